From an optimization exercise on the open Yosys and OpenROAD flow, aimed at small area; shortcuts taken in it are not production practice.
The RTL was checked by simulation tests, not by an equivalence proof against the original design.
The runs stand in the order in which they began. Some may have run side by side, so a run need not build on the results above it, and the first need not be the original design.
Some runs may be left out. An edit can pass the tests and still lose a function that they never use.
Power and IR drop assume default switching activity. The flow treats the clock pin as an ideal source, which a real chip does not have.

<file path="run.sh">
#!/bin/bash
# synth_recipe.tcl (not shown) runs the flow's synth.tcl, then flattens the netlist and writes it again
# the make line also repeats each setting of config.mk as NAME=value (left out here)
make -C /OpenROAD-flow-scripts/flow DESIGN_CONFIG=/design/flow/config.mk WORK_HOME=/design/flow/orfs CLKGATE_MAP_FILE= SYNTH_SCRIPT=/design/flow/synth_recipe.tcl finish
</file>
<file path="config.mk">
export PLATFORM = sky130hd
export DESIGN_NAME = regfile_pipe
export DESIGN_NICKNAME = regfile_pipe
export VERILOG_FILES = /design/flow/design.v
export SDC_FILE = /design/flow/constraint.sdc
export NUM_CORES = 4
export LEC_CHECK = 0
export CAP_MARGIN = 20
export CORE_MARGIN = 2
export CORE_UTILIZATION = 40
export SLEW_MARGIN = 20
</file>
<file path="constraint.sdc">
create_clock -name core_clock -period 5.0 [get_ports {clk}]
set_input_delay 1.0000 -clock core_clock [delete_from_list [all_inputs] [get_ports {clk}]]
set_output_delay 1.0000 -clock core_clock [all_outputs]
set_load 0.01 [all_outputs]
</file>
<file path="design.v">
package regfile_pipe_pkg;
  localparam int unsigned DefDataW = 32;
  localparam int unsigned DefAddrW = 5;
  localparam int unsigned DefNrd   = 2;
  typedef logic [DefAddrW-1:0] reg_idx_t;
  function automatic logic is_reg_zero(input reg_idx_t idx);
    is_reg_zero = (idx == '0);
  endfunction
endpackage
module regfile_rdport #(
  parameter int unsigned DATA_W   = regfile_pipe_pkg::DefDataW,
  parameter int unsigned ADDR_W   = regfile_pipe_pkg::DefAddrW,
  parameter int unsigned ZERO_REG = 1
) (
  input  logic              clk,
  input  logic              rst,
  input  logic              rd_en_i,
  input  logic [ADDR_W-1:0] rd_addr_i,
  input  logic              wr_en_i,
  input  logic [ADDR_W-1:0] wr_addr_i,
  input  logic [DATA_W-1:0] wr_data_i,
  input  logic [DATA_W-1:0] reg_rdata_i,
  input  logic              busy_nxt_i,
  output logic [DATA_W-1:0] rd_data_o,
  output logic              rd_valid_o,
  output logic              rd_busy_o
);
  logic [DATA_W-1:0] data_d, data_q;
  logic              valid_q;
  logic              busy_q;
  always_comb begin
    data_d = reg_rdata_i;
    if (wr_en_i && (wr_addr_i == rd_addr_i)) begin
      data_d = wr_data_i;
    end
    if ((ZERO_REG != 0) && (rd_addr_i == '0)) begin
      data_d = '0;
    end
  end
  always_ff @(posedge clk) begin
    if (rst) begin
      data_q  <= '0;
      valid_q <= 1'b0;
      busy_q  <= 1'b0;
    end else begin
      valid_q <= rd_en_i;
      if (rd_en_i) begin
        data_q <= data_d;
        busy_q <= busy_nxt_i;
      end
    end
  end
  assign rd_data_o  = data_q;
  assign rd_valid_o = valid_q;
  assign rd_busy_o  = busy_q;
endmodule
module regfile_pipe #(
  parameter int unsigned       DATA_W    = regfile_pipe_pkg::DefDataW,
  parameter int unsigned       ADDR_W    = regfile_pipe_pkg::DefAddrW,
  parameter int unsigned       NRD       = regfile_pipe_pkg::DefNrd,
  parameter int unsigned       ZERO_REG  = 1,
  parameter logic [DATA_W-1:0] RESET_VAL = '0
) (
  input  logic                  clk,
  input  logic                  rst,
  input  logic [NRD-1:0]        rd_en,
  input  logic [NRD*ADDR_W-1:0] rd_addr,
  output logic [NRD*DATA_W-1:0] rd_data,
  output logic [NRD-1:0]        rd_valid,
  output logic [NRD-1:0]        rd_busy,
  input  logic                  wr_en,
  input  logic [ADDR_W-1:0]     wr_addr,
  input  logic [DATA_W-1:0]     wr_data,
  input  logic                  rsv_en,
  input  logic [ADDR_W-1:0]     rsv_addr,
  output logic                  busy_any
);
  localparam int unsigned DEPTH = 1 << ADDR_W;
  logic [DATA_W-1:0]     regs_q [DEPTH];
  logic [DEPTH-1:0]      busy_d, busy_q;
  logic                  busy_any_q;
  logic                  wr_ok;
  assign wr_ok = wr_en && !((ZERO_REG != 0) && (wr_addr == '0));
  always_comb begin
    busy_d = busy_q;
    if (wr_en) begin
      busy_d[wr_addr] = 1'b0;
    end
    if (rsv_en) begin
      busy_d[rsv_addr] = 1'b1;
    end
    if (ZERO_REG != 0) begin
      busy_d[0] = 1'b0;
    end
  end
  always_ff @(posedge clk) begin
    if (rst) begin
      for (int i = 0; i < int'(DEPTH); i++) begin
        regs_q[i] <= ((ZERO_REG != 0) && (i == 0)) ? '0 : RESET_VAL;
      end
      busy_q     <= '0;
      busy_any_q <= 1'b0;
    end else begin
      if (wr_ok) begin
        regs_q[wr_addr] <= wr_data;
      end
      busy_q     <= busy_d;
      busy_any_q <= |busy_d;
    end
  end
  for (genvar p = 0; p < NRD; p++) begin : g_rdport
    logic [ADDR_W-1:0] addr;
    assign addr = rd_addr[p*ADDR_W +: ADDR_W];
    regfile_rdport #(
      .DATA_W   (DATA_W),
      .ADDR_W   (ADDR_W),
      .ZERO_REG (ZERO_REG)
    ) u_rdport (
      .clk         (clk),
      .rst         (rst),
      .rd_en_i     (rd_en[p]),
      .rd_addr_i   (addr),
      .wr_en_i     (wr_en),
      .wr_addr_i   (wr_addr),
      .wr_data_i   (wr_data),
      .reg_rdata_i (regs_q[addr]),
      .busy_nxt_i  (busy_d[addr]),
      .rd_data_o   (rd_data[p*DATA_W +: DATA_W]),
      .rd_valid_o  (rd_valid[p]),
      .rd_busy_o   (rd_busy[p])
    );
  end
  assign busy_any = busy_any_q;
endmodule
</file>
==> results of run 1 <==
## worst min-delay path: cells and delay by family, from the launching register on
family,cells,cell delay [ps]
and+or+nand+nor,1,50
AOI/OAI and AO/OA,1,50
DFF,1,310
## registers in the layout, summed over array words and instances, names as in the netlist
signal	cells
g_rdport.u_rdport.busy_q	2
regs_q	1024
g_rdport.u_rdport.data_q	64
busy_any_q	1
g_rdport.u_rdport.valid_q	2
busy_q	31
## per-layer routing
metal  up-vias  wire length [µm]  track usage
li1      15133                 -            -
met1     19758             80200        0.377
met2      2429            100000        0.444
met3       388             22900       0.0582
met4         0              6970       0.0878
met5         -                 0            0
## cell type report
type,instances,area [µm²]
Clock inverter,68,592
Clock buffer,157,3220
Sequential cell,1124,32800
Inverter,15,58.8
Antenna cell,11,27.5
Fill cell,12673,79900
Timing Repair Buffer,335,3440
Tap cell,1930,2410
Multi-Input combinational cell,2351,25500
## kinds of logic after synthesis
group / Yosys count / share of synthesized area
multiplexers: 705 / 0.254
buffers and inverters: 428 / 0.0277
flip-flops: 1124 / 0.550
adder cells (fa/ha/maj): 9 / 0.00189
XOR/XNOR: 16 / 0.00235
AND/OR/NAND/NOR: 1396 / 0.139
AO/OA/AOI/OAI: 225 / 0.0253
## final timing paths
check                                          to  slack (ps)
setup reg to reg   g_rdport[1].u_rdport.data_q[9]        2500
hold / removal    g_rdport[1].u_rdport.data_q[31]         460
hold reg to reg   g_rdport[1].u_rdport.data_q[31]         460
setup / recovery      g_rdport[0].u_rdport.busy_q         900
## Yosys cell counts, types with 7 or more instances
cell type / number
and2_1: 1028
a21oi_1: 65
ha_1: 9
nor3b_1: 7
a31oi_1: 9
edfxtp_1: 1024
nand4_1: 10
mux2i_1: 58
xor2_1: 11
nand2b_1: 35
nor2_1: 68
dfxtp_1: 100
nor2b_1: 14
or3_1: 9
o211ai_1: 66
a32oi_1: 8
buf_1: 51
mux4_2: 644
o21a_1: 13
clkbuf_1: 345
inv_1: 12
or2_2: 34
o21ai_0: 26
nand3_1: 25
buf_2: 10
nand2_1: 131
## power by group
| part | switching [W] | internal, W | leakage [nW] | total [W] |
|---|---|---|---|---|
| combinational | 0.00167 | 0.00137 | 10.6 | 0.00304 |
| sequential | 0.000253 | 0.0108 | 10.6 | 0.0110 |
| clock | 0.00390 | 0.00498 | 1.88 | 0.00888 |
## layout by cell type, fill, tap and decap left out, drive strengths merged, types with 4 or more instances in the layout
master and count:
a211oi 4, a21oi 65, a2bb2oi 4, a31oi 9, a32oi 8, and2 1029, buf 237, bufinv 9
clkbuf 157, clkdlybuf4s50 98, clkinv 54, dfxtp 100, diode 11, edfxtp 1024, ha 9, inv 18
mux2i 58, mux4 645, nand2 131, nand2b 35, nand3 25, nand4 10, nor2 68, nor2b 14
nor3 5, nor3b 8, nor4 7, o2111ai 4, o211ai 66, o21a 13, o21ai 26, o31ai 5
or2 35, or3 9, xnor2 5, xor2 11
## stage by stage
step / util / setup slack [ps] / hold slack [ps] / cells / cell area, µm²
after floorplan: - / 1040 / 460 / 3903 / 59600
after global placement: 0.434 / 262 / 455 / 5755 / 64200
after detailed placement: 0.434 / 239 / 451 / 5755 / 64200
after CTS: 0.460 / 1010 / 459 / 5980 / 68000
after global routing: 0.460 / 717 / 481 / 5981 / 67900
final: 0.460 / 896 / 456 / 5991 / 68000
==> impl_metrics.sql, run 1 <==
INSERT INTO impl_metrics (metric_group, metric, value, unit) VALUES
('outcome', 'run_status', 'complete, no violations', ''),
('cts', 'root_buffer', 'clkbuf_16', ''),
('global_route', 'global_route.overflow_total', '0', ''),
('worst_hold_path', 'hold_depth', '2', ''),
('sta', 'worstMarginPinSlew', '1080', 'ps'),
('place', 'numPortBuffers', '126', ''),
('cts', 'clock_sinks', '1124', ''),
('critical_path', 'crit_buf_inv', '2', ''),
('sta', 'timing_max_transition_violations_final', '0', ''),
('critical_path', 'worst_r2r_startpoint', 'regs_q[30][9]', ''),
('critical_path', 'startpoint_of_the_worst_setup_timing_path', 'wr_addr[0]', ''),
('detailed_routing', 'post_drt_wl_per_cell', '35.1', 'µm'),
('sta', 'setup_total_negative_slack', '0', 'ps'),
('critical_path', 'critical_path_class', 'input pin to flop', ''),
('detailed_routing', 'detail-route-antenna-nets', '0', ''),
('sta', 'slew_headroom', '0.278', ''),
('die', 'initial_utilization', '0.403', ''),
('yosys', 'postSynthRegisterBits', '1124', ''),
('power', 'irDropWorstVdd', '0.000306', 'V'),
('final_layout', 'layout-area-overhead-vs-synth', '14.1', '%'),
('power', 'fin_total_pwr', '0.0229', 'W'),
('yosys', 'synth_top_area_frac', '0.516', ''),
('worst_hold_path', 'holdCritPathClass', 'flop to flop', ''),
('die', 'dieHeight', '390', 'µm'),
('cts', 'clkTransAtPathRegs', '60', 'ps'),
('sta', 'post-route-period-util', '0.821', ''),
('yosys', 'synth.yosys.seq_area_share', '0.550', ''),
('yosys', 'synth_area', '59600', 'µm²'),
('place', 'routabilityCongestion', '0.892', ''),
('critical_path', 'maximum_single_stage_delay_on_the_critical_path', '670', 'ps'),
('die', 'chipWidth', '390', 'µm'),
('critical_path', 'critPathMaxFanout', '6', ''),
('place', 'detailedPlacementHpwl', '125000', 'µm'),
('yosys', 'synthDominantAreaCellType', 'edfxtp_1', ''),
('critical_path', 'worstPathCellList', 'clkdlybuf4s50_1, inv_1, ha_1, nor3b_1, ha_1, nor2b_1, nand2_1, or3_1, a32oi_1, and3_1, nor4_1, o311ai_0, a31oi_1', ''),
('die', 'std_cell_rows', '141', ''),
('cts', 'ctsResizeCount', '0', ''),
('critical_path', 'crit_path_end_kind', 'flop', ''),
('cts', 'cts-buffers-inserted', '120', ''),
('sta', 'timing_hold_violations_final', '0', ''),
('die', 'top_level_ports', '127', ''),
('critical_path', 'path_common_cell', 'ha_1', ''),
('yosys', 'yosys.cell_types.count', '71', ''),
('cts', 'cts_max_level', '3', ''),
('yosys', 'number_of_enable_flip_flop_cells_after_synthesis', '1024', ''),
('yosys', 'dominantRegCellSynth', 'edfxtp_1', ''),
('detailed_routing', 'routed-via-count', '37708', ''),
('sta', 'rsz0062_at_grt', 'no', ''),
('yosys', 'async_reset_ff_frac', '0', ''),
('global_route', 'grt.total_usage', '0.276', ''),
('yosys', 'yosysWarnings', '2', ''),
('sta', 'period_minus_slack', '4100', 'ps'),
('critical_path', 'worst_ep_required_time', '5600', 'ps'),
('critical_path', 'critPathLaunchType', 'input pin', ''),
('worst_hold_path', 'min_from', 'g_rdport[1].u_rdport.data_q[31]', ''),
('sta', 'fmax', '0.244', 'GHz'),
('global_route', 'grt_pass1_wl', '294000', 'µm'),
('global_route', 'first_global_vias', '37491', ''),
('die', 'design.core.area', '148000', 'µm²'),
('sta', 'fin_skew', '30.2', 'ps'),
('global_route', 'antenna_found_initial', '33', ''),
('critical_path', 'timing.critical_path.max_delay_family', 'simple AND/OR/NAND/NOR gates', ''),
('final_layout', 'finish.net_count', '4014', ''),
('cts', 'cts_setup_buffers', '0', ''),
('detailed_routing', 'post-route-drc-count', '0', ''),
('cts', 'clock_tree_from_tritoncts', 'built', ''),
('cts', 'clkLatencyLatePin', '770', 'ps'),
('cts', 'cts-root-to-sink-buffers', '3', ''),
('cts', 'ctsHoldBuffers', '0', ''),
('die', 'die_area', '152000', 'µm²'),
('detailed_routing', 'via_per_inst', '6.29', '');
==> run 2, diff against run 1 <==
==> design.v (replaced) <==
package regfile_pipe_pkg;
  localparam int unsigned DefDataW = 32;
  localparam int unsigned DefAddrW = 5;
  localparam int unsigned DefNrd   = 2;
  typedef logic [DefAddrW-1:0] reg_idx_t;
  function automatic logic is_reg_zero(input reg_idx_t idx);
    is_reg_zero = (idx == '0);
  endfunction
endpackage
module regfile_rdport #(
  parameter int unsigned DATA_W = regfile_pipe_pkg::DefDataW,
  parameter int unsigned DEPTH  = 32
) (
  input  logic                    clk,
  input  logic                    rst,
  input  logic                    rd_en_i,
  input  logic [DEPTH-1:0]        sel_i,
  input  logic                    byp_i,
  input  logic [DEPTH*DATA_W-1:0] regs_i,
  input  logic [DATA_W-1:0]       wr_data_i,
  input  logic                    busy_nxt_i,
  output logic [DATA_W-1:0]       rd_data_o,
  output logic                    rd_valid_o,
  output logic                    rd_busy_o
);
  logic [DATA_W-1:0] data_d, data_q;
  logic              valid_q;
  logic              busy_q;
  always_comb begin
    data_d = {DATA_W{byp_i}} & wr_data_i;
    for (int i = 0; i < int'(DEPTH); i++) begin
      data_d = data_d | ({DATA_W{sel_i[i]}} & regs_i[i*DATA_W +: DATA_W]);
    end
  end
  always_ff @(posedge clk) begin
    if (rst) begin
      data_q  <= '0;
      valid_q <= 1'b0;
      busy_q  <= 1'b0;
    end else begin
      valid_q <= rd_en_i;
      if (rd_en_i) begin
        data_q <= data_d;
        busy_q <= busy_nxt_i;
      end
    end
  end
  assign rd_data_o  = data_q;
  assign rd_valid_o = valid_q;
  assign rd_busy_o  = busy_q;
endmodule
module regfile_pipe #(
  parameter int unsigned       DATA_W    = regfile_pipe_pkg::DefDataW,
  parameter int unsigned       ADDR_W    = regfile_pipe_pkg::DefAddrW,
  parameter int unsigned       NRD       = regfile_pipe_pkg::DefNrd,
  parameter int unsigned       ZERO_REG  = 1,
  parameter logic [DATA_W-1:0] RESET_VAL = '0
) (
  input  logic                  clk,
  input  logic                  rst,
  input  logic [NRD-1:0]        rd_en,
  input  logic [NRD*ADDR_W-1:0] rd_addr,
  output logic [NRD*DATA_W-1:0] rd_data,
  output logic [NRD-1:0]        rd_valid,
  output logic [NRD-1:0]        rd_busy,
  input  logic                  wr_en,
  input  logic [ADDR_W-1:0]     wr_addr,
  input  logic [DATA_W-1:0]     wr_data,
  input  logic                  rsv_en,
  input  logic [ADDR_W-1:0]     rsv_addr,
  output logic                  busy_any
);
  localparam int unsigned DEPTH = 1 << ADDR_W;
  logic [DEPTH*DATA_W-1:0] regs_flat;
  logic [DEPTH-1:0]        wsel;        
  logic [DEPTH-1:0]        vld_q;       
  logic [DEPTH-1:0]        busy_d, busy_q;
  logic                    busy_any_q;
  for (genvar i = 0; i < int'(DEPTH); i++) begin : g_dec
    assign wsel[i] = wr_en && (wr_addr == ADDR_W'(i)) && (i != 0);
  end
  always_comb begin
    busy_d = busy_q;
    if (wr_en) begin
      busy_d[wr_addr] = 1'b0;
    end
    if (rsv_en) begin
      busy_d[rsv_addr] = 1'b1;
    end
    busy_d[0] = 1'b0;
  end
  always_ff @(posedge clk) begin
    if (rst) begin
      vld_q      <= '0;
      busy_q     <= '0;
      busy_any_q <= 1'b0;
    end else begin
      vld_q      <= vld_q | wsel;
      busy_q     <= busy_d;
      busy_any_q <= |busy_d;
    end
  end
  logic [DATA_W-1:0] regs_q [1:DEPTH-1];
  always_ff @(posedge clk) begin
    for (int i = 1; i < int'(DEPTH); i++) begin
      if (wsel[i]) begin
        regs_q[i] <= wr_data;
      end
    end
  end
  assign regs_flat[DATA_W-1:0] = '0;
  for (genvar i = 1; i < int'(DEPTH); i++) begin : g_reg
    assign regs_flat[i*DATA_W +: DATA_W] = regs_q[i];
  end
  for (genvar p = 0; p < int'(NRD); p++) begin : g_rdport
    logic [ADDR_W-1:0] addr;
    logic              byp;
    logic [DEPTH-1:0]  sel;
    assign addr = rd_addr[p*ADDR_W +: ADDR_W];
    assign byp  = wr_en && (wr_addr == addr) && (addr != '0);
    for (genvar i = 0; i < int'(DEPTH); i++) begin : g_sel
      assign sel[i] = (addr == ADDR_W'(i)) && vld_q[i] && !wsel[i];
    end
    regfile_rdport #(
      .DATA_W (DATA_W),
      .DEPTH  (DEPTH)
    ) u_rdport (
      .clk        (clk),
      .rst        (rst),
      .rd_en_i    (rd_en[p]),
      .sel_i      (sel),
      .byp_i      (byp),
      .regs_i     (regs_flat),
      .wr_data_i  (wr_data),
      .busy_nxt_i (busy_d[addr]),
      .rd_data_o  (rd_data[p*DATA_W +: DATA_W]),
      .rd_valid_o (rd_valid[p]),
      .rd_busy_o  (rd_busy[p])
    );
  end
  assign busy_any = busy_any_q;
endmodule
==> impl_metrics.sql, run 2 <==
INSERT INTO impl_metrics (metric_group, metric, value, unit) VALUES
('yosys', 'synthCells', '3378', ''),
('sta', 'period_minus_slack', '4250', 'ps'),
('detailed_routing', 'post_drt_wl_per_cell', '44.7', 'µm'),
('critical_path', 'timing.critical_path.arrival', '4840', 'ps'),
('final_layout', 'final_cell_area', '56700', 'µm²'),
('detailed_routing', 'post-route-drc-count', '0', ''),
('die', 'chipWidth', '349', 'µm'),
('place', 'placement.cell_area', '52900', 'µm²'),
('critical_path', 'path_common_cell', 'buf_4', ''),
('critical_path', 'critPathMaxFanout', '16', ''),
('sta', 'fin_skew', '39.2', 'ps'),
('cts', 'clkTransAtPathRegs', '60', 'ps'),
('cts', 'cts-root-to-sink-buffers', '3', ''),
('worst_hold_path', 'holdCritPathClass', 'flop to flop', ''),
('critical_path', 'timing.critical_path.max_delay_family', 'compound AO/OA/AOI/OAI gates', ''),
('detailed_routing', 'drt-total-wl', '235000', 'µm'),
('final_layout', 'final_cells', '5252', ''),
('detailed_routing', 'router_iterations_before_antenna_repair', '10', ''),
('global_route', 'first_global_vias', '37965', ''),
('cts', 'clkLatencyLatePin', '750', 'ps'),
('yosys', 'yosys.cell_types.count', '83', ''),
('sta', 'rsz0062_at_grt', 'no', ''),
('cts', 'ctsHoldBuffers', '0', ''),
('power', 'total_leakage_power', '17.6', 'nW'),
('yosys', 'yosys-top-cells-count', 'edfxtp_1, a22oi_1, a22o_1', ''),
('place', 'post-place-ws', '127', 'ps'),
('power', 'cellPowerDensity', '353', 'nW/µm²'),
('yosys', 'synth_top_area_frac', '0.625', ''),
('sta', 'hold_slack', '455', 'ps'),
('final_layout', 'reg.largest.list', 'regs_q (992), g_rdport.u_rdport.data_q (64)', ''),
('power', 'irDropWorstVdd', '0.000323', 'V'),
('sta', 'post-route-period-util', '0.851', ''),
('sta', 'timing_max_transition_violations_final', '0', ''),
('sta', 'worstMarginPinSlew', '1260', 'ps'),
('critical_path', 'worstPathCellList', 'clkdlybuf4s50_1, buf_4, ha_1, nand2b_1, buf_4, o21ai_0, nor3_2, buf_4, a221o_1, a221o_1, a2111oi_0, a211oi_1', ''),
('critical_path', 'crit_path_end_kind', 'flop', ''),
('critical_path', 'critPathSlowestCell', 'a2111oi_0', ''),
('place', 'post-place-cells', '5034', ''),
('final_layout', 'final_cell_mix', 'edfxtp_1, a22oi_1, a22o_1, a221oi_1, buf_4', ''),
('sta', 'worst_slack', '747', 'ps'),
('detailed_routing', 'detail-route-antenna-nets', '0', ''),
('sta', 'finalSetupViolations', '0', ''),
('place', 'routabilityCongestion', '0.956', ''),
('yosys', 'dominantRegCellSynth', 'edfxtp_1', ''),
('critical_path', 'crit_buf_inv', '4', ''),
('critical_path', 'critPathLaunchType', 'input pin', ''),
('global_route', 'antenna_found_initial', '6', ''),
('critical_path', 'critical_path_class', 'input pin to flop', ''),
('critical_path', 'worst_ep_required_time', '5580', 'ps'),
('yosys', 'synth.yosys.seq_area_share', '0.680', ''),
('cts', 'cts_setup_buffers', '0', ''),
('sta', 'fmax', '0.235', 'GHz'),
('yosys', 'synth_most_common_cell', 'edfxtp_1', ''),
('cts', 'ctsResizeCount', '0', ''),
('die', 'die_area', '122000', 'µm²'),
('global_route', 'grt_max_degree', '50', ''),
('cts', 'clock_tree_from_tritoncts', 'built', ''),
('place', 'numPortBuffers', '126', ''),
('cts', 'cts-buffers-inserted', '113', ''),
('detailed_routing', 'dr.first_iter.drc_count', '8462', ''),
('cts', 'clock_sinks', '1123', ''),
('die', 'top_level_ports', '127', ''),
('sta', 'slew_headroom', '0.157', ''),
('yosys', 'post_synth_main_area_contributors', 'edfxtp_1, dfxtp_1, a22oi_1', ''),
('final_layout', 'largest_register_ff_count', '992', ''),
('final_layout', 'finish.net_count', '3680', ''),
('global_route', 'grt_pass1_wl', '316000', 'µm'),
('global_route', 'global_route.overflow_total', '0', ''),
('die', 'dieHeight', '349', 'µm'),
('outcome', 'run_status', 'complete, no violations', ''),
('cts', 'cts_max_level', '3', ''),
('cts', 'root_buffer', 'clkbuf_16', ''),
('global_route', 'grt.total_usage', '0.376', ''),
('die', 'std_cell_rows', '126', ''),
('detailed_routing', 'routed-via-count', '40652', ''),
('final_layout', 'most_common_library_cell_in_the_layout_ignoring_fill_and_taps', 'edfxtp_1', ''),
('yosys', 'yosysWarnings', '3', ''),
('die', 'design.core.area', '118000', 'µm²'),
('critical_path', 'maximum_single_stage_delay_on_the_critical_path', '720', 'ps'),
('die', 'initial_utilization', '0.403', ''),
('run', 'drv_cap', '0', ''),
('yosys', 'synthDominantAreaCellType', 'edfxtp_1', ''),
('yosys', 'mean_instance_size_in_the_synthesized_netlist', '14.1', 'µm²'),
('place', 'detailedPlacementHpwl', '130000', 'µm'),
('sta', 'timing_hold_violations_final', '0', ''),
('sta', 'setup_total_negative_slack', '0', 'ps'),
('final_layout', 'drive_gt1_frac', '0.155', ''),
('final_layout', 'largest-register', 'regs_q', ''),
('detailed_routing', 'via_per_inst', '7.74', ''),
('yosys', 'synth_area', '47600', 'µm²'),
('yosys', 'async_reset_ff_frac', '0', ''),
('yosys', 'number_of_enable_flip_flop_cells_after_synthesis', '992', ''),
('yosys', 'postSynthRegisterBits', '1123', ''),
('final_layout', 'layout-area-overhead-vs-synth', '18.9', '%');
[run 2: power by group]
group	switching, W	internal [W]
Clock	0.00384	0.00494
Sequential	0.0000942	0.0103
Combinational	0.000560	0.000244
[run 2: logic make-up after synthesis]
group                    share of synthesized area
AO/OA/AOI/OAI                                0.205
XOR/XNOR                                   0.00252
adder cells (fa/ha/maj)                    0.00236
buffers and inverters                       0.0276
flip-flops                                   0.680
AND/OR/NAND/NOR                             0.0822
[run 2: layer usage]
layer,GRT usage,vias to the layer above,share of wire,wire [µm]
met2,0.532,4779,0.40,93700
met1,0.481,19593,0.33,78500
met4,0.224,6,0.087,20300
met3,0.154,1426,0.18,42300
li1,-,14848,-,-
met5,0,-,0.00016,38
[run 2: worst register-to-register path, stage by stage, from the launching register on]
cell and delay [ps]:
dfxtp_1 310, nor2b_1 180, and3_2 490, buf_4 300, a22o_1 190, a221oi_1 220
nand4_1 140, a2111oi_0 650, a211oi_1 180
[run 2: final timing paths]
| check | startpoint | endpoint | slack, ps | cells after the start |
|---|---|---|---|---|
| setup / recovery | wr_addr[0] | g_rdport[0].u_rdport.data_q[17] | 750 | 12 |
| hold / removal | vld_q[11] | vld_q[11] | 460 | 2 |
| setup reg to reg | vld_q[17] | g_rdport[0].u_rdport.data_q[17] | 2180 | 8 |
| hold reg to reg | vld_q[11] | vld_q[11] | 460 | 2 |
[run 2: metrics by stage]
| stage | utilization | power [W] |
|---|---|---|
| floorplan | - | 0.0109 |
| global route | 0.480 | 0.0204 |
| CTS | 0.480 | 0.0200 |
| detailed placement | 0.448 | 0.0114 |
| finish | 0.480 | 0.0200 |
| global placement | 0.448 | 0.0114 |
[run 2: cell type report]
cell class	instances	area, µm²
diodes	4	10.0
clock buffers	134	3020
clock inverters	80	767
fillers	10146	61400
inverters	21	78.8
multi-input cells	1959	14400
flip-flops and latches	1123	32400
well taps	1536	1920
repair buffers	395	4050
==> run 3, diff against run 2 <==
==> design.v (replaced) <==
package regfile_pipe_pkg;
  localparam int unsigned DefDataW = 32;
  localparam int unsigned DefAddrW = 5;
  localparam int unsigned DefNrd   = 2;
  typedef logic [DefAddrW-1:0] reg_idx_t;
  function automatic logic is_reg_zero(input reg_idx_t idx);
    is_reg_zero = (idx == '0);
  endfunction
endpackage
module regfile_aoi3 #(
  parameter int unsigned W = 32
) (
  input  logic         s0,
  input  logic         s1,
  input  logic         s2,
  input  logic [W-1:0] d0,
  input  logic [W-1:0] d1,
  input  logic [W-1:0] d2,
  output logic [W-1:0] y_n
);
  assign y_n = ~(({W{s0}} & d0) | ({W{s1}} & d1) | ({W{s2}} & d2));
endmodule
module regfile_rdport #(
  parameter int unsigned DATA_W = regfile_pipe_pkg::DefDataW,
  parameter int unsigned NT     = 33
) (
  input  logic [NT-1:0]        t_sel,
  input  logic [NT*DATA_W-1:0] t_dat,
  output logic [DATA_W-1:0]    data_d
);
  localparam int unsigned NG = 11;   
  logic [DATA_W-1:0] g_n [NG];
  for (genvar g = 0; g < int'(NG); g++) begin : g_grp
    regfile_aoi3 #(.W(DATA_W)) u_aoi (
      .s0  (t_sel[3*g]),
      .s1  (t_sel[3*g+1]),
      .s2  (t_sel[3*g+2]),
      .d0  (t_dat[(3*g)*DATA_W +: DATA_W]),
      .d1  (t_dat[(3*g+1)*DATA_W +: DATA_W]),
      .d2  (t_dat[(3*g+2)*DATA_W +: DATA_W]),
      .y_n (g_n[g])
    );
  end
  assign data_d = ~(g_n[0] & g_n[1] & g_n[2] & g_n[3]) |
                  ~(g_n[4] & g_n[5] & g_n[6] & g_n[7]) |
                  ~(g_n[8] & g_n[9] & g_n[10]);
endmodule
module regfile_pipe #(
  parameter int unsigned       DATA_W    = regfile_pipe_pkg::DefDataW,
  parameter int unsigned       ADDR_W    = regfile_pipe_pkg::DefAddrW,
  parameter int unsigned       NRD       = regfile_pipe_pkg::DefNrd,
  parameter int unsigned       ZERO_REG  = 1,
  parameter logic [DATA_W-1:0] RESET_VAL = '0
) (
  input  logic                  clk,
  input  logic                  rst,
  input  logic [NRD-1:0]        rd_en,
  input  logic [NRD*ADDR_W-1:0] rd_addr,
  output logic [NRD*DATA_W-1:0] rd_data,
  output logic [NRD-1:0]        rd_valid,
  output logic [NRD-1:0]        rd_busy,
  input  logic                  wr_en,
  input  logic [ADDR_W-1:0]     wr_addr,
  input  logic [DATA_W-1:0]     wr_data,
  input  logic                  rsv_en,
  input  logic [ADDR_W-1:0]     rsv_addr,
  output logic                  busy_any
);
  localparam int unsigned DEPTH = 1 << ADDR_W;
  localparam int unsigned NT    = DEPTH + 1;
  logic [DATA_W-1:0]     regs_q [1:DEPTH-1];
  logic [DEPTH-1:0]      wsel;        
  logic [DEPTH-1:0]      vld_q;       
  logic [DEPTH-1:0]      busy_d, busy_q;
  logic                  busy_any_q;
  logic [DATA_W-1:0]     rdata_q [NRD];
  logic [NRD-1:0]        rvalid_q, rbusy_q;
  for (genvar i = 0; i < int'(DEPTH); i++) begin : g_dec
    assign wsel[i] = wr_en && (wr_addr == ADDR_W'(i)) && (i != 0);
  end
  always_comb begin
    busy_d = busy_q;
    if (wr_en) begin
      busy_d[wr_addr] = 1'b0;
    end
    if (rsv_en) begin
      busy_d[rsv_addr] = 1'b1;
    end
    busy_d[0] = 1'b0;
  end
  always_ff @(posedge clk) begin
    if (rst) begin
      vld_q      <= '0;
      busy_q     <= '0;
      busy_any_q <= 1'b0;
    end else begin
      vld_q      <= vld_q | wsel;
      busy_q     <= busy_d;
      busy_any_q <= |busy_d;
    end
  end
  always_ff @(posedge clk) begin
    for (int i = 1; i < int'(DEPTH); i++) begin
      if (wsel[i]) begin
        regs_q[i] <= wr_data;
      end
    end
  end
  for (genvar p = 0; p < int'(NRD); p++) begin : g_rdport
    logic [ADDR_W-1:0]    addr;
    logic                 act;
    logic [NT-1:0]        t_sel;
    logic [NT*DATA_W-1:0] t_dat;
    logic [DATA_W-1:0]    data_d;
    assign addr = rd_addr[p*ADDR_W +: ADDR_W];
    assign act  = rd_en[p] && !rst;
    assign t_sel[0] = act && wr_en && (wr_addr == addr) && (addr != '0);
    assign t_dat[0 +: DATA_W] = wr_data;
    assign t_sel[1] = !rst && !rd_en[p];
    assign t_dat[DATA_W +: DATA_W] = rdata_q[p];
    for (genvar i = 1; i < int'(DEPTH); i++) begin : g_sel
      assign t_sel[i+1] = act && (addr == ADDR_W'(i)) && vld_q[i] && !wsel[i];
      assign t_dat[(i+1)*DATA_W +: DATA_W] = regs_q[i];
    end
    regfile_rdport #(
      .DATA_W (DATA_W),
      .NT     (NT)
    ) u_rdport (
      .t_sel  (t_sel),
      .t_dat  (t_dat),
      .data_d (data_d)
    );
    always_ff @(posedge clk) begin
      rdata_q[p] <= data_d;
      if (rst) begin
        rvalid_q[p] <= 1'b0;
        rbusy_q[p]  <= 1'b0;
      end else begin
        rvalid_q[p] <= rd_en[p];
        if (rd_en[p]) begin
          rbusy_q[p] <= busy_d[addr];
        end
      end
    end
    assign rd_data[p*DATA_W +: DATA_W] = rdata_q[p];
  end
  assign rd_valid = rvalid_q;
  assign rd_busy  = rbusy_q;
  assign busy_any = busy_any_q;
endmodule
--- a/config.mk
+++ b/config.mk
@@ -9,3 +9,7 @@
 export CORE_MARGIN = 2
-export CORE_UTILIZATION = 40
+export CORE_UTILIZATION = 65
+export CTS_BUF_LIST = sky130_fd_sc_hd__clkbuf_16
+export CTS_CLUSTER_DIAMETER = 150
+export CTS_CLUSTER_SIZE = 30
 export SLEW_MARGIN = 20
+export SYNTH_HIERARCHICAL = 1
==> impl_metrics.sql, run 3 <==
INSERT INTO impl_metrics (metric_group, metric, value, unit) VALUES
('worst_hold_path', 'holdCritPathClass', 'flop to flop', ''),
('yosys', 'mean_instance_size_in_the_synthesized_netlist', '16.0', 'µm²'),
('sta', 'rsz0062_at_grt', 'no', ''),
('yosys', 'post_synth_main_area_contributors', 'edfxtp_1, a222oi_1, dfxtp_1', ''),
('yosys', 'dominantRegCellSynth', 'edfxtp_1', ''),
('final_layout', 'drive_gt1_frac', '0.121', ''),
('detailed_routing', 'routed-via-count', '35021', ''),
('yosys', 'yosys.cell_types.count', '72', ''),
('yosys', 'async_reset_ff_frac', '0', ''),
('place', 'numPortBuffers', '126', ''),
('critical_path', 'critPathLaunchType', 'input pin', ''),
('outcome', 'run_status', 'complete, no violations', ''),
('power', 'total_leakage_power', '15.8', 'nW'),
('sta', 'worstMarginPinSlew', '1100', 'ps'),
('sta', 'finalSetupViolations', '0', ''),
('critical_path', 'r2r_cells', '7', ''),
('yosys', 'yosys-top-cells-count', 'edfxtp_1, a222oi_1, buf_6', ''),
('yosys', 'synth.yosys.seq_area_share', '0.697', ''),
('worst_hold_path', 'holdPathEnd', 'vld_q[10]', ''),
('cts', 'cts_setup_buffers', '0', ''),
('detailed_routing', 'dr.first_iter.drc_count', '9984', ''),
('yosys', 'synth_most_common_cell', 'edfxtp_1', ''),
('worst_hold_path', 'min_from', 'vld_q[10]', ''),
('yosys', 'synth_area', '46500', 'µm²'),
('cts', 'clock_sinks', '1123', ''),
('die', 'initial_utilization', '0.654', ''),
('sta', 'slew_headroom', '0.265', ''),
('final_layout', 'final_cell_mix', 'edfxtp_1, a222oi_1, buf_4, nand4_1, dfxtp_1', ''),
('cts', 'ctsHoldBuffers', '0', ''),
('critical_path', 'r2r_slack', '2420', 'ps'),
('global_route', 'grt_max_degree', '40', ''),
('die', 'die_area', '73700', 'µm²'),
('critical_path', 'timing.critical_path.arrival', '4620', 'ps'),
('critical_path', 'startpoint_of_the_worst_setup_timing_path', 'wr_addr[0]', ''),
('place', 'detailedPlacementHpwl', '100000', 'µm'),
('yosys', 'synth_top_area_frac', '0.641', ''),
('sta', 'fin_skew', '29.3', 'ps'),
('detailed_routing', 'post-route-drc-count', '0', ''),
('sta', 'fmax', '0.243', 'GHz'),
('detailed_routing', 'drt-total-wl', '171000', 'µm'),
('critical_path', 'critPathMaxFanout', '7', ''),
('run', 'drv_cap', '0', ''),
('yosys', 'number_of_enable_flip_flop_cells_after_synthesis', '992', ''),
('final_layout', 'largest_register_ff_count', '992', ''),
('sta', 'setup_total_negative_slack', '0', 'ps'),
('cts', 'clock_tree_from_tritoncts', 'built', ''),
('die', 'chipWidth', '271', 'µm'),
('critical_path', 'crit_path_end_kind', 'flop', ''),
('sta', 'period_minus_slack', '4110', 'ps'),
('detailed_routing', 'post_drt_wl_per_cell', '42.7', 'µm'),
('detailed_routing', 'router_iterations_before_antenna_repair', '15', ''),
('final_layout', 'most_common_library_cell_in_the_layout_ignoring_fill_and_taps', 'edfxtp_1', ''),
('cts', 'root_buffer', 'clkbuf_16', ''),
('yosys', 'synthDominantAreaCellType', 'edfxtp_1', ''),
('die', 'std_cell_rows', '98', ''),
('global_route', 'grt_pass1_wl', '237000', 'µm'),
('cts', 'ctsResizeCount', '0', ''),
('detailed_routing', 'detail-route-antenna-nets', '0', ''),
('detailed_routing', 'via_per_inst', '8.77', ''),
('critical_path', 'critical_path_class', 'input pin to flop', ''),
('power', 'fin_total_pwr', '0.0154', 'W'),
('global_route', 'global_route.overflow_total', '0', ''),
('global_route', 'grt.total_usage', '0.453', ''),
('critical_path', 'worst_ep_required_time', '5510', 'ps'),
('global_route', 'antenna_found_initial', '7', ''),
('sta', 'post-route-period-util', '0.823', ''),
('final_layout', 'layout-area-overhead-vs-synth', '7.52', '%'),
('final_layout', 'largest-register', 'regs_q', ''),
('critical_path', 'worst_r2r_startpoint', 'vld_q[11]', ''),
('die', 'dieHeight', '271', 'µm'),
('cts', 'clkLatencyLatePin', '670', 'ps'),
('global_route', 'first_global_vias', '34253', ''),
('final_layout', 'finish.net_count', '3073', ''),
('sta', 'hold_slack', '459', 'ps'),
('cts', 'cts-root-to-sink-buffers', '3', ''),
('yosys', 'synthCells', '2915', ''),
('sta', 'timing_hold_violations_final', '0', ''),
('cts', 'cts-buffers-inserted', '43', ''),
('yosys', 'postSynthRegisterBits', '1123', ''),
('worst_hold_path', 'hold_depth', '2', ''),
('cts', 'clkTransAtPathRegs', '120', 'ps'),
('critical_path', 'critical_path.reg2reg.endpoint', 'rdata_q[1][15]', ''),
('cts', 'cts_max_level', '2', ''),
('power', 'irDropWorstVdd', '0.000430', 'V'),
('sta', 'timing_max_transition_violations_final', '0', ''),
('die', 'design.core.area', '71100', 'µm²'),
('die', 'top_level_ports', '127', ''),
('power', 'cellPowerDensity', '308', 'nW/µm²'),
('place', 'routabilityCongestion', '0.971', ''),
('yosys', 'yosysWarnings', '11', ''),
('final_layout', 'reg.largest.list', 'regs_q (992), rdata_q (64)', '');
[run 3: worst max-delay path, cell delays in order]
cell	delay, ps
clkdlybuf4s50_1	660
inv_1	140
ha_1	240
nand2b_1	100
nor2_1	50
ha_1	350
and2_1	170
nand2_1	210
o31ai_1	540
o21ai_1	340
nor4_1	330
nand4b_1	150
nor3_1	220
a41oi_1	120
[run 3: final cells by class]
class,count,area (µm²)
multi-input combinational,1500,12300
clock inverter,33,153
tap,950,1190
timing repair buffer,314,2680
antenna,3,7.51
sequential,1123,32400
inverter,24,90.1
fill,4694,21100
clock buffer,45,1130
[run 3: metal layers]
metal	track usage	wire length [µm]	vias up
li1	-	-	13336
met1	0.576	52900	16765
met2	0.662	72800	4029
met3	0.191	32600	879
met4	0.252	12000	12
met5	0.00899	265	-
[run 3: metrics by stage]
| step | std cells | cell area (µm²) | util | worst slack [ps] |
|---|---|---|---|---|
| floorplan | 2915 | 46600 | - | 196 |
| global placement | 3910 | 48700 | 0.685 | 234 |
| detailed placement | 3911 | 48800 | 0.686 | 266 |
| CTS | 3989 | 50000 | 0.704 | 938 |
| global route | 3991 | 50000 | 0.703 | 707 |
| finish | 3992 | 50000 | 0.703 | 887 |
[run 3: report_power, final]
part | internal, W | leakage [nW] | switching (W)
registers | 0.0103 | 9.99 | 0.0000580
logic | 0.000144 | 5.10 | 0.000427
clock network | 0.00168 | 0.733 | 0.00280
total | 0.0121 | 15.8 | 0.00329
[run 3: logic make-up after synthesis]
group | synth area share
DFF | 0.697
buffers and inverters | 0.0500
muxes | 0.00229
AOI/OAI and AO/OA | 0.169
and+or+nand+nor | 0.0763
xor gates and xnor gates | 0.00264
adders and majority gates | 0.00242
[run 3: worst max-delay path by stage]
| stage | end | slack, ps | cells past startpoint |
|---|---|---|---|
| 2_1_floorplan | rdata_q[1][10] | 200 | 10 |
| 3_3_place_gp | rdata_q[1][15] | 230 | 10 |
| 3_5_place_dp | busy_any_q | 270 | 14 |
| 4_1_cts | busy_any_q | 940 | 14 |
| 5_1_grt | busy_any_q | 710 | 12 |
| 6_report | busy_any_q | 890 | 14 |
==> run 4, diff against run 3 <==
==> flow/run.sh (new file) <==
#!/bin/bash
set -euo pipefail
bash standard.sh \
  "BUFFER_PORTS_ARGS=-buffer_cell sky130_fd_sc_hd__buf_1" \
  "CTS_ARGS=-sink_clustering_enable -repair_clock_nets -dont_use_dummy_load -buf_list sky130_fd_sc_hd__clkbuf_16 -sink_clustering_size 30 -sink_clustering_max_diameter 150" \
  finish > flow_standard.log 2>&1
==> standard.sh (new file) <==
#!/bin/bash
# synth_recipe.tcl (not shown) runs the flow's synth.tcl, then flattens the netlist and writes it again
# the make line also repeats each setting of config.mk as NAME=value (left out here)
make -C /OpenROAD-flow-scripts/flow DESIGN_CONFIG=/design/flow/config.mk WORK_HOME=/design/flow/orfs CLKGATE_MAP_FILE= SYNTH_SCRIPT=/design/flow/synth_recipe.tcl "${@:-finish}"
removed: run.sh
==> impl_metrics.sql, run 4 <==
INSERT INTO impl_metrics (metric_group, metric, value, unit) VALUES
('critical_path', 'timing.critical_path.arrival', '4500', 'ps'),
('power', 'cellPowerDensity', '308', 'nW/µm²'),
('yosys', 'yosys-top-cells-count', 'edfxtp_1, a222oi_1, buf_6', ''),
('final_layout', 'fin_util', '0.692', ''),
('cts', 'cts-root-to-sink-buffers', '3', ''),
('critical_path', 'maximum_single_stage_delay_on_the_critical_path', '570', 'ps'),
('sta', 'hold_slack', '458', 'ps'),
('cts', 'ctsHoldBuffers', '0', ''),
('die', 'std_cell_rows', '98', ''),
('yosys', 'postSynthRegisterBits', '1123', ''),
('final_layout', 'largest-register', 'regs_q', ''),
('place', 'post-place-cells', '3933', ''),
('detailed_routing', 'router_iterations_before_antenna_repair', '17', ''),
('sta', 'post-route-period-util', '0.794', ''),
('cts', 'cts_setup_buffers', '0', ''),
('final_layout', 'drive_gt1_frac', '0.128', ''),
('critical_path', 'worstPathCellList', 'buf_1, buf_4, nand2_1, nor2_1, and2_2, nand2b_1, nor3_2, buf_4, a222oi_1, nand4_1, or3_1', ''),
('sta', 'fmax', '0.252', 'GHz'),
('place', 'numPortBuffers', '126', ''),
('final_layout', 'final.fill_count', '4832', ''),
('final_layout', 'most_common_library_cell_in_the_layout_ignoring_fill_and_taps', 'edfxtp_1', ''),
('cts', 'cts_max_level', '2', ''),
('yosys', 'dominantRegCellSynth', 'edfxtp_1', ''),
('yosys', 'synth_top_area_frac', '0.641', ''),
('critical_path', 'critPathMaxFanout', '14', ''),
('sta', 'finalSetupViolations', '0', ''),
('final_layout', 'largest_register_ff_count', '992', ''),
('final_layout', 'layout-area-overhead-vs-synth', '5.89', '%'),
('die', 'initial_utilization', '0.654', ''),
('die', 'dieHeight', '271', 'µm'),
('sta', 'fin_skew', '53.0', 'ps'),
('outcome', 'run_status', 'complete, no violations', ''),
('global_route', 'grt_pass1_wl', '241000', 'µm'),
('worst_hold_path', 'holdCritPathClass', 'flop to flop', ''),
('critical_path', 'path_common_cell', 'buf_4', ''),
('yosys', 'post_synth_main_area_contributors', 'edfxtp_1, a222oi_1, dfxtp_1', ''),
('critical_path', 'cp.depth', '11', ''),
('cts', 'root_buffer', 'clkbuf_16', ''),
('global_route', 'first_global_vias', '34287', ''),
('sta', 'timing_max_transition_violations_final', '0', ''),
('global_route', 'antenna_found_initial', '8', ''),
('detailed_routing', 'detail-route-antenna-nets', '0', ''),
('die', 'top_level_ports', '127', ''),
('cts', 'cts-buffers-inserted', '43', ''),
('yosys', 'synthCells', '2915', ''),
('yosys', 'synth.yosys.seq_area_share', '0.697', ''),
('critical_path', 'timing.critical_path.max_delay_family', 'simple AND/OR/NAND/NOR gates', ''),
('final_layout', 'multiInputGateArea', '12300', 'µm²'),
('yosys', 'synth_most_common_cell', 'edfxtp_1', ''),
('cts', 'clock_tree_from_tritoncts', 'built', ''),
('cts', 'clock_sinks', '1123', ''),
('critical_path', 'r2r_slack', '2270', 'ps'),
('die', 'die_area', '73700', 'µm²'),
('run', 'drv_cap', '0', ''),
('sta', 'rsz0062_at_grt', 'no', ''),
('cts', 'clkTransAtPathRegs', '120', 'ps'),
('critical_path', 'startpoint_of_the_worst_setup_timing_path', 'wr_addr[2]', ''),
('final_layout', 'final_cell_mix', 'edfxtp_1, a222oi_1, buf_4, nand4_1, dfxtp_1', ''),
('final_layout', 'reg.largest.list', 'regs_q (992), rdata_q (64)', ''),
('die', 'chipWidth', '271', 'µm'),
('detailed_routing', 'post-route-drc-count', '0', ''),
('critical_path', 'crit_buf_inv', '3', ''),
('power', 'total_leakage_power', '15.5', 'nW'),
('die', 'design.core.area', '71100', 'µm²'),
('critical_path', 'critPathSlowestCell', 'nand4_1', ''),
('power', 'irDropWorstVdd', '0.000356', 'V'),
('yosys', 'async_reset_ff_frac', '0', ''),
('yosys', 'synth_area', '46500', 'µm²'),
('critical_path', 'critPathLaunchType', 'input pin', ''),
('yosys', 'mean_instance_size_in_the_synthesized_netlist', '16.0', 'µm²'),
('detailed_routing', 'dr.first_iter.drc_count', '10215', ''),
('global_route', 'grt_max_degree', '44', ''),
('yosys', 'synthDominantAreaCellType', 'edfxtp_1', ''),
('global_route', 'grt.total_usage', '0.461', ''),
('place', 'routabilityCongestion', '0.973', ''),
('detailed_routing', 'drt-total-wl', '173000', 'µm'),
('final_layout', 'seq_area', '32400', 'µm²'),
('critical_path', 'crit_path_end_kind', 'flop', ''),
('yosys', 'yosysWarnings', '11', ''),
('cts', 'clkLatencyLatePin', '640', 'ps'),
('critical_path', 'critical_path.reg2reg.endpoint', 'rdata_q[1][29]', ''),
('yosys', 'yosys.cell_types.count', '72', ''),
('place', 'detailedPlacementHpwl', '103000', 'µm'),
('detailed_routing', 'routed-via-count', '35134', ''),
('sta', 'period_minus_slack', '3970', 'ps'),
('sta', 'worstMarginPinSlew', '1250', 'ps'),
('final_layout', 'final_cells', '3981', ''),
('critical_path', 'r2r_cells', '6', ''),
('sta', 'setup_total_negative_slack', '0', 'ps'),
('critical_path', 'critical_path_class', 'input pin to flop', ''),
('sta', 'timing_hold_violations_final', '0', ''),
('critical_path', 'cp_capture_point', 'rdata_q[1][31]', ''),
('yosys', 'number_of_enable_flip_flop_cells_after_synthesis', '992', ''),
('detailed_routing', 'via_per_inst', '8.83', ''),
('final_layout', 'finish.net_count', '3096', ''),
('critical_path', 'worst_r2r_startpoint', 'vld_q[20]', ''),
('sta', 'slew_headroom', '0.165', ''),
('global_route', 'global_route.overflow_total', '0', ''),
('critical_path', 'worst_ep_required_time', '5520', 'ps'),
('cts', 'ctsResizeCount', '0', ''),
('detailed_routing', 'post_drt_wl_per_cell', '43.4', 'µm');
==> run 4: cell counts after synthesis <==
No cell type changed its count.
==> run 4: how the worst min path moves through the flow <==
stage | to | cells past startpoint | slack (ps) | start
3_5_place_dp | vld_q[26] | 2 | 440 | vld_q[26]
5_1_grt | vld_q[25] | 2 | 470 | vld_q[25]
2_1_floorplan | vld_q[10] | 2 | 430 | vld_q[10]
4_1_cts | vld_q[2] | 2 | 450 | vld_q[2]
3_3_place_gp | vld_q[25] | 2 | 430 | vld_q[25]
6_report | vld_q[2] | 2 | 460 | vld_q[2]
==> run 4: cells by family after synthesis <==
kind of cell / count (synthesis) / share of synthesized area
AO/OA/AOI/OAI: 815 / 0.169
XOR/XNOR: 14 / 0.00264
adder cells (fa/ha/maj): 9 / 0.00242
buffers and inverters: 292 / 0.0500
flip-flops: 1123 / 0.697
multiplexers: 9 / 0.00229
AND/OR/NAND/NOR: 653 / 0.0763
==> run 4: final cells by class <==
class / count / area share
inverters: 24 / 0.00183
multi-input cells: 1500 / 0.251
flip-flops and latches: 1123 / 0.658
repair buffers: 337 / 0.0430
clock buffers: 43 / 0.0219
diodes: 4 / 0.000203
well taps: 950 / 0.0241
==> run 4: tightest hold or removal path, delay by kind of cell (launching register included) <==
kind | cells | cell delay [ps]
flops | 1 | 330
buf+inv | 1 | 50
compound gates | 1 | 50
==> run 4: stage by stage <==
step | worst slack [ps] | total power, W | cell area [µm²]
finish | 1030 | 0.0152 | 49200
global placement | 630 | 0.0111 | 48100
global route | 968 | 0.0154 | 49200
CTS | 1310 | 0.0151 | 49200
floorplan | 196 | 0.0108 | 46600
detailed placement | 678 | 0.0111 | 48100
==> run 4: where the power goes <==
| group | switching, W | leakage, nW | internal (W) |
|---|---|---|---|
| Clock | 0.00269 | 0.530 | 0.00156 |
| Sequential | 0.0000566 | 9.99 | 0.0103 |
| Combinational | 0.000427 | 4.94 | 0.000118 |
| Total | 0.00317 | 15.5 | 0.0120 |
==> run 4: per-layer routing <==
metal	up-vias	wire [µm]	GRT usage
li1	13348	-	-
met1	17038	54100	0.593
met2	3879	75000	0.686
met3	861	31300	0.162
met4	8	12500	0.264
met5	-	46	0
==> run 5, diff against run 4 <==
==> run.sh (new file) <==
#!/bin/bash
# synth_recipe.tcl (not shown) runs the flow's synth.tcl, then flattens the netlist and writes it again
# the make line also repeats each setting of config.mk as NAME=value (left out here)
make -C /OpenROAD-flow-scripts/flow DESIGN_CONFIG=/design/flow/config.mk WORK_HOME=/design/flow/orfs CLKGATE_MAP_FILE= SYNTH_SCRIPT=/design/flow/synth_recipe.tcl finish
--- a/config.mk
+++ b/config.mk
@@ -7,3 +7,3 @@
 export LEC_CHECK = 0
-export CAP_MARGIN = 20
+export CAP_MARGIN = 10
 export CORE_MARGIN = 2
@@ -12,4 +12,4 @@
 export CTS_CLUSTER_DIAMETER = 150
-export CTS_CLUSTER_SIZE = 30
-export SLEW_MARGIN = 20
+export CTS_CLUSTER_SIZE = 25
+export SLEW_MARGIN = 10
 export SYNTH_HIERARCHICAL = 1
removed: flow/run.sh
removed: standard.sh
==> impl_metrics.sql, run 5 <==
INSERT INTO impl_metrics (metric_group, metric, value, unit) VALUES
('detailed_routing', 'via_per_inst', '8.81', ''),
('sta', 'rsz0062_at_grt', 'no', ''),
('yosys', 'post_synth_fa_ha_maj_area_fraction', '0.00242', ''),
('cts', 'clock_tree_from_tritoncts', 'built', ''),
('cts', 'root_buffer', 'clkbuf_16', ''),
('global_route', 'global_route.overflow_total', '0', ''),
('worst_hold_path', 'holdCritPathClass', 'flop to flop', ''),
('detailed_routing', 'router_iterations_before_antenna_repair', '15', ''),
('yosys', 'yosysWarnings', '11', ''),
('die', 'dieHeight', '271', 'µm'),
('global_route', 'grt_pass1_wl', '238000', 'µm'),
('power', 'fin_total_pwr', '0.0157', 'W'),
('final_layout', 'largest_register_ff_count', '992', ''),
('yosys', 'number_of_enable_flip_flop_cells_after_synthesis', '992', ''),
('yosys', 'dominantRegCellSynth', 'edfxtp_1', ''),
('critical_path', 'worstPathCellList', 'clkdlybuf4s50_1, inv_1, ha_1, nand2b_1, nor2_1, ha_1, and2_1, nand2_1, o31ai_1, o21ai_1, nor4_1, nand4b_1, nor3_1, a41oi_1', ''),
('detailed_routing', 'dr.first_iter.drc_count', '9757', ''),
('critical_path', 'cp.depth', '14', ''),
('cts', 'cts-root-to-sink-buffers', '3', ''),
('power', 'cellPowerDensity', '312', 'nW/µm²'),
('cts', 'cts_setup_buffers', '0', ''),
('cts', 'ctsHoldBuffers', '0', ''),
('final_layout', 'fin_util', '0.707', ''),
('yosys', 'yosys.cell_types.count', '72', ''),
('critical_path', 'critPathLaunchType', 'input pin', ''),
('sta', 'post-route-period-util', '0.824', ''),
('critical_path', 'timing.critical_path.arrival', '4630', 'ps'),
('detailed_routing', 'post-route-drc-count', '0', ''),
('critical_path', 'timing.critical_path.max_delay_family', 'simple AND/OR/NAND/NOR gates', ''),
('sta', 'setup_total_negative_slack', '0', 'ps'),
('die', 'initial_utilization', '0.654', ''),
('final_layout', 'final.fill_count', '4725', ''),
('die', 'die_area', '73700', 'µm²'),
('cts', 'clock_sinks', '1123', ''),
('sta', 'worstMarginPinSlew', '1200', 'ps'),
('die', 'top_level_ports', '127', ''),
('cts', 'ctsResizeCount', '0', ''),
('final_layout', 'finish.net_count', '3080', ''),
('sta', 'worst_slack', '881', 'ps'),
('yosys', 'yosys-top-cells-count', 'edfxtp_1, a222oi_1, buf_6', ''),
('critical_path', 'path_common_cell', 'ha_1', ''),
('sta', 'hold_slack', '456', 'ps'),
('die', 'design.core.area', '71100', 'µm²'),
('detailed_routing', 'drt-total-wl', '171000', 'µm'),
('sta', 'finalSetupViolations', '0', ''),
('yosys', 'synth_top_area_frac', '0.641', ''),
('sta', 'fin_skew', '27.0', 'ps'),
('sta', 'slew_headroom', '0.195', ''),
('global_route', 'groute.layer.met1.usage', '0.578', ''),
('detailed_routing', 'routed-via-count', '35351', ''),
('worst_hold_path', 'hold_depth', '2', ''),
('place', 'post-place-ws', '138', 'ps'),
('critical_path', 'critical_path_class', 'input pin to flop', ''),
('detailed_routing', 'detail-route-antenna-nets', '0', ''),
('detailed_routing', 'post_drt_wl_per_cell', '42.5', 'µm'),
('global_route', 'first_global_vias', '34487', ''),
('power', 'total_leakage_power', '16.0', 'nW'),
('final_layout', 'most_common_library_cell_in_the_layout_ignoring_fill_and_taps', 'edfxtp_1', ''),
('critical_path', 'crit_buf_inv', '2', ''),
('final_layout', 'drive_gt1_frac', '0.119', ''),
('yosys', 'synth.yosys.seq_area_share', '0.697', ''),
('yosys', 'synthDominantAreaCellType', 'edfxtp_1', ''),
('final_layout', 'largest-register', 'regs_q', ''),
('yosys', 'synthCells', '2915', ''),
('cts', 'cts_max_level', '2', ''),
('global_route', 'antenna_found_initial', '8', ''),
('yosys', 'xor_xnor_fraction_of_synth_area', '0.00264', ''),
('yosys', 'mean_instance_size_in_the_synthesized_netlist', '16.0', 'µm²'),
('place', 'numPortBuffers', '126', ''),
('critical_path', 'worst_ep_required_time', '5510', 'ps'),
('global_route', 'grt.total_usage', '0.453', ''),
('final_layout', 'layout-area-overhead-vs-synth', '8.09', '%'),
('sta', 'period_minus_slack', '4120', 'ps'),
('yosys', 'postSynthRegisterBits', '1123', ''),
('cts', 'clkLatencyLatePin', '660', 'ps'),
('critical_path', 'crit_path_end_kind', 'flop', ''),
('final_layout', 'final_cell_mix', 'edfxtp_1, a222oi_1, buf_4, nand4_1, dfxtp_1', ''),
('critical_path', 'critPathSlowestCell', 'clkdlybuf4s50_1', ''),
('place', 'detailedPlacementHpwl', '100000', 'µm'),
('critical_path', 'maximum_single_stage_delay_on_the_critical_path', '650', 'ps'),
('global_route', 'grt_busiest_layer', 'met2', ''),
('die', 'chipWidth', '271', 'µm'),
('global_route', 'grt.met3_usage', '0.184', ''),
('yosys', 'async_reset_ff_frac', '0', ''),
('sta', 'timing_hold_violations_final', '0', ''),
('yosys', 'synth_most_common_cell', 'edfxtp_1', ''),
('sta', 'timing_max_transition_violations_final', '0', ''),
('yosys', 'synth_compound_gate_area_share', '0.169', ''),
('cts', 'clkTransAtPathRegs', '110', 'ps'),
('global_route', 'grt_max_degree', '40', ''),
('sta', 'fmax', '0.243', 'GHz'),
('yosys', 'synth_area', '46500', 'µm²'),
('critical_path', 'r2r_cells', '6', ''),
('power', 'irDropWorstVdd', '0.000335', 'V'),
('yosys', 'synthSimpleGateAreaFrac', '0.0763', ''),
('yosys', 'yosys-mux-area-fraction', '0.00229', ''),
('cts', 'cts-buffers-inserted', '50', ''),
('die', 'std_cell_rows', '98', ''),
('critical_path', 'critPathMaxFanout', '7', ''),
('run', 'drv_cap', '0', ''),
('yosys', 'post_synth_main_area_contributors', 'edfxtp_1, a222oi_1, dfxtp_1', ''),
('place', 'routabilityCongestion', '0.971', ''),
('global_route', 'grt.met2_usage', '0.666', ''),
('final_layout', 'reg.largest.list', 'regs_q (992), rdata_q (64)', ''),
('outcome', 'run_status', 'complete, no violations', ''),
('yosys', 'combinational_family_with_the_most_area_after_synthesis', 'compound AO/OA/AOI/OAI gates', '');
run 5: changes by cell type in the layout (fill, tap and decap cells not counted), moves of 3 or more:
cell,change
buf_1,-115
buf_12,+3
buf_4,-26
clkbuf_16,+9
clkbuf_2,-11
clkdlybuf4s50_1,+125
inv_1,+41
run 5: path summary, 6_finish.rpt:
check,startpoint,endpoint,slack [ps]
worst min register to register,vld_q[10],vld_q[10],460
worst max register to register,vld_q[29],rdata_q[0][1],2480
worst max-delay path,wr_addr[0],busy_any_q,880
worst min-delay path,vld_q[10],vld_q[10],460
run 5: cells by family after synthesis:
family,Yosys count
compound gates,815
simple gates,653
fa+ha+maj,9
flops,1123
mux,9
buf+inv,292
xor+xnor,14
run 5: metrics by stage:
stage	instances	instance area, µm²
after global placement	3910	48700
after CTS	4004	50200
after floorplan	2915	46600
final	4011	50300
after detailed placement	3910	48700
after global routing	4007	50200
run 5: final cells by class:
cell class	instances	area, µm²	share of cell area
antenna	6	15.0	0.000299
timing repair buffer	314	2740	0.0545
inverter	24	90.1	0.00179
clock buffer	52	1300	0.0259
multi-input combinational	1500	12300	0.245
clock inverter	42	184	0.00366
tap	950	1190	0.0237
sequential	1123	32400	0.645
run 5: power by group:
group          total [W]  switching [W]  internal (W)
combinational   0.000575       0.000426      0.000149
sequential        0.0104      0.0000583        0.0103
clock            0.00474        0.00283       0.00191
run 5: worst register-to-register path, cell delays in order (launching register included):
cell	delay, ps
dfxtp_1	390
nand2b_1	160
nor3_4	790
buf_4	490
a222oi_1	220
nand4_1	270
or3_1	160
run 5: layer usage:
metal / part of all wire / wire length [µm]
met2: 0.43 / 74200
met4: 0.066 / 11200
met3: 0.19 / 32400
met1: 0.31 / 52700
met5: 0.00074 / 126
==> run 6, diff against run 5 <==
==> flow/run.sh (new file) <==
#!/bin/bash
set -euo pipefail
bash standard.sh \
  "BUFFER_PORTS_ARGS=-buffer_cell sky130_fd_sc_hd__buf_1" \
  "CTS_ARGS=-sink_clustering_enable -repair_clock_nets -dont_use_dummy_load -buf_list sky130_fd_sc_hd__clkbuf_16 -sink_clustering_size 25 -sink_clustering_max_diameter 150" \
  finish > flow_standard.log 2>&1
==> standard.sh (new file) <==
#!/bin/bash
# synth_recipe.tcl (not shown) runs the flow's synth.tcl, then flattens the netlist and writes it again
# the make line also repeats each setting of config.mk as NAME=value (left out here)
make -C /OpenROAD-flow-scripts/flow DESIGN_CONFIG=/design/flow/config.mk WORK_HOME=/design/flow/orfs CLKGATE_MAP_FILE= SYNTH_SCRIPT=/design/flow/synth_recipe.tcl "${@:-finish}"
--- a/config.mk
+++ b/config.mk
@@ -10,5 +10,2 @@
 export CORE_UTILIZATION = 65
-export CTS_BUF_LIST = sky130_fd_sc_hd__clkbuf_16
-export CTS_CLUSTER_DIAMETER = 150
-export CTS_CLUSTER_SIZE = 25
 export SLEW_MARGIN = 10
removed: run.sh
==> impl_metrics.sql, run 6 <==
INSERT INTO impl_metrics (metric_group, metric, value, unit) VALUES
('outcome', 'run_status', 'complete, no violations', ''),
('cts', 'cts_setup_buffers', '0', ''),
('critical_path', 'critPathMaxFanout', '14', ''),
('cts', 'clkTransAtPathRegs', '100', 'ps'),
('yosys', 'xor_xnor_fraction_of_synth_area', '0.00264', ''),
('critical_path', 'critPathSlowestCell', 'nand4_1', ''),
('sta', 'period_minus_slack', '3970', 'ps'),
('yosys', 'mean_instance_size_in_the_synthesized_netlist', '16.0', 'µm²'),
('detailed_routing', 'detail-route-antenna-nets', '0', ''),
('detailed_routing', 'router_iterations_before_antenna_repair', '15', ''),
('yosys', 'combinational_family_with_the_most_area_after_synthesis', 'compound AO/OA/AOI/OAI gates', ''),
('power', 'irDropWorstVdd', '0.000331', 'V'),
('critical_path', 'critical_path.reg2reg.endpoint', 'rdata_q[1][29]', ''),
('critical_path', 'maximum_single_stage_delay_on_the_critical_path', '560', 'ps'),
('final_layout', 'final_cell_area', '49400', 'µm²'),
('critical_path', 'r2r_slack', '2170', 'ps'),
('worst_hold_path', 'min_from', 'vld_q[2]', ''),
('yosys', 'yosys-top-cells-count', 'edfxtp_1, a222oi_1, buf_6', ''),
('yosys', 'dominantRegCellSynth', 'edfxtp_1', ''),
('critical_path', 'crit_buf_inv', '3', ''),
('yosys', 'postSynthRegisterBits', '1123', ''),
('yosys', 'synthDominantAreaCellType', 'edfxtp_1', ''),
('final_layout', 'largest-register', 'regs_q', ''),
('sta', 'worstMarginPinSlew', '1410', 'ps'),
('sta', 'slew_headroom', '0.0553', ''),
('cts', 'cts-buffers-inserted', '50', ''),
('die', 'std_cell_rows', '98', ''),
('power', 'total_leakage_power', '15.5', 'nW'),
('place', 'numPortBuffers', '126', ''),
('worst_hold_path', 'holdPathEnd', 'vld_q[2]', ''),
('yosys', 'synth_most_common_cell', 'edfxtp_1', ''),
('critical_path', 'worstPathCellList', 'buf_1, buf_4, nand2_1, nor2_1, and2_2, nand2b_1, nor3_2, buf_4, a222oi_1, nand4_1, or3_1', ''),
('die', 'chipWidth', '271', 'µm'),
('critical_path', 'r2r_cells', '6', ''),
('sta', 'finalSetupViolations', '0', ''),
('yosys', 'yosys.cell_types.count', '72', ''),
('final_layout', 'largest_register_ff_count', '992', ''),
('yosys', 'yosysWarnings', '11', ''),
('detailed_routing', 'dr.first_iter.drc_count', '10494', ''),
('worst_hold_path', 'hold_depth', '2', ''),
('power', 'cellPowerDensity', '312', 'nW/µm²'),
('final_layout', 'drive_gt1_frac', '0.129', ''),
('detailed_routing', 'post-route-drc-count', '0', ''),
('global_route', 'global_route.overflow_total', '0', ''),
('cts', 'clock_sinks', '1123', ''),
('global_route', 'first_global_vias', '34561', ''),
('sta', 'timing_max_transition_violations_final', '0', ''),
('sta', 'rsz0062_at_grt', 'no', ''),
('detailed_routing', 'routed-via-count', '35260', ''),
('place', 'detailedPlacementHpwl', '103000', 'µm'),
('cts', 'clock_tree_from_tritoncts', 'built', ''),
('global_route', 'antenna_found_initial', '6', ''),
('yosys', 'synth_compound_gate_area_share', '0.169', ''),
('yosys', 'synth_area', '46500', 'µm²'),
('yosys', 'yosys-mux-area-fraction', '0.00229', ''),
('sta', 'setup_total_negative_slack', '0', 'ps'),
('sta', 'timing_hold_violations_final', '0', ''),
('cts', 'cts_max_level', '2', ''),
('critical_path', 'critPathLaunchType', 'input pin', ''),
('critical_path', 'worst_r2r_startpoint', 'vld_q[22]', ''),
('final_layout', 'final_cell_mix', 'edfxtp_1, a222oi_1, buf_4, nand4_1, dfxtp_1', ''),
('sta', 'post-route-period-util', '0.794', ''),
('detailed_routing', 'drt-total-wl', '173000', 'µm'),
('cts', 'clkLatencyLatePin', '670', 'ps'),
('yosys', 'number_of_enable_flip_flop_cells_after_synthesis', '992', ''),
('die', 'design.core.area', '71100', 'µm²'),
('cts', 'root_buffer', 'clkbuf_16', ''),
('critical_path', 'timing.critical_path.arrival', '4480', 'ps'),
('yosys', 'synthCells', '2915', ''),
('yosys', 'post_synth_fa_ha_maj_area_fraction', '0.00242', ''),
('yosys', 'synthSimpleGateAreaFrac', '0.0763', ''),
('yosys', 'synth.yosys.seq_area_share', '0.697', ''),
('critical_path', 'crit_path_end_kind', 'flop', ''),
('detailed_routing', 'via_per_inst', '8.84', ''),
('sta', 'fmax', '0.252', 'GHz'),
('critical_path', 'timing.critical_path.max_delay_family', 'simple AND/OR/NAND/NOR gates', ''),
('run', 'drv_cap', '0', ''),
('final_layout', 'layout-area-overhead-vs-synth', '6.16', '%'),
('cts', 'cts-root-to-sink-buffers', '3', ''),
('place', 'post-place-ws', '736', 'ps'),
('die', 'top_level_ports', '127', ''),
('final_layout', 'final.fill_count', '4843', ''),
('place', 'placement.cell_area', '48100', 'µm²'),
('die', 'initial_utilization', '0.654', ''),
('global_route', 'grt_pass1_wl', '241000', 'µm'),
('die', 'die_area', '73700', 'µm²'),
('detailed_routing', 'post_drt_wl_per_cell', '43.4', 'µm'),
('worst_hold_path', 'holdCritPathClass', 'flop to flop', ''),
('die', 'dieHeight', '271', 'µm'),
('final_layout', 'finish.net_count', '3101', ''),
('critical_path', 'worst_ep_required_time', '5510', 'ps'),
('critical_path', 'path_common_cell', 'buf_4', ''),
('critical_path', 'critical_path_class', 'input pin to flop', ''),
('yosys', 'post_synth_main_area_contributors', 'edfxtp_1, a222oi_1, dfxtp_1', ''),
('place', 'routabilityCongestion', '0.973', ''),
('yosys', 'async_reset_ff_frac', '0', ''),
('global_route', 'grt.total_usage', '0.461', ''),
('sta', 'worst_slack', '1030', 'ps'),
('global_route', 'grt_max_degree', '44', ''),
('cts', 'ctsResizeCount', '0', ''),
('cts', 'ctsHoldBuffers', '0', ''),
('final_layout', 'reg.largest.list', 'regs_q (992), rdata_q (64)', ''),
('yosys', 'synth_top_area_frac', '0.641', ''),
('sta', 'fin_skew', '55.5', 'ps'),
('final_layout', 'most_common_library_cell_in_the_layout_ignoring_fill_and_taps', 'edfxtp_1', '');
-- run 6: logic make-up (layout without fill, tap and decap cells) --
kind of cell    count (synthesis)  in the layout
simple gates                  653            653
buf+inv                       292            409
mux                             9              9
flops                        1123           1123
xor+xnor                       14             14
fa+ha+maj                       9              9
compound gates                815            815
other cells                     0              5
-- run 6: final cells by class --
class | instances | area, µm² | share of cell area
sequential | 1123 | 32400 | 0.657
multi-input combinational | 1500 | 12300 | 0.250
timing repair buffer | 335 | 2080 | 0.0421
clock buffer | 50 | 1250 | 0.0253
tap | 950 | 1190 | 0.0241
inverter | 24 | 90.1 | 0.00183
antenna | 5 | 12.5 | 0.000253
-- run 6: layer usage --
metal	track usage	part of all wire	up-vias
met1	0.591	0.31	16914
li1	-	-	13372
met3	0.161	0.18	920
met4	0.265	0.077	8
met5	0	0.00025	-
met2	0.690	0.43	4046
-- run 6: stage by stage --
step           std cells  power [W]  utilization  hold slack [ps]
2_1_floorplan       2915     0.0108            -              426
3_3_place_gp        3932     0.0111        0.676              434
3_5_place_dp        3932     0.0111        0.676              437
4_1_cts             3982     0.0154        0.694              453
5_1_grt             3983     0.0157        0.694              471
6_report            3987     0.0154        0.694              455
-- run 6: worst min-delay path, stage by stage, from the launching register on --
cell and delay (ps):
dfxtp_1 320, inv_1 50, a21oi_1 50
-- run 6: worst max-delay path by stage --
| stage | start | to | cells after the start |
|---|---|---|---|
| 2_1_floorplan | wr_addr[0] | rdata_q[1][10] | 10 |
| 3_3_place_gp | wr_addr[0] | rdata_q[1][3] | 11 |
| 3_5_place_dp | wr_addr[2] | rbusy_q[0] | 12 |
| 4_1_cts | wr_addr[2] | rbusy_q[0] | 12 |
| 5_1_grt | wr_addr[2] | rbusy_q[0] | 12 |
| 6_report | wr_addr[2] | rdata_q[1][31] | 11 |
-- run 6: power breakdown --
part           switching [W]  internal (W)  leakage, nW
clock                0.00273       0.00179        0.616
sequential         0.0000565        0.0103         9.99
combinational       0.000427      0.000118         4.89
total                0.00321        0.0122         15.5
==> run 7, diff against run 6 <==
--- a/design.v
+++ b/design.v
@@ -10,7 +10,5 @@
 module regfile_aoi3 #(
-  parameter int unsigned W = 32
+  parameter int unsigned W = 16
 ) (
-  input  logic         s0,
-  input  logic         s1,
-  input  logic         s2,
+  input  logic [2:0]   s,
   input  logic [W-1:0] d0,
@@ -20,3 +18,12 @@
 );
-  assign y_n = ~(({W{s0}} & d0) | ({W{s1}} & d1) | ({W{s2}} & d2));
+  assign y_n = ~(({W{s[0]}} & d0) | ({W{s[1]}} & d1) | ({W{s[2]}} & d2));
+endmodule
+module regfile_nor #(
+  parameter int unsigned W = 3
+) (
+  input  logic [W-1:0] a_n,
+  input  logic [W-1:0] b_n,
+  output logic [W-1:0] y
+);
+  assign y = ~(a_n | b_n);
 endmodule
@@ -24,5 +31,7 @@
   parameter int unsigned DATA_W = regfile_pipe_pkg::DefDataW,
-  parameter int unsigned NT     = 33
+  parameter int unsigned NT     = 33,
+  parameter int unsigned NS     = 2     
 ) (
-  input  logic [NT-1:0]        t_sel,
+  input  logic [NT-1:0]        t_an,
+  input  logic [NT-1:0]        t_bn,
   input  logic [NT*DATA_W-1:0] t_dat,
@@ -31,13 +40,20 @@
   localparam int unsigned NG = 11;   
+  localparam int unsigned SW = DATA_W / NS;
   logic [DATA_W-1:0] g_n [NG];
   for (genvar g = 0; g < int'(NG); g++) begin : g_grp
-    regfile_aoi3 #(.W(DATA_W)) u_aoi (
-      .s0  (t_sel[3*g]),
-      .s1  (t_sel[3*g+1]),
-      .s2  (t_sel[3*g+2]),
-      .d0  (t_dat[(3*g)*DATA_W +: DATA_W]),
-      .d1  (t_dat[(3*g+1)*DATA_W +: DATA_W]),
-      .d2  (t_dat[(3*g+2)*DATA_W +: DATA_W]),
-      .y_n (g_n[g])
-    );
+    for (genvar h = 0; h < int'(NS); h++) begin : g_slice
+      logic [2:0] s;
+      regfile_nor #(.W(3)) u_sel (
+        .a_n (t_an[3*g +: 3]),
+        .b_n (t_bn[3*g +: 3]),
+        .y   (s)
+      );
+      regfile_aoi3 #(.W(SW)) u_aoi (
+        .s   (s),
+        .d0  (t_dat[(3*g)*DATA_W + h*SW +: SW]),
+        .d1  (t_dat[(3*g+1)*DATA_W + h*SW +: SW]),
+        .d2  (t_dat[(3*g+2)*DATA_W + h*SW +: SW]),
+        .y_n (g_n[g][h*SW +: SW])
+      );
+    end
   end
@@ -46,2 +62,21 @@
                   ~(g_n[8] & g_n[9] & g_n[10]);
+endmodule
+module regfile_inv #(
+  parameter int unsigned W = 32
+) (
+  input  logic [W-1:0] a,
+  output logic [W-1:0] y
+);
+  assign y = ~a;
+endmodule
+module regfile_dec #(
+  parameter int unsigned AW = 5
+) (
+  input  logic               en,
+  input  logic [AW-1:0]      a,
+  output logic [(1<<AW)-1:0] y_n
+);
+  for (genvar i = 0; i < (1 << AW); i++) begin : g_y
+    assign y_n[i] = !(en && (a == AW'(i)));
+  end
 endmodule
@@ -77,15 +112,8 @@
   logic [NRD-1:0]        rvalid_q, rbusy_q;
-  for (genvar i = 0; i < int'(DEPTH); i++) begin : g_dec
-    assign wsel[i] = wr_en && (wr_addr == ADDR_W'(i)) && (i != 0);
-  end
-  always_comb begin
-    busy_d = busy_q;
-    if (wr_en) begin
-      busy_d[wr_addr] = 1'b0;
-    end
-    if (rsv_en) begin
-      busy_d[rsv_addr] = 1'b1;
-    end
-    busy_d[0] = 1'b0;
-  end
+  logic [DEPTH-1:0] wdec_n, sdec_n, ok_n;
+  regfile_dec #(.AW(ADDR_W)) u_wdec (.en(wr_en),  .a(wr_addr),  .y_n(wdec_n));
+  regfile_dec #(.AW(ADDR_W)) u_sdec (.en(rsv_en), .a(rsv_addr), .y_n(sdec_n));
+  assign wsel = {~wdec_n[DEPTH-1:1], 1'b0};
+  assign busy_d = {(busy_q[DEPTH-1:1] & wdec_n[DEPTH-1:1]) | ~sdec_n[DEPTH-1:1], 1'b0};
+  assign ok_n = ~vld_q | ~wdec_n;
   always_ff @(posedge clk) begin
@@ -101,6 +129,12 @@
   end
+  logic [DEPTH-1:0] wen_lo, wen_hi;
+  regfile_inv #(.W(DEPTH)) u_wen_lo (.a(wdec_n), .y(wen_lo));
+  regfile_inv #(.W(DEPTH)) u_wen_hi (.a(wdec_n), .y(wen_hi));
   always_ff @(posedge clk) begin
     for (int i = 1; i < int'(DEPTH); i++) begin
-      if (wsel[i]) begin
-        regs_q[i] <= wr_data;
+      if (wen_lo[i]) begin
+        regs_q[i][DATA_W/2-1:0] <= wr_data[DATA_W/2-1:0];
+      end
+      if (wen_hi[i]) begin
+        regs_q[i][DATA_W-1:DATA_W/2] <= wr_data[DATA_W-1:DATA_W/2];
       end
@@ -110,4 +144,5 @@
     logic [ADDR_W-1:0]    addr;
-    logic                 act;
-    logic [NT-1:0]        t_sel;
+    logic                 act, hold;
+    logic [DEPTH-1:0]     rdec_n;      
+    logic [NT-1:0]        t_an, t_bn;
     logic [NT*DATA_W-1:0] t_dat;
@@ -116,8 +151,13 @@
     assign act  = rd_en[p] && !rst;
-    assign t_sel[0] = act && wr_en && (wr_addr == addr) && (addr != '0);
+    assign hold = !rd_en[p] && !rst;
+    regfile_dec #(.AW(ADDR_W)) u_rdec (.en(act), .a(addr), .y_n(rdec_n));
+    assign t_an[0] = !(act && wr_en && (wr_addr == addr) && (addr != '0));
+    assign t_bn[0] = 1'b0;
     assign t_dat[0 +: DATA_W] = wr_data;
-    assign t_sel[1] = !rst && !rd_en[p];
+    assign t_an[1] = !hold;
+    assign t_bn[1] = 1'b0;
     assign t_dat[DATA_W +: DATA_W] = rdata_q[p];
     for (genvar i = 1; i < int'(DEPTH); i++) begin : g_sel
-      assign t_sel[i+1] = act && (addr == ADDR_W'(i)) && vld_q[i] && !wsel[i];
+      assign t_an[i+1] = rdec_n[i];
+      assign t_bn[i+1] = ok_n[i];
       assign t_dat[(i+1)*DATA_W +: DATA_W] = regs_q[i];
@@ -128,3 +168,4 @@
     ) u_rdport (
-      .t_sel  (t_sel),
+      .t_an   (t_an),
+      .t_bn   (t_bn),
       .t_dat  (t_dat),
@@ -133,12 +174,5 @@
     always_ff @(posedge clk) begin
-      rdata_q[p] <= data_d;
-      if (rst) begin
-        rvalid_q[p] <= 1'b0;
-        rbusy_q[p]  <= 1'b0;
-      end else begin
-        rvalid_q[p] <= rd_en[p];
-        if (rd_en[p]) begin
-          rbusy_q[p] <= busy_d[addr];
-        end
-      end
+      rdata_q[p]  <= data_d;
+      rbusy_q[p]  <= |(~rdec_n & busy_d) || (hold && rbusy_q[p]);
+      rvalid_q[p] <= act;
     end
==> impl_metrics.sql, run 7 <==
INSERT INTO impl_metrics (metric_group, metric, value, unit) VALUES
('sta', 'fin_skew', '92.5', 'ps'),
('final_layout', 'finish.net_count', '3118', ''),
('global_route', 'grt_pass1_wl', '239000', 'µm'),
('yosys', 'synth_area', '45600', 'µm²'),
('final_layout', 'largest_register_ff_count', '992', ''),
('critical_path', 'crit_path_end_kind', 'flop', ''),
('power', 'total_leakage_power', '15.7', 'nW'),
('detailed_routing', 'routed-via-count', '34776', ''),
('global_route', 'antenna_found_initial', '14', ''),
('place', 'post-place-ws', '762', 'ps'),
('final_layout', 'largest-register', 'regs_q', ''),
('die', 'chipWidth', '269', 'µm'),
('die', 'initial_utilization', '0.653', ''),
('die', 'dieHeight', '269', 'µm'),
('critical_path', 'timing.critical_path.arrival', '4720', 'ps'),
('yosys', 'synthCells', '2866', ''),
('final_layout', 'drive_gt1_frac', '0.0978', ''),
('detailed_routing', 'dr.first_iter.drc_count', '10257', ''),
('cts', 'ctsHoldBuffers', '0', ''),
('sta', 'finalSetupViolations', '0', ''),
('critical_path', 'critical_path_class', 'input pin to flop', ''),
('cts', 'root_buffer', 'clkbuf_16', ''),
('run', 'drv_cap', '0', ''),
('power', 'comb_power_share', '0.027', ''),
('cts', 'cts_max_level', '2', ''),
('yosys', 'yosysWarnings', '11', ''),
('critical_path', 'critPathMaxFanout', '16', ''),
('place', 'numPortBuffers', '126', ''),
('sta', 'post-route-period-util', '0.828', ''),
('critical_path', 'worst_ep_required_time', '5580', 'ps'),
('cts', 'ctsResizeCount', '0', ''),
('power', 'irDropWorstVdd', '0.000302', 'V'),
('detailed_routing', 'drt-total-wl', '174000', 'µm'),
('global_route', 'grt_max_degree', '67', ''),
('place', 'post-place-cells', '3948', ''),
('final_layout', 'reg.largest.list', 'regs_q (992), rdata_q (64)', ''),
('sta', 'worstMarginPinSlew', '1310', 'ps'),
('die', 'die_area', '72300', 'µm²'),
('cts', 'clkLatencyLatePin', '700', 'ps'),
('power', 'netSwitchingFraction', '0.206', ''),
('worst_hold_path', 'holdCritPathClass', 'flop to flop', ''),
('sta', 'slew_headroom', '0.125', ''),
('detailed_routing', 'detail-route-antenna-nets', '0', ''),
('global_route', 'grt.total_usage', '0.476', ''),
('global_route', 'first_global_vias', '32415', ''),
('power', 'internal_power', '0.0122', 'W'),
('detailed_routing', 'post-route-drc-count', '0', ''),
('power', 'seqPwrFrac', '0.676', ''),
('place', 'routabilityCongestion', '1.06', ''),
('cts', 'clkTransAtPathRegs', '100', 'ps'),
('cts', 'cts-buffers-inserted', '50', ''),
('sta', 'worst_slack', '860', 'ps'),
('detailed_routing', 'post_drt_wl_per_cell', '43.3', 'µm'),
('sta', 'setup_total_negative_slack', '0', 'ps'),
('final_layout', 'final_cell_mix', 'edfxtp_1, a222oi_1, buf_4, nor2_1, nand2_1', ''),
('die', 'design.core.area', '69800', 'µm²'),
('power', 'cellPowerDensity', '316', 'nW/µm²'),
('cts', 'cts_setup_buffers', '0', ''),
('cts', 'clock_tree_from_tritoncts', 'built', ''),
('global_route', 'global_route.overflow_total', '0', ''),
('die', 'std_cell_rows', '97', ''),
('sta', 'timing_hold_violations_final', '0', ''),
('critical_path', 'critPathLaunchType', 'input pin', ''),
('detailed_routing', 'router_iterations_before_antenna_repair', '22', ''),
('sta', 'period_minus_slack', '4140', 'ps'),
('final_layout', 'layout-area-overhead-vs-synth', '6.30', '%'),
('place', 'detailedPlacementHpwl', '113000', 'µm'),
('cts', 'cts-root-to-sink-buffers', '3', ''),
('cts', 'clock_sinks', '1123', ''),
('sta', 'fmax', '0.242', 'GHz'),
('final_layout', 'fin_util', '0.694', ''),
('yosys', 'mean_instance_size_in_the_synthesized_netlist', '15.9', 'µm²'),
('final_layout', 'most_common_library_cell_in_the_layout_ignoring_fill_and_taps', 'edfxtp_1', ''),
('die', 'top_level_ports', '127', ''),
('power', 'total_switching_power', '0.00315', 'W'),
('outcome', 'run_status', 'complete, no violations', ''),
('sta', 'timing_max_transition_violations_final', '0', ''),
('sta', 'rsz0062_at_grt', 'no', ''),
('power', 'power.clock.fraction', '0.297', ''),
('final_layout', 'final_cells', '4009', ''),
('detailed_routing', 'via_per_inst', '8.67', '');
-- run 7: metrics by stage --
step	hold WS (ps)	area [µm²]	power, W
2_1_floorplan	426	45600	0.0107
3_3_place_gp	436	47200	0.0109
3_5_place_dp	440	47200	0.0110
4_1_cts	455	48400	0.0152
5_1_grt	466	48400	0.0156
6_report	457	48500	0.0153
-- run 7: layout make-up --
| type | count | area (µm²) |
|---|---|---|
| fill | 4710 | 21300 |
| tap | 940 | 1180 |
| timing repair buffer | 318 | 1920 |
| inverter | 95 | 357 |
| sequential | 1123 | 32400 |
| clock buffer | 50 | 1250 |
| antenna | 11 | 27.5 |
| multi-input combinational | 1472 | 11300 |
-- run 7: final timing paths --
| kind | startpoint | end | slack (ps) | cells past startpoint |
|---|---|---|---|---|
| hold / removal | vld_q[4] | vld_q[4] | 460 | 2 |
| setup reg to reg | vld_q[17] | rdata_q[0][25] | 2060 | 6 |
| hold reg to reg | vld_q[4] | vld_q[4] | 460 | 2 |
| setup / recovery | wr_addr[0] | rdata_q[0][25] | 860 | 9 |
-- run 7: power groups by stage --
stage          registers (W)  clock network [W]  logic, W
2_1_floorplan         0.0105                  0  0.000112
3_3_place_gp          0.0106                  0  0.000382
3_5_place_dp          0.0106                  0  0.000393
4_1_cts               0.0103            0.00450  0.000392
5_1_grt               0.0104            0.00479  0.000419
6_report              0.0104            0.00454  0.000412
-- run 7: per-layer routing --
layer | up-vias | global-route usage | part of all wire
li1 | 13208 | - | -
met1 | 16530 | 0.577 | 0.30
met2 | 4058 | 0.726 | 0.44
met3 | 976 | 0.143 | 0.16
met4 | 4 | 0.359 | 0.11
met5 | - | 0.000676 | 0.00016
-- run 7: worst max-delay path: stages --
cell and delay (ps):
buf_1 240, nor2b_1 530, nand2_1 310, nand2_1 310, nor2_1 100, buf_4 230
a222oi_1 840, nand4_1 620, or3_1 530
==> run 8, diff against run 7 <==
--- a/config.mk
+++ b/config.mk
@@ -10,2 +10,3 @@
 export CORE_UTILIZATION = 65
+export GPL_TIMING_DRIVEN = 0
 export SLEW_MARGIN = 10
==> impl_metrics.sql, run 8 <==
INSERT INTO impl_metrics (metric_group, metric, value, unit) VALUES
('critical_path', 'critical_path_class', 'input pin to flop', ''),
('cts', 'clkLatencyLatePin', '670', 'ps'),
('sta', 'timing_hold_violations_final', '0', ''),
('die', 'initial_utilization', '0.653', ''),
('cts', 'clock_sinks', '1123', ''),
('sta', 'timing_max_transition_violations_final', '0', ''),
('sta', 'period_minus_slack', '4230', 'ps'),
('sta', 'worst_slack', '768', 'ps'),
('detailed_routing', 'dr.first_iter.drc_count', '8977', ''),
('run', 'drv_cap', '0', ''),
('place', 'detailedPlacementHpwl', '108000', 'µm'),
('die', 'design.core.area', '69800', 'µm²'),
('yosys', 'synthCells', '2866', ''),
('cts', 'ctsHoldBuffers', '0', ''),
('die', 'std_cell_rows', '97', ''),
('global_route', 'grt_max_degree', '34', ''),
('power', 'internal_power', '0.0121', 'W'),
('place', 'numPortBuffers', '126', ''),
('cts', 'cts_setup_buffers', '0', ''),
('place', 'routabilityCongestion', '1.01', ''),
('final_layout', 'most_common_library_cell_in_the_layout_ignoring_fill_and_taps', 'edfxtp_1', ''),
('final_layout', 'final_cell_mix', 'edfxtp_1, a222oi_1, nor2_1, nand2_1, nand4_1', ''),
('yosys', 'yosysWarnings', '11', ''),
('power', 'total_leakage_power', '15.8', 'nW'),
('die', 'die_area', '72300', 'µm²'),
('final_layout', 'largest_register_ff_count', '992', ''),
('critical_path', 'critPathMaxFanout', '10', ''),
('final_layout', 'drive_gt1_frac', '0.102', ''),
('sta', 'fmax', '0.236', 'GHz'),
('final_layout', 'fin_util', '0.697', ''),
('cts', 'root_buffer', 'clkbuf_16', ''),
('power', 'irDropWorstVdd', '0.000324', 'V'),
('outcome', 'run_status', 'complete, no violations', ''),
('place', 'post-place-ws', '365', 'ps'),
('global_route', 'first_global_vias', '31291', ''),
('power', 'total_switching_power', '0.00308', 'W'),
('final_layout', 'final_cells', '3995', ''),
('detailed_routing', 'drt-total-wl', '151000', 'µm'),
('cts', 'cts-buffers-inserted', '50', ''),
('place', 'post-place-cells', '3940', ''),
('power', 'cellPowerDensity', '313', 'nW/µm²'),
('critical_path', 'crit_path_end_kind', 'flop', ''),
('die', 'chipWidth', '269', 'µm'),
('critical_path', 'worst_ep_required_time', '5540', 'ps'),
('sta', 'post-route-period-util', '0.846', ''),
('power', 'power.clock.fraction', '0.296', ''),
('sta', 'worstMarginPinSlew', '1460', 'ps'),
('sta', 'setup_total_negative_slack', '0', 'ps'),
('power', 'seqPwrFrac', '0.680', ''),
('detailed_routing', 'post-route-drc-count', '0', ''),
('die', 'top_level_ports', '127', ''),
('yosys', 'mean_instance_size_in_the_synthesized_netlist', '15.9', 'µm²'),
('final_layout', 'reg.largest.list', 'regs_q (992), rdata_q (64)', ''),
('detailed_routing', 'via_per_inst', '8.33', ''),
('cts', 'cts-root-to-sink-buffers', '3', ''),
('detailed_routing', 'detail-route-antenna-nets', '0', ''),
('yosys', 'synth_area', '45600', 'µm²'),
('critical_path', 'timing.critical_path.arrival', '4770', 'ps'),
('final_layout', 'largest-register', 'regs_q', ''),
('global_route', 'global_route.overflow_total', '0', ''),
('worst_hold_path', 'holdCritPathClass', 'flop to flop', ''),
('die', 'dieHeight', '269', 'µm'),
('global_route', 'grt_pass1_wl', '211000', 'µm'),
('global_route', 'grt.total_usage', '0.409', ''),
('power', 'netSwitchingFraction', '0.202', ''),
('sta', 'rsz0062_at_grt', 'no', ''),
('cts', 'cts_max_level', '2', ''),
('final_layout', 'finish.net_count', '3112', ''),
('sta', 'slew_headroom', '0.0205', ''),
('detailed_routing', 'routed-via-count', '33270', ''),
('sta', 'fin_skew', '67.7', 'ps'),
('cts', 'clkTransAtPathRegs', '90', 'ps'),
('detailed_routing', 'router_iterations_before_antenna_repair', '14', ''),
('sta', 'finalSetupViolations', '0', ''),
('cts', 'ctsResizeCount', '0', ''),
('power', 'comb_power_share', '0.024', ''),
('global_route', 'antenna_found_initial', '4', ''),
('final_layout', 'layout-area-overhead-vs-synth', '6.62', '%'),
('cts', 'clock_tree_from_tritoncts', 'built', ''),
('critical_path', 'critPathLaunchType', 'input pin', ''),
('detailed_routing', 'post_drt_wl_per_cell', '37.7', 'µm');
-- run 8: changes by cell type in the layout (fill, tap and decap cells not counted) --
| cell | delta |
|---|---|
| nor2b_2 | -1 |
| diode_2 | -8 |
| buf_1 | -29 |
| nor2_2 | +3 |
| buf_8 | +1 |
| buf_4 | -160 |
| buf_6 | +90 |
| clkbuf_1 | +14 |
| nor2_1 | -3 |
| buf_2 | +64 |
| nor2b_1 | +1 |
| clkbuf_2 | +14 |
-- run 8: power by group through the flow --
stage | Clock (W) | Sequential (W) | Combinational, W
2_1_floorplan | 0 | 0.0105 | 0.000112
3_3_place_gp | 0 | 0.0106 | 0.000326
3_5_place_dp | 0 | 0.0106 | 0.000346
4_1_cts | 0.00450 | 0.0104 | 0.000345
5_1_grt | 0.00479 | 0.0104 | 0.000378
6_report | 0.00451 | 0.0104 | 0.000360
-- run 8: metal layers --
layer / wire [µm] / global-route usage / share of wire / up-vias
met5: 32 / 0 / 0.00021 / -
met4: 10600 / 0.221 / 0.070 / 4
met3: 20100 / 0.0837 / 0.13 / 583
met2: 70400 / 0.658 / 0.47 / 3217
met1: 49500 / 0.528 / 0.33 / 16254
li1: - / - / - / 13212
-- run 8: path summary, 6_finish.rpt --
path	startpoint	endpoint	slack, ps	depth (start not counted)
worst min-delay path	vld_q[31]	vld_q[31]	450	2
worst min register to register	vld_q[31]	vld_q[31]	450	2
worst max register to register	vld_q[25]	rdata_q[1][26]	2460	6
worst max-delay path	rst	rdata_q[0][25]	770	10
-- run 8: area by class of cell --
type,instances,area [µm²]
diodes,3,7.51
plain buffers,183,1530
clock buffers,50,1250
fillers,4613,21200
inverters,95,357
multi-input cells,1472,11300
flip-flops and latches,1123,32400
well taps,940,1180
repair buffers,129,548
-- run 8: metrics by stage --
stage	power, W	hold WS (ps)	cell area, µm²
2_1_floorplan	0.0107	426	45600
5_1_grt	0.0155	472	48600
3_3_place_gp	0.0109	434	47300
4_1_cts	0.0152	452	48500
3_5_place_dp	0.0109	438	47300
6_report	0.0152	451	48600
-- run 8: worst max-delay path: stages --
cell	delay, ps
buf_1	230
clkbuf_1	580
nor2b_1	390
and4bb_2	380
nand2_1	220
nor2_1	230
buf_6	210
a222oi_1	540
nand4_1	500
or3_1	470
==> run 9, diff against run 8 <==
==> flow/run.sh (replaced) <==
#!/bin/bash
set -euo pipefail
bash standard.sh \
  "REMOVE_ABC_BUFFERS=1" \
  "BUFFER_PORTS_ARGS=-buffer_cell sky130_fd_sc_hd__buf_1" \
  "CTS_ARGS=-sink_clustering_enable -repair_clock_nets -dont_use_dummy_load -buf_list sky130_fd_sc_hd__clkbuf_16 -sink_clustering_size 25 -sink_clustering_max_diameter 80" \
  finish > flow_standard.log 2>&1
==> impl_metrics.sql, run 9 <==
INSERT INTO impl_metrics (metric_group, metric, value, unit) VALUES
('critical_path', 'startpoint_of_the_worst_setup_timing_path', 'rst', ''),
('cts', 'clkTransAtPathRegs', '90', 'ps'),
('global_route', 'grt_pass1_wl', '214000', 'µm'),
('sta', 'worstMarginPinSlew', '1300', 'ps'),
('sta', 'post-route-period-util', '0.860', ''),
('cts', 'cts_max_level', '2', ''),
('worst_hold_path', 'holdCritPathClass', 'flop to flop', ''),
('cts', 'cts-buffers-inserted', '54', ''),
('detailed_routing', 'dr.first_iter.drc_count', '9101', ''),
('final_layout', 'final_cells', '3880', ''),
('cts', 'cts-root-to-sink-buffers', '3', ''),
('power', 'fin_total_pwr', '0.0154', 'W'),
('final_layout', 'finish.net_count', '2986', ''),
('global_route', 'first_global_vias', '30338', ''),
('yosys', 'synthCells', '2866', ''),
('final_layout', 'drive_gt1_frac', '0.110', ''),
('critical_path', 'critical_path_class', 'input pin to flop', ''),
('detailed_routing', 'detail-route-antenna-nets', '0', ''),
('place', 'placement.cell_area', '46800', 'µm²'),
('worst_hold_path', 'min_from', 'vld_q[31]', ''),
('cts', 'clkLatencyLatePin', '660', 'ps'),
('critical_path', 'critPathSlowestCell', 'nor2b_1', ''),
('final_layout', 'largest_register_ff_count', '992', ''),
('cts', 'clock_sinks', '1123', ''),
('critical_path', 'timing.critical_path.arrival', '4890', 'ps'),
('power', 'irDropWorstVdd', '0.000410', 'V'),
('yosys', 'yosysWarnings', '11', ''),
('critical_path', 'r2r_cells', '5', ''),
('place', 'numPortBuffers', '126', ''),
('critical_path', 'critical_path.reg2reg.endpoint', 'rdata_q[0][12]', ''),
('critical_path', 'r2r_slack', '2580', 'ps'),
('outcome', 'run_status', 'complete, no violations', ''),
('power', 'cellPowerDensity', '319', 'nW/µm²'),
('critical_path', 'crit_path_end_kind', 'flop', ''),
('sta', 'timing_hold_violations_final', '0', ''),
('sta', 'slew_headroom', '0.128', ''),
('yosys', 'synth_area', '45600', 'µm²'),
('run', 'drv_cap', '0', ''),
('die', 'top_level_ports', '127', ''),
('final_layout', 'reg.largest.list', 'regs_q (992), rdata_q (64)', ''),
('global_route', 'grt.total_usage', '0.422', ''),
('cts', 'cts_setup_buffers', '0', ''),
('die', 'std_cell_rows', '97', ''),
('place', 'detailedPlacementHpwl', '105000', 'µm'),
('detailed_routing', 'router_iterations_before_antenna_repair', '15', ''),
('die', 'dieHeight', '269', 'µm'),
('final_layout', 'largest-register', 'regs_q', ''),
('global_route', 'global_route.overflow_total', '0', ''),
('critical_path', 'worst_r2r_startpoint', 'vld_q[29]', ''),
('sta', 'fin_skew', '72.0', 'ps'),
('final_layout', 'final_cell_mix', 'edfxtp_1, a222oi_1, nand2_1, nand4_1, dfxtp_1', ''),
('die', 'design.core.area', '69800', 'µm²'),
('cts', 'ctsHoldBuffers', '0', ''),
('sta', 'hold_slack', '452', 'ps'),
('place', 'post-place-cells', '3812', ''),
('detailed_routing', 'via_per_inst', '8.53', ''),
('sta', 'timing_max_transition_violations_final', '0', ''),
('die', 'chipWidth', '269', 'µm'),
('cts', 'clock_tree_from_tritoncts', 'built', ''),
('die', 'initial_utilization', '0.653', ''),
('yosys', 'mean_instance_size_in_the_synthesized_netlist', '15.9', 'µm²'),
('sta', 'rsz0062_at_grt', 'no', ''),
('critical_path', 'worstPathCellList', 'buf_2, nor2b_1, and4_2, nand2_1, nor2_2, a222oi_1, nand3_1, or3_1', ''),
('power', 'total_leakage_power', '15.2', 'nW'),
('detailed_routing', 'routed-via-count', '33088', ''),
('critical_path', 'worst_ep_required_time', '5590', 'ps'),
('place', 'routabilityCongestion', '1.01', ''),
('critical_path', 'maximum_single_stage_delay_on_the_critical_path', '1040', 'ps'),
('cts', 'root_buffer', 'clkbuf_16', ''),
('global_route', 'antenna_found_initial', '21', ''),
('critical_path', 'cp_capture_point', 'rdata_q[0][18]', ''),
('sta', 'finalSetupViolations', '0', ''),
('final_layout', 'most_common_library_cell_in_the_layout_ignoring_fill_and_taps', 'edfxtp_1', ''),
('detailed_routing', 'post-route-drc-count', '0', ''),
('sta', 'fmax', '0.233', 'GHz'),
('die', 'die_area', '72300', 'µm²'),
('critical_path', 'critPathLaunchType', 'input pin', ''),
('detailed_routing', 'drt-total-wl', '156000', 'µm'),
('cts', 'ctsResizeCount', '0', ''),
('global_route', 'grt_max_degree', '40', ''),
('final_layout', 'layout-area-overhead-vs-synth', '5.85', '%'),
('critical_path', 'critPathMaxFanout', '39', ''),
('sta', 'period_minus_slack', '4300', 'ps'),
('detailed_routing', 'post_drt_wl_per_cell', '40.3', 'µm'),
('final_layout', 'final_cell_area', '48300', 'µm²');
run 9: changes by cell type in the layout (fill, tap and decap cells not counted), sizes merged:
cell and delta:
buf -118, clkbuf -8, diode +11
run 9: per-stage QoR:
| step | utilization | worst slack, ps | TNS (ps) |
|---|---|---|---|
| after floorplan | - | 2230 | 0 |
| after detailed placement | 0.671 | 410 | 0 |
| after global placement | 0.655 | -1720 | -88810 |
| final | 0.691 | 701 | 0 |
| after CTS | 0.691 | 1080 | 0 |
| after global routing | 0.691 | 763 | 0 |
run 9: how the worst min path moves through the flow:
stage	endpoint	slack, ps	cells past startpoint
floorplan	vld_q[31]	420	2
global placement	vld_q[31]	440	2
detailed placement	vld_q[23]	440	2
CTS	vld_q[31]	450	2
global route	vld_q[20]	470	2
finish	vld_q[31]	450	2
run 9: cell type report:
class                      instances  area [µm²]
fill                            4696       21500
antenna                           14        35.0
sequential                      1123       32400
timing repair buffer             182        1290
multi-input combinational       1472       11600
clock buffer                      54        1350
inverter                          95         357
tap                              940        1180
run 9: report_power, final:
| part | internal, W | switching [W] | leakage, nW | total (W) |
|---|---|---|---|---|
| clock network | 0.00192 | 0.00273 | 0.666 | 0.00466 |
| registers | 0.0103 | 0.0000537 | 9.99 | 0.0104 |
| logic | 0.0000571 | 0.000322 | 4.57 | 0.000379 |
run 9: metal layers:
layer | share of wire | global-route usage | vias up | routed length, µm
met1 | 0.34 | 0.589 | 16291 | 52900
met3 | 0.20 | 0.183 | 443 | 31200
met5 | 0.00057 | 0.000676 | - | 89
met2 | 0.43 | 0.615 | 3389 | 66900
met4 | 0.033 | 0.107 | 14 | 5190
li1 | - | - | 12951 | -
run 9: critical path: cells and delay by family:
family | cells | cell delay, ps
AND/OR/NAND/NOR | 6 | 3230
AO/OA/AOI/OAI | 1 | 200
buffers and inverters | 1 | 380
==> run 10, diff against run 9 <==
--- a/config.mk
+++ b/config.mk
@@ -9,3 +9,3 @@
 export CORE_MARGIN = 2
-export CORE_UTILIZATION = 65
+export CORE_UTILIZATION = 72
 export GPL_TIMING_DRIVEN = 0
==> impl_metrics.sql, run 10 <==
INSERT INTO impl_metrics (metric_group, metric, value, unit) VALUES
('global_route', 'grt_max_degree', '45', ''),
('power', 'fin_total_pwr', '0.0153', 'W'),
('cts', 'clkLatencyLatePin', '660', 'ps'),
('sta', 'slew_headroom', '0.130', ''),
('sta', 'post-route-period-util', '0.889', ''),
('detailed_routing', 'via_per_inst', '8.99', ''),
('detailed_routing', 'routed-via-count', '33826', ''),
('power', 'internal_power', '0.0122', 'W'),
('cts', 'clock_sinks', '1123', ''),
('die', 'initial_utilization', '0.725', ''),
('place', 'placement.cell_area', '46400', 'µm²'),
('final_layout', 'layout-area-overhead-vs-synth', '4.77', '%'),
('die', 'chipWidth', '256', 'µm'),
('run', 'drv_cap', '0', ''),
('power', 'power.clock.fraction', '0.298', ''),
('final_layout', 'most_common_library_cell_in_the_layout_ignoring_fill_and_taps', 'edfxtp_1', ''),
('final_layout', 'final_cell_area', '47800', 'µm²'),
('yosys', 'synthCells', '2866', ''),
('sta', 'setup_total_negative_slack', '0', 'ps'),
('global_route', 'groute.layer.met1.usage', '0.627', ''),
('die', 'std_cell_rows', '92', ''),
('global_route', 'grt.met2_usage', '0.675', ''),
('worst_hold_path', 'holdCritPathClass', 'flop to flop', ''),
('sta', 'worstMarginPinSlew', '1300', 'ps'),
('cts', 'ctsResizeCount', '0', ''),
('final_layout', 'largest-register', 'regs_q', ''),
('critical_path', 'worst_ep_required_time', '5600', 'ps'),
('sta', 'finalSetupViolations', '0', ''),
('place', 'routabilityCongestion', '1.02', ''),
('critical_path', 'critical_path_class', 'input pin to flop', ''),
('power', 'total_leakage_power', '15.0', 'nW'),
('power', 'netSwitchingFraction', '0.202', ''),
('detailed_routing', 'post-route-drc-count', '0', ''),
('detailed_routing', 'drt-total-wl', '155000', 'µm'),
('detailed_routing', 'router_iterations_before_antenna_repair', '15', ''),
('cts', 'cts-root-to-sink-buffers', '3', ''),
('final_layout', 'drive_gt1_frac', '0.103', ''),
('outcome', 'run_status', 'complete, no violations', ''),
('cts', 'root_buffer', 'clkbuf_16', ''),
('final_layout', 'final_cell_mix', 'edfxtp_1, a222oi_1, nand2_1, nand4_1, dfxtp_1', ''),
('sta', 'hold_slack', '447', 'ps'),
('yosys', 'synth_area', '45600', 'µm²'),
('global_route', 'antenna_found_initial', '25', ''),
('die', 'die_area', '65300', 'µm²'),
('critical_path', 'timing.critical_path.arrival', '5040', 'ps'),
('detailed_routing', 'post_drt_wl_per_cell', '41.3', 'µm'),
('global_route', 'grt.total_usage', '0.464', ''),
('sta', 'period_minus_slack', '4440', 'ps'),
('global_route', 'grt_busiest_layer', 'met2', ''),
('power', 'irDropWorstVdd', '0.000349', 'V'),
('yosys', 'mean_instance_size_in_the_synthesized_netlist', '15.9', 'µm²'),
('power', 'cellPowerDensity', '320', 'nW/µm²'),
('final_layout', 'finish.net_count', '2962', ''),
('place', 'numPortBuffers', '126', ''),
('power', 'seqPwrFrac', '0.677', ''),
('sta', 'rsz0062_at_grt', 'no', ''),
('critical_path', 'crit_path_end_kind', 'flop', ''),
('detailed_routing', 'dr.first_iter.drc_count', '11162', ''),
('cts', 'cts-buffers-inserted', '52', ''),
('cts', 'cts_setup_buffers', '0', ''),
('die', 'dieHeight', '256', 'µm'),
('power', 'total_switching_power', '0.00308', 'W'),
('sta', 'timing_max_transition_violations_final', '0', ''),
('global_route', 'global_route.overflow_total', '0', ''),
('global_route', 'grt.met3_usage', '0.231', ''),
('cts', 'clkTransAtPathRegs', '90', 'ps'),
('yosys', 'yosysWarnings', '11', ''),
('global_route', 'first_global_vias', '31678', ''),
('critical_path', 'critPathMaxFanout', '44', ''),
('final_layout', 'reg.largest.list', 'regs_q (992), rdata_q (64)', ''),
('place', 'detailedPlacementHpwl', '103000', 'µm'),
('final_layout', 'fin_util', '0.760', ''),
('die', 'top_level_ports', '127', ''),
('cts', 'clock_tree_from_tritoncts', 'built', ''),
('global_route', 'grt_pass1_wl', '219000', 'µm'),
('sta', 'fin_skew', '79.2', 'ps'),
('critical_path', 'critPathLaunchType', 'input pin', ''),
('detailed_routing', 'detail-route-antenna-nets', '0', ''),
('power', 'comb_power_share', '0.025', ''),
('sta', 'timing_hold_violations_final', '0', ''),
('final_layout', 'largest_register_ff_count', '992', ''),
('sta', 'fmax', '0.225', 'GHz'),
('cts', 'cts_max_level', '2', ''),
('cts', 'ctsHoldBuffers', '0', ''),
('die', 'design.core.area', '62900', 'µm²');
[run 10: through the flow]
stage,setup slack [ps],instances
after global placement,-1690,3662
after global routing,603,3758
after CTS,779,3748
after detailed placement,110,3696
final,557,3761
after floorplan,2230,2690
[run 10: final cells by class]
cell class                 count  area, µm²
antenna                       13       32.5
multi-input combinational   1472      11600
fill                        3703      15100
inverter                      95        357
sequential                  1123      32400
tap                          846       1060
timing repair buffer         160        968
clock buffer                  52       1300
[run 10: worst max-delay path, cell delays in order]
cell	delay, ps
buf_2	290
buf_12	280
nor2b_1	980
and4bb_2	410
nand2_1	150
nor2_1	1050
a222oi_1	420
nand4_1	280
or3_1	130
[run 10: metal layers]
layer,vias up,part of all wire
met4,20,0.048
met3,750,0.23
li1,12904,-
met2,4086,0.42
met5,-,0.0013
met1,16066,0.31
[run 10: power groups by stage]
| stage | clock, W | combinational (W) | sequential [W] |
|---|---|---|---|
| CTS | 0.00452 | 0.000347 | 0.0104 |
| detailed placement | 0 | 0.000346 | 0.0106 |
| floorplan | 0 | 0.0000968 | 0.0105 |
| global placement | 0 | 0.000318 | 0.0106 |
| global route | 0.00484 | 0.000384 | 0.0104 |
| finish | 0.00456 | 0.000379 | 0.0104 |
[run 10: final timing paths]
| path | from | end | slack [ps] | depth (start not counted) |
|---|---|---|---|---|
| min | vld_q[17] | vld_q[17] | 450 | 2 |
| max reg2reg | vld_q[18] | rdata_q[0][10] | 2560 | 5 |
| min reg2reg | vld_q[17] | vld_q[17] | 450 | 2 |
| max | rst | rdata_q[0][10] | 560 | 9 |
==> run 11, diff against run 10 <==
--- a/design.v
+++ b/design.v
@@ -32,3 +32,3 @@
   parameter int unsigned NT     = 33,
-  parameter int unsigned NS     = 2     
+  parameter int unsigned NS     = 4     
 ) (
--- a/config.mk
+++ b/config.mk
@@ -9,3 +9,3 @@
 export CORE_MARGIN = 2
-export CORE_UTILIZATION = 72
+export CORE_UTILIZATION = 65
 export GPL_TIMING_DRIVEN = 0
==> impl_metrics.sql, run 11 <==
INSERT INTO impl_metrics (metric_group, metric, value, unit) VALUES
('outcome', 'run_status', 'complete, no violations', ''),
('yosys', 'mean_instance_size_in_the_synthesized_netlist', '15.0', 'µm²'),
('place', 'post-place-cells', '3897', ''),
('global_route', 'grt.total_usage', '0.438', ''),
('sta', 'hold_slack', '453', 'ps'),
('die', 'design.core.area', '69900', 'µm²'),
('yosys', 'synthCells', '3042', ''),
('yosys', 'yosysWarnings', '11', ''),
('critical_path', 'critical_path_class', 'input pin to flop', ''),
('cts', 'clkTransAtPathRegs', '90', 'ps'),
('sta', 'worst_slack', '236', 'ps'),
('place', 'detailedPlacementHpwl', '115000', 'µm'),
('yosys', 'synth_area', '45800', 'µm²'),
('final_layout', 'drive_gt1_frac', '0.0465', ''),
('cts', 'cts_setup_buffers', '0', ''),
('final_layout', 'finish.net_count', '3069', ''),
('sta', 'finalSetupViolations', '0', ''),
('critical_path', 'timing.critical_path.arrival', '5280', 'ps'),
('final_layout', 'final.fill_count', '4691', ''),
('power', 'total_leakage_power', '14.9', 'nW'),
('run', 'drv_cap', '0', ''),
('detailed_routing', 'drt-total-wl', '164000', 'µm'),
('die', 'initial_utilization', '0.655', ''),
('sta', 'worstMarginPinSlew', '1260', 'ps'),
('final_layout', 'largest_register_ff_count', '992', ''),
('final_layout', 'most_common_library_cell_in_the_layout_ignoring_fill_and_taps', 'edfxtp_1', ''),
('final_layout', 'final_cells', '3961', ''),
('power', 'irDropWorstVdd', '0.000420', 'V'),
('sta', 'slew_headroom', '0.160', ''),
('cts', 'clock_tree_from_tritoncts', 'built', ''),
('global_route', 'antenna_found_initial', '12', ''),
('global_route', 'grt_max_degree', '46', ''),
('detailed_routing', 'post_drt_wl_per_cell', '41.3', 'µm'),
('sta', 'period_minus_slack', '4760', 'ps'),
('critical_path', 'critPathLaunchType', 'input pin', ''),
('final_layout', 'largest-register', 'regs_q', ''),
('cts', 'cts-buffers-inserted', '52', ''),
('die', 'std_cell_rows', '97', ''),
('detailed_routing', 'post-route-drc-count', '0', ''),
('power', 'cellPowerDensity', '322', 'nW/µm²'),
('final_layout', 'reg.largest.list', 'regs_q (992), rdata_q (64)', ''),
('cts', 'clkLatencyLatePin', '670', 'ps'),
('detailed_routing', 'dr.first_iter.drc_count', '9408', ''),
('cts', 'root_buffer', 'clkbuf_16', ''),
('detailed_routing', 'routed-via-count', '34565', ''),
('cts', 'cts-root-to-sink-buffers', '3', ''),
('global_route', 'global_route.overflow_total', '0', ''),
('final_layout', 'final_cell_mix', 'edfxtp_1, a222oi_1, nor2_1, nand2_1, nand4_1', ''),
('critical_path', 'critPathMaxFanout', '8', ''),
('die', 'chipWidth', '269', 'µm'),
('cts', 'cts_max_level', '2', ''),
('cts', 'clock_sinks', '1123', ''),
('final_layout', 'layout-area-overhead-vs-synth', '4.15', '%'),
('die', 'top_level_ports', '127', ''),
('sta', 'fin_skew', '46.4', 'ps'),
('sta', 'post-route-period-util', '0.953', ''),
('die', 'dieHeight', '269', 'µm'),
('detailed_routing', 'router_iterations_before_antenna_repair', '13', ''),
('sta', 'rsz0062_at_grt', 'no', ''),
('sta', 'fmax', '0.210', 'GHz'),
('sta', 'timing_hold_violations_final', '0', ''),
('global_route', 'first_global_vias', '31974', ''),
('detailed_routing', 'via_per_inst', '8.73', ''),
('die', 'die_area', '72500', 'µm²'),
('cts', 'ctsResizeCount', '0', ''),
('critical_path', 'worst_ep_required_time', '5520', 'ps'),
('worst_hold_path', 'holdCritPathClass', 'flop to flop', ''),
('global_route', 'grt_pass1_wl', '227000', 'µm'),
('critical_path', 'crit_path_end_kind', 'flop', ''),
('place', 'post-place-ws', '15.3', 'ps'),
('detailed_routing', 'detail-route-antenna-nets', '0', ''),
('sta', 'timing_max_transition_violations_final', '0', ''),
('place', 'routabilityCongestion', '1.06', ''),
('place', 'numPortBuffers', '126', ''),
('cts', 'ctsHoldBuffers', '0', '');
-- run 11: changes by cell type in the layout (fill, tap and decap cells not counted), sizes merged --
cell / delta
diode: -1
buf: -26
clkbuf: -7
nor2: +132
conb: +8
-- run 11: layout make-up --
cell class              count  area (µm²)  share of cell area
flip-flops and latches   1123       32400               0.680
multi-input cells        1612       11800               0.249
diodes                     12        30.0            0.000630
clock buffers              52        1300              0.0273
repair buffers            127         534              0.0112
inverters                  95         357             0.00748
well taps                 940        1180              0.0247
-- run 11: critical path, cell delays in order --
cell	delay, ps
buf_1	280
nor2b_1	650
nand2_1	650
nand2_1	770
nor2_1	380
a222oi_1	650
nand4_1	370
or3_1	520
-- run 11: worst paths after layout --
| kind | cells past startpoint | slack (ps) | from | to |
|---|---|---|---|---|
| worst max-delay path | 8 | 240 | wr_addr[1] | rdata_q[1][2] |
| worst min register to register | 2 | 450 | vld_q[30] | vld_q[30] |
| worst max register to register | 5 | 2020 | vld_q[30] | rdata_q[1][12] |
| worst min-delay path | 2 | 450 | vld_q[30] | vld_q[30] |
-- run 11: per-layer routing --
metal  vias to the layer above  GRT usage  share of wire
met5                         -     0.0125         0.0013
met4                        18      0.159          0.051
met3                       621      0.169           0.19
met2                      3919      0.634           0.42
met1                     16757      0.608           0.34
li1                      13250          -              -
-- run 11: stage by stage --
stage / TNS [ps] / utilization / cell area (µm²) / total power, W
after CTS: 0 / 0.681 / 47600 / 0.0153
final: 0 / 0.682 / 47700 / 0.0153
after global placement: -106690 / 0.662 / 46300 / 0.0109
after global routing: 0 / 0.681 / 47600 / 0.0156
after floorplan: 0 / - / 44600 / 0.0106
after detailed placement: 0 / 0.662 / 46300 / 0.0109
-- run 11: report_power, final --
| group | internal [W] | switching (W) |
|---|---|---|
| registers | 0.0103 | 0.0000541 |
| logic | 0.0000537 | 0.000346 |
| clock network | 0.00186 | 0.00272 |
| total | 0.0122 | 0.00312 |
==> run 12, diff against run 11 <==
--- a/config.mk
+++ b/config.mk
@@ -9,3 +9,3 @@
 export CORE_MARGIN = 2
-export CORE_UTILIZATION = 65
+export CORE_UTILIZATION = 72
 export GPL_TIMING_DRIVEN = 0
==> impl_metrics.sql, run 12 <==
INSERT INTO impl_metrics (metric_group, metric, value, unit) VALUES
('cts', 'clock_sinks', '1123', ''),
('detailed_routing', 'post-route-drc-count', '0', ''),
('die', 'design.core.area', '63000', 'µm²'),
('detailed_routing', 'routed-via-count', '35495', ''),
('critical_path', 'worstPathCellList', 'buf_1, nor2b_1, nand2_1, nand2_1, nor2_1, a222oi_1, nand3_1, or3_1', ''),
('die', 'std_cell_rows', '92', ''),
('yosys', 'synthCells', '3042', ''),
('place', 'numPortBuffers', '126', ''),
('detailed_routing', 'dr.first_iter.drc_count', '11905', ''),
('place', 'post-place-cells', '3804', ''),
('sta', 'worstMarginPinSlew', '1240', 'ps'),
('power', 'total_leakage_power', '14.9', 'nW'),
('detailed_routing', 'detail-route-antenna-nets', '0', ''),
('cts', 'clkTransAtPathRegs', '100', 'ps'),
('sta', 'slew_headroom', '0.170', ''),
('cts', 'clkLatencyLatePin', '690', 'ps'),
('sta', 'post-route-period-util', '0.852', ''),
('sta', 'timing_hold_violations_final', '0', ''),
('worst_hold_path', 'holdCritPathClass', 'flop to flop', ''),
('detailed_routing', 'drt-total-wl', '169000', 'µm'),
('run', 'drv_cap', '0', ''),
('sta', 'finalSetupViolations', '0', ''),
('global_route', 'antenna_found_initial', '19', ''),
('power', 'power.clock.fraction', '0.298', ''),
('global_route', 'grt.total_usage', '0.504', ''),
('final_layout', 'finish.net_count', '3069', ''),
('final_layout', 'final_cell_area', '47500', 'µm²'),
('critical_path', 'critPathMaxFanout', '8', ''),
('power', 'irDropWorstVdd', '0.000405', 'V'),
('critical_path', 'path_common_cell', 'nand2_1', ''),
('die', 'die_area', '65600', 'µm²'),
('cts', 'cts_setup_buffers', '0', ''),
('critical_path', 'crit_path_end_kind', 'flop', ''),
('power', 'netSwitchingFraction', '0.206', ''),
('final_layout', 'drive_gt1_frac', '0.0462', ''),
('global_route', 'grt_pass1_wl', '233000', 'µm'),
('cts', 'ctsHoldBuffers', '0', ''),
('die', 'top_level_ports', '127', ''),
('sta', 'period_minus_slack', '4260', 'ps'),
('critical_path', 'worst_ep_required_time', '5540', 'ps'),
('final_layout', 'reg.largest.list', 'regs_q (992), rdata_q (64)', ''),
('cts', 'cts-root-to-sink-buffers', '3', ''),
('critical_path', 'timing.critical_path.max_delay_family', 'simple AND/OR/NAND/NOR gates', ''),
('cts', 'cts-buffers-inserted', '51', ''),
('final_layout', 'largest-register', 'regs_q', ''),
('critical_path', 'timing.critical_path.arrival', '4800', 'ps'),
('die', 'initial_utilization', '0.727', ''),
('sta', 'rsz0062_at_grt', 'no', ''),
('global_route', 'first_global_vias', '33064', ''),
('global_route', 'grt_max_degree', '50', ''),
('place', 'placement.cell_area', '46200', 'µm²'),
('final_layout', 'layout-area-overhead-vs-synth', '3.87', '%'),
('final_layout', 'final.fill_count', '3804', ''),
('critical_path', 'maximum_single_stage_delay_on_the_critical_path', '800', 'ps'),
('power', 'total_switching_power', '0.00316', 'W'),
('critical_path', 'critPathSlowestCell', 'nand2_1', ''),
('cts', 'cts_max_level', '2', ''),
('power', 'cellPowerDensity', '323', 'nW/µm²'),
('power', 'seqPwrFrac', '0.675', ''),
('place', 'routabilityCongestion', '1.05', ''),
('sta', 'fin_skew', '53.0', 'ps'),
('detailed_routing', 'post_drt_wl_per_cell', '43.6', 'µm'),
('global_route', 'global_route.overflow_total', '0', ''),
('sta', 'fmax', '0.235', 'GHz'),
('detailed_routing', 'via_per_inst', '9.18', ''),
('die', 'chipWidth', '256', 'µm'),
('final_layout', 'largest_register_ff_count', '992', ''),
('final_layout', 'final_cells', '3868', ''),
('yosys', 'mean_instance_size_in_the_synthesized_netlist', '15.0', 'µm²'),
('outcome', 'run_status', 'complete, no violations', ''),
('cts', 'clock_tree_from_tritoncts', 'built', ''),
('final_layout', 'final_cell_mix', 'edfxtp_1, a222oi_1, nor2_1, nand2_1, nand4_1', ''),
('cts', 'ctsResizeCount', '0', ''),
('critical_path', 'critPathLaunchType', 'input pin', ''),
('detailed_routing', 'router_iterations_before_antenna_repair', '19', ''),
('yosys', 'synth_area', '45800', 'µm²'),
('critical_path', 'crit_buf_inv', '1', ''),
('critical_path', 'critical_path_class', 'input pin to flop', ''),
('place', 'detailedPlacementHpwl', '113000', 'µm'),
('yosys', 'yosysWarnings', '11', ''),
('die', 'dieHeight', '256', 'µm'),
('sta', 'timing_max_transition_violations_final', '0', ''),
('cts', 'root_buffer', 'clkbuf_16', ''),
('power', 'internal_power', '0.0122', 'W'),
('power', 'comb_power_share', '0.026', ''),
('final_layout', 'most_common_library_cell_in_the_layout_ignoring_fill_and_taps', 'edfxtp_1', '');
run 12: layout make-up:
type                       count  area [µm²]  area share
clock buffer                  51        1280      0.0269
inverter                      95         357     0.00750
antenna                       13        32.5    0.000684
tap                          846        1060      0.0223
timing repair buffer         128         544      0.0115
multi-input combinational   1612       11800       0.249
sequential                  1123       32400       0.682
run 12: per-layer routing:
metal	wire (µm)	share of wire	track usage
met5	239	0.0014	0.0249
met1	48600	0.29	0.618
met3	32100	0.19	0.213
met2	70600	0.42	0.722
met4	17000	0.10	0.359
run 12: worst register-to-register path, stage by stage, from the launching register on:
cell	delay (ps)
dfxtp_1	330
nand2_1	620
nor2_1	370
a222oi_1	750
nand4_1	360
or3_1	430
run 12: per-stage QoR:
step                      TNS (ps)  utilization  total power (W)  hold WS (ps)  setup WS [ps]
after CTS                        0        0.754           0.0152           454           1070
final                            0        0.755           0.0153           455            740
after detailed placement         0        0.734           0.0109           440            411
after global placement      -78390        0.733           0.0109           436          -1390
after global routing             0        0.754           0.0156           475            857
after floorplan                  0            -           0.0106           420           2220
run 12: final timing paths:
check	from	end	slack [ps]	depth (start not counted)
hold reg to reg	vld_q[30]	vld_q[30]	460	2
setup reg to reg	vld_q[12]	rdata_q[0][18]	2050	5
setup / recovery	wr_addr[1]	rdata_q[0][28]	740	8
hold / removal	vld_q[30]	vld_q[30]	460	2
run 12: power by group through the flow:
stage	logic, W	registers (W)	clock network (W)
4_1_cts	0.000374	0.0104	0.00450
6_report	0.000406	0.0104	0.00458
2_1_floorplan	0.000102	0.0105	0
3_3_place_gp	0.000351	0.0106	0
3_5_place_dp	0.000374	0.0106	0
5_1_grt	0.000406	0.0104	0.00483
==> run 13, diff against run 12 <==
--- a/design.v
+++ b/design.v
@@ -153,7 +153,7 @@
     regfile_dec #(.AW(ADDR_W)) u_rdec (.en(act), .a(addr), .y_n(rdec_n));
-    assign t_an[0] = !(act && wr_en && (wr_addr == addr) && (addr != '0));
-    assign t_bn[0] = 1'b0;
+    assign t_an[0] = !act;
+    assign t_bn[0] = !(wr_en && (wr_addr == addr) && (addr != '0));
     assign t_dat[0 +: DATA_W] = wr_data;
-    assign t_an[1] = !hold;
-    assign t_bn[1] = 1'b0;
+    assign t_an[1] = rd_en[p];
+    assign t_bn[1] = rst;
     assign t_dat[DATA_W +: DATA_W] = rdata_q[p];
==> impl_metrics.sql, run 13 <==
INSERT INTO impl_metrics (metric_group, metric, value, unit) VALUES
('final_layout', 'fin_util', '0.754', ''),
('sta', 'fmax', '0.196', 'GHz'),
('detailed_routing', 'via_per_inst', '9.17', ''),
('power', 'total_switching_power', '0.00316', 'W'),
('run', 'drv_cap', '0', ''),
('sta', 'fin_skew', '68.1', 'ps'),
('final_layout', 'reg.largest.list', 'regs_q (992), rdata_q (64)', ''),
('die', 'std_cell_rows', '92', ''),
('power', 'comb_power_share', '0.027', ''),
('place', 'detailedPlacementHpwl', '114000', 'µm'),
('critical_path', 'critPathSlowestCell', 'a222oi_1', ''),
('final_layout', 'largest_register_ff_count', '992', ''),
('final_layout', 'largest-register', 'regs_q', ''),
('critical_path', 'maximum_single_stage_delay_on_the_critical_path', '710', 'ps'),
('power', 'total_leakage_power', '14.9', 'nW'),
('die', 'die_area', '65500', 'µm²'),
('sta', 'post-route-period-util', '1.02', ''),
('yosys', 'mean_instance_size_in_the_synthesized_netlist', '15.0', 'µm²'),
('critical_path', 'crit_path_end_kind', 'flop', ''),
('critical_path', 'critical_path_class', 'input pin to flop', ''),
('sta', 'hold_slack', '453', 'ps'),
('global_route', 'first_global_vias', '32593', ''),
('global_route', 'grt_pass1_wl', '231000', 'µm'),
('critical_path', 'worst_ep_required_time', '5520', 'ps'),
('yosys', 'synthCells', '3040', ''),
('critical_path', 'critPathMaxFanout', '39', ''),
('cts', 'cts-buffers-inserted', '51', ''),
('final_layout', 'drive_gt1_frac', '0.0455', ''),
('detailed_routing', 'detail-route-antenna-nets', '0', ''),
('cts', 'root_buffer', 'clkbuf_16', ''),
('detailed_routing', 'router_iterations_before_antenna_repair', '17', ''),
('sta', 'timing_max_transition_violations_final', '0', ''),
('critical_path', 'r2r_cells', '5', ''),
('die', 'dieHeight', '256', 'µm'),
('worst_hold_path', 'holdCritPathClass', 'flop to flop', ''),
('detailed_routing', 'drt-total-wl', '166000', 'µm'),
('yosys', 'synth_area', '45700', 'µm²'),
('global_route', 'grt.total_usage', '0.498', ''),
('critical_path', 'worstPathCellList', 'clkbuf_4, buf_12, nand2b_2, inv_1, and4bb_2, nand2_1, nor2_1, a222oi_1, nand4_1, or3_1', ''),
('critical_path', 'critPathLaunchType', 'input pin', ''),
('sta', 'timing_hold_violations_final', '0', ''),
('critical_path', 'timing.critical_path.max_delay_family', 'simple AND/OR/NAND/NOR gates', ''),
('final_layout', 'final.fill_count', '3769', ''),
('sta', 'rsz0062_at_grt', 'no', ''),
('global_route', 'global_route.overflow_total', '0', ''),
('global_route', 'antenna_found_initial', '33', ''),
('final_layout', 'final_cell_area', '47500', 'µm²'),
('place', 'numPortBuffers', '126', ''),
('outcome', 'run_status', 'complete, but fails checks', ''),
('final_layout', 'final_cell_mix', 'edfxtp_1, a222oi_1, nor2_1, nand2_1, nand4_1', ''),
('cts', 'clkTransAtPathRegs', '100', 'ps'),
('place', 'placement.cell_area', '46100', 'µm²'),
('sta', 'worst_slack', '-90.3', 'ps'),
('power', 'irDropWorstVdd', '0.000313', 'V'),
('power', 'netSwitchingFraction', '0.206', ''),
('detailed_routing', 'dr.first_iter.drc_count', '11330', ''),
('power', 'internal_power', '0.0122', 'W'),
('die', 'chipWidth', '256', 'µm'),
('sta', 'worstMarginPinSlew', '1320', 'ps'),
('place', 'routabilityCongestion', '1.09', ''),
('sta', 'finalSetupViolations', '2', ''),
('cts', 'cts-root-to-sink-buffers', '3', ''),
('global_route', 'grt_max_degree', '40', ''),
('cts', 'clock_tree_from_tritoncts', 'built', ''),
('die', 'top_level_ports', '127', ''),
('final_layout', 'finish.net_count', '3051', ''),
('die', 'design.core.area', '63000', 'µm²'),
('power', 'power.clock.fraction', '0.298', ''),
('critical_path', 'cp.depth', '10', ''),
('power', 'seqPwrFrac', '0.675', ''),
('detailed_routing', 'post_drt_wl_per_cell', '43.1', 'µm'),
('critical_path', 'crit_buf_inv', '3', ''),
('die', 'initial_utilization', '0.726', ''),
('worst_hold_path', 'hold_depth', '2', ''),
('final_layout', 'layout-area-overhead-vs-synth', '3.84', '%'),
('cts', 'clkLatencyLatePin', '670', 'ps'),
('sta', 'slew_headroom', '0.121', ''),
('detailed_routing', 'routed-via-count', '35428', ''),
('critical_path', 'timing.critical_path.arrival', '5610', 'ps'),
('sta', 'period_minus_slack', '5090', 'ps'),
('detailed_routing', 'post-route-drc-count', '0', ''),
('final_layout', 'most_common_library_cell_in_the_layout_ignoring_fill_and_taps', 'edfxtp_1', ''),
('power', 'cellPowerDensity', '323', 'nW/µm²'),
('outcome', 'violations', 'setup timing', ''),
('yosys', 'yosysWarnings', '11', ''),
('cts', 'clock_sinks', '1123', ''),
('cts', 'cts_max_level', '2', '');
==> run 13: path summary, 6_finish.rpt <==
check | slack [ps] | start | end
max | -90 | rst | rdata_q[0][15]
min | 450 | vld_q[24] | vld_q[24]
max reg2reg | 1540 | vld_q[14] | rdata_q[1][15]
min reg2reg | 450 | vld_q[24] | vld_q[24]
==> run 13: power groups by stage <==
stage / clock network, W / registers [W] / logic, W
3_3_place_gp: 0 / 0.0106 / 0.000357
6_report: 0.00457 / 0.0104 / 0.000411
4_1_cts: 0.00450 / 0.0104 / 0.000379
2_1_floorplan: 0 / 0.0106 / 0.000104
3_5_place_dp: 0 / 0.0106 / 0.000379
5_1_grt: 0.00481 / 0.0104 / 0.000412
==> run 13: routing by layer <==
metal  GRT usage  routed length, µm
met1       0.622              49200
met2       0.712              69000
met3       0.216              31900
met4       0.327              16200
met5     0.00731                277
==> run 13: timing repair <==
item	CTS	global route
hold buffers	0	0
endpoints found under the hold margin	0	0
resized for setup	0	4
setup buffers	0	0
endpoints found under the setup margin	0	32
==> run 13: tightest hold or removal path, cell delays in order, from the launching register on <==
cell	delay [ps]
dfxtp_1	320
inv_1	40
a21oi_1	50
==> run 13: stage by stage <==
step | setup WS [ps] | power, W | instances | setup TNS [ps]
final | -90.3 | 0.0153 | 3865 | -116
after global routing | 162 | 0.0156 | 3841 | 0
after CTS | 77.7 | 0.0152 | 3837 | 0
after detailed placement | -576 | 0.0109 | 3786 | -15330
after global placement | -2190 | 0.0109 | 3785 | -122410
after floorplan | 2210 | 0.0107 | 2813 | 0
==> run 13: final cells by class <==
type,instances,area (µm²),area share
sequential,1123,32400,0.683
multi-input combinational,1595,11800,0.248
clock buffer,51,1280,0.0269
tap,846,1060,0.0223
timing repair buffer,127,537,0.0113
inverter,95,357,0.00751
antenna,28,70.1,0.00148
==> run 14, diff against run 13 <==
--- a/design.v
+++ b/design.v
@@ -78,5 +78,44 @@
 );
+  localparam int unsigned NLO = 4;
+  localparam int unsigned NHI = 1 << (AW - 2);
+  logic [NLO-1:0]          lo;
+  logic [NHI-1:0]          hi;
+  logic [(1<<AW)-1:0]      lo_x, hi_x;
+  regfile_pre_en #(.AW(2)) u_lo (.en(en), .a(a[1:0]), .y(lo));
+  regfile_pre #(.AW(AW - 2)) u_hi (.a(a[AW-1:2]), .y(hi));
+  for (genvar i = 0; i < (1 << AW); i++) begin : g_x
+    assign lo_x[i] = lo[i % NLO];
+    assign hi_x[i] = hi[i / NLO];
+  end
+  regfile_nand #(.W(1 << AW)) u_y (.a(lo_x), .b(hi_x), .y(y_n));
+endmodule
+module regfile_pre_en #(
+  parameter int unsigned AW = 2
+) (
+  input  logic               en,
+  input  logic [AW-1:0]      a,
+  output logic [(1<<AW)-1:0] y
+);
   for (genvar i = 0; i < (1 << AW); i++) begin : g_y
-    assign y_n[i] = !(en && (a == AW'(i)));
-  end
+    assign y[i] = en && (a == AW'(i));
+  end
+endmodule
+module regfile_pre #(
+  parameter int unsigned AW = 3
+) (
+  input  logic [AW-1:0]      a,
+  output logic [(1<<AW)-1:0] y
+);
+  for (genvar i = 0; i < (1 << AW); i++) begin : g_y
+    assign y[i] = (a == AW'(i));
+  end
+endmodule
+module regfile_nand #(
+  parameter int unsigned W = 32
+) (
+  input  logic [W-1:0] a,
+  input  logic [W-1:0] b,
+  output logic [W-1:0] y
+);
+  assign y = ~(a & b);
 endmodule
==> impl_metrics.sql, run 14 <==
INSERT INTO impl_metrics (metric_group, metric, value, unit) VALUES
('power', 'netSwitchingFraction', '0.205', ''),
('worst_hold_path', 'holdPathEnd', 'vld_q[30]', ''),
('place', 'detailedPlacementHpwl', '111000', 'µm'),
('critical_path', 'critical_path.reg2reg.endpoint', 'rdata_q[0][11]', ''),
('global_route', 'grt_max_degree', '48', ''),
('cts', 'cts-buffers-inserted', '51', ''),
('power', 'total_switching_power', '0.00313', 'W'),
('detailed_routing', 'detail-route-antenna-nets', '0', ''),
('critical_path', 'critPathLaunchType', 'input pin', ''),
('global_route', 'global_route.overflow_total', '0', ''),
('die', 'chipWidth', '256', 'µm'),
('power', 'power.clock.fraction', '0.296', ''),
('yosys', 'synth_area', '45600', 'µm²'),
('outcome', 'violations', 'setup timing', ''),
('power', 'cellPowerDensity', '324', 'nW/µm²'),
('final_layout', 'drive_gt1_frac', '0.0418', ''),
('worst_hold_path', 'hold_depth', '2', ''),
('worst_hold_path', 'min_from', 'vld_q[30]', ''),
('global_route', 'grt_pass1_wl', '230000', 'µm'),
('power', 'fin_total_pwr', '0.0153', 'W'),
('critical_path', 'timing.critical_path.arrival', '5920', 'ps'),
('global_route', 'first_global_vias', '32223', ''),
('sta', 'timing_max_transition_violations_final', '0', ''),
('sta', 'finalSetupViolations', '55', ''),
('die', 'dieHeight', '256', 'µm'),
('cts', 'cts_setup_buffers', '0', ''),
('critical_path', 'critical_path_class', 'input pin to flop', ''),
('yosys', 'yosysWarnings', '11', ''),
('critical_path', 'r2r_slack', '2040', 'ps'),
('sta', 'worstMarginPinSlew', '1390', 'ps'),
('cts', 'cts-root-to-sink-buffers', '3', ''),
('final_layout', 'final_cell_mix', 'edfxtp_1, a222oi_1, nor2_1, nand2_1, nand4_1', ''),
('sta', 'rsz0062_at_grt', 'no', ''),
('die', 'initial_utilization', '0.725', ''),
('cts', 'ctsResizeCount', '0', ''),
('cts', 'cts_max_level', '2', ''),
('final_layout', 'largest-register', 'regs_q', ''),
('final_layout', 'final.fill_count', '3779', ''),
('power', 'total_leakage_power', '14.9', 'nW'),
('final_layout', 'most_common_library_cell_in_the_layout_ignoring_fill_and_taps', 'edfxtp_1', ''),
('sta', 'slew_headroom', '0.0720', ''),
('sta', 'fmax', '0.188', 'GHz'),
('place', 'post-place-ws', '-358', 'ps'),
('outcome', 'run_status', 'complete, but fails checks', ''),
('final_layout', 'reg.largest.list', 'regs_q (992), rdata_q (64)', ''),
('critical_path', 'critPathMaxFanout', '8', ''),
('detailed_routing', 'routed-via-count', '35305', ''),
('detailed_routing', 'post_drt_wl_per_cell', '43.0', 'µm'),
('die', 'std_cell_rows', '92', ''),
('power', 'irDropWorstVdd', '0.000330', 'V'),
('worst_hold_path', 'holdCritPathClass', 'flop to flop', ''),
('place', 'numPortBuffers', '126', ''),
('final_layout', 'finish.net_count', '3051', ''),
('sta', 'setup_total_negative_slack', '-6480', 'ps'),
('sta', 'fin_skew', '55.1', 'ps'),
('sta', 'timing_hold_violations_final', '0', ''),
('detailed_routing', 'post-route-drc-count', '0', ''),
('cts', 'clock_tree_from_tritoncts', 'built', ''),
('critical_path', 'worst_r2r_startpoint', 'vld_q[23]', ''),
('detailed_routing', 'drt-total-wl', '166000', 'µm'),
('final_layout', 'fin_util', '0.753', ''),
('critical_path', 'crit_path_end_kind', 'flop', ''),
('die', 'die_area', '65300', 'µm²'),
('global_route', 'grt.total_usage', '0.496', ''),
('cts', 'root_buffer', 'clkbuf_16', ''),
('detailed_routing', 'via_per_inst', '9.16', ''),
('run', 'drv_cap', '0', ''),
('power', 'comb_power_share', '0.027', ''),
('sta', 'post-route-period-util', '1.06', ''),
('critical_path', 'startpoint_of_the_worst_setup_timing_path', 'rd_en[1]', ''),
('detailed_routing', 'dr.first_iter.drc_count', '11883', ''),
('cts', 'clkTransAtPathRegs', '90', 'ps'),
('place', 'routabilityCongestion', '1.12', ''),
('detailed_routing', 'router_iterations_before_antenna_repair', '19', ''),
('die', 'design.core.area', '62900', 'µm²'),
('die', 'top_level_ports', '127', ''),
('cts', 'clock_sinks', '1123', ''),
('sta', 'period_minus_slack', '5320', 'ps'),
('power', 'seqPwrFrac', '0.677', ''),
('yosys', 'synthCells', '3028', ''),
('global_route', 'antenna_found_initial', '9', ''),
('cts', 'clkLatencyLatePin', '670', 'ps'),
('critical_path', 'worst_ep_required_time', '5600', 'ps'),
('critical_path', 'r2r_cells', '5', ''),
('yosys', 'mean_instance_size_in_the_synthesized_netlist', '15.0', 'µm²'),
('sta', 'worst_slack', '-323', 'ps'),
('cts', 'ctsHoldBuffers', '0', ''),
('final_layout', 'layout-area-overhead-vs-synth', '3.88', '%'),
('power', 'internal_power', '0.0122', 'W'),
('final_layout', 'largest_register_ff_count', '992', '');
-- run 14: critical path, cell delays in order --
cell	delay, ps
buf_1	990
nand2b_1	840
inv_1	350
nor3b_2	470
nand2_1	770
nor2_1	910
a222oi_1	250
nand4_1	180
or3_1	130
-- run 14: power by group through the flow --
stage | logic [W] | registers (W) | clock network (W)
global route | 0.000421 | 0.0104 | 0.00478
global placement | 0.000360 | 0.0106 | 0
floorplan | 0.000102 | 0.0106 | 0
detailed placement | 0.000385 | 0.0106 | 0
CTS | 0.000384 | 0.0104 | 0.00448
finish | 0.000420 | 0.0104 | 0.00453
-- run 14: area by class of cell --
| type | count | area, µm² | area share |
|---|---|---|---|
| well taps | 846 | 1060 | 0.0224 |
| flip-flops and latches | 1123 | 32400 | 0.685 |
| repair buffers | 127 | 534 | 0.0113 |
| clock buffers | 51 | 1280 | 0.0270 |
| inverters | 95 | 357 | 0.00753 |
| multi-input cells | 1595 | 11600 | 0.246 |
| diodes | 18 | 45.0 | 0.000952 |
-- run 14: worst max path at each step --
stage,cells after the start,endpoint,slack (ps)
after detailed placement,10,rdata_q[1][15],-360
after global placement,9,rdata_q[0][27],-2280
after CTS,10,rdata_q[1][15],300
after floorplan,7,rdata_q[0][30],2220
final,9,rdata_q[1][27],-320
after global routing,10,rdata_q[0][11],10
-- run 14: per-layer routing --
layer,track usage,wire length (µm)
met3,0.251,35300
met5,0.0599,563
met2,0.685,68100
met1,0.645,50500
met4,0.251,11500
-- run 14: per-stage QoR --
stage | hold slack (ps) | cells | area [µm²]
after floorplan | 420 | 2813 | 44400
after global placement | 435 | 3785 | 45900
after detailed placement | 442 | 3786 | 46000
after CTS | 454 | 3837 | 47300
after global routing | 472 | 3839 | 47300
final | 454 | 3855 | 47300
==> run 15, diff against run 14 <==
--- a/config.mk
+++ b/config.mk
@@ -11,2 +11,3 @@
 export GPL_TIMING_DRIVEN = 0
+export SETUP_SLACK_MARGIN = 0.4
 export SLEW_MARGIN = 10
==> impl_metrics.sql, run 15 <==
INSERT INTO impl_metrics (metric_group, metric, value, unit) VALUES
('power', 'seqPwrFrac', '0.676', ''),
('sta', 'rsz0062_at_grt', 'no', ''),
('die', 'std_cell_rows', '92', ''),
('cts', 'root_buffer', 'clkbuf_16', ''),
('final_layout', 'drive_gt1_frac', '0.0438', ''),
('power', 'cellPowerDensity', '323', 'nW/µm²'),
('sta', 'fmax', '0.197', 'GHz'),
('run', 'drv_cap', '0', ''),
('die', 'design.core.area', '62900', 'µm²'),
('power', 'fin_total_pwr', '0.0153', 'W'),
('global_route', 'antenna_found_initial', '10', ''),
('final_layout', 'final.fill_count', '3783', ''),
('critical_path', 'timing.critical_path.arrival', '5670', 'ps'),
('detailed_routing', 'post_drt_wl_per_cell', '43.0', 'µm'),
('global_route', 'first_global_vias', '32238', ''),
('place', 'numPortBuffers', '126', ''),
('critical_path', 'worstPathCellList', 'buf_1, nand2b_2, inv_1, nor3b_2, nand2_1, nor2_1, a222oi_1, nand4_1, or3_1', ''),
('critical_path', 'timing.critical_path.max_delay_family', 'simple AND/OR/NAND/NOR gates', ''),
('global_route', 'grt_max_degree', '48', ''),
('final_layout', 'largest_register_ff_count', '992', ''),
('cts', 'cts-buffers-inserted', '51', ''),
('final_layout', 'most_common_library_cell_in_the_layout_ignoring_fill_and_taps', 'edfxtp_1', ''),
('critical_path', 'critical_path_class', 'input pin to flop', ''),
('power', 'irDropWorstVdd', '0.000332', 'V'),
('detailed_routing', 'post-route-drc-count', '0', ''),
('yosys', 'mean_instance_size_in_the_synthesized_netlist', '15.0', 'µm²'),
('global_route', 'grt_pass1_wl', '229000', 'µm'),
('worst_hold_path', 'hold_depth', '2', ''),
('power', 'netSwitchingFraction', '0.205', ''),
('cts', 'clkLatencyLatePin', '670', 'ps'),
('die', 'top_level_ports', '127', ''),
('cts', 'cts-root-to-sink-buffers', '3', ''),
('critical_path', 'crit_buf_inv', '2', ''),
('sta', 'post-route-period-util', '1.01', ''),
('final_layout', 'multiInputGateArea', '11700', 'µm²'),
('yosys', 'synth_area', '45600', 'µm²'),
('die', 'die_area', '65300', 'µm²'),
('critical_path', 'worst_r2r_startpoint', 'vld_q[23]', ''),
('sta', 'fin_skew', '54.3', 'ps'),
('critical_path', 'r2r_cells', '5', ''),
('detailed_routing', 'detail-route-antenna-nets', '0', ''),
('critical_path', 'cp.depth', '9', ''),
('yosys', 'yosysWarnings', '11', ''),
('outcome', 'violations', 'setup timing', ''),
('cts', 'cts_setup_buffers', '0', ''),
('final_layout', 'seq_area', '32400', 'µm²'),
('sta', 'timing_hold_violations_final', '0', ''),
('sta', 'timing_max_transition_violations_final', '0', ''),
('power', 'total_leakage_power', '14.9', 'nW'),
('place', 'routabilityCongestion', '1.12', ''),
('critical_path', 'critPathLaunchType', 'input pin', ''),
('final_layout', 'finish.net_count', '3051', ''),
('final_layout', 'final_cell_mix', 'edfxtp_1, a222oi_1, nor2_1, nand2_1, nand4_1', ''),
('critical_path', 'cp_capture_point', 'rdata_q[1][25]', ''),
('detailed_routing', 'routed-via-count', '35291', ''),
('critical_path', 'r2r_slack', '2000', 'ps'),
('sta', 'period_minus_slack', '5070', 'ps'),
('critical_path', 'critPathSlowestCell', 'nor2_1', ''),
('detailed_routing', 'dr.first_iter.drc_count', '11930', ''),
('power', 'total_switching_power', '0.00313', 'W'),
('critical_path', 'worst_ep_required_time', '5600', 'ps'),
('final_layout', 'largest-register', 'regs_q', ''),
('cts', 'clock_sinks', '1123', ''),
('die', 'chipWidth', '256', 'µm'),
('detailed_routing', 'drt-total-wl', '166000', 'µm'),
('sta', 'worst_slack', '-69.7', 'ps'),
('place', 'detailedPlacementHpwl', '111000', 'µm'),
('detailed_routing', 'via_per_inst', '9.15', ''),
('critical_path', 'critical_path.reg2reg.endpoint', 'rdata_q[0][11]', ''),
('die', 'dieHeight', '256', 'µm'),
('yosys', 'synthCells', '3028', ''),
('cts', 'cts_max_level', '2', ''),
('power', 'internal_power', '0.0122', 'W'),
('power', 'comb_power_share', '0.027', ''),
('sta', 'setup_total_negative_slack', '-179', 'ps'),
('critical_path', 'crit_path_end_kind', 'flop', ''),
('cts', 'clock_tree_from_tritoncts', 'built', ''),
('global_route', 'global_route.overflow_total', '0', ''),
('sta', 'worstMarginPinSlew', '1330', 'ps'),
('die', 'initial_utilization', '0.725', ''),
('cts', 'clkTransAtPathRegs', '90', 'ps'),
('worst_hold_path', 'holdCritPathClass', 'flop to flop', ''),
('outcome', 'run_status', 'complete, but fails checks', ''),
('power', 'power.clock.fraction', '0.296', ''),
('critical_path', 'startpoint_of_the_worst_setup_timing_path', 'rd_en[1]', ''),
('final_layout', 'layout-area-overhead-vs-synth', '3.93', '%'),
('detailed_routing', 'router_iterations_before_antenna_repair', '17', ''),
('worst_hold_path', 'min_from', 'vld_q[14]', ''),
('final_layout', 'reg.largest.list', 'regs_q (992), rdata_q (64)', ''),
('global_route', 'grt.total_usage', '0.496', ''),
('sta', 'slew_headroom', '0.111', ''),
('critical_path', 'critPathMaxFanout', '8', ''),
('critical_path', 'maximum_single_stage_delay_on_the_critical_path', '960', 'ps'),
('sta', 'finalSetupViolations', '6', '');
## run 15: cell types whose count changed in the layout (fill, tap and decap cells not counted)
cell and change:
nand2_1 -4, nand2b_1 -2, nand2b_2 +2, nand2_2 +4
diode_2 +3
## run 15: stage by stage
stage	utilization	cell area (µm²)	setup WS, ps	instances	hold WS [ps]
2_1_floorplan	-	44400	2220	2813	420
3_3_place_gp	0.731	45900	-2280	3785	435
3_5_place_dp	0.732	46000	-358	3786	442
4_1_cts	0.752	47300	592	3837	454
5_1_grt	0.753	47300	410	3842	472
6_report	0.753	47400	-69.7	3858	454
## run 15: per-layer routing
layer	GRT usage	vias to the layer above	share of wire	routed length [µm]
met5	0.0687	-	0.0034	560
met4	0.251	25	0.068	11200
met3	0.251	847	0.21	35400
met2	0.683	4370	0.41	67900
met1	0.645	16822	0.31	50600
li1	-	13227	-	-
## run 15: power groups by stage
stage | Sequential [W] | Combinational [W] | Clock, W
2_1_floorplan | 0.0106 | 0.000102 | 0
3_3_place_gp | 0.0106 | 0.000360 | 0
3_5_place_dp | 0.0106 | 0.000385 | 0
4_1_cts | 0.0104 | 0.000385 | 0.00448
5_1_grt | 0.0104 | 0.000421 | 0.00479
6_report | 0.0104 | 0.000421 | 0.00453
## run 15: worst min-delay path by stage
| stage | end | slack, ps |
|---|---|---|
| global route | vld_q[23] | 470 |
| floorplan | vld_q[31] | 420 |
| detailed placement | vld_q[14] | 440 |
| CTS | vld_q[14] | 450 |
| finish | vld_q[14] | 450 |
| global placement | vld_q[31] | 440 |
## run 15: area by class of cell
cell class | count | share of cell area
Clock buffer | 51 | 0.0270
Multi-Input combinational cell | 1595 | 0.246
Timing Repair Buffer | 127 | 0.0113
Antenna cell | 21 | 0.00111
Inverter | 95 | 0.00753
Sequential cell | 1123 | 0.684
Tap cell | 846 | 0.0224
## run 15: worst reg2reg max path, stage by stage (launching register included)
cell      delay [ps]
dfxtp_1          320
nand2_1          630
nor2_1           380
a222oi_1         830
nand3_1          300
or3_1            390
## run 15: repair_timing
action,CTS,global route
resized for setup,4,2
setup endpoints to repair,19,5
hold buffers,0,0
==> run 16, diff against run 15 <==
--- a/design.v
+++ b/design.v
@@ -192,7 +192,7 @@
     regfile_dec #(.AW(ADDR_W)) u_rdec (.en(act), .a(addr), .y_n(rdec_n));
-    assign t_an[0] = !act;
-    assign t_bn[0] = !(wr_en && (wr_addr == addr) && (addr != '0));
+    assign t_an[0] = !(act && wr_en && (wr_addr == addr) && (addr != '0));
+    assign t_bn[0] = 1'b0;
     assign t_dat[0 +: DATA_W] = wr_data;
-    assign t_an[1] = rd_en[p];
-    assign t_bn[1] = rst;
+    assign t_an[1] = !hold;
+    assign t_bn[1] = 1'b0;
     assign t_dat[DATA_W +: DATA_W] = rdata_q[p];
--- a/config.mk
+++ b/config.mk
@@ -11,3 +11,3 @@
 export GPL_TIMING_DRIVEN = 0
-export SETUP_SLACK_MARGIN = 0.4
+export SETUP_SLACK_MARGIN = 0.3
 export SLEW_MARGIN = 10
==> impl_metrics.sql, run 16 <==
INSERT INTO impl_metrics (metric_group, metric, value, unit) VALUES
('outcome', 'run_status', 'complete, no violations', ''),
('global_route', 'grt_busiest_layer', 'met2', ''),
('final_layout', 'most_common_library_cell_in_the_layout_ignoring_fill_and_taps', 'edfxtp_1', ''),
('cts', 'clkLatencyLatePin', '660', 'ps'),
('sta', 'post-route-period-util', '0.887', ''),
('final_layout', 'final_cell_area', '47400', 'µm²'),
('place', 'post-place-ws', '300', 'ps'),
('die', 'initial_utilization', '0.726', ''),
('yosys', 'mean_instance_size_in_the_synthesized_netlist', '15.1', 'µm²'),
('global_route', 'grt.met2_usage', '0.733', ''),
('die', 'chipWidth', '256', 'µm'),
('cts', 'clock_tree_from_tritoncts', 'built', ''),
('sta', 'timing_hold_violations_final', '0', ''),
('sta', 'fmax', '0.226', 'GHz'),
('detailed_routing', 'via_per_inst', '9.10', ''),
('cts', 'cts_max_level', '2', ''),
('global_route', 'groute.layer.met1.usage', '0.601', ''),
('cts', 'ctsResizeCount', '0', ''),
('final_layout', 'seq_area', '32400', 'µm²'),
('detailed_routing', 'detail-route-antenna-nets', '0', ''),
('critical_path', 'crit_path_end_kind', 'flop', ''),
('final_layout', 'final.fill_count', '3735', ''),
('cts', 'cts_setup_buffers', '0', ''),
('cts', 'ctsHoldBuffers', '0', ''),
('sta', 'finalSetupViolations', '0', ''),
('power', 'total_leakage_power', '14.9', 'nW'),
('power', 'fin_total_pwr', '0.0153', 'W'),
('critical_path', 'worst_ep_required_time', '5550', 'ps'),
('die', 'top_level_ports', '127', ''),
('die', 'design.core.area', '62900', 'µm²'),
('sta', 'worst_slack', '567', 'ps'),
('detailed_routing', 'drt-total-wl', '166000', 'µm'),
('critical_path', 'critPathMaxFanout', '8', ''),
('power', 'irDropWorstVdd', '0.000327', 'V'),
('global_route', 'grt.total_usage', '0.498', ''),
('place', 'routabilityCongestion', '1.09', ''),
('detailed_routing', 'router_iterations_before_antenna_repair', '17', ''),
('die', 'std_cell_rows', '92', ''),
('global_route', 'grt.met3_usage', '0.182', ''),
('place', 'detailedPlacementHpwl', '114000', 'µm'),
('die', 'dieHeight', '256', 'µm'),
('sta', 'timing_max_transition_violations_final', '0', ''),
('final_layout', 'reg.largest.list', 'regs_q (992), rdata_q (64)', ''),
('sta', 'fin_skew', '41.2', 'ps'),
('critical_path', 'timing.critical_path.arrival', '4980', 'ps'),
('final_layout', 'final_cell_mix', 'edfxtp_1, a222oi_1, nor2_1, nand2_1, nand4_1', ''),
('cts', 'cts-root-to-sink-buffers', '3', ''),
('final_layout', 'final_cells', '3862', ''),
('detailed_routing', 'dr.first_iter.drc_count', '10982', ''),
('detailed_routing', 'post-route-drc-count', '0', ''),
('detailed_routing', 'post_drt_wl_per_cell', '43.0', 'µm'),
('final_layout', 'finish.net_count', '3069', ''),
('final_layout', 'multiInputGateArea', '11700', 'µm²'),
('global_route', 'first_global_vias', '32703', ''),
('global_route', 'global_route.overflow_total', '0', ''),
('critical_path', 'critPathSlowestCell', 'nand2_1', ''),
('place', 'numPortBuffers', '126', ''),
('cts', 'root_buffer', 'clkbuf_16', ''),
('cts', 'clkTransAtPathRegs', '90', 'ps'),
('critical_path', 'path_common_cell', 'nand2_1', ''),
('place', 'placement.cell_area', '46100', 'µm²'),
('sta', 'rsz0062_at_grt', 'no', ''),
('detailed_routing', 'routed-via-count', '35125', ''),
('yosys', 'synthCells', '3030', ''),
('final_layout', 'layout-area-overhead-vs-synth', '3.98', '%'),
('sta', 'period_minus_slack', '4430', 'ps'),
('global_route', 'antenna_found_initial', '15', ''),
('cts', 'cts-buffers-inserted', '52', ''),
('cts', 'clock_sinks', '1123', ''),
('final_layout', 'drive_gt1_frac', '0.0439', ''),
('place', 'post-place-cells', '3803', ''),
('global_route', 'grt_pass1_wl', '231000', 'µm'),
('sta', 'slew_headroom', '0.0342', ''),
('final_layout', 'largest_register_ff_count', '992', ''),
('die', 'die_area', '65400', 'µm²'),
('yosys', 'synth_area', '45600', 'µm²'),
('power', 'cellPowerDensity', '323', 'nW/µm²'),
('global_route', 'grt_max_degree', '40', ''),
('critical_path', 'maximum_single_stage_delay_on_the_critical_path', '870', 'ps'),
('critical_path', 'critical_path_class', 'input pin to flop', ''),
('final_layout', 'largest-register', 'regs_q', ''),
('run', 'drv_cap', '0', ''),
('sta', 'worstMarginPinSlew', '1440', 'ps'),
('critical_path', 'critPathLaunchType', 'input pin', ''),
('worst_hold_path', 'holdCritPathClass', 'flop to flop', ''),
('yosys', 'yosysWarnings', '11', ''),
('critical_path', 'worstPathCellList', 'buf_1, nor3b_2, nand2_1, nand2_1, nor2_1, a222oi_1, nand3_1, or3_1', '');
-- run 16: cell types whose count changed in the layout (fill, tap and decap cells not counted), moves of 2 or more --
cell and change:
conb_1 +16, nand3_1 -2, nand4_1 +2, clkbuf_2 -11
nor2b_1 +3, nand2b_2 -2, a21boi_1 -5, nand2_1 +4
buf_2 +11, diode_2 -14, a21boi_2 +6, nand2_2 -4
-- run 16: worst max-delay path, delay by kind of cell --
kind                   cells  cell delay, ps
AND/OR/NAND/NOR            6            3190
AO/OA/AOI/OAI              1             610
buffers and inverters      1             160
-- run 16: cell type report --
cell class,count,area share
sequential,1123,0.683
multi-input combinational,1612,0.248
clock buffer,52,0.0274
tap,846,0.0223
timing repair buffer,127,0.0113
inverter,95,0.00752
antenna,7,0.000369
-- run 16: per-layer routing --
| metal | share of wire | vias to the layer above |
|---|---|---|
| met5 | 0.0010 | - |
| met2 | 0.43 | 4313 |
| met4 | 0.11 | 14 |
| met1 | 0.29 | 16564 |
| li1 | - | 13244 |
| met3 | 0.18 | 990 |
-- run 16: worst paths after layout --
kind               from             end  slack (ps)  depth (start not counted)
max          wr_addr[0]  rdata_q[1][11]         570                          8
min           vld_q[31]       vld_q[31]         450                          2
min reg2reg   vld_q[31]       vld_q[31]         450                          2
max reg2reg   vld_q[26]  rdata_q[1][11]        2120                          5
-- run 16: per-stage QoR --
step	hold WS [ps]	utilization	TNS, ps
after floorplan	420	-	0
after global placement	436	0.733	-70890
after detailed placement	438	0.734	0
after CTS	451	0.754	0
after global routing	467	0.754	0
final	451	0.755	0
-- run 16: power by group --
part | switching (W) | total [W] | internal [W]
registers | 0.0000558 | 0.0104 | 0.0103
logic | 0.000346 | 0.000399 | 0.0000528
clock network | 0.00272 | 0.00458 | 0.00186
total | 0.00312 | 0.0153 | 0.0122

[static timing again, ports no longer ideal]
The results above use ideal ports. As a check the final layouts listed here were re-extracted and re-timed, cells and wires unchanged. Step 1: set_driving_cell puts a clkbuf_16 on clk and a buf_2 on each other input, an assumption about the parent block. Step 2 adds t to the input delays and takes it off the output delays; t is the mean of the earliest and latest rising clock arrival at the registers after step 1. Input paths then give back, and output paths get back, about the clock's delay inside the block. Three values: no drivers, after step 1, after step 2; two values: the first two.
run	shift t [ns]	slack for setup (ns)	worst setup path at the end	worst register clock-pin slew, ns	pins driven straight from the clock port
run 1	0.833	0.896 / 0.944 / 0.111	input to register	0.07 / 0.07	1
run 2	0.805	0.747 / 0.803 / -0.002	input to register	0.07 / 0.07	1
run 3	0.728	0.887 / 0.935 / 0.207	input to register	0.12 / 0.12	1
run 4	0.696	1.028 / 1.076 / 0.380	input to register	0.12 / 0.12	1
run 5	0.716	0.881 / 0.928 / 0.212	input to register	0.11 / 0.11	1
run 6	0.707	1.031 / 1.075 / 0.368	input to register	0.10 / 0.10	1
run 7	0.722	0.860 / 0.905 / 0.184	input to register	0.12 / 0.12	1
run 8	0.700	0.768 / 0.812 / 0.112	input to register	0.11 / 0.11	1
run 9	0.691	0.701 / 0.718 / 0.027	input to register	0.10 / 0.10	1
run 10	0.683	0.557 / 0.569 / -0.115	input to register	0.10 / 0.10	1
run 11	0.711	0.236 / 0.275 / -0.435	input to register	0.10 / 0.10	1
run 12	0.729	0.740 / 0.782 / 0.053	input to register	0.10 / 0.10	1
run 13	0.710	-0.090 / -0.102 / -0.811	input to register	0.11 / 0.11	1
run 14	0.708	-0.323 / -0.296 / -1.004	input to register	0.10 / 0.10	1
run 15	0.713	-0.070 / -0.040 / -0.753	input to register	0.10 / 0.10	1
run 16	0.714	0.567 / 0.615 / -0.099	input to register	0.10 / 0.10	1
With both steps, setup timing fails in run 2, run 10, run 11 and run 16, where it was met with ideal ports. For run 1, which loses most, drivers alone change the setup slack by +0.048 ns; drivers and shift together by -0.785 ns.
